Source: an optimization exercise on an open RTL-to-GDS flow (aim: small area and a short achievable clock period). Production flows keep margins and buffers that such runs may drop.
The RTL was checked by simulation tests, not by an equivalence proof against the original design.
Order is by start time. A run may have started before the one above it ended, and the first run may already hold edits.
Some runs may be left out. An edit can pass the tests and still lose a function that they never use.
Power figures rest on the tool's default switching activity, not on a simulated workload.

[flow/config.mk]
export PLATFORM = sky130hd
export DESIGN_NAME = conv_layer_top
export DESIGN_NICKNAME = conv_layer_top
export VERILOG_FILES = /design/flow/design.v
export SDC_FILE = /design/flow/constraint.sdc
export NUM_CORES = 4
export LEC_CHECK = 0
export CAP_MARGIN = 20
export CORE_MARGIN = 2
export CORE_UTILIZATION = 40
export SLEW_MARGIN = 20
[flow/run.sh]
#!/bin/bash
# synth_recipe.tcl (not shown) runs the flow's synth.tcl, then flattens the netlist and writes it again
# the make line also repeats each setting of config.mk as NAME=value (left out here)
make -C /OpenROAD-flow-scripts/flow DESIGN_CONFIG=/design/flow/config.mk WORK_HOME=/design/flow/orfs CLKGATE_MAP_FILE= SYNTH_SCRIPT=/design/flow/synth_recipe.tcl finish
[flow/constraint.sdc]
create_clock -name core_clock -period 8.0 [get_ports {clk}]
set_input_delay 1.6000 -clock core_clock [delete_from_list [all_inputs] [get_ports {clk}]]
set_output_delay 1.6000 -clock core_clock [all_outputs]
set_load 0.01 [all_outputs]
[flow/design.v]
package conv_ctrl_pkg;
        localparam int num_channels = 3;
        localparam int num_lanes = 8;
        localparam int num_taps = 25;    
        localparam int channel_w = 2;
        localparam int tap_w = 5;
        localparam int lane_w = 3;
        localparam logic drain_idle = 1'b0;
        localparam logic drain_busy = 1'b1;
endpackage
package conv_types_pkg;
        localparam int sample_w = 12;
        localparam int weight_w = 8;
        localparam int acc_w = 25;      
        localparam int chsum_w = 27;    
        localparam int result_w = 12;
        localparam int scale_shift = 8;
        localparam int result_max = 2047;
        localparam int result_min = -2048;
endpackage
`timescale 1ns/1ps
import conv_types_pkg::*;
import conv_ctrl_pkg::*;
module weight_bank (
        input  logic clk,
        input  logic rst,
        input  logic weight_we,
        input  logic [channel_w-1:0] weight_channel,
        input  logic [tap_w-1:0] weight_tap,
        input  logic [weight_w-1:0] weight_data,
        input  logic [tap_w-1:0] tap,
        output logic [num_channels*weight_w-1:0] weights
);
        logic [weight_w-1:0] weight_regs [num_channels*num_taps];
        always_ff @(posedge clk) begin
                if (rst) begin
                        for (int i = 0; i < num_channels*num_taps; i++)
                                weight_regs[i] <= '0;
                end else if (weight_we && weight_channel < num_channels &&
                             weight_tap < num_taps) begin
                        weight_regs[weight_channel*num_taps + weight_tap] <= weight_data;
                end
        end
        always_comb begin
                for (int c = 0; c < num_channels; c++) begin
                        weights[c*weight_w +: weight_w] = weight_regs[c*num_taps + tap];
                end
        end
endmodule
`timescale 1ns/1ps
import conv_types_pkg::*;
import conv_ctrl_pkg::*;
module tap_sequencer (
        input  logic clk,
        input  logic rst,
        input  logic valid_in,
        input  logic [num_channels*num_lanes*sample_w-1:0] in_samples,
        output logic [tap_w-1:0] tap,
        input  logic [num_channels*weight_w-1:0] weights,
        output logic bus_en,             
        output logic bus_first,          
        output logic bus_last,           
        output logic [num_channels*num_lanes*sample_w-1:0] bus_samples,
        output logic [num_channels*weight_w-1:0] bus_weights
);
        logic tap_is_last;
        assign tap_is_last = (tap == tap_w'(num_taps - 1));
        always_ff @(posedge clk) begin
                if (rst) begin
                        tap <= '0;
                        bus_en <= 1'b0;
                        bus_first <= 1'b0;
                        bus_last <= 1'b0;
                end else begin
                        bus_en <= valid_in;
                        if (valid_in) begin
                                bus_first <= (tap == '0);
                                bus_last <= tap_is_last;
                                if (tap_is_last)
                                        tap <= '0;
                                else
                                        tap <= tap + tap_w'(1);
                        end
                end
        end
        always_ff @(posedge clk) begin
                if (valid_in) begin
                        bus_samples <= in_samples;
                        bus_weights <= weights;
                end
        end
endmodule
`timescale 1ns/1ps
import conv_types_pkg::*;
import conv_ctrl_pkg::*;
module mac_array (
        input  logic clk,
        input  logic rst,
        input  logic bus_en,
        input  logic bus_first,
        input  logic bus_last,
        input  logic [num_channels*num_lanes*sample_w-1:0] bus_samples,
        input  logic [num_channels*weight_w-1:0] bus_weights,
        output logic [num_channels*num_lanes*acc_w-1:0] totals,
        output logic totals_valid
);
        logic frame_done;        
        always_ff @(posedge clk) begin
                if (rst) begin
                        frame_done <= 1'b0;
                        totals_valid <= 1'b0;
                end else begin
                        frame_done <= bus_en & bus_last;
                        totals_valid <= frame_done;
                end
        end
        for (genvar c = 0; c < num_channels; c++) begin : g_channel
                for (genvar l = 0; l < num_lanes; l++) begin : g_lane
                        logic signed [sample_w-1:0] sample;
                        logic signed [weight_w-1:0] weight;
                        logic signed [acc_w-1:0] prod;
                        logic signed [acc_w-1:0] acc;
                        logic signed [acc_w-1:0] total;
                        assign sample = bus_samples[(c*num_lanes+l)*sample_w +: sample_w];
                        assign weight = bus_weights[c*weight_w +: weight_w];
                        assign prod = sample * weight;
                        always_ff @(posedge clk) begin
                                if (bus_en) begin
                                        if (bus_first)
                                                acc <= prod;
                                        else
                                                acc <= acc + prod;
                                end
                                if (frame_done)
                                        total <= acc;
                        end
                        assign totals[(c*num_lanes+l)*acc_w +: acc_w] = total;
                end
        end
endmodule
`timescale 1ns/1ps
import conv_types_pkg::*;
import conv_ctrl_pkg::*;
module result_drain (
        input  logic clk,
        input  logic rst,
        input  logic [num_channels*num_lanes*acc_w-1:0] totals,
        input  logic totals_valid,
        output logic valid_out,
        output logic [result_w-1:0] conv_out
);
        logic state;
        logic [lane_w-1:0] lane_cnt;             
        logic [num_lanes*result_w-1:0] lane_results;
        logic [num_lanes*result_w-1:0] out_buf;
        always_comb begin
                logic signed [chsum_w-1:0] lane_sum;
                logic signed [chsum_w-1:0] scaled;
                for (int l = 0; l < num_lanes; l++) begin
                        lane_sum = '0;
                        for (int c = 0; c < num_channels; c++) begin
                                lane_sum = lane_sum +
                                        $signed(totals[(c*num_lanes+l)*acc_w +: acc_w]);
                        end
                        scaled = lane_sum >>> scale_shift;
                        if (scaled > result_max)
                                lane_results[l*result_w +: result_w] = result_w'(result_max);
                        else if (scaled < result_min)
                                lane_results[l*result_w +: result_w] = result_w'(result_min);
                        else
                                lane_results[l*result_w +: result_w] = scaled[result_w-1:0];
                end
        end
        always_ff @(posedge clk) begin
                if (rst) begin
                        state <= drain_idle;
                        lane_cnt <= '0;
                end else begin
                        case (state)
                                drain_idle: begin
                                        if (totals_valid) begin
                                                state <= drain_busy;
                                                lane_cnt <= '0;
                                        end
                                end
                                drain_busy: begin
                                        if (lane_cnt == lane_w'(num_lanes - 1))
                                                state <= drain_idle;
                                        lane_cnt <= lane_cnt + lane_w'(1);
                                end
                                default: state <= drain_idle;
                        endcase
                end
        end
        always_ff @(posedge clk) begin
                if (totals_valid)
                        out_buf <= lane_results;
                else if (state == drain_busy)
                        out_buf <= {result_w'(0), out_buf[num_lanes*result_w-1:result_w]};
        end
        assign conv_out = out_buf[result_w-1:0];
        assign valid_out = (state == drain_busy);
endmodule
`timescale 1ns/1ps
module conv_layer_top (
        input  logic clk,
        input  logic rst,
        input  logic weight_we,
        input  logic [1:0] weight_channel,
        input  logic [4:0] weight_tap,
        input  logic [7:0] weight_data,
        input  logic valid_in,
        input  logic [287:0] in_samples,
        output logic valid_out,
        output logic [11:0] conv_out
);
        logic [4:0] tap;
        logic [23:0] weights;
        logic [599:0] totals;
        logic totals_valid;
        logic bus_en;
        logic bus_first;
        logic bus_last;
        logic [287:0] bus_samples;
        logic [23:0] bus_weights;
        weight_bank weight_bank0 (
                .clk            (clk),
                .rst            (rst),
                .weight_we      (weight_we),
                .weight_channel (weight_channel),
                .weight_tap     (weight_tap),
                .weight_data    (weight_data),
                .tap            (tap),
                .weights        (weights)
        );
        tap_sequencer tap_sequencer0 (
                .clk         (clk),
                .rst         (rst),
                .valid_in    (valid_in),
                .in_samples  (in_samples),
                .tap         (tap),
                .weights     (weights),
                .bus_en      (bus_en),
                .bus_first   (bus_first),
                .bus_last    (bus_last),
                .bus_samples (bus_samples),
                .bus_weights (bus_weights)
        );
        mac_array mac_array0 (
                .clk          (clk),
                .rst          (rst),
                .bus_en       (bus_en),
                .bus_first    (bus_first),
                .bus_last     (bus_last),
                .bus_samples  (bus_samples),
                .bus_weights  (bus_weights),
                .totals       (totals),
                .totals_valid (totals_valid)
        );
        result_drain result_drain0 (
                .clk          (clk),
                .rst          (rst),
                .totals       (totals),
                .totals_valid (totals_valid),
                .valid_out    (valid_out),
                .conv_out     (conv_out)
        );
endmodule
==> impl_results.md, run 1 <==
- Status: timing/DRC/antenna clean
- Worst slew pin tran: 1.173 ns
- Total clock sinks: around 2.5k
- Vias in the first global route: 147.9k
- CP Data Required Time: 8.67 ns
- Slew HR: 0.2130
- Clock Path Buffers: 4
- Setup Skew: between 0.09 and 0.1 ns
- Worst EP arrival: about 8.3 ns
- Maxcap violations: 0
- Nets@finish: 24.25k
- DIE AREA: ~0.55 sq mm
- Final Util: 0.4425
- CP Capture Type: flip-flop
- Largest net degree at the start of global routing: 155
- Ratio of final minimum period to clock period: 0.9559
- Max stage delay cell, worst path: o41ai_1
- Max Fclk: 0.1308 GHz
- CP Class: reg2reg
- H-tree levels: 5
- RSZ-0062 raised after global routing: true
- Startpoint types: flip-flop
- Fin. max-slew vios: 0
- CTS tree: built
- Port Buffers: approximately 320
- Worst hold path depth: 0
- Drt pass-1 iters: 6
- Avg WL per Cell: 21.82 um
- IO Pins: 320
- CTS root buf: clkbuf_16
- Num rows: 272
- Slowest stage delay, CP: 0.60 ns
- Vias per std cell: 5.241
- DRT iter0 DRCs: 9786
- Post-synth net total: 23.92k
- DRC: 0
- Vias: 144.4k
- Sum Neg Setup Slack: 0 ns
- Die W: 744.6 um
- Detail Placement HPWL: 466000 um
- Reg2Reg Depth: 28
- GRT overflow: 0
- Ys async rst share: 0
- Placer Congestion: roughly 0.9
- #FFs+latches synth: 2518
- WL final: 601100 um
- Tmin final: 7.647 ns
- Core area: roughly 0.55 sq mm
- First-pass GRT wire length: 912100 um
- Worst skew pair latency: slightly above 1 ns
- Synthesized area: ~0.22 sq mm
- Syn Area/Cell: between 10 and 15 sq um
- Final ANT Viol Nets: 0
- Num CTS Buffers: 308
- Setup violators final: 0
- Fin. Hold Viols: 0
- Fraction of layout cells with a size suffix above 1: 0.07488
- Initial antenna violation count: 42
- Number of flops mapped to enable cells by yosys: 2504
- Hold Path Class: reg2reg
- Post-CTS Hold Buffers: 0
- Yosys warns: 4
- CP max FO: 45
- Initial Util: 0.4006
- Die Y: 744.6 um
- All-Layer GR Usage: 0.2159
- Netlist cell types: 94
- Register area share after synthesis: 0.3440
- Synth Flop Type: edfxtp_1
- Clock Pin Slew Worst Setup and Hold Paths: 0.06 ns
- Gate Count Post-Synth: 19.71k
- Layout area overhead: 10.46%
## cell families after synthesis
family                   synth area share
multiplexers                      0.05160
flip-flops                         0.3440
AND/OR/NAND/NOR                    0.1276
XOR/XNOR                          0.04440
buffers and inverters             0.05745
AO/OA/AOI/OAI                     0.07948
adder cells (fa/ha/maj)            0.2954
## area by class of cell
cell class / instances / area [sq um]
diodes: 12 / 30.03
clock buffers: 359 / 7951
clock inverters: 187 / 1971
fillers: 50869 / 305300
inverters: 2745 / 10320
multi-input cells: 13849 / 131600
flip-flops and latches: 2518 / 75500
well taps: 7261 / 9085
repair buffers: 614 / 5894
## registers in the layout, indices dropped and copies added, names as in the netlist, 3 cells and up
signal	count
mac_array0.g_channel.g_lane.acc	600
mac_array0.g_channel.g_lane.total	600
result_drain0.lane_cnt	3
result_drain0.out_buf	96
tap_sequencer0.bus_samples	288
tap_sequencer0.bus_weights	24
tap_sequencer0.tap	5
weight_bank0.weight_regs	896
## metal layers
metal,GRT usage,share of wire
met4,0.07971,0.043
met1,0.2743,0.41
met5,0,0.00014
met2,0.3778,0.50
met3,0.02603,0.047
## cells in the mapped netlist, drive strengths merged, types with 86 or more instances
| cell type | instances | share of area |
|---|---|---|
| o21a | 106 | 0.0036 |
| xor2 | 414 | 0.017 |
| nor2 | 912 | 0.016 |
| o21ai | 760 | 0.017 |
| nand2b | 150 | 0.0043 |
| inv | 2745 | 0.047 |
| mux2 | 136 | 0.0070 |
| clkbuf | 507 | 0.0087 |
| nor2b | 105 | 0.0030 |
| ha | 1797 | 0.10 |
| or2 | 133 | 0.0038 |
| nand2 | 1359 | 0.023 |
| nand3 | 190 | 0.0043 |
| fa | 2114 | 0.19 |
| and2 | 2081 | 0.059 |
| o21bai | 160 | 0.0055 |
| xnor2 | 698 | 0.028 |
| a21oi | 814 | 0.019 |
| nor3 | 221 | 0.0050 |
| buf | 86 | 0.0018 |
| mux4 | 408 | 0.042 |
| a211oi | 104 | 0.0036 |
| a21o | 306 | 0.010 |
| edfxtp | 2504 | 0.34 |
## what timing repair did
item | in CTS | in global routing
resized for setup | 0 | 31
setup endpoints to repair | 0 | 27
setup buffers | 0 | 2
## worst max-delay path, delay by kind of cell (launching register included)
kind | cells | cell delay (ns)
AOI/OAI and AO/OA | 10 | 2.14
xor gates and xnor gates | 2 | 0.57
adders and majority gates | 6 | 2.73
buffers and inverters | 6 | 0.72
DFF | 1 | 0.38
and+or+nand+nor | 4 | 0.70
## metrics by stage
stage / hold slack [ns] / setup WS, ns / cells / area [sq um]
global route: 0.4584 / -0.08095 / 27538 / 242300
detailed placement: 0.4432 / 0.2757 / 26986 / 232200
finish: 0.4456 / 0.3529 / 27545 / 242300
CTS: 0.4442 / 0.2320 / 27532 / 242100
global placement: 0.4393 / 0.2193 / 26985 / 232200
floorplan: 0.4334 / -0.1283 / 19705 / 219400
## cell usage in the layout (no fill, tap or decap), types with 692 or more instances in the layout
master and n:
nor2_1 912, inv_1 2739, xnor2_1 692, fa_1 2114, edfxtp_1 2504, o21ai_0 748, and2_1 2081, a21oi_1 811
nand2_1 1355, ha_1 1795
## final timing paths
check                                           start                                         end  slack [ns]
min reg2reg  mac_array0.g_channel[1].g_lane[7].acc[8]  mac_array0.g_channel[1].g_lane[7].total[8]        0.45
min          mac_array0.g_channel[1].g_lane[7].acc[8]  mac_array0.g_channel[1].g_lane[7].total[8]        0.45
max                    tap_sequencer0.bus_weights[21]   mac_array0.g_channel[2].g_lane[1].acc[24]        0.35
max reg2reg            tap_sequencer0.bus_weights[21]   mac_array0.g_channel[2].g_lane[1].acc[24]        0.35
Power of run 1 is not shown: default switching activity piles up to over one toggle a cycle in this logic, so the estimate is an artifact.
==> run 2: changes to the inputs <==
==> flow/design.v (replaced) <==
package conv_ctrl_pkg;
        localparam int num_channels = 3;
        localparam int num_lanes = 8;
        localparam int num_taps = 25;    
        localparam int channel_w = 2;
        localparam int tap_w = 5;
        localparam int lane_w = 3;
        localparam logic drain_idle = 1'b0;
        localparam logic drain_busy = 1'b1;
endpackage
package conv_types_pkg;
        localparam int sample_w = 12;
        localparam int weight_w = 8;
        localparam int acc_w = 25;      
        localparam int chsum_w = 27;    
        localparam int result_w = 12;
        localparam int scale_shift = 8;
        localparam int result_max = 2047;
        localparam int result_min = -2048;
endpackage
`timescale 1ns/1ps
import conv_types_pkg::*;
import conv_ctrl_pkg::*;
module weight_bank (
        input  logic clk,
        input  logic rst,
        input  logic weight_we,
        input  logic [channel_w-1:0] weight_channel,
        input  logic [tap_w-1:0] weight_tap,
        input  logic [weight_w-1:0] weight_data,
        input  logic [tap_w-1:0] tap,
        output logic [num_channels*4-1:0] b_one,
        output logic [num_channels*4-1:0] b_two,
        output logic [num_channels*4-1:0] b_nz,
        output logic [num_channels*4-1:0] b_neg,
        output logic [7:0] b_nsum
);
        logic [weight_w-1:0] weight_regs [num_channels*num_taps];
        logic [weight_w-1:0] wdata;
        assign wdata = rst ? '0 : weight_data;
        always_ff @(posedge clk) begin
                for (int c = 0; c < num_channels; c++)
                        for (int t = 0; t < num_taps; t++)
                                if (rst || (weight_we && weight_channel == c && weight_tap == t))
                                        weight_regs[c*num_taps + t] <= wdata;
        end
        always_ff @(posedge clk) begin
                logic [weight_w-1:0] w;
                logic [2:0] g;
                logic [7:0] ns;
                ns = '0;
                for (int c = 0; c < num_channels; c++) begin
                        w = weight_regs[c*num_taps + tap];
                        for (int j = 0; j < 4; j++) begin
                                g = {w[2*j+1], w[2*j], (j == 0) ? 1'b0 : w[2*j-1]};
                                b_one[c*4+j] <= g[1] ^ g[0];
                                b_two[c*4+j] <= (g == 3'b100) || (g == 3'b011);
                                b_nz[c*4+j]  <= (g != 3'b000) && (g != 3'b111);
                                b_neg[c*4+j] <= g[2] && (g != 3'b111);
                                ns = ns + ((g[2] && (g != 3'b111)) ? (8'd1 << (2*j)) : 8'd0);
                        end
                end
                b_nsum <= ns;
        end
endmodule
`timescale 1ns/1ps
import conv_types_pkg::*;
import conv_ctrl_pkg::*;
module tap_sequencer (
        input  logic clk,
        input  logic rst,
        input  logic valid_in,
        input  logic [num_channels*num_lanes*sample_w-1:0] in_samples,
        output logic [tap_w-1:0] tap,
        output logic bus_en,             
        output logic bus_first,          
        output logic bus_last,           
        output logic [num_channels*num_lanes*sample_w-1:0] bus_samples
);
        logic tap_is_last;
        assign tap_is_last = (tap == tap_w'(num_taps - 1));
        always_ff @(posedge clk) begin
                if (rst) begin
                        tap <= '0;
                        bus_en <= 1'b0;
                end else begin
                        bus_en <= valid_in;
                        if (valid_in) begin
                                if (tap_is_last)
                                        tap <= '0;
                                else
                                        tap <= tap + tap_w'(1);
                        end
                end
        end
        always_ff @(posedge clk) begin
                bus_first <= (tap == '0);
                bus_last <= tap_is_last;
                bus_samples <= in_samples;
        end
endmodule
`timescale 1ns/1ps
import conv_types_pkg::*;
import conv_ctrl_pkg::*;
module fa3 (input logic a, input logic b, input logic c, output logic s, output logic co);
	assign s = a ^ b ^ c;
	assign co = (a & b) | (a & c) | (b & c);
endmodule
module ha2 (input logic a, input logic b, output logic s, output logic co);
	assign s = a ^ b;
	assign co = a & b;
endmodule
module lane_tree (
	input  logic [12:0] r0_0,
	input  logic [12:0] r0_1,
	input  logic [12:0] r0_2,
	input  logic [12:0] r0_3,
	input  logic [12:0] r1_0,
	input  logic [12:0] r1_1,
	input  logic [12:0] r1_2,
	input  logic [12:0] r1_3,
	input  logic [12:0] r2_0,
	input  logic [12:0] r2_1,
	input  logic [12:0] r2_2,
	input  logic [12:0] r2_3,
	input  logic [7:0] nsum,
	output logic [20:0] ps,
	output logic [20:0] pc
);
	logic fs0, fc0;
	logic fs1, fc1;
	logic fs2, fc2;
	logic fs3, fc3;
	logic fs4, fc4;
	logic fs5, fc5;
	logic fs6, fc6;
	logic fs7, fc7;
	logic fs8, fc8;
	logic fs9, fc9;
	logic fs10, fc10;
	logic fs11, fc11;
	logic fs12, fc12;
	logic fs13, fc13;
	logic fs14, fc14;
	logic fs15, fc15;
	logic fs16, fc16;
	logic fs17, fc17;
	logic fs18, fc18;
	logic fs19, fc19;
	logic fs20, fc20;
	logic fs21, fc21;
	logic fs22, fc22;
	logic fs23, fc23;
	logic fs24, fc24;
	logic fs25, fc25;
	logic fs26, fc26;
	logic fs27, fc27;
	logic fs28, fc28;
	logic fs29, fc29;
	logic fs30, fc30;
	logic fs31, fc31;
	logic fs32, fc32;
	logic fs33, fc33;
	logic fs34, fc34;
	logic fs35, fc35;
	logic fs36, fc36;
	logic fs37, fc37;
	logic fs38, fc38;
	logic fs39, fc39;
	logic fs40, fc40;
	logic fs41, fc41;
	logic fs42, fc42;
	logic fs43, fc43;
	logic fs44, fc44;
	logic fs45, fc45;
	logic fs46, fc46;
	logic fs47, fc47;
	logic fs48, fc48;
	logic fs49, fc49;
	logic fs50, fc50;
	logic fs51, fc51;
	logic fs52, fc52;
	logic fs53, fc53;
	logic fs54, fc54;
	logic fs55, fc55;
	logic fs56, fc56;
	logic fs57, fc57;
	logic fs58, fc58;
	logic fs59, fc59;
	logic fs60, fc60;
	logic fs61, fc61;
	logic fs62, fc62;
	logic fs63, fc63;
	logic fs64, fc64;
	logic fs65, fc65;
	logic fs66, fc66;
	logic fs67, fc67;
	logic fs68, fc68;
	logic fs69, fc69;
	logic fs70, fc70;
	logic fs71, fc71;
	logic fs72, fc72;
	logic fs73, fc73;
	logic fs74, fc74;
	logic fs75, fc75;
	logic fs76, fc76;
	logic fs77, fc77;
	logic fs78, fc78;
	logic fs79, fc79;
	logic fs80, fc80;
	logic fs81, fc81;
	logic fs82, fc82;
	logic fs83, fc83;
	logic fs84, fc84;
	logic fs85, fc85;
	logic fs86, fc86;
	logic fs87, fc87;
	logic fs88, fc88;
	logic fs89, fc89;
	logic fs90, fc90;
	logic fs91, fc91;
	logic fs92, fc92;
	logic fs93, fc93;
	logic fs94, fc94;
	logic fs95, fc95;
	logic fs96, fc96;
	logic fs97, fc97;
	logic fs98, fc98;
	logic fs99, fc99;
	logic fs100, fc100;
	logic fs101, fc101;
	logic fs102, fc102;
	logic fs103, fc103;
	logic fs104, fc104;
	logic fs105, fc105;
	logic fs106, fc106;
	logic fs107, fc107;
	logic fs108, fc108;
	logic fs109, fc109;
	logic fs110, fc110;
	logic fs111, fc111;
	logic fs112, fc112;
	logic fs113, fc113;
	logic fs114, fc114;
	logic fs115, fc115;
	logic fs116, fc116;
	logic fs117, fc117;
	logic fs118, fc118;
	logic fs119, fc119;
	logic fs120, fc120;
	logic fs121, fc121;
	logic fs122, fc122;
	logic fs123, fc123;
	logic fs124, fc124;
	logic fs125, fc125;
	logic fs126, fc126;
	logic fs127, fc127;
	logic fs128, fc128;
	logic fs129, fc129;
	logic fs130, fc130;
	logic fs131, fc131;
	logic fs132, fc132;
	logic fs133, fc133;
	logic fs134, fc134;
	logic fs135, fc135;
	fa3 u_fa0 (.a(nsum[0]), .b(r0_0[0]), .c(r1_0[0]), .s(fs0), .co(fc0));
	fa3 u_fa1 (.a(nsum[1]), .b(r0_0[1]), .c(r1_0[1]), .s(fs1), .co(fc1));
	ha2 u_ha2 (.a(r2_0[1]), .b(fc0), .s(fs2), .co(fc2));
	fa3 u_fa3 (.a(nsum[2]), .b(r0_0[2]), .c(r0_1[0]), .s(fs3), .co(fc3));
	fa3 u_fa4 (.a(r1_0[2]), .b(r1_1[0]), .c(r2_0[2]), .s(fs4), .co(fc4));
	fa3 u_fa5 (.a(r2_1[0]), .b(fc1), .c(fs3), .s(fs5), .co(fc5));
	ha2 u_ha6 (.a(fs4), .b(fc2), .s(fs6), .co(fc6));
	fa3 u_fa7 (.a(nsum[3]), .b(r0_0[3]), .c(r0_1[1]), .s(fs7), .co(fc7));
	fa3 u_fa8 (.a(r1_0[3]), .b(r1_1[1]), .c(r2_0[3]), .s(fs8), .co(fc8));
	fa3 u_fa9 (.a(r2_1[1]), .b(fc3), .c(fc4), .s(fs9), .co(fc9));
	fa3 u_fa10 (.a(fs7), .b(fs8), .c(fc5), .s(fs10), .co(fc10));
	ha2 u_ha11 (.a(fs9), .b(fc6), .s(fs11), .co(fc11));
	fa3 u_fa12 (.a(nsum[4]), .b(r0_0[4]), .c(r0_1[2]), .s(fs12), .co(fc12));
	fa3 u_fa13 (.a(r0_2[0]), .b(r1_0[4]), .c(r1_1[2]), .s(fs13), .co(fc13));
	fa3 u_fa14 (.a(r1_2[0]), .b(r2_0[4]), .c(r2_1[2]), .s(fs14), .co(fc14));
	fa3 u_fa15 (.a(r2_2[0]), .b(fc7), .c(fc8), .s(fs15), .co(fc15));
	fa3 u_fa16 (.a(fs12), .b(fs13), .c(fs14), .s(fs16), .co(fc16));
	fa3 u_fa17 (.a(fc9), .b(fs15), .c(fs16), .s(fs17), .co(fc17));
	ha2 u_ha18 (.a(fc10), .b(fs17), .s(fs18), .co(fc18));
	fa3 u_fa19 (.a(nsum[5]), .b(r0_0[5]), .c(r0_1[3]), .s(fs19), .co(fc19));
	fa3 u_fa20 (.a(r0_2[1]), .b(r1_0[5]), .c(r1_1[3]), .s(fs20), .co(fc20));
	fa3 u_fa21 (.a(r1_2[1]), .b(r2_0[5]), .c(r2_1[3]), .s(fs21), .co(fc21));
	fa3 u_fa22 (.a(r2_2[1]), .b(fc12), .c(fc13), .s(fs22), .co(fc22));
	fa3 u_fa23 (.a(fc14), .b(fs19), .c(fs20), .s(fs23), .co(fc23));
	fa3 u_fa24 (.a(fs21), .b(fc15), .c(fc16), .s(fs24), .co(fc24));
	fa3 u_fa25 (.a(fs22), .b(fs23), .c(fc17), .s(fs25), .co(fc25));
	ha2 u_ha26 (.a(fs24), .b(fc18), .s(fs26), .co(fc26));
	fa3 u_fa27 (.a(nsum[6]), .b(r0_0[6]), .c(r0_1[4]), .s(fs27), .co(fc27));
	fa3 u_fa28 (.a(r0_2[2]), .b(r0_3[0]), .c(r1_0[6]), .s(fs28), .co(fc28));
	fa3 u_fa29 (.a(r1_1[4]), .b(r1_2[2]), .c(r1_3[0]), .s(fs29), .co(fc29));
	fa3 u_fa30 (.a(r2_0[6]), .b(r2_1[4]), .c(r2_2[2]), .s(fs30), .co(fc30));
	fa3 u_fa31 (.a(r2_3[0]), .b(fc19), .c(fc20), .s(fs31), .co(fc31));
	fa3 u_fa32 (.a(fc21), .b(fs27), .c(fs28), .s(fs32), .co(fc32));
	fa3 u_fa33 (.a(fs29), .b(fs30), .c(fc22), .s(fs33), .co(fc33));
	fa3 u_fa34 (.a(fc23), .b(fs31), .c(fs32), .s(fs34), .co(fc34));
	fa3 u_fa35 (.a(fc24), .b(fs33), .c(fs34), .s(fs35), .co(fc35));
	ha2 u_ha36 (.a(fc25), .b(fs35), .s(fs36), .co(fc36));
	fa3 u_fa37 (.a(nsum[7]), .b(r0_0[7]), .c(r0_1[5]), .s(fs37), .co(fc37));
	fa3 u_fa38 (.a(r0_2[3]), .b(r0_3[1]), .c(r1_0[7]), .s(fs38), .co(fc38));
	fa3 u_fa39 (.a(r1_1[5]), .b(r1_2[3]), .c(r1_3[1]), .s(fs39), .co(fc39));
	fa3 u_fa40 (.a(r2_0[7]), .b(r2_1[5]), .c(r2_2[3]), .s(fs40), .co(fc40));
	fa3 u_fa41 (.a(r2_3[1]), .b(fc27), .c(fc28), .s(fs41), .co(fc41));
	fa3 u_fa42 (.a(fc29), .b(fc30), .c(fs37), .s(fs42), .co(fc42));
	fa3 u_fa43 (.a(fs38), .b(fs39), .c(fs40), .s(fs43), .co(fc43));
	fa3 u_fa44 (.a(fc31), .b(fc32), .c(fs41), .s(fs44), .co(fc44));
	fa3 u_fa45 (.a(fs42), .b(fs43), .c(fc33), .s(fs45), .co(fc45));
	fa3 u_fa46 (.a(fc34), .b(fs44), .c(fs45), .s(fs46), .co(fc46));
	ha2 u_ha47 (.a(fc35), .b(fs46), .s(fs47), .co(fc47));
	fa3 u_fa48 (.a(r0_0[8]), .b(r0_1[6]), .c(r0_2[4]), .s(fs48), .co(fc48));
	fa3 u_fa49 (.a(r0_3[2]), .b(r1_0[8]), .c(r1_1[6]), .s(fs49), .co(fc49));
	fa3 u_fa50 (.a(r1_2[4]), .b(r1_3[2]), .c(r2_0[8]), .s(fs50), .co(fc50));
	fa3 u_fa51 (.a(r2_1[6]), .b(r2_2[4]), .c(r2_3[2]), .s(fs51), .co(fc51));
	fa3 u_fa52 (.a(fc37), .b(fc38), .c(fc39), .s(fs52), .co(fc52));
	fa3 u_fa53 (.a(fc40), .b(fs48), .c(fs49), .s(fs53), .co(fc53));
	fa3 u_fa54 (.a(fs50), .b(fs51), .c(fc41), .s(fs54), .co(fc54));
	fa3 u_fa55 (.a(fc42), .b(fc43), .c(fs52), .s(fs55), .co(fc55));
	fa3 u_fa56 (.a(fs53), .b(fc44), .c(fs54), .s(fs56), .co(fc56));
	fa3 u_fa57 (.a(fs55), .b(fc45), .c(fs56), .s(fs57), .co(fc57));
	ha2 u_ha58 (.a(fc46), .b(fs57), .s(fs58), .co(fc58));
	fa3 u_fa59 (.a(r0_0[9]), .b(r0_1[7]), .c(r0_2[5]), .s(fs59), .co(fc59));
	fa3 u_fa60 (.a(r0_3[3]), .b(r1_0[9]), .c(r1_1[7]), .s(fs60), .co(fc60));
	fa3 u_fa61 (.a(r1_2[5]), .b(r1_3[3]), .c(r2_0[9]), .s(fs61), .co(fc61));
	fa3 u_fa62 (.a(r2_1[7]), .b(r2_2[5]), .c(r2_3[3]), .s(fs62), .co(fc62));
	fa3 u_fa63 (.a(fc48), .b(fc49), .c(fc50), .s(fs63), .co(fc63));
	fa3 u_fa64 (.a(fc51), .b(fs59), .c(fs60), .s(fs64), .co(fc64));
	fa3 u_fa65 (.a(fs61), .b(fs62), .c(fc52), .s(fs65), .co(fc65));
	fa3 u_fa66 (.a(fc53), .b(fs63), .c(fs64), .s(fs66), .co(fc66));
	fa3 u_fa67 (.a(fc54), .b(fc55), .c(fs65), .s(fs67), .co(fc67));
	fa3 u_fa68 (.a(fs66), .b(fc56), .c(fs67), .s(fs68), .co(fc68));
	ha2 u_ha69 (.a(fc57), .b(fs68), .s(fs69), .co(fc69));
	fa3 u_fa70 (.a(r0_0[10]), .b(r0_1[8]), .c(r0_2[6]), .s(fs70), .co(fc70));
	fa3 u_fa71 (.a(r0_3[4]), .b(r1_0[10]), .c(r1_1[8]), .s(fs71), .co(fc71));
	fa3 u_fa72 (.a(r1_2[6]), .b(r1_3[4]), .c(r2_0[10]), .s(fs72), .co(fc72));
	fa3 u_fa73 (.a(r2_1[8]), .b(r2_2[6]), .c(r2_3[4]), .s(fs73), .co(fc73));
	fa3 u_fa74 (.a(fc59), .b(fc60), .c(fc61), .s(fs74), .co(fc74));
	fa3 u_fa75 (.a(fc62), .b(fs70), .c(fs71), .s(fs75), .co(fc75));
	fa3 u_fa76 (.a(fs72), .b(fs73), .c(fc63), .s(fs76), .co(fc76));
	fa3 u_fa77 (.a(fc64), .b(fs74), .c(fs75), .s(fs77), .co(fc77));
	fa3 u_fa78 (.a(fc65), .b(fs76), .c(fc66), .s(fs78), .co(fc78));
	fa3 u_fa79 (.a(fs77), .b(fc67), .c(fs78), .s(fs79), .co(fc79));
	ha2 u_ha80 (.a(fc68), .b(fs79), .s(fs80), .co(fc80));
	fa3 u_fa81 (.a(r0_0[11]), .b(r0_1[9]), .c(r0_2[7]), .s(fs81), .co(fc81));
	fa3 u_fa82 (.a(r0_3[5]), .b(r1_0[11]), .c(r1_1[9]), .s(fs82), .co(fc82));
	fa3 u_fa83 (.a(r1_2[7]), .b(r1_3[5]), .c(r2_0[11]), .s(fs83), .co(fc83));
	fa3 u_fa84 (.a(r2_1[9]), .b(r2_2[7]), .c(r2_3[5]), .s(fs84), .co(fc84));
	fa3 u_fa85 (.a(fc70), .b(fc71), .c(fc72), .s(fs85), .co(fc85));
	fa3 u_fa86 (.a(fc73), .b(fs81), .c(fs82), .s(fs86), .co(fc86));
	fa3 u_fa87 (.a(fs83), .b(fs84), .c(fc74), .s(fs87), .co(fc87));
	fa3 u_fa88 (.a(fc75), .b(fs85), .c(fs86), .s(fs88), .co(fc88));
	fa3 u_fa89 (.a(fc76), .b(fs87), .c(fc77), .s(fs89), .co(fc89));
	fa3 u_fa90 (.a(fs88), .b(fc78), .c(fs89), .s(fs90), .co(fc90));
	ha2 u_ha91 (.a(fc79), .b(fs90), .s(fs91), .co(fc91));
	fa3 u_fa92 (.a(r0_0[12]), .b(r0_1[10]), .c(r0_2[8]), .s(fs92), .co(fc92));
	fa3 u_fa93 (.a(r0_3[6]), .b(r1_0[12]), .c(r1_1[10]), .s(fs93), .co(fc93));
	fa3 u_fa94 (.a(r1_2[8]), .b(r1_3[6]), .c(r2_0[12]), .s(fs94), .co(fc94));
	fa3 u_fa95 (.a(r2_1[10]), .b(r2_2[8]), .c(r2_3[6]), .s(fs95), .co(fc95));
	fa3 u_fa96 (.a(fc81), .b(fc82), .c(fc83), .s(fs96), .co(fc96));
	fa3 u_fa97 (.a(fc84), .b(fs92), .c(fs93), .s(fs97), .co(fc97));
	fa3 u_fa98 (.a(fs94), .b(fs95), .c(fc85), .s(fs98), .co(fc98));
	fa3 u_fa99 (.a(fc86), .b(fs96), .c(fs97), .s(fs99), .co(fc99));
	fa3 u_fa100 (.a(fc87), .b(fs98), .c(fc88), .s(fs100), .co(fc100));
	fa3 u_fa101 (.a(fs99), .b(fc89), .c(fs100), .s(fs101), .co(fc101));
	ha2 u_ha102 (.a(fc90), .b(fs101), .s(fs102), .co(fc102));
	fa3 u_fa103 (.a(r0_1[11]), .b(r0_2[9]), .c(r0_3[7]), .s(fs103), .co(fc103));
	fa3 u_fa104 (.a(r1_1[11]), .b(r1_2[9]), .c(r1_3[7]), .s(fs104), .co(fc104));
	fa3 u_fa105 (.a(r2_1[11]), .b(r2_2[9]), .c(r2_3[7]), .s(fs105), .co(fc105));
	fa3 u_fa106 (.a(fc92), .b(fc93), .c(fc94), .s(fs106), .co(fc106));
	fa3 u_fa107 (.a(fc95), .b(fs103), .c(fs104), .s(fs107), .co(fc107));
	fa3 u_fa108 (.a(fs105), .b(fc96), .c(fc97), .s(fs108), .co(fc108));
	fa3 u_fa109 (.a(fs106), .b(fs107), .c(fc98), .s(fs109), .co(fc109));
	fa3 u_fa110 (.a(fc99), .b(fs108), .c(fs109), .s(fs110), .co(fc110));
	fa3 u_fa111 (.a(fc100), .b(fs110), .c(fc101), .s(fs111), .co(fc111));
	fa3 u_fa112 (.a(r0_1[12]), .b(r0_2[10]), .c(r0_3[8]), .s(fs112), .co(fc112));
	fa3 u_fa113 (.a(r1_1[12]), .b(r1_2[10]), .c(r1_3[8]), .s(fs113), .co(fc113));
	fa3 u_fa114 (.a(r2_1[12]), .b(r2_2[10]), .c(r2_3[8]), .s(fs114), .co(fc114));
	fa3 u_fa115 (.a(fc103), .b(fc104), .c(fc105), .s(fs115), .co(fc115));
	fa3 u_fa116 (.a(fs112), .b(fs113), .c(fs114), .s(fs116), .co(fc116));
	fa3 u_fa117 (.a(fc106), .b(fc107), .c(fs115), .s(fs117), .co(fc117));
	fa3 u_fa118 (.a(fs116), .b(fc108), .c(fs117), .s(fs118), .co(fc118));
	fa3 u_fa119 (.a(fc109), .b(fs118), .c(fc110), .s(fs119), .co(fc119));
	fa3 u_fa120 (.a(r0_2[11]), .b(r0_3[9]), .c(r1_2[11]), .s(fs120), .co(fc120));
	fa3 u_fa121 (.a(r1_3[9]), .b(r2_2[11]), .c(r2_3[9]), .s(fs121), .co(fc121));
	fa3 u_fa122 (.a(fc112), .b(fc113), .c(fc114), .s(fs122), .co(fc122));
	fa3 u_fa123 (.a(fs120), .b(fs121), .c(fc115), .s(fs123), .co(fc123));
	fa3 u_fa124 (.a(fc116), .b(fs122), .c(fc117), .s(fs124), .co(fc124));
	fa3 u_fa125 (.a(fs123), .b(fc118), .c(fs124), .s(fs125), .co(fc125));
	fa3 u_fa126 (.a(r0_2[12]), .b(r0_3[10]), .c(r1_2[12]), .s(fs126), .co(fc126));
	fa3 u_fa127 (.a(r1_3[10]), .b(r2_2[12]), .c(r2_3[10]), .s(fs127), .co(fc127));
	fa3 u_fa128 (.a(fc120), .b(fc121), .c(fs126), .s(fs128), .co(fc128));
	fa3 u_fa129 (.a(fs127), .b(fc122), .c(fs128), .s(fs129), .co(fc129));
	fa3 u_fa130 (.a(fc123), .b(fs129), .c(fc124), .s(fs130), .co(fc130));
	fa3 u_fa131 (.a(r0_3[11]), .b(r1_3[11]), .c(r2_3[11]), .s(fs131), .co(fc131));
	fa3 u_fa132 (.a(fc126), .b(fc127), .c(fs131), .s(fs132), .co(fc132));
	fa3 u_fa133 (.a(fc128), .b(fs132), .c(fc129), .s(fs133), .co(fc133));
	fa3 u_fa134 (.a(r0_3[12]), .b(r1_3[12]), .c(r2_3[12]), .s(fs134), .co(fc134));
	fa3 u_fa135 (.a(fc131), .b(fs134), .c(fc132), .s(fs135), .co(fc135));
	assign ps[0] = r2_0[0];
	assign pc[0] = fs0;
	assign ps[1] = fs1;
	assign pc[1] = fs2;
	assign ps[2] = fs5;
	assign pc[2] = fs6;
	assign ps[3] = fs10;
	assign pc[3] = fs11;
	assign ps[4] = fc11;
	assign pc[4] = fs18;
	assign ps[5] = fs25;
	assign pc[5] = fs26;
	assign ps[6] = fc26;
	assign pc[6] = fs36;
	assign ps[7] = fc36;
	assign pc[7] = fs47;
	assign ps[8] = fc47;
	assign pc[8] = fs58;
	assign ps[9] = fc58;
	assign pc[9] = fs69;
	assign ps[10] = fc69;
	assign pc[10] = fs80;
	assign ps[11] = fc80;
	assign pc[11] = fs91;
	assign ps[12] = fc91;
	assign pc[12] = fs102;
	assign ps[13] = fc102;
	assign pc[13] = fs111;
	assign ps[14] = fc111;
	assign pc[14] = fs119;
	assign ps[15] = fc119;
	assign pc[15] = fs125;
	assign ps[16] = fc125;
	assign pc[16] = fs130;
	assign ps[17] = fc130;
	assign pc[17] = fs133;
	assign ps[18] = fc133;
	assign pc[18] = fs135;
	assign ps[19] = fc134;
	assign pc[19] = fc135;
	assign ps[20] = '0;
	assign pc[20] = '0;
endmodule
module mac_array (
        input  logic clk,
        input  logic rst,
        input  logic bus_en,
        input  logic bus_first,
        input  logic bus_last,
        input  logic [num_channels*num_lanes*sample_w-1:0] bus_samples,
        input  logic [num_channels*4-1:0] b_one,
        input  logic [num_channels*4-1:0] b_two,
        input  logic [num_channels*4-1:0] b_nz,
        input  logic [num_channels*4-1:0] b_neg,
        input  logic [7:0] b_nsum,
        output logic [num_lanes*26-1:0] sums,
        output logic sums_valid
);
        localparam int sum_w = 26;       
        localparam logic [sum_w-1:0] row_const = 26'h2719000;
        logic st2_en, st2_first, st2_last;
        always_ff @(posedge clk) begin
                if (rst) begin
                        st2_en <= 1'b0;
                        sums_valid <= 1'b0;
                end else begin
                        st2_en <= bus_en;
                        sums_valid <= st2_en & st2_last;
                end
        end
        always_ff @(posedge clk) begin
                st2_first <= bus_first;
                st2_last <= bus_last;
        end
        for (genvar l = 0; l < num_lanes; l++) begin : g_lane
                logic [12:0] r [num_channels][4];
                logic [20:0] ps, pc;
                logic [20:0] ps_q, pc_q;
                logic [sum_w-1:0] acc, acc_in, s3, c3, maj;
                for (genvar c = 0; c < num_channels; c++) begin : g_ch
                        logic [sample_w-1:0] x;
                        assign x = bus_samples[(c*num_lanes+l)*sample_w +: sample_w];
                        for (genvar j = 0; j < 4; j++) begin : g_dig
                                logic one, two, nz, neg;
                                assign one = b_one[c*4+j];
                                assign two = b_two[c*4+j];
                                assign nz = b_nz[c*4+j];
                                assign neg = b_neg[c*4+j];
                                assign r[c][j][0] = (one & x[0]) ^ neg;
                                for (genvar i = 1; i < sample_w; i++) begin : g_bit
                                        assign r[c][j][i] = ((one & x[i]) | (two & x[i-1])) ^ neg;
                                end
                                assign r[c][j][12] = ~((nz & x[11]) ^ neg);
                        end
                end
                lane_tree u_tree (
                        .r0_0(r[0][0]), .r0_1(r[0][1]), .r0_2(r[0][2]), .r0_3(r[0][3]),
                        .r1_0(r[1][0]), .r1_1(r[1][1]), .r1_2(r[1][2]), .r1_3(r[1][3]),
                        .r2_0(r[2][0]), .r2_1(r[2][1]), .r2_2(r[2][2]), .r2_3(r[2][3]),
                        .nsum(b_nsum), .ps(ps), .pc(pc)
                );
                always_ff @(posedge clk) begin
                        ps_q <= ps;
                        pc_q <= pc;
                end
                assign acc_in = st2_first ? row_const : acc;
                assign s3 = acc_in ^ sum_w'(ps_q) ^ sum_w'(pc_q);
                assign maj = (acc_in & sum_w'(ps_q)) | (acc_in & sum_w'(pc_q)) |
                             (sum_w'(ps_q) & sum_w'(pc_q));
                assign c3 = {maj[sum_w-2:0], 1'b0};
                always_ff @(posedge clk) begin
                        if (st2_en)
                                acc <= s3 + c3;
                end
                assign sums[l*sum_w +: sum_w] = acc;
        end
endmodule
`timescale 1ns/1ps
import conv_types_pkg::*;
import conv_ctrl_pkg::*;
module result_drain (
        input  logic clk,
        input  logic rst,
        input  logic [num_lanes*26-1:0] sums,
        input  logic sums_valid,
        output logic valid_out,
        output logic [result_w-1:0] conv_out
);
        localparam int sum_w = 26;
        logic state;
        logic [lane_w-1:0] lane_cnt;             
        logic [num_lanes*result_w-1:0] lane_results;
        logic [num_lanes*result_w-1:0] out_buf;
        always_comb begin
                logic [sum_w-1:0] s;
                for (int l = 0; l < num_lanes; l++) begin
                        s = sums[l*sum_w +: sum_w];
                        if (s[sum_w-1:19] == '0 || s[sum_w-1:19] == '1)
                                lane_results[l*result_w +: result_w] = s[19:8];
                        else if (s[sum_w-1])
                                lane_results[l*result_w +: result_w] = result_w'(result_min);
                        else
                                lane_results[l*result_w +: result_w] = result_w'(result_max);
                end
        end
        always_ff @(posedge clk) begin
                if (rst) begin
                        state <= drain_idle;
                        lane_cnt <= '0;
                end else begin
                        case (state)
                                drain_idle: begin
                                        if (sums_valid) begin
                                                state <= drain_busy;
                                                lane_cnt <= '0;
                                        end
                                end
                                drain_busy: begin
                                        if (lane_cnt == lane_w'(num_lanes - 1))
                                                state <= drain_idle;
                                        lane_cnt <= lane_cnt + lane_w'(1);
                                end
                                default: state <= drain_idle;
                        endcase
                end
        end
        always_ff @(posedge clk) begin
                if (sums_valid)
                        out_buf <= lane_results;
                else
                        out_buf <= {result_w'(0), out_buf[num_lanes*result_w-1:result_w]};
        end
        assign conv_out = out_buf[result_w-1:0];
        assign valid_out = (state == drain_busy);
endmodule
`timescale 1ns/1ps
module conv_layer_top (
        input  logic clk,
        input  logic rst,
        input  logic weight_we,
        input  logic [1:0] weight_channel,
        input  logic [4:0] weight_tap,
        input  logic [7:0] weight_data,
        input  logic valid_in,
        input  logic [287:0] in_samples,
        output logic valid_out,
        output logic [11:0] conv_out
);
        logic [4:0] tap;
        logic [11:0] b_one, b_two, b_nz, b_neg;
        logic [7:0] b_nsum;
        logic [207:0] sums;
        logic sums_valid;
        logic bus_en;
        logic bus_first;
        logic bus_last;
        logic [287:0] bus_samples;
        weight_bank weight_bank0 (
                .clk            (clk),
                .rst            (rst),
                .weight_we      (weight_we),
                .weight_channel (weight_channel),
                .weight_tap     (weight_tap),
                .weight_data    (weight_data),
                .tap            (tap),
                .b_one          (b_one),
                .b_two          (b_two),
                .b_nz           (b_nz),
                .b_neg          (b_neg),
                .b_nsum         (b_nsum)
        );
        tap_sequencer tap_sequencer0 (
                .clk         (clk),
                .rst         (rst),
                .valid_in    (valid_in),
                .in_samples  (in_samples),
                .tap         (tap),
                .bus_en      (bus_en),
                .bus_first   (bus_first),
                .bus_last    (bus_last),
                .bus_samples (bus_samples)
        );
        mac_array mac_array0 (
                .clk         (clk),
                .rst         (rst),
                .bus_en      (bus_en),
                .bus_first   (bus_first),
                .bus_last    (bus_last),
                .bus_samples (bus_samples),
                .b_one       (b_one),
                .b_two       (b_two),
                .b_nz        (b_nz),
                .b_neg       (b_neg),
                .b_nsum      (b_nsum),
                .sums        (sums),
                .sums_valid  (sums_valid)
        );
        result_drain result_drain0 (
                .clk        (clk),
                .rst        (rst),
                .sums       (sums),
                .sums_valid (sums_valid),
                .valid_out  (valid_out),
                .conv_out   (conv_out)
        );
endmodule
==> run 2 against run 1 <==
Against the previous run:
- still clean
- worst setup slack improved by 2.2 ns
- register-to-register slack improved by 2.2 ns
- via count decreased by 43%
==> impl_results.md, run 2 <==
- Status: timing/DRC/antenna clean
- Core area: 0.2741 sq mm (-50%)
- Netlist cell types: 95 (+1.1%)
- First-pass GRT wire length: 614600 um (-33%)
- Max stage delay cell, worst path: ha_2
- Post-CTS Hold Buffers: 0 (unchanged)
- Nets@finish: 11.64k (-52%)
- Final ANT Viol Nets: 0 (unchanged)
- Quantity of gates resized following cts: 0 (unchanged)
- #FFs+latches synth: 1584 (-37%)
- Register area share after synthesis: 0.3603 (+0.01625)
- Clock Pin Slew Worst Setup and Hold Paths: 0.07 ns (about the same)
- Vias: 82.14k (-43%)
- Total clock sinks: 1584 (-37%)
- Crit-path cells: ha_2 > buf_4 > a21oi_1 > nor2_1 > a21o_1 > o31ai_1 > a2111oi_2 > nor4_4 > buf_4 > a2111oi_4 > inv_1 > ha_1 > nor2_1 > fa_1
- Fill cells: 25.14k (-51%)
- IO Pins: 320 (unchanged)
- Reg2reg setup slack: 2.58 ns (+2.23 ns)
- FF+latch area: 0.03995 sq mm (-47%)
- Layout area overhead: 11.28%
- Largest register FFs: 600 (-33%)
- Avg WL per Cell: 31.20 um (+43%)
- Initial Util: 0.4030 (+0.002379)
- CP Data Required Time: 8.77 ns (+0.10 ns)
- Largest net degree at the start of global routing: 105 (-32%)
- RSZ-0062 raised after global routing: false
- Ys async rst share: 0 (unchanged)
- Worst EP arrival: 6.19 ns (-2.13 ns)
- Fin. max-slew vios: 0 (unchanged)
- CTS tree: built
- Area leader, netlist: edfxtp_1
- Design Area, Final: 0.1229 sq mm (-49%)
- Worst slew pin tran: 1.295 ns (+0.1223 ns)
- DP Cell Count: 13.38k (-50%)
- Maxcap violations: 0 (unchanged)
- GRT overflow: 0 (unchanged)
- Slew HR: 0.1356 (-0.07747)
- Setup violators final: 0 (unchanged)
- Commonest non-fill, non-tap cell in the layout: a22oi_1
- Hold Path Class: reg2reg
- Tmin final: 5.420 ns (-2.227 ns)
- Placer Congestion: 1.046 (+17%)
- Syn Area/Cell: 10.93 sq um (-1.8%)
- Number of flops mapped to enable cells by yosys: 808 (-68%)
- Sum Neg Setup Slack: 0 ns (unchanged)
- All-Layer GR Usage: 0.3025 (+0.08663)
- Startpoint types: flip-flop
- Slowest stage delay, CP: 0.70 ns (+0.10 ns)
- Post-Layout Cell Count: 13.79k (-50%)
- Vias in the first global route: 84.26k (-43%)
- Synth area leaders: edfxtp_1 (22%), fa_1 (21%), dfxtp_1 (14%)
- DRT iter0 DRCs: 10.43k (+6.6%)
- CP Class: reg2reg
- Die W: 529.5 um (-29%)
- CP max FO: 28 (-38%)
- Most frequent cells in the layout: a22oi_1 (1212), fa_1 (1164), inv_1 (1154)
- CP Capture Type: flip-flop
- Post-synth top cells: a22oi_1 (1212), fa_1 (1164), inv_1 (1157)
- Num rows: 192 (-29%)
- Synth Flop Type: edfxtp_1
- Initial antenna violation count: 56 (+33%)
- Vias per std cell: 5.957 (+14%)
- Max Fclk: 0.1845 GHz (+41%)
- # Post-CTS Setup Buffers: 0 (unchanged)
- Clock Path Buffers: 4 (unchanged)
- Die Y: 529.5 um (-29%)
- Detail Placement HPWL: 311300 um (-33%)
- CTS root buf: clkbuf_16
- Most flop-heavy register: weight_bank0.weight_regs
- Ratio of final minimum period to clock period: 0.6774 (-0.2784)
- Num CTS Buffers: 186 (-40%)
- Gate Count Post-Synth: 10.11k (-49%)
- WL final: 430300 um (-28%)
- Worst path bufs/invs: 3 (-3)
- H-tree levels: 4 (-1)
- Largest regs: weight_bank0.weight_regs: 600 flops, tap_sequencer0.bus_samples: 288 flops, mac_array0.g_lane.acc: 208 flops
- DRC: 0 (unchanged)
- Min-Delay Startpoint: tap_sequencer0.bus_last
- Fin. Hold Viols: 0 (unchanged)
- Setup Skew: 0.08791 ns (-0.002904 ns)
- Drt pass-1 iters: 10 (+4)
- Synthesized area: 0.1105 sq mm (-50%)
- Multi-input gate area: 0.06275 sq mm (-52%)
- Post-synth net total: 11.86k (-50%)
- Beginning of the critical path: tap_sequencer0.tap[0]
- Post-synth top area share: 0.2196 (-0.1231)
- Worst skew pair latency: 0.92 ns (-0.10 ns)
- CP delay by family, top: compound AO/OA/AOI/OAI gates
- Port Buffers: 319 (unchanged)
- Count leader, synth: a22oi_1
- Yosys warns: 21 (+17)
- Dpl cell area: 0.1163 sq mm (-50%)
- FF-to-FF Start: tap_sequencer0.tap[0]
- Fraction of layout cells with a size suffix above 1: 0.06566 (-0.009225)
- DIE AREA: 0.2804 sq mm (-49%)
==> run 2: per-stage QoR <==
step                setup slack, ns  hold WS (ns)  utilization
detailed placement            2.753        0.3199       0.4243
CTS                           2.680        0.3365       0.4477
global route                  2.312        0.3441       0.4481
floorplan                     2.564        0.3096            -
global placement              2.498        0.3134       0.4239
finish                        2.580        0.3315       0.4485
==> run 2: logic make-up (layout without fill, tap and decap cells) <==
group | count (synthesis) | count (layout) | synth area share
compound gates | 2262 | 2262 | 0.1483
buf+inv | 2061 | 1989 | 0.07354
flops | 1584 | 1584 | 0.3603
fa+ha+maj | 1448 | 1448 | 0.2431
xor+xnor | 1390 | 1390 | 0.1103
simple gates | 1271 | 1271 | 0.05536
mux | 93 | 93 | 0.009061
other cells | 0 | 66 | 0
==> run 2: worst paths after layout <==
path / to / cells past startpoint
worst max-delay path: weight_bank0.b_nsum[4] / 14
worst min-delay path: mac_array0.st2_last / 0
worst max register to register: weight_bank0.b_nsum[4] / 14
worst min register to register: mac_array0.st2_last / 0
==> run 2: final cells by class <==
| type | count | share of cell area |
|---|---|---|
| clock buffers | 238 | 0.04277 |
| multi-input cells | 6464 | 0.5105 |
| diodes | 66 | 0.001344 |
| well taps | 3686 | 0.03752 |
| inverters | 1160 | 0.03542 |
| flip-flops and latches | 1584 | 0.3250 |
| repair buffers | 484 | 0.03802 |
| clock inverters | 107 | 0.009455 |
==> run 2: metal layers <==
layer  track usage  vias to the layer above  wire length (um)
met5             0                        -               314
met4        0.1825                       30             28280
met3       0.07581                     1285             43890
met2        0.4630                     5278            193100
met1        0.3852                    41633            164600
li1              -                    33913                 -
Power of run 2 is left out for the same reason.
==> run 3: changes to the inputs <==
--- a/flow/design.v
+++ b/flow/design.v
@@ -30,8 +30,10 @@
         input  logic [weight_w-1:0] weight_data,
         input  logic [tap_w-1:0] tap,
+        input  logic valid_in,
         output logic [num_channels*4-1:0] b_one,
         output logic [num_channels*4-1:0] b_two,
         output logic [num_channels*4-1:0] b_nz,
         output logic [num_channels*4-1:0] b_neg,
+        output logic [num_channels*4-1:0] b_sx,     
         output logic [7:0] b_nsum
 );
@@ -54,12 +56,13 @@
                         for (int j = 0; j < 4; j++) begin
                                 g = {w[2*j+1], w[2*j], (j == 0) ? 1'b0 : w[2*j-1]};
-                                b_one[c*4+j] <= g[1] ^ g[0];
-                                b_two[c*4+j] <= (g == 3'b100) || (g == 3'b011);
-                                b_nz[c*4+j]  <= (g != 3'b000) && (g != 3'b111);
-                                b_neg[c*4+j] <= g[2] && (g != 3'b111);
+                                b_one[c*4+j] <= valid_in && (g[1] ^ g[0]);
+                                b_two[c*4+j] <= valid_in && ((g == 3'b100) || (g == 3'b011));
+                                b_nz[c*4+j]  <= valid_in && (g != 3'b000) && (g != 3'b111);
+                                b_neg[c*4+j] <= valid_in && g[2] && (g != 3'b111);
+                                b_sx[c*4+j]  <= valid_in && !(g[2] && (g != 3'b111));
                                 ns = ns + ((g[2] && (g != 3'b111)) ? (8'd1 << (2*j)) : 8'd0);
                         end
                 end
-                b_nsum <= ns;
+                b_nsum <= valid_in ? ns : 8'd0;
         end
 endmodule
@@ -454,4 +457,5 @@
         input  logic [num_channels*4-1:0] b_nz,
         input  logic [num_channels*4-1:0] b_neg,
+        input  logic [num_channels*4-1:0] b_sx,
         input  logic [7:0] b_nsum,
         output logic [num_lanes*26-1:0] sums,
@@ -471,5 +475,5 @@
         end
         always_ff @(posedge clk) begin
-                st2_first <= bus_first;
+                st2_first <= bus_en & bus_first;
                 st2_last <= bus_last;
         end
@@ -483,14 +487,15 @@
                         assign x = bus_samples[(c*num_lanes+l)*sample_w +: sample_w];
                         for (genvar j = 0; j < 4; j++) begin : g_dig
-                                logic one, two, nz, neg;
+                                logic one, two, nz, neg, sx;
                                 assign one = b_one[c*4+j];
                                 assign two = b_two[c*4+j];
                                 assign nz = b_nz[c*4+j];
                                 assign neg = b_neg[c*4+j];
+                                assign sx = b_sx[c*4+j];
                                 assign r[c][j][0] = (one & x[0]) ^ neg;
                                 for (genvar i = 1; i < sample_w; i++) begin : g_bit
                                         assign r[c][j][i] = ((one & x[i]) | (two & x[i-1])) ^ neg;
                                 end
-                                assign r[c][j][12] = ~((nz & x[11]) ^ neg);
+                                assign r[c][j][12] = (nz & x[11]) ^ sx;
                         end
                 end
@@ -511,6 +516,5 @@
                 assign c3 = {maj[sum_w-2:0], 1'b0};
                 always_ff @(posedge clk) begin
-                        if (st2_en)
-                                acc <= s3 + c3;
+                        acc <= s3 + c3;
                 end
                 assign sums[l*sum_w +: sum_w] = acc;
@@ -589,5 +593,5 @@
 );
         logic [4:0] tap;
-        logic [11:0] b_one, b_two, b_nz, b_neg;
+        logic [11:0] b_one, b_two, b_nz, b_neg, b_sx;
         logic [7:0] b_nsum;
         logic [207:0] sums;
@@ -605,8 +609,10 @@
                 .weight_data    (weight_data),
                 .tap            (tap),
+                .valid_in       (valid_in),
                 .b_one          (b_one),
                 .b_two          (b_two),
                 .b_nz           (b_nz),
                 .b_neg          (b_neg),
+                .b_sx           (b_sx),
                 .b_nsum         (b_nsum)
         );
@@ -633,4 +639,5 @@
                 .b_nz        (b_nz),
                 .b_neg       (b_neg),
+                .b_sx        (b_sx),
                 .b_nsum      (b_nsum),
                 .sums        (sums),
--- a/flow/config.mk
+++ b/flow/config.mk
@@ -6,6 +6,8 @@
 export NUM_CORES = 4
 export LEC_CHECK = 0
+export ABC_CLOCK_PERIOD_IN_PS = 3500
 export CAP_MARGIN = 20
 export CORE_MARGIN = 2
 export CORE_UTILIZATION = 40
+export SETUP_SLACK_MARGIN = 4.5
 export SLEW_MARGIN = 20
==> run 3 against run 2 <==
Against the previous run:
- the layout now fails its checks (max-capacitance violations, max-slew violations)
- critical endpoint is now mac_array0.g_lane[6].pc_q[10]
- highest routed layer unchanged
- die area is 1.7% lower
- sequential share of layout area is 5.5 points lower
- routed wire length is 25% higher
- core utilization is 7.5 points higher
==> impl_results.md, run 3 <==
- DRT iter0 DRCs: 14.38k (+38%)
- Yosys warns: 21 (unchanged)
- Setup Skew: 0.08885 ns (+0.0009457 ns)
- Xor/xnor share of the synthesized area: 0.1129 (+0.002565)
- Vias per std cell: 6.419 (+7.8%)
- Worst EP arrival: 5.08 ns (-1.11 ns)
- H-tree levels: 4 (unchanged)
- Sum Neg Setup Slack: 0 ns (unchanged)
- Largest register FFs: 600 (unchanged)
- Drt pass-1 iters: 16 (+6)
- Synth Flop Type: dfxtp_1
- Vias: 93.45k (+14%)
- Largest net degree at the start of global routing: 76 (-28%)
- Ratio of final minimum period to clock period: 0.5315 (-0.1460)
- Initial Util: 0.4015 (-0.001502)
- CTS tree: built
- GRT overflow: 0 (unchanged)
- Post-synth top area share: 0.2147 (-0.004919)
- Core area: 0.2703 sq mm (-1.4%)
- Largest regs: weight_bank0.weight_regs: 600 flops, tap_sequencer0.bus_samples: 288 flops, mac_array0.g_lane.acc: 208 flops
- Main combinational cell family by area after synthesis: adder cells
- Netlist cell types: 91 (-4.2%)
- WL final: 538300 um (+25%)
- Avg WL per Cell: 36.98 um (+18%)
- Status: failed layout checks
- Commonest non-fill, non-tap cell in the layout: inv_1
- Most flop-heavy register: weight_bank0.weight_regs
- All-Layer GR Usage: 0.3507 (+0.04825)
- Die W: 524.9 um (-0.88%)
- Synthesized area: 0.1085 sq mm (-1.8%)
- Post-synth net total: 11.87k (+0.042%)
- DRC: 0 (unchanged)
- CP Capture Type: flip-flop
- Post-synthesis simple-gate area fraction: 0.05795 (+0.002583)
- #FFs+latches synth: 1596 (+0.76%)
- Num rows: 191 (-0.52%)
- RSZ-0062 raised after global routing: true
- Post-CTS Hold Buffers: 0 (unchanged)
- Initial antenna violation count: 61 (+8.9%)
- Synth area leaders: fa_1 (21%), dfxtp_1 (18%), edfxtp_1 (17%)
- CP Class: reg2reg
- Complex-gate fraction of the synthesized area: 0.1497 (+0.001389)
- Worst skew pair latency: 0.94 ns (+0.02 ns)
- Register area share after synthesis: 0.3498 (-0.01052)
- Gate Count Post-Synth: 10.11k (+0.049%)
- Placer Congestion: 1.048 (+0.22%)
- Setup violators final: 0 (unchanged)
- Worst slew pin tran: 1.645 ns (+0.3504 ns)
- CP max FO: 5 (-82%)
- Maxcap violations: 1 (+1)
- Port Buffers: 319 (unchanged)
- Number of flops mapped to enable cells by yosys: 600 (-26%)
- Clock Pin Slew Worst Setup and Hold Paths: 0.07 ns (about the same)
- Hold Path Class: reg2reg
- Fraction of layout cells with a size suffix above 1: 0.2850 (+0.2194)
- DIE AREA: 0.2755 sq mm (-1.7%)
- Mux cell area share after synthesis: 0.007575 (-0.001486)
- CP Data Required Time: 8.83 ns (+0.06 ns)
- Nets@finish: 12.54k (+7.8%)
- Max Fclk: 0.2352 GHz (+27%)
- First-pass GRT wire length: 687200 um (+12%)
- IO Pins: 320 (unchanged)
- Post-synth top cells: a22oi_1 (1233), inv_1 (1170), fa_1 (1164)
- Startpoint types: flip-flop
- Fin. max-slew vios: 9 (+9)
- Tmin final: 4.252 ns (-1.168 ns)
- Detail Placement HPWL: 302300 um (-2.9%)
- Fin. Hold Viols: 0 (unchanged)
- SO Viols: max-capacitance violations, max-slew violations
- Count leader, synth: a22oi_1
- Most frequent cells in the layout: inv_1 (990), dfxtp_1 (911), a22oi_1 (881)
- Vias in the first global route: 89.89k (+6.7%)
- Final ANT Viol Nets: 0 (unchanged)
- Clock Path Buffers: 4 (unchanged)
- Syn Area/Cell: 10.73 sq um (-1.8%)
- Die Y: 524.9 um (-0.88%)
- Layout area overhead: 30.41%
- Area leader, netlist: fa_1
- Slew HR: -0.09837 (-0.2339)
- CTS root buf: clkbuf_16
- Adder-cell share of the synthesized area: 0.2475 (+0.004356)
- Ys async rst share: 0 (unchanged)
- Num CTS Buffers: 183 (-1.6%)
- Total clock sinks: 1596 (+0.76%)
## run 3: timing repair
item                                    in CTS  in global routing
pin swaps                                  266                634
setup buffers                              468                302
gates cloned                                49                 76
resized for setup                          839               1242
endpoints found under the setup margin     436                344
## run 3: per-layer routing
| layer | share of wire | GRT usage | up-vias |
|---|---|---|---|
| met5 | 0.0032 | 0.002078 | - |
| met1 | 0.33 | 0.4176 | 46613 |
| met4 | 0.11 | 0.2647 | 57 |
| met2 | 0.40 | 0.5085 | 8400 |
| met3 | 0.16 | 0.1381 | 2838 |
| li1 | - | - | 35543 |
## run 3: final timing paths
kind | start | endpoint | slack [ns] | cells past startpoint
worst min register to register | tap_sequencer0.bus_last | mac_array0.st2_last | 0.35 | 0
worst max register to register | weight_bank0.b_two[2] | mac_array0.g_lane[6].pc_q[10] | 3.75 | 15
worst min-delay path | tap_sequencer0.bus_last | mac_array0.st2_last | 0.35 | 0
worst max-delay path | weight_bank0.b_two[2] | mac_array0.g_lane[6].pc_q[10] | 3.75 | 15
## run 3: area by class of cell
type                    instances  area (sq um)
repair buffers               1383         17870
clock buffers                 237          5025
clock inverters                94          1211
fillers                     22653        128800
inverters                    1171          4433
diodes                         54         135.1
well taps                    3570          4467
flip-flops and latches       1596         38180
multi-input cells            6454         70200
## run 3: worst max-delay path, stage by stage, from the launching register on
cell        delay [ns]
dfxtp_4           0.41
buf_12            0.16
buf_16            0.15
buf_12            0.14
a22oi_1           0.31
xnor2_1           0.13
fa_2              0.57
clkinvlp_4        0.23
fa_1              0.45
inv_1             0.09
fa_2              0.24
fa_1              0.44
inv_1             0.09
fa_1              0.42
inv_1             0.08
ha_2              0.26
## run 3: cell families (layout without fill, tap and decap cells)
family	Yosys count	after routing
buf+inv	2065	2885
simple gates	1319	1320
mux	76	76
compound gates	2214	2214
fa+ha+maj	1448	1448
flops	1596	1596
other cells	0	54
xor+xnor	1396	1396
## run 3: stage by stage
stage,worst slack [ns],area [sq um],utilization,hold WS [ns],std cells
floorplan,3.768,111000,-,0.3096,10114
global placement,2.246,115300,0.4264,0.3148,13278
detailed placement,2.759,115300,0.4266,0.3192,13278
CTS,4.006,131800,0.4876,0.3342,14126
global route,3.800,141400,0.5232,0.3465,14518
finish,3.748,141500,0.5236,0.3459,14559
Power of run 3 is not shown: the default activity estimate is doubtful for this run.
==> run 4: changes to the inputs <==
==> flow/design.v (replaced) <==
package conv_ctrl_pkg;
        localparam int num_channels = 3;
        localparam int num_lanes = 8;
        localparam int num_taps = 25;    
        localparam int channel_w = 2;
        localparam int tap_w = 5;
        localparam int lane_w = 3;
        localparam logic drain_idle = 1'b0;
        localparam logic drain_busy = 1'b1;
endpackage
package conv_types_pkg;
        localparam int sample_w = 12;
        localparam int weight_w = 8;
        localparam int acc_w = 25;      
        localparam int chsum_w = 27;    
        localparam int result_w = 12;
        localparam int scale_shift = 8;
        localparam int result_max = 2047;
        localparam int result_min = -2048;
endpackage
`timescale 1ns/1ps
import conv_types_pkg::*;
import conv_ctrl_pkg::*;
module weight_bank (
        input  logic clk,
        input  logic rst,
        input  logic weight_we,
        input  logic [channel_w-1:0] weight_channel,
        input  logic [tap_w-1:0] weight_tap,
        input  logic [weight_w-1:0] weight_data,
        input  logic [tap_w-1:0] tap,
        input  logic valid_in,
        output logic [num_channels*4-1:0] b_one,
        output logic [num_channels*4-1:0] b_two,
        output logic [num_channels*4-1:0] b_nz,
        output logic [num_channels*4-1:0] b_neg,
        output logic [num_channels*4-1:0] b_sx,     
        output logic [7:0] b_nsum
);
        logic [weight_w-1:0] weight_regs [num_channels*num_taps];
        logic [weight_w-1:0] wdata;
        logic rst_q;
        logic we_q;
        logic [channel_w-1:0] wch_q;
        logic [tap_w-1:0] wtap_q;
        logic [weight_w-1:0] wd_q;
        always_ff @(posedge clk) begin
                rst_q <= rst;
                we_q <= weight_we && weight_channel < num_channels && weight_tap < num_taps;
                wch_q <= weight_channel;
                wtap_q <= weight_tap;
                wd_q <= weight_data;
        end
        assign wdata = rst_q ? '0 : wd_q;
        always_ff @(posedge clk) begin
                for (int c = 0; c < num_channels; c++)
                        for (int t = 0; t < num_taps; t++)
                                if (rst_q || (we_q && wch_q == c && wtap_q == t))
                                        weight_regs[c*num_taps + t] <= wdata;
        end
        always_ff @(posedge clk) begin
                logic [weight_w-1:0] w;
                logic [2:0] g;
                logic [7:0] ns;
                ns = '0;
                for (int c = 0; c < num_channels; c++) begin
                        if (rst_q)
                                w = '0;
                        else if (we_q && wch_q == c && wtap_q == tap)
                                w = wd_q;
                        else
                                w = weight_regs[c*num_taps + tap];
                        for (int j = 0; j < 4; j++) begin
                                g = {w[2*j+1], w[2*j], (j == 0) ? 1'b0 : w[2*j-1]};
                                b_one[c*4+j] <= valid_in && (g[1] ^ g[0]);
                                b_two[c*4+j] <= valid_in && ((g == 3'b100) || (g == 3'b011));
                                b_nz[c*4+j]  <= valid_in && (g != 3'b000) && (g != 3'b111);
                                b_neg[c*4+j] <= valid_in && g[2] && (g != 3'b111);
                                b_sx[c*4+j]  <= valid_in && !(g[2] && (g != 3'b111));
                                ns = ns + ((g[2] && (g != 3'b111)) ? (8'd1 << (2*j)) : 8'd0);
                        end
                end
                b_nsum <= valid_in ? ns : 8'd0;
        end
endmodule
`timescale 1ns/1ps
import conv_types_pkg::*;
import conv_ctrl_pkg::*;
module tap_sequencer (
        input  logic clk,
        input  logic rst,
        input  logic valid_in,
        input  logic [num_channels*num_lanes*sample_w-1:0] in_samples,
        output logic [tap_w-1:0] tap,
        output logic bus_en,             
        output logic bus_first,          
        output logic bus_last,           
        output logic [num_channels*num_lanes*sample_w-1:0] bus_samples
);
        logic tap_is_last;
        assign tap_is_last = (tap == tap_w'(num_taps - 1));
        always_ff @(posedge clk) begin
                if (rst) begin
                        tap <= '0;
                        bus_en <= 1'b0;
                end else begin
                        bus_en <= valid_in;
                        if (valid_in) begin
                                if (tap_is_last)
                                        tap <= '0;
                                else
                                        tap <= tap + tap_w'(1);
                        end
                end
        end
        always_ff @(posedge clk) begin
                bus_first <= (tap == '0);
                bus_last <= tap_is_last;
                bus_samples <= in_samples;
        end
endmodule
`timescale 1ns/1ps
import conv_types_pkg::*;
import conv_ctrl_pkg::*;
module fa3 (input logic a, input logic b, input logic c, output logic s, output logic co);
	assign s = a ^ b ^ c;
	assign co = (a & b) | (a & c) | (b & c);
endmodule
module ha2 (input logic a, input logic b, output logic s, output logic co);
	assign s = a ^ b;
	assign co = a & b;
endmodule
module lane_tree (
	input  logic [12:0] r0_0,
	input  logic [12:0] r0_1,
	input  logic [12:0] r0_2,
	input  logic [12:0] r0_3,
	input  logic [12:0] r1_0,
	input  logic [12:0] r1_1,
	input  logic [12:0] r1_2,
	input  logic [12:0] r1_3,
	input  logic [12:0] r2_0,
	input  logic [12:0] r2_1,
	input  logic [12:0] r2_2,
	input  logic [12:0] r2_3,
	input  logic [7:0] nsum,
	output logic [20:0] o0,
	output logic [20:0] o1,
	output logic [20:0] o2
);
	logic s0, k0;
	logic s1, k1;
	logic s2, k2;
	logic s3, k3;
	logic s4, k4;
	logic s5, k5;
	logic s6, k6;
	logic s7, k7;
	logic s8, k8;
	logic s9, k9;
	logic s10, k10;
	logic s11, k11;
	logic s12, k12;
	logic s13, k13;
	logic s14, k14;
	logic s15, k15;
	logic s16, k16;
	logic s17, k17;
	logic s18, k18;
	logic s19, k19;
	logic s20, k20;
	logic s21, k21;
	logic s22, k22;
	logic s23, k23;
	logic s24, k24;
	logic s25, k25;
	logic s26, k26;
	logic s27, k27;
	logic s28, k28;
	logic s29, k29;
	logic s30, k30;
	logic s31, k31;
	logic s32, k32;
	logic s33, k33;
	logic s34, k34;
	logic s35, k35;
	logic s36, k36;
	logic s37, k37;
	logic s38, k38;
	logic s39, k39;
	logic s40, k40;
	logic s41, k41;
	logic s42, k42;
	logic s43, k43;
	logic s44, k44;
	logic s45, k45;
	logic s46, k46;
	logic s47, k47;
	logic s48, k48;
	logic s49, k49;
	logic s50, k50;
	logic s51, k51;
	logic s52, k52;
	logic s53, k53;
	logic s54, k54;
	logic s55, k55;
	logic s56, k56;
	logic s57, k57;
	logic s58, k58;
	logic s59, k59;
	logic s60, k60;
	logic s61, k61;
	logic s62, k62;
	logic s63, k63;
	logic s64, k64;
	logic s65, k65;
	logic s66, k66;
	logic s67, k67;
	logic s68, k68;
	logic s69, k69;
	logic s70, k70;
	logic s71, k71;
	logic s72, k72;
	logic s73, k73;
	logic s74, k74;
	logic s75, k75;
	logic s76, k76;
	logic s77, k77;
	logic s78, k78;
	logic s79, k79;
	logic s80, k80;
	logic s81, k81;
	logic s82, k82;
	logic s83, k83;
	logic s84, k84;
	logic s85, k85;
	logic s86, k86;
	logic s87, k87;
	logic s88, k88;
	logic s89, k89;
	logic s90, k90;
	logic s91, k91;
	logic s92, k92;
	logic s93, k93;
	logic s94, k94;
	logic s95, k95;
	logic s96, k96;
	logic s97, k97;
	logic s98, k98;
	logic s99, k99;
	logic s100, k100;
	logic s101, k101;
	logic s102, k102;
	logic s103, k103;
	logic s104, k104;
	logic s105, k105;
	logic s106, k106;
	logic s107, k107;
	logic s108, k108;
	logic s109, k109;
	logic s110, k110;
	logic s111, k111;
	logic s112, k112;
	logic s113, k113;
	logic s114, k114;
	logic s115, k115;
	logic s116, k116;
	logic s117, k117;
	ha2 u_0 (.a(nsum[0]), .b(r0_0[0]), .s(s0), .co(k0));
	fa3 u_1 (.a(nsum[1]), .b(r0_0[1]), .c(r1_0[1]), .s(s1), .co(k1));
	fa3 u_2 (.a(nsum[2]), .b(r0_0[2]), .c(r0_1[0]), .s(s2), .co(k2));
	fa3 u_3 (.a(r1_0[2]), .b(r1_1[0]), .c(r2_0[2]), .s(s3), .co(k3));
	ha2 u_4 (.a(r2_1[0]), .b(k1), .s(s4), .co(k4));
	fa3 u_5 (.a(nsum[3]), .b(r0_0[3]), .c(r0_1[1]), .s(s5), .co(k5));
	fa3 u_6 (.a(r1_0[3]), .b(r1_1[1]), .c(r2_0[3]), .s(s6), .co(k6));
	fa3 u_7 (.a(r2_1[1]), .b(k2), .c(k3), .s(s7), .co(k7));
	ha2 u_8 (.a(s5), .b(s6), .s(s8), .co(k8));
	fa3 u_9 (.a(nsum[4]), .b(r0_0[4]), .c(r0_1[2]), .s(s9), .co(k9));
	fa3 u_10 (.a(r0_2[0]), .b(r1_0[4]), .c(r1_1[2]), .s(s10), .co(k10));
	fa3 u_11 (.a(r1_2[0]), .b(r2_0[4]), .c(r2_1[2]), .s(s11), .co(k11));
	fa3 u_12 (.a(r2_2[0]), .b(k5), .c(k6), .s(s12), .co(k12));
	fa3 u_13 (.a(s9), .b(s10), .c(s11), .s(s13), .co(k13));
	ha2 u_14 (.a(k7), .b(k8), .s(s14), .co(k14));
	fa3 u_15 (.a(nsum[5]), .b(r0_0[5]), .c(r0_1[3]), .s(s15), .co(k15));
	fa3 u_16 (.a(r0_2[1]), .b(r1_0[5]), .c(r1_1[3]), .s(s16), .co(k16));
	fa3 u_17 (.a(r1_2[1]), .b(r2_0[5]), .c(r2_1[3]), .s(s17), .co(k17));
	fa3 u_18 (.a(r2_2[1]), .b(k9), .c(k10), .s(s18), .co(k18));
	fa3 u_19 (.a(k11), .b(s15), .c(s16), .s(s19), .co(k19));
	fa3 u_20 (.a(s17), .b(k12), .c(k13), .s(s20), .co(k20));
	ha2 u_21 (.a(s18), .b(s19), .s(s21), .co(k21));
	fa3 u_22 (.a(nsum[6]), .b(r0_0[6]), .c(r0_1[4]), .s(s22), .co(k22));
	fa3 u_23 (.a(r0_2[2]), .b(r0_3[0]), .c(r1_0[6]), .s(s23), .co(k23));
	fa3 u_24 (.a(r1_1[4]), .b(r1_2[2]), .c(r1_3[0]), .s(s24), .co(k24));
	fa3 u_25 (.a(r2_0[6]), .b(r2_1[4]), .c(r2_2[2]), .s(s25), .co(k25));
	fa3 u_26 (.a(r2_3[0]), .b(k15), .c(k16), .s(s26), .co(k26));
	fa3 u_27 (.a(k17), .b(s22), .c(s23), .s(s27), .co(k27));
	fa3 u_28 (.a(s24), .b(s25), .c(k18), .s(s28), .co(k28));
	fa3 u_29 (.a(k19), .b(s26), .c(s27), .s(s29), .co(k29));
	ha2 u_30 (.a(k20), .b(s28), .s(s30), .co(k30));
	fa3 u_31 (.a(nsum[7]), .b(r0_0[7]), .c(r0_1[5]), .s(s31), .co(k31));
	fa3 u_32 (.a(r0_2[3]), .b(r0_3[1]), .c(r1_0[7]), .s(s32), .co(k32));
	fa3 u_33 (.a(r1_1[5]), .b(r1_2[3]), .c(r1_3[1]), .s(s33), .co(k33));
	fa3 u_34 (.a(r2_0[7]), .b(r2_1[5]), .c(r2_2[3]), .s(s34), .co(k34));
	fa3 u_35 (.a(r2_3[1]), .b(k22), .c(k23), .s(s35), .co(k35));
	fa3 u_36 (.a(k24), .b(k25), .c(s31), .s(s36), .co(k36));
	fa3 u_37 (.a(s32), .b(s33), .c(s34), .s(s37), .co(k37));
	fa3 u_38 (.a(k26), .b(k27), .c(s35), .s(s38), .co(k38));
	fa3 u_39 (.a(s36), .b(s37), .c(k28), .s(s39), .co(k39));
	ha2 u_40 (.a(k29), .b(s38), .s(s40), .co(k40));
	fa3 u_41 (.a(r0_0[8]), .b(r0_1[6]), .c(r0_2[4]), .s(s41), .co(k41));
	fa3 u_42 (.a(r0_3[2]), .b(r1_0[8]), .c(r1_1[6]), .s(s42), .co(k42));
	fa3 u_43 (.a(r1_2[4]), .b(r1_3[2]), .c(r2_0[8]), .s(s43), .co(k43));
	fa3 u_44 (.a(r2_1[6]), .b(r2_2[4]), .c(r2_3[2]), .s(s44), .co(k44));
	fa3 u_45 (.a(k31), .b(k32), .c(k33), .s(s45), .co(k45));
	fa3 u_46 (.a(k34), .b(s41), .c(s42), .s(s46), .co(k46));
	fa3 u_47 (.a(s43), .b(s44), .c(k35), .s(s47), .co(k47));
	fa3 u_48 (.a(k36), .b(k37), .c(s45), .s(s48), .co(k48));
	fa3 u_49 (.a(s46), .b(k38), .c(s47), .s(s49), .co(k49));
	ha2 u_50 (.a(s48), .b(k39), .s(s50), .co(k50));
	fa3 u_51 (.a(r0_0[9]), .b(r0_1[7]), .c(r0_2[5]), .s(s51), .co(k51));
	fa3 u_52 (.a(r0_3[3]), .b(r1_0[9]), .c(r1_1[7]), .s(s52), .co(k52));
	fa3 u_53 (.a(r1_2[5]), .b(r1_3[3]), .c(r2_0[9]), .s(s53), .co(k53));
	fa3 u_54 (.a(r2_1[7]), .b(r2_2[5]), .c(r2_3[3]), .s(s54), .co(k54));
	fa3 u_55 (.a(k41), .b(k42), .c(k43), .s(s55), .co(k55));
	fa3 u_56 (.a(k44), .b(s51), .c(s52), .s(s56), .co(k56));
	fa3 u_57 (.a(s53), .b(s54), .c(k45), .s(s57), .co(k57));
	fa3 u_58 (.a(k46), .b(s55), .c(s56), .s(s58), .co(k58));
	fa3 u_59 (.a(k47), .b(k48), .c(s57), .s(s59), .co(k59));
	ha2 u_60 (.a(s58), .b(k49), .s(s60), .co(k60));
	fa3 u_61 (.a(r0_0[10]), .b(r0_1[8]), .c(r0_2[6]), .s(s61), .co(k61));
	fa3 u_62 (.a(r0_3[4]), .b(r1_0[10]), .c(r1_1[8]), .s(s62), .co(k62));
	fa3 u_63 (.a(r1_2[6]), .b(r1_3[4]), .c(r2_0[10]), .s(s63), .co(k63));
	fa3 u_64 (.a(r2_1[8]), .b(r2_2[6]), .c(r2_3[4]), .s(s64), .co(k64));
	fa3 u_65 (.a(k51), .b(k52), .c(k53), .s(s65), .co(k65));
	fa3 u_66 (.a(k54), .b(s61), .c(s62), .s(s66), .co(k66));
	fa3 u_67 (.a(s63), .b(s64), .c(k55), .s(s67), .co(k67));
	fa3 u_68 (.a(k56), .b(s65), .c(s66), .s(s68), .co(k68));
	fa3 u_69 (.a(k57), .b(s67), .c(k58), .s(s69), .co(k69));
	ha2 u_70 (.a(s68), .b(k59), .s(s70), .co(k70));
	fa3 u_71 (.a(r0_0[11]), .b(r0_1[9]), .c(r0_2[7]), .s(s71), .co(k71));
	fa3 u_72 (.a(r0_3[5]), .b(r1_0[11]), .c(r1_1[9]), .s(s72), .co(k72));
	fa3 u_73 (.a(r1_2[7]), .b(r1_3[5]), .c(r2_0[11]), .s(s73), .co(k73));
	fa3 u_74 (.a(r2_1[9]), .b(r2_2[7]), .c(r2_3[5]), .s(s74), .co(k74));
	fa3 u_75 (.a(k61), .b(k62), .c(k63), .s(s75), .co(k75));
	fa3 u_76 (.a(k64), .b(s71), .c(s72), .s(s76), .co(k76));
	fa3 u_77 (.a(s73), .b(s74), .c(k65), .s(s77), .co(k77));
	fa3 u_78 (.a(k66), .b(s75), .c(s76), .s(s78), .co(k78));
	fa3 u_79 (.a(k67), .b(s77), .c(k68), .s(s79), .co(k79));
	ha2 u_80 (.a(s78), .b(k69), .s(s80), .co(k80));
	fa3 u_81 (.a(r0_0[12]), .b(r0_1[10]), .c(r0_2[8]), .s(s81), .co(k81));
	fa3 u_82 (.a(r0_3[6]), .b(r1_0[12]), .c(r1_1[10]), .s(s82), .co(k82));
	fa3 u_83 (.a(r1_2[8]), .b(r1_3[6]), .c(r2_0[12]), .s(s83), .co(k83));
	fa3 u_84 (.a(r2_1[10]), .b(r2_2[8]), .c(r2_3[6]), .s(s84), .co(k84));
	fa3 u_85 (.a(k71), .b(k72), .c(k73), .s(s85), .co(k85));
	fa3 u_86 (.a(k74), .b(s81), .c(s82), .s(s86), .co(k86));
	fa3 u_87 (.a(s83), .b(s84), .c(k75), .s(s87), .co(k87));
	fa3 u_88 (.a(k76), .b(s85), .c(s86), .s(s88), .co(k88));
	fa3 u_89 (.a(k77), .b(s87), .c(k78), .s(s89), .co(k89));
	ha2 u_90 (.a(s88), .b(k79), .s(s90), .co(k90));
	fa3 u_91 (.a(r0_1[11]), .b(r0_2[9]), .c(r0_3[7]), .s(s91), .co(k91));
	fa3 u_92 (.a(r1_1[11]), .b(r1_2[9]), .c(r1_3[7]), .s(s92), .co(k92));
	fa3 u_93 (.a(r2_1[11]), .b(r2_2[9]), .c(r2_3[7]), .s(s93), .co(k93));
	fa3 u_94 (.a(k81), .b(k82), .c(k83), .s(s94), .co(k94));
	fa3 u_95 (.a(k84), .b(s91), .c(s92), .s(s95), .co(k95));
	fa3 u_96 (.a(s93), .b(k85), .c(k86), .s(s96), .co(k96));
	fa3 u_97 (.a(s94), .b(s95), .c(k87), .s(s97), .co(k97));
	fa3 u_98 (.a(k88), .b(s96), .c(s97), .s(s98), .co(k98));
	fa3 u_99 (.a(r0_1[12]), .b(r0_2[10]), .c(r0_3[8]), .s(s99), .co(k99));
	fa3 u_100 (.a(r1_1[12]), .b(r1_2[10]), .c(r1_3[8]), .s(s100), .co(k100));
	fa3 u_101 (.a(r2_1[12]), .b(r2_2[10]), .c(r2_3[8]), .s(s101), .co(k101));
	fa3 u_102 (.a(k91), .b(k92), .c(k93), .s(s102), .co(k102));
	fa3 u_103 (.a(s99), .b(s100), .c(s101), .s(s103), .co(k103));
	fa3 u_104 (.a(k94), .b(k95), .c(s102), .s(s104), .co(k104));
	fa3 u_105 (.a(s103), .b(k96), .c(s104), .s(s105), .co(k105));
	fa3 u_106 (.a(r0_2[11]), .b(r0_3[9]), .c(r1_2[11]), .s(s106), .co(k106));
	fa3 u_107 (.a(r1_3[9]), .b(r2_2[11]), .c(r2_3[9]), .s(s107), .co(k107));
	fa3 u_108 (.a(k99), .b(k100), .c(k101), .s(s108), .co(k108));
	fa3 u_109 (.a(s106), .b(s107), .c(k102), .s(s109), .co(k109));
	fa3 u_110 (.a(k103), .b(s108), .c(k104), .s(s110), .co(k110));
	fa3 u_111 (.a(r0_2[12]), .b(r0_3[10]), .c(r1_2[12]), .s(s111), .co(k111));
	fa3 u_112 (.a(r1_3[10]), .b(r2_2[12]), .c(r2_3[10]), .s(s112), .co(k112));
	fa3 u_113 (.a(k106), .b(k107), .c(s111), .s(s113), .co(k113));
	fa3 u_114 (.a(s112), .b(k108), .c(s113), .s(s114), .co(k114));
	fa3 u_115 (.a(r0_3[11]), .b(r1_3[11]), .c(r2_3[11]), .s(s115), .co(k115));
	fa3 u_116 (.a(k111), .b(k112), .c(s115), .s(s116), .co(k116));
	fa3 u_117 (.a(r0_3[12]), .b(r1_3[12]), .c(r2_3[12]), .s(s117), .co(k117));
	assign o0[0] = r1_0[0];
	assign o1[0] = r2_0[0];
	assign o2[0] = s0;
	assign o0[1] = r2_0[1];
	assign o1[1] = k0;
	assign o2[1] = s1;
	assign o0[2] = s2;
	assign o1[2] = s3;
	assign o2[2] = s4;
	assign o0[3] = k4;
	assign o1[3] = s7;
	assign o2[3] = s8;
	assign o0[4] = s12;
	assign o1[4] = s13;
	assign o2[4] = s14;
	assign o0[5] = k14;
	assign o1[5] = s20;
	assign o2[5] = s21;
	assign o0[6] = k21;
	assign o1[6] = s29;
	assign o2[6] = s30;
	assign o0[7] = k30;
	assign o1[7] = s39;
	assign o2[7] = s40;
	assign o0[8] = k40;
	assign o1[8] = s49;
	assign o2[8] = s50;
	assign o0[9] = s59;
	assign o1[9] = k50;
	assign o2[9] = s60;
	assign o0[10] = s69;
	assign o1[10] = k60;
	assign o2[10] = s70;
	assign o0[11] = s79;
	assign o1[11] = k70;
	assign o2[11] = s80;
	assign o0[12] = s89;
	assign o1[12] = k80;
	assign o2[12] = s90;
	assign o0[13] = k89;
	assign o1[13] = k90;
	assign o2[13] = s98;
	assign o0[14] = k97;
	assign o1[14] = s105;
	assign o2[14] = k98;
	assign o0[15] = s109;
	assign o1[15] = k105;
	assign o2[15] = s110;
	assign o0[16] = k109;
	assign o1[16] = s114;
	assign o2[16] = k110;
	assign o0[17] = k113;
	assign o1[17] = s116;
	assign o2[17] = k114;
	assign o0[18] = k115;
	assign o1[18] = s117;
	assign o2[18] = k116;
	assign o0[19] = k117;
	assign o1[19] = '0;
	assign o2[19] = '0;
	assign o0[20] = '0;
	assign o1[20] = '0;
	assign o2[20] = '0;
endmodule
module acc_tree (
	input  logic [25:0] a,
	input  logic [2:0] kc,
	input  logic [20:0] q0,
	input  logic [20:0] q1,
	input  logic [20:0] q2,
	output logic [25:0] o0,
	output logic [25:0] o1
);
	logic s0, k0;
	logic s1, k1;
	logic s2, k2;
	logic s3, k3;
	logic s4, k4;
	logic s5, k5;
	logic s6, k6;
	logic s7, k7;
	logic s8, k8;
	logic s9, k9;
	logic s10, k10;
	logic s11, k11;
	logic s12, k12;
	logic s13, k13;
	logic s14, k14;
	logic s15, k15;
	logic s16, k16;
	logic s17, k17;
	logic s18, k18;
	logic s19, k19;
	logic s20, k20;
	logic s21, k21;
	logic s22, k22;
	logic s23, k23;
	logic s24, k24;
	logic s25, k25;
	logic s26, k26;
	logic s27, k27;
	logic s28, k28;
	logic s29, k29;
	logic s30, k30;
	logic s31, k31;
	logic s32, k32;
	logic s33, k33;
	logic s34, k34;
	logic s35, k35;
	logic s36, k36;
	logic s37, k37;
	logic s38, k38;
	logic s39, k39;
	logic s40, k40;
	logic s41, k41;
	logic s42, k42;
	logic s43, k43;
	logic s44, k44;
	logic s45, k45;
	logic s46, k46;
	logic s47, k47;
	logic s48, k48;
	logic s49, k49;
	logic s50, k50;
	logic s51, k51;
	logic s52, k52;
	logic s53, k53;
	logic s54, k54;
	logic s55, k55;
	logic s56, k56;
	logic s57, k57;
	fa3 u_0 (.a(q0[0]), .b(q1[0]), .c(q2[0]), .s(s0), .co(k0));
	fa3 u_1 (.a(q0[1]), .b(q1[1]), .c(q2[1]), .s(s1), .co(k1));
	ha2 u_2 (.a(a[1]), .b(k0), .s(s2), .co(k2));
	fa3 u_3 (.a(q0[2]), .b(q1[2]), .c(q2[2]), .s(s3), .co(k3));
	fa3 u_4 (.a(a[2]), .b(k1), .c(s3), .s(s4), .co(k4));
	fa3 u_5 (.a(q0[3]), .b(q1[3]), .c(q2[3]), .s(s5), .co(k5));
	fa3 u_6 (.a(a[3]), .b(k3), .c(s5), .s(s6), .co(k6));
	fa3 u_7 (.a(q0[4]), .b(q1[4]), .c(q2[4]), .s(s7), .co(k7));
	fa3 u_8 (.a(a[4]), .b(k5), .c(s7), .s(s8), .co(k8));
	fa3 u_9 (.a(q0[5]), .b(q1[5]), .c(q2[5]), .s(s9), .co(k9));
	fa3 u_10 (.a(a[5]), .b(k7), .c(s9), .s(s10), .co(k10));
	fa3 u_11 (.a(q0[6]), .b(q1[6]), .c(q2[6]), .s(s11), .co(k11));
	fa3 u_12 (.a(a[6]), .b(k9), .c(s11), .s(s12), .co(k12));
	fa3 u_13 (.a(q0[7]), .b(q1[7]), .c(q2[7]), .s(s13), .co(k13));
	fa3 u_14 (.a(a[7]), .b(kc[0]), .c(k11), .s(s14), .co(k14));
	ha2 u_15 (.a(s13), .b(k12), .s(s15), .co(k15));
	fa3 u_16 (.a(q0[8]), .b(q1[8]), .c(q2[8]), .s(s16), .co(k16));
	fa3 u_17 (.a(a[8]), .b(k13), .c(s16), .s(s17), .co(k17));
	ha2 u_18 (.a(k14), .b(s17), .s(s18), .co(k18));
	fa3 u_19 (.a(q0[9]), .b(q1[9]), .c(q2[9]), .s(s19), .co(k19));
	fa3 u_20 (.a(a[9]), .b(k16), .c(s19), .s(s20), .co(k20));
	ha2 u_21 (.a(k17), .b(s20), .s(s21), .co(k21));
	fa3 u_22 (.a(q0[10]), .b(q1[10]), .c(q2[10]), .s(s22), .co(k22));
	fa3 u_23 (.a(a[10]), .b(k19), .c(s22), .s(s23), .co(k23));
	ha2 u_24 (.a(k20), .b(s23), .s(s24), .co(k24));
	fa3 u_25 (.a(q0[11]), .b(q1[11]), .c(q2[11]), .s(s25), .co(k25));
	fa3 u_26 (.a(a[11]), .b(k22), .c(s25), .s(s26), .co(k26));
	ha2 u_27 (.a(k23), .b(s26), .s(s27), .co(k27));
	fa3 u_28 (.a(q0[12]), .b(q1[12]), .c(q2[12]), .s(s28), .co(k28));
	fa3 u_29 (.a(a[12]), .b(k25), .c(s28), .s(s29), .co(k29));
	ha2 u_30 (.a(k26), .b(s29), .s(s30), .co(k30));
	fa3 u_31 (.a(q0[13]), .b(q1[13]), .c(q2[13]), .s(s31), .co(k31));
	fa3 u_32 (.a(a[13]), .b(k28), .c(s31), .s(s32), .co(k32));
	ha2 u_33 (.a(k29), .b(s32), .s(s33), .co(k33));
	fa3 u_34 (.a(q0[14]), .b(q1[14]), .c(q2[14]), .s(s34), .co(k34));
	fa3 u_35 (.a(a[14]), .b(kc[1]), .c(k31), .s(s35), .co(k35));
	fa3 u_36 (.a(s34), .b(k32), .c(s35), .s(s36), .co(k36));
	fa3 u_37 (.a(q0[15]), .b(q1[15]), .c(q2[15]), .s(s37), .co(k37));
	fa3 u_38 (.a(a[15]), .b(k34), .c(s37), .s(s38), .co(k38));
	ha2 u_39 (.a(k35), .b(s38), .s(s39), .co(k39));
	fa3 u_40 (.a(q0[16]), .b(q1[16]), .c(q2[16]), .s(s40), .co(k40));
	fa3 u_41 (.a(a[16]), .b(k37), .c(s40), .s(s41), .co(k41));
	ha2 u_42 (.a(k38), .b(s41), .s(s42), .co(k42));
	fa3 u_43 (.a(q0[17]), .b(q1[17]), .c(q2[17]), .s(s43), .co(k43));
	fa3 u_44 (.a(a[17]), .b(k40), .c(s43), .s(s44), .co(k44));
	ha2 u_45 (.a(k41), .b(s44), .s(s45), .co(k45));
	fa3 u_46 (.a(q0[18]), .b(q1[18]), .c(q2[18]), .s(s46), .co(k46));
	fa3 u_47 (.a(a[18]), .b(k43), .c(s46), .s(s47), .co(k47));
	ha2 u_48 (.a(k44), .b(s47), .s(s48), .co(k48));
	fa3 u_49 (.a(q0[19]), .b(q1[19]), .c(q2[19]), .s(s49), .co(k49));
	fa3 u_50 (.a(a[19]), .b(k46), .c(s49), .s(s50), .co(k50));
	ha2 u_51 (.a(k47), .b(s50), .s(s51), .co(k51));
	fa3 u_52 (.a(q0[20]), .b(q1[20]), .c(q2[20]), .s(s52), .co(k52));
	fa3 u_53 (.a(a[20]), .b(k49), .c(s52), .s(s53), .co(k53));
	ha2 u_54 (.a(k50), .b(s53), .s(s54), .co(k54));
	fa3 u_55 (.a(a[21]), .b(kc[2]), .c(k52), .s(s55), .co(k55));
	ha2 u_56 (.a(k53), .b(s55), .s(s56), .co(k56));
	ha2 u_57 (.a(a[22]), .b(k55), .s(s57), .co(k57));
	assign o0[0] = a[0];
	assign o1[0] = s0;
	assign o0[1] = s1;
	assign o1[1] = s2;
	assign o0[2] = k2;
	assign o1[2] = s4;
	assign o0[3] = k4;
	assign o1[3] = s6;
	assign o0[4] = k6;
	assign o1[4] = s8;
	assign o0[5] = k8;
	assign o1[5] = s10;
	assign o0[6] = k10;
	assign o1[6] = s12;
	assign o0[7] = s14;
	assign o1[7] = s15;
	assign o0[8] = k15;
	assign o1[8] = s18;
	assign o0[9] = k18;
	assign o1[9] = s21;
	assign o0[10] = k21;
	assign o1[10] = s24;
	assign o0[11] = k24;
	assign o1[11] = s27;
	assign o0[12] = k27;
	assign o1[12] = s30;
	assign o0[13] = k30;
	assign o1[13] = s33;
	assign o0[14] = k33;
	assign o1[14] = s36;
	assign o0[15] = k36;
	assign o1[15] = s39;
	assign o0[16] = k39;
	assign o1[16] = s42;
	assign o0[17] = k42;
	assign o1[17] = s45;
	assign o0[18] = k45;
	assign o1[18] = s48;
	assign o0[19] = k48;
	assign o1[19] = s51;
	assign o0[20] = k51;
	assign o1[20] = s54;
	assign o0[21] = k54;
	assign o1[21] = s56;
	assign o0[22] = k56;
	assign o1[22] = s57;
	assign o0[23] = a[23];
	assign o1[23] = k57;
	assign o0[24] = a[24];
	assign o1[24] = '0;
	assign o0[25] = a[25];
	assign o1[25] = '0;
endmodule
module mac_array (
        input  logic clk,
        input  logic rst,
        input  logic bus_en,
        input  logic bus_first,
        input  logic bus_last,
        input  logic [num_channels*num_lanes*sample_w-1:0] bus_samples,
        input  logic [num_channels*4-1:0] b_one,
        input  logic [num_channels*4-1:0] b_two,
        input  logic [num_channels*4-1:0] b_nz,
        input  logic [num_channels*4-1:0] b_neg,
        input  logic [num_channels*4-1:0] b_sx,
        input  logic [7:0] b_nsum,
        output logic [num_lanes*26-1:0] sums,
        output logic sums_valid
);
        localparam int sum_w = 26;       
        localparam logic [sum_w-1:0] row_const = 26'h2719000;
        logic st2_en, st2_first, st2_last;
        always_ff @(posedge clk) begin
                if (rst) begin
                        st2_en <= 1'b0;
                        sums_valid <= 1'b0;
                end else begin
                        st2_en <= bus_en;
                        sums_valid <= st2_en & st2_last;
                end
        end
        always_ff @(posedge clk) begin
                st2_first <= bus_en & bus_first;
                st2_last <= bus_last;
        end
        for (genvar l = 0; l < num_lanes; l++) begin : g_lane
                logic [12:0] r [num_channels][4];
                logic [20:0] p0, p1, p2;
                logic [20:0] p0_q, p1_q, p2_q;
                logic [sum_w-1:0] acc, acc_in, t0, t1;
                logic [2:0] kc, kc_in;
                logic [7:0] blk0, blk1, blk2;
                logic [4:0] blk3;
                for (genvar c = 0; c < num_channels; c++) begin : g_ch
                        logic [sample_w-1:0] x;
                        assign x = bus_samples[(c*num_lanes+l)*sample_w +: sample_w];
                        for (genvar j = 0; j < 4; j++) begin : g_dig
                                logic one, two, nz, neg, sx;
                                assign one = b_one[c*4+j];
                                assign two = b_two[c*4+j];
                                assign nz = b_nz[c*4+j];
                                assign neg = b_neg[c*4+j];
                                assign sx = b_sx[c*4+j];
                                assign r[c][j][0] = (one & x[0]) ^ neg;
                                for (genvar i = 1; i < sample_w; i++) begin : g_bit
                                        assign r[c][j][i] = ((one & x[i]) | (two & x[i-1])) ^ neg;
                                end
                                assign r[c][j][12] = (nz & x[11]) ^ sx;
                        end
                end
                lane_tree u_tree (
                        .r0_0(r[0][0]), .r0_1(r[0][1]), .r0_2(r[0][2]), .r0_3(r[0][3]),
                        .r1_0(r[1][0]), .r1_1(r[1][1]), .r1_2(r[1][2]), .r1_3(r[1][3]),
                        .r2_0(r[2][0]), .r2_1(r[2][1]), .r2_2(r[2][2]), .r2_3(r[2][3]),
                        .nsum(b_nsum), .o0(p0), .o1(p1), .o2(p2)
                );
                always_ff @(posedge clk) begin
                        p0_q <= p0;
                        p1_q <= p1;
                        p2_q <= p2;
                end
                assign acc_in = st2_first ? row_const : acc;
                assign kc_in = st2_first ? 3'b000 : kc;
                acc_tree u_acc (
                        .a(acc_in), .kc(kc_in), .q0(p0_q), .q1(p1_q), .q2(p2_q),
                        .o0(t0), .o1(t1)
                );
                assign blk0 = {1'b0, t0[6:0]} + {1'b0, t1[6:0]};
                assign blk1 = {1'b0, t0[13:7]} + {1'b0, t1[13:7]};
                assign blk2 = {1'b0, t0[20:14]} + {1'b0, t1[20:14]};
                assign blk3 = t0[25:21] + t1[25:21];
                always_ff @(posedge clk) begin
                        acc <= {blk3, blk2[6:0], blk1[6:0], blk0[6:0]};
                        kc <= {blk2[7], blk1[7], blk0[7]};
                end
                assign sums[l*sum_w +: sum_w] = acc + {kc[2], 6'b0, kc[1], 6'b0, kc[0], 7'b0};
        end
endmodule
`timescale 1ns/1ps
import conv_types_pkg::*;
import conv_ctrl_pkg::*;
module result_drain (
        input  logic clk,
        input  logic rst,
        input  logic [num_lanes*26-1:0] sums,
        input  logic sums_valid,
        output logic valid_out,
        output logic [result_w-1:0] conv_out
);
        localparam int sum_w = 26;
        logic state;
        logic [lane_w-1:0] lane_cnt;             
        logic [num_lanes*result_w-1:0] lane_results;
        logic [num_lanes*result_w-1:0] out_buf;
        always_comb begin
                logic [sum_w-1:0] s;
                for (int l = 0; l < num_lanes; l++) begin
                        s = sums[l*sum_w +: sum_w];
                        if (s[sum_w-1:19] == '0 || s[sum_w-1:19] == '1)
                                lane_results[l*result_w +: result_w] = s[19:8];
                        else if (s[sum_w-1])
                                lane_results[l*result_w +: result_w] = result_w'(result_min);
                        else
                                lane_results[l*result_w +: result_w] = result_w'(result_max);
                end
        end
        always_ff @(posedge clk) begin
                if (rst) begin
                        state <= drain_idle;
                        lane_cnt <= '0;
                end else begin
                        case (state)
                                drain_idle: begin
                                        if (sums_valid) begin
                                                state <= drain_busy;
                                                lane_cnt <= '0;
                                        end
                                end
                                drain_busy: begin
                                        if (lane_cnt == lane_w'(num_lanes - 1))
                                                state <= drain_idle;
                                        lane_cnt <= lane_cnt + lane_w'(1);
                                end
                                default: state <= drain_idle;
                        endcase
                end
        end
        always_ff @(posedge clk) begin
                if (sums_valid)
                        out_buf <= lane_results;
                else
                        out_buf <= {result_w'(0), out_buf[num_lanes*result_w-1:result_w]};
        end
        assign conv_out = out_buf[result_w-1:0];
        assign valid_out = (state == drain_busy);
endmodule
`timescale 1ns/1ps
module conv_layer_top (
        input  logic clk,
        input  logic rst,
        input  logic weight_we,
        input  logic [1:0] weight_channel,
        input  logic [4:0] weight_tap,
        input  logic [7:0] weight_data,
        input  logic valid_in,
        input  logic [287:0] in_samples,
        output logic valid_out,
        output logic [11:0] conv_out
);
        logic [4:0] tap;
        logic [11:0] b_one, b_two, b_nz, b_neg, b_sx;
        logic [7:0] b_nsum;
        logic [207:0] sums;
        logic sums_valid;
        logic bus_en;
        logic bus_first;
        logic bus_last;
        logic [287:0] bus_samples;
        weight_bank weight_bank0 (
                .clk            (clk),
                .rst            (rst),
                .weight_we      (weight_we),
                .weight_channel (weight_channel),
                .weight_tap     (weight_tap),
                .weight_data    (weight_data),
                .tap            (tap),
                .valid_in       (valid_in),
                .b_one          (b_one),
                .b_two          (b_two),
                .b_nz           (b_nz),
                .b_neg          (b_neg),
                .b_sx           (b_sx),
                .b_nsum         (b_nsum)
        );
        tap_sequencer tap_sequencer0 (
                .clk         (clk),
                .rst         (rst),
                .valid_in    (valid_in),
                .in_samples  (in_samples),
                .tap         (tap),
                .bus_en      (bus_en),
                .bus_first   (bus_first),
                .bus_last    (bus_last),
                .bus_samples (bus_samples)
        );
        mac_array mac_array0 (
                .clk         (clk),
                .rst         (rst),
                .bus_en      (bus_en),
                .bus_first   (bus_first),
                .bus_last    (bus_last),
                .bus_samples (bus_samples),
                .b_one       (b_one),
                .b_two       (b_two),
                .b_nz        (b_nz),
                .b_neg       (b_neg),
                .b_sx        (b_sx),
                .b_nsum      (b_nsum),
                .sums        (sums),
                .sums_valid  (sums_valid)
        );
        result_drain result_drain0 (
                .clk        (clk),
                .rst        (rst),
                .sums       (sums),
                .sums_valid (sums_valid),
                .valid_out  (valid_out),
                .conv_out   (conv_out)
        );
endmodule
--- a/flow/config.mk
+++ b/flow/config.mk
@@ -6,8 +6,8 @@
 export NUM_CORES = 4
 export LEC_CHECK = 0
-export ABC_CLOCK_PERIOD_IN_PS = 3500
+export ABC_CLOCK_PERIOD_IN_PS = 3300
 export CAP_MARGIN = 20
 export CORE_MARGIN = 2
 export CORE_UTILIZATION = 40
-export SETUP_SLACK_MARGIN = 4.5
+export SETUP_SLACK_MARGIN = 4.7
 export SLEW_MARGIN = 20
==> run 4 against run 3 <==
Against the previous run:
- the run now finishes clean
- synthesized cell count is 7.2% higher
- final cell count increased by 6.3%
- die area is 8.0% higher
- critical path depth increased by 1
- highest routed layer unchanged
==> impl_results.md, run 4 <==
- IO Pins: 320 (unchanged)
- Switching power: 26.03 mW
- P_leak: 58.47 nW
- Ys async rst share: 0 (unchanged)
- Tot Pwr: 61.07 mW
- Num rows: 198 (+3.7%)
- CP delay by family, top: compound AO/OA/AOI/OAI gates
- Netlist cell types: 109 (+20%)
- Vias per std cell: 6.258 (-2.5%)
- Max Fclk: 0.2487 GHz (+5.7%)
- Placer Congestion: 1.006 (-4.0%)
- Worst EP arrival: 4.83 ns (-0.25 ns)
- Layout area overhead: 25.27%
- DRC: 0 (unchanged)
- Num CTS Buffers: 206 (+13%)
- Sw Share: 0.4262
- GRT overflow: 0 (unchanged)
- Final ANT Viol Nets: 0 (unchanged)
- Largest regs: weight_bank0.weight_regs: 600 flops, tap_sequencer0.bus_samples: 288 flops, mac_array0.g_lane.acc: 208 flops
- Clock Pin Slew Worst Setup and Hold Paths: 0.08 ns (about the same)
- Comb power frac: 0.604
- Initial antenna violation count: 56 (-8.2%)
- CP Capture Type: flip-flop
- Initial Util: 0.4027 (+0.001189)
- #FFs+latches synth: 1781 (+12%)
- Synth area leaders: dfxtp_1 (20%), fa_1 (20%), edfxtp_1 (15%)
- CP Class: reg2reg
- Nets@finish: 13.31k (+6.1%)
- DRT iter0 DRCs: 14.39k (+0.076%)
- Post-Layout Cell Count: 15.48k (+6.3%)
- Maxcap violations: 0 (-1)
- Die W: 545.6 um (+3.9%)
- Area leader, netlist: dfxtp_1
- Largest net degree at the start of global routing: 76 (unchanged)
- H-tree levels: 4 (unchanged)
- Vias: 96.89k (+3.7%)
- Synth Flop Type: dfxtp_1
- Fin. Hold Viols: 0 (unchanged)
- Startpoint types: flip-flop
- CTS tree: built
- Drt pass-1 iters: 8 (-8)
- CP Data Required Time: 8.80 ns (-0.03 ns)
- Largest register FFs: 600 (unchanged)
- Post-CTS Hold Buffers: 0 (unchanged)
- All-Layer GR Usage: 0.3724 (+0.02166)
- Seq pwr share: 0.233
- Core area: 0.2913 sq mm (+7.8%)
- Die Y: 545.6 um (+3.9%)
- Fin. max-slew vios: 0 (-9)
- Gate Count Post-Synth: 10.84k (+7.2%)
- DIE AREA: 0.2977 sq mm (+8.0%)
- CP max FO: 6 (+1)
- Synthesized area: 0.1173 sq mm (+8.1%)
- Clock Path Buffers: 4 (unchanged)
- Setup violators final: 0 (unchanged)
- DP Cell Count: 14.32k (+7.9%)
- Setup Skew: 0.06749 ns (-0.02137 ns)
- WHS: 0.3247 ns (-0.02121 ns)
- Slew HR: 0.2280 (+0.3264)
- CTS root buf: clkbuf_16
- Commonest non-fill, non-tap cell in the layout: inv_1
- Sum Neg Setup Slack: 0 ns (unchanged)
- Register area share after synthesis: 0.3551 (+0.005334)
- Most frequent cells in the layout: inv_1 (1215), dfxtp_1 (1090), a22oi_1 (974)
- Pwr dens: 415.5 mW/mm^2
- Most flop-heavy register: weight_bank0.weight_regs
- Number of flops mapped to enable cells by yosys: 600 (unchanged)
- Count leader, synth: inv_1
- Design internal power: approximately 35 mW
- Yosys warns: 21 (unchanged)
- Worst path bufs/invs: 5 (-2)
- RSZ-0062 raised after global routing: true
- First-pass GRT wire length: 773000 um (+12%)
- Crit-path cells: ha_4 > buf_12 > buf_12 > buf_16 > buf_4 > a22oi_1 > nor3_1 > a21oi_1 > nand4_1 > nor2_1 > a41o_1 > inv_1 > ha_4 > and2b_4 > fa_1 > and2_1
- Ratio of final minimum period to clock period: 0.5026 (-0.02885)
- Avg WL per Cell: 38.35 um (+3.7%)
- Total clock sinks: 1781 (+12%)
- Post-synth net total: 12.80k (+7.8%)
- Detail Placement HPWL: 337200 um (+12%)
- Worst slew pin tran: 1.156 ns (-0.4889 ns)
- Post-synth top area share: 0.2015 (-0.01320)
- Clock Power Share: 0.163
- Tmin final: 4.021 ns (-0.2308 ns)
- Vias in the first global route: 95.35k (+6.1%)
- Fraction of layout cells with a size suffix above 1: 0.2118 (-0.07322)
- Post-synth top cells: inv_1 (1309), a22oi_1 (1188), dfxtp_1 (1181)
- Fill cells: 25.34k (+12%)
- Status: timing/DRC/antenna clean
- Worst skew pair latency: 0.96 ns (+0.02 ns)
- Max stage delay cell, worst path: a22oi_1
- WL final: 593800 um (+10%)
- Largest vdd supply drop: 438.1 uV
- Port Buffers: 319 (unchanged)
- Syn Area/Cell: 10.82 sq um (+0.84%)
- Hold Path Class: reg2reg
- Slowest stage delay, CP: 0.41 ns (-0.16 ns)
run 4: changes by cell type in the layout (fill, tap and decap cells not counted), moves of 78 or more:
cell	before	now
a22oi_2	352	214
fa_1	808	935
dfxtp_1	911	1090
inv_2	168	90
xnor2_1	468	580
fa_2	356	245
a22oi_1	881	974
ha_1	143	402
nor2_1	304	225
inv_1	990	1215
buf_6	196	84
run 4: logic make-up after synthesis:
group | count (synthesis) | synth area share
multiplexers | 73 | 0.006740
buffers and inverters | 2238 | 0.07536
adder cells (fa/ha/maj) | 1648 | 0.2513
XOR/XNOR | 1495 | 0.1117
AO/OA/AOI/OAI | 2196 | 0.1387
AND/OR/NAND/NOR | 1412 | 0.06115
flip-flops | 1781 | 0.3551
run 4: cell type report:
cell class / instances / area, sq um / share of cell area
clock buffers: 277 / 5837 / 0.03972
inverters: 1314 / 4961 / 0.03376
well taps: 3900 / 4880 / 0.03320
multi-input cells: 6826 / 71760 / 0.4883
flip-flops and latches: 1781 / 41890 / 0.2851
diodes: 54 / 135.1 / 0.0009195
repair buffers: 1229 / 16310 / 0.1109
clock inverters: 101 / 1192 / 0.008113
run 4: layer usage:
metal,vias to the layer above,global-route usage,wire length [um]
met3,2771,0.1283,78310
li1,37636,-,-
met1,48267,0.4369,201700
met5,-,0.006090,769
met2,8161,0.5425,244500
met4,55,0.3221,68500
run 4: timing repair:
item | in CTS | in global routing
gates resized for setup | 697 | 912
endpoints found under the setup margin | 489 | 277
gates cloned | 79 | 42
setup buffers | 361 | 245
pin swaps | 114 | 389
run 4: path summary, 6_finish.rpt:
path	cells after the start	start	endpoint	slack (ns)
min reg2reg	0	tap_sequencer0.bus_last	mac_array0.st2_last	0.32
max	16	tap_sequencer0.tap[1]	weight_bank0.b_nsum[4]	3.98
max reg2reg	16	tap_sequencer0.tap[1]	weight_bank0.b_nsum[4]	3.98
min	0	tap_sequencer0.bus_last	mac_array0.st2_last	0.32
run 4: power by group through the flow:
stage | sequential, mW | combinational (mW) | clock [mW]
2_1_floorplan | 13.2 | 23.1 | 0
3_3_place_gp | 14.5 | 28.9 | 0
3_5_place_dp | 14.5 | 29.9 | 0
4_1_cts | 14.1 | 32.4 | 9.99
5_1_grt | 14.4 | 41.1 | 10.4
6_report | 14.3 | 36.9 | 9.95
run 4: per-stage QoR:
step	instance area [sq um]	utilization	setup slack [ns]
2_1_floorplan	117700	-	4.036
3_3_place_gp	123500	0.4238	2.660
3_5_place_dp	123500	0.4240	2.677
4_1_cts	139800	0.4797	4.135
5_1_grt	146900	0.5041	3.973
6_report	147000	0.5044	3.979
==> run 5: changes to the inputs <==
--- a/flow/design.v
+++ b/flow/design.v
@@ -35,6 +35,5 @@
         output logic [num_channels*4-1:0] b_nz,
         output logic [num_channels*4-1:0] b_neg,
-        output logic [num_channels*4-1:0] b_sx,     
-        output logic [7:0] b_nsum
+        output logic [num_channels*4-1:0] b_sx      
 );
         logic [weight_w-1:0] weight_regs [num_channels*num_taps];
@@ -62,6 +61,4 @@
                 logic [weight_w-1:0] w;
                 logic [2:0] g;
-                logic [7:0] ns;
-                ns = '0;
                 for (int c = 0; c < num_channels; c++) begin
                         if (rst_q)
@@ -78,8 +75,6 @@
                                 b_neg[c*4+j] <= valid_in && g[2] && (g != 3'b111);
                                 b_sx[c*4+j]  <= valid_in && !(g[2] && (g != 3'b111));
-                                ns = ns + ((g[2] && (g != 3'b111)) ? (8'd1 << (2*j)) : 8'd0);
                         end
                 end
-                b_nsum <= valid_in ? ns : 8'd0;
         end
 endmodule
@@ -639,5 +634,4 @@
         input  logic [num_channels*4-1:0] b_neg,
         input  logic [num_channels*4-1:0] b_sx,
-        input  logic [7:0] b_nsum,
         output logic [num_lanes*26-1:0] sums,
         output logic sums_valid
@@ -646,4 +640,11 @@
         localparam logic [sum_w-1:0] row_const = 26'h2719000;
         logic st2_en, st2_first, st2_last;
+        logic [7:0] b_nsum;
+        always_comb begin
+                b_nsum = '0;
+                for (int c = 0; c < num_channels; c++)
+                        for (int j = 0; j < 4; j++)
+                                b_nsum = b_nsum + (b_neg[c*4+j] ? (8'd1 << (2*j)) : 8'd0);
+        end
         always_ff @(posedge clk) begin
                 if (rst) begin
@@ -785,5 +786,4 @@
         logic [4:0] tap;
         logic [11:0] b_one, b_two, b_nz, b_neg, b_sx;
-        logic [7:0] b_nsum;
         logic [207:0] sums;
         logic sums_valid;
@@ -805,6 +805,5 @@
                 .b_nz           (b_nz),
                 .b_neg          (b_neg),
-                .b_sx           (b_sx),
-                .b_nsum         (b_nsum)
+                .b_sx           (b_sx)
         );
         tap_sequencer tap_sequencer0 (
@@ -831,5 +830,4 @@
                 .b_neg       (b_neg),
                 .b_sx        (b_sx),
-                .b_nsum      (b_nsum),
                 .sums        (sums),
                 .sums_valid  (sums_valid)
--- a/flow/config.mk
+++ b/flow/config.mk
@@ -6,8 +6,9 @@
 export NUM_CORES = 4
 export LEC_CHECK = 0
-export ABC_CLOCK_PERIOD_IN_PS = 3300
-export CAP_MARGIN = 20
+export ABC_CLOCK_PERIOD_IN_PS = 3400
+export CAP_MARGIN = 40
 export CORE_MARGIN = 2
 export CORE_UTILIZATION = 40
-export SETUP_SLACK_MARGIN = 4.7
-export SLEW_MARGIN = 20
+export CTS_BUF_LIST = sky130_fd_sc_hd__clkbuf_8
+export SETUP_SLACK_MARGIN = 4.6
+export SLEW_MARGIN = 40
==> run 5 against run 4 <==
Against the previous run:
- worst hold slack gained 0.0078 ns
- sequential share of layout area increased by 0.61 points
- clock skew grew 0.0060 ns
- combinational power down 6.0%
- critical endpoint is now weight_bank0.b_nz[6]
- total power decreased by 5.2%
==> impl_results.md, run 5 <==
- Slew HR: 0.3324 (+0.1044)
- Most flop-heavy register: weight_bank0.weight_regs
- IO Pins: 320 (unchanged)
- Maxcap violations: 0 (unchanged)
- Max Fclk: 0.2603 GHz (+4.6%)
- H-tree levels: 5 (+1)
- DRT iter0 DRCs: 13.32k (-7.4%)
- Die Y: 545.9 um (about the same)
- Design internal power: 32.70 mW (-6.7%)
- Vias: 95.57k (-1.4%)
- Post-CTS Hold Buffers: 0 (unchanged)
- Syn Area/Cell: 10.80 sq um (-0.20%)
- Netlist cell types: 106 (-2.8%)
- Nets@finish: 13.30k (-0.098%)
- CTS tree: built
- Vias per std cell: 6.154 (-1.7%)
- Sw Share: 0.4352 (+0.009038)
- Largest regs: weight_bank0.weight_regs: 600 flops, tap_sequencer0.bus_samples: 288 flops, mac_array0.g_lane.acc: 208 flops
- Most frequent cells in the layout: inv_1 (1254), a22oi_1 (1095), dfxtp_1 (1091)
- CP Class: reg2reg
- Vias in the first global route: 95.64k (+0.30%)
- FF-to-FF Start: tap_sequencer0.tap[1]
- Placer Congestion: 1.037 (+3.1%)
- Avg WL per Cell: 37.04 um (-3.4%)
- Setup Skew: 0.07348 ns (+0.005993 ns)
- Hold Path Class: reg2reg
- Largest net degree at the start of global routing: 62 (-18%)
- Post-Layout Cell Count: 15.53k (+0.32%)
- Min-Delay Startpoint: tap_sequencer0.bus_last
- Tot Pwr: 57.90 mW (-5.2%)
- Synthesized area: 0.1174 sq mm (+0.11%)
- Sum Neg Setup Slack: 0 ns (unchanged)
- Die W: 545.9 um (about the same)
- CP Data Required Time: 9.02 ns (+0.22 ns)
- CP Capture Type: flip-flop
- Reg2Reg Depth: 15 (-1)
- Clock Pin Slew Worst Setup and Hold Paths: 0.06 ns (-0.02 ns)
- All-Layer GR Usage: 0.3681 (-0.004269)
- First-pass GRT wire length: 769100 um (-0.51%)
- Fill cells: 25.94k (+2.4%)
- Final worst slack: 4.158 ns (+0.1786 ns)
- Setup WS pre-CTS: 2.457 ns (-0.2199 ns)
- Register area share after synthesis: 0.3533 (-0.001746)
- Worst skew pair latency: 1.15 ns (+0.19 ns)
- Status: timing/DRC/antenna clean
- Fraction of layout cells with a size suffix above 1: 0.1829 (-0.02898)
- DRC: 0 (unchanged)
- Initial antenna violation count: 56 (unchanged)
- WL final: 575300 um (-3.1%)
- Post-synth top cells: inv_1 (1207), a22oi_1 (1191), fa_1 (1180)
- Beginning of the critical path: tap_sequencer0.tap[1]
- Ratio of final minimum period to clock period: 0.4803 (-0.02233)
- Number of flops mapped to enable cells by yosys: 600 (unchanged)
- Clock Power Share: 0.156 (-0.007)
- Worst EP arrival: 4.87 ns (+0.04 ns)
- Count leader, synth: inv_1
- RSZ-0062 raised after global routing: true
- Post-synth net total: 12.83k (+0.26%)
- DP Cell Count: 14.37k (+0.34%)
- Worst slew pin tran: 1.000 ns (-0.1565 ns)
- Total clock sinks: 1773 (-0.45%)
- Fin. Hold Viols: 0 (unchanged)
- Synth Flop Type: dfxtp_1
- Ys async rst share: 0 (unchanged)
- Commonest non-fill, non-tap cell in the layout: inv_1
- Num rows: 198 (unchanged)
- Post-synth top area share: 0.2011 (-0.0003873)
- CP max FO: 33 (+27)
- Largest register FFs: 600 (unchanged)
- Layout area overhead: 21.96%
- Area leader, netlist: fa_1
- Tmin final: 3.842 ns (-0.1786 ns)
- Core area: 0.2916 sq mm (about the same)
- CTS root buf: clkbuf_8
- Worst setup endpoint: weight_bank0.b_nz[6]
- Synth area leaders: fa_1 (20%), dfxtp_1 (20%), edfxtp_1 (15%)
- Num CTS Buffers: 320 (+55%)
- DIE AREA: 0.2980 sq mm (+0.11%)
- Switching power: 25.20 mW (-3.2%)
- Initial Util: 0.4028 (about the same)
- #FFs+latches synth: 1773 (-0.45%)
- Multi-input gate area: 0.07087 sq mm (-1.2%)
- Startpoint types: flip-flop
- Final ANT Viol Nets: 0 (unchanged)
- Port Buffers: 319 (unchanged)
- Drt pass-1 iters: 10 (+2)
- Pwr dens: 404.2 mW/mm^2 (-2.7%)
- Reg2reg setup slack: 4.16 ns (+0.18 ns)
- GRT overflow: 0 (unchanged)
- FF+latch area: 0.04171 sq mm (-0.44%)
- Fin. max-slew vios: 0 (unchanged)
- Gate Count Post-Synth: 10.88k (+0.30%)
- Seq pwr share: 0.245 (+0.012)
- RR Endpoint: weight_bank0.b_nz[6]
- Clock Path Buffers: 4 (unchanged)
- P_leak: 57.33 nW (-1.9%)
- Largest vdd supply drop: 283.8 uV (-35%)
- Yosys warns: 21 (unchanged)
- Setup violators final: 0 (unchanged)
- Comb power frac: 0.599 (-0.005)
- Detail Placement HPWL: 359500 um (+6.6%)
## run 5: changes by cell type in the layout (fill, tap and decap cells not counted), moves of 36 or more
cell,change
fa_2,-74
o21bai_1,-37
buf_4,-37
a22oi_2,-115
fa_1,+71
clkbuf_8,+340
buf_6,-36
xor2_1,-165
a22oi_1,+121
inv_2,-51
inv_1,+39
o21ai_0,+80
xnor2_1,+189
clkbuf_16,-220
## run 5: layout make-up
type	instances	share of cell area
timing repair buffer	1104	0.1007
tap	3900	0.03407
timing repair inverter	4	0.0002446
multi-input combinational	6929	0.4947
inverter	1213	0.03250
sequential	1773	0.2912
clock inverter	195	0.009835
antenna	37	0.0006464
clock buffer	376	0.03613
## run 5: what timing repair did
action / 4_1_cts / 5_1_grt
cloned: 59 / 31
pin swaps: 93 / 262
resized for setup: 631 / 514
setup endpoints to repair: 473 / 230
setup buffers: 331 / 131
## run 5: cells by family (layout without fill, tap and decap cells)
kind of cell | count (synthesis) | in the layout | share of synthesized area
flops | 1773 | 1773 | 0.3533
mux | 61 | 61 | 0.005476
xor+xnor | 1491 | 1491 | 0.1113
compound gates | 2241 | 2241 | 0.1393
simple gates | 1488 | 1488 | 0.06591
buf+inv | 2174 | 2892 | 0.07367
fa+ha+maj | 1648 | 1648 | 0.2510
other cells | 0 | 37 | 0
## run 5: worst max-delay path, stage by stage (launching register included)
cell and delay [ns]:
dfxtp_4 0.37, buf_4 0.15, ha_4 0.20, buf_16 0.19
inv_1 0.10, buf_6 0.23, nor2_4 0.14, buf_4 0.18
a32o_1 0.25, a221oi_2 0.34, nand4_1 0.45, nor2_2 0.31
a41oi_2 0.18, ha_2 0.26, nand2b_4 0.16, mux2i_1 0.18
## run 5: how the worst min path moves through the flow
| stage | to | cells past startpoint |
|---|---|---|
| final | mac_array0.st2_last | 0 |
| after global routing | mac_array0.st2_last | 0 |
| after CTS | mac_array0.st2_last | 0 |
| after detailed placement | mac_array0.st2_last | 0 |
| after global placement | mac_array0.st2_last | 0 |
| after floorplan | mac_array0.st2_last | 0 |
## run 5: power by group through the flow
stage	combinational, mW	sequential, mW	clock [mW]
floorplan	23.5	13.1	0
global placement	29.5	14.5	0
detailed placement	30.7	14.5	0
CTS	32.7	14.1	9.13
global route	39.1	14.3	9.53
finish	34.7	14.2	9.04
## run 5: per-layer routing
metal | up-vias | part of all wire | global-route usage
li1 | 37873 | - | -
met1 | 47646 | 0.35 | 0.4326
met2 | 7469 | 0.42 | 0.5384
met3 | 2543 | 0.12 | 0.1183
met4 | 40 | 0.12 | 0.3271
met5 | - | 0.00066 | 0
## run 5: through the flow
| stage | utilization | hold WS (ns) | cell area (sq um) |
|---|---|---|---|
| 2_1_floorplan | - | 0.3096 | 117600 |
| 3_3_place_gp | 0.4240 | 0.3181 | 123600 |
| 3_5_place_dp | 0.4267 | 0.3161 | 124400 |
| 4_1_cts | 0.4768 | 0.3360 | 139000 |
| 5_1_grt | 0.4911 | 0.3459 | 143200 |
| 6_report | 0.4913 | 0.3324 | 143200 |
==> run 6: changes to the inputs <==
==> flow/flow/run.sh (new file) <==
#!/bin/bash
# The standard layout, with one step added after the standard synthesis:
# flow/polarity.py removes inverters between full adders by flipping full
# adders to their dual (a full adder is self-dual), and the layout then runs
# on that netlist. Registers and all other cells are left as synthesis made them.
set -euo pipefail
bash standard.sh synth > synth.log 2>&1
R=orfs/results/${FLOW_PLATFORM}/conv_layer_top/base
cp $R/1_2_yosys.v $R/1_2_yosys_std.v
python3 flow/polarity.py $R/1_2_yosys_std.v $R/1_2_yosys.v > polarity.log 2>&1
rm -f $R/1_synth.odb
bash standard.sh > layout.log 2>&1
==> flow/flow/polarity.py (new file) <==
#!/usr/bin/env python3
"""Remove inverters between full adders in a Yosys netlist of sky130hd cells.

A full adder is self-dual: FA(~a, ~b, ~c) = (~sum, ~cout). Each fa cell may be
flipped (its inputs take the complement of what they took, and its outputs then
carry the complement of what they carried). The script picks flips by local
search so that the fewest inverters are needed, then removes every inv cell and
puts back one inverter per signal whose complement some pin needs.

usage: polarity.py IN.v OUT.v
"""
import re
import sys
from collections import defaultdict

src = open(sys.argv[1]).read()

m = re.search(r"\bmodule\s+(\w+)\s*\((.*?)\);", src, re.S)
body_start = m.end()
end = src.rindex("endmodule")

# Cell instances: TYPE NAME ( .PIN(NET), ... );  possibly preceded by (* ... *) attributes
inst_re = re.compile(r"(?:\(\*[^*]*\*\)\s*)*(sky130_fd_sc_hd__\w+)\s+(\S+)\s*\((.*?)\);", re.S)
pin_re = re.compile(r"\.(\w+)\(\s*(.*?)\s*\)\s*(?:,|$)", re.S)

cells = []
spans = []
for im in inst_re.finditer(src, body_start, end):
    typ, name, pins = im.group(1), im.group(2), im.group(3)
    pm = {p: n for p, n in pin_re.findall(pins)}
    cells.append((typ, name, pm))
    spans.append((im.start(), im.end()))

# Declarations of ports
outputs = set()
for dm in re.finditer(r"\boutput\s+(?:\[(\d+):(\d+)\]\s*)?(\w+)\s*;", src):
    if dm.group(1):
        hi, lo = int(dm.group(1)), int(dm.group(2))
        for i in range(min(hi, lo), max(hi, lo) + 1):
            outputs.add(f"{dm.group(3)}[{i}]")
    else:
        outputs.add(dm.group(3))

OUT_PINS = {"X", "Y", "Q", "Q_N", "SUM", "COUT", "HI", "LO"}


def is_inv(t):
    return re.fullmatch(r"sky130_fd_sc_hd__inv_\d+", t) is not None


def is_fa(t):
    return re.fullmatch(r"sky130_fd_sc_hd__fa_\d+", t) is not None


inv_of = {}      # inverter output net -> input net
driver = {}      # net -> cell index (non-inverter)
for i, (t, n, pm) in enumerate(cells):
    if is_inv(t):
        inv_of[pm["Y"]] = pm["A"]
    else:
        for p, net in pm.items():
            if p in OUT_PINS:
                driver[net] = i

# Inverters that drive output ports are kept as they are (rare)
keep_inv = set()
for i, (t, n, pm) in enumerate(cells):
    if is_inv(t) and pm["Y"] in outputs:
        keep_inv.add(i)


def literal(net):
    par = 0
    while net in inv_of:
        net = inv_of[net]
        par ^= 1
    return net, par


# Consumers: (cell index, pin, base, parity)
uses = defaultdict(list)   # base -> list of (cell, pin, par)
for i, (t, n, pm) in enumerate(cells):
    if is_inv(t) and i not in keep_inv:
        continue
    for p, net in pm.items():
        if p in OUT_PINS:
            continue
        if not net or net.startswith("1'") or net.startswith("'"):
            continue
        b, par = literal(net)
        uses[b].append((i, p, par))

fa_idx = [i for i, (t, n, pm) in enumerate(cells)
          if is_fa(t) and not any(net in outputs for p, net in pm.items() if p in OUT_PINS)]
flip = defaultdict(int)


def phys(b):
    d = driver.get(b)
    return flip[d] if d is not None and is_fa(cells[d][0]) else 0


def need(u):
    i, p, par = u
    return par ^ (flip[i] if is_fa(cells[i][0]) else 0)


def cost(b):
    ph = phys(b)
    return 1 if any(need(u) != ph for u in uses[b]) else 0


# Signals touching each fa
touch = defaultdict(set)
for i in fa_idx:
    pm = cells[i][2]
    for p, net in pm.items():
        if p in OUT_PINS:
            touch[i].add(net)
        else:
            touch[i].add(literal(net)[0])

before = sum(cost(b) for b in uses)
for it in range(20):
    changed = 0
    for i in fa_idx:
        c0 = sum(cost(b) for b in touch[i])
        flip[i] ^= 1
        c1 = sum(cost(b) for b in touch[i])
        if c1 < c0:
            changed += 1
        else:
            flip[i] ^= 1
    if not changed:
        break
after = sum(cost(b) for b in uses)
print(f"inverted signals needed: {before} -> {after}; flipped {sum(flip[i] for i in fa_idx)} of {len(fa_idx)} fa", file=sys.stderr)

# Rewrite
new_inv = {}
extra = []
k = 0


def comp_net(b):
    global k
    if b not in new_inv:
        nn = f"_pinv{k}_"
        k += 1
        new_inv[b] = nn
        a = b + " " if b.startswith("\\") else b
        extra.append(f"  wire {nn};\n  sky130_fd_sc_hd__inv_1 _pinvc{k}_ (\n    .A({a}),\n    .Y({nn})\n  );\n")
    return new_inv[b]


new_pins = {}
for b, us in uses.items():
    ph = phys(b)
    for (i, p, par) in us:
        net = b if need((i, p, par)) == ph else comp_net(b)
        new_pins[(i, p)] = net

out = [src[:body_start]]
pos = body_start
for i, ((t, n, pm), (s, e)) in enumerate(zip(cells, spans)):
    out.append(src[pos:s])
    pos = e
    if is_inv(t) and i not in keep_inv:
        continue
    parts = []
    for p, net in pm.items():
        nn = new_pins.get((i, p), net)
        if nn.startswith("\\"):
            nn += " "
        parts.append(f"    .{p}({nn})")
    out.append(f"{t} {n} (\n" + ",\n".join(parts) + "\n  );")
out.append(src[pos:end])
out.append("".join(extra))
out.append(src[end:])
open(sys.argv[2], "w").write("".join(out))
==> flow/standard.sh (new file) <==
#!/bin/bash
# synth_recipe.tcl (not shown) runs the flow's synth.tcl, then flattens the netlist and writes it again
# the make line also repeats each setting of config.mk as NAME=value (left out here)
make -C /OpenROAD-flow-scripts/flow DESIGN_CONFIG=/design/flow/config.mk WORK_HOME=/design/flow/orfs CLKGATE_MAP_FILE= SYNTH_SCRIPT=/design/flow/synth_recipe.tcl "${@:-finish}"
removed: flow/run.sh
==> run 6 against run 5 <==
Against the previous run:
- still clean on timing, DRC and antenna
- routed wire length about the same
- core utilization fell by 0.16 points
- final area is 1.8% lower
- critical path depth down 1
- global-route usage is 0.24 points higher
- clock power rose by 3.4%
- critical path type unchanged
- highest routed layer unchanged
==> impl_results.md, run 6 <==
- Fill cells: 25.36k (-2.2%)
- Largest net degree at the start of global routing: 75 (+21%)
- First-pass GRT wire length: 751700 um (-2.3%)
- Maxcap violations: 0 (unchanged)
- WL final: 575800 um (about the same)
- Avg WL per Cell: 38.95 um (+5.2%)
- Synthesized area: 0.1152 sq mm (-1.9%)
- Vias per std cell: 6.341 (+3.0%)
- Post-Layout Cell Count: 14.78k (-4.8%)
- Clock Path Buffers: 4 (unchanged)
- Vias in the first global route: 93.35k (-2.4%)
- RSZ-0062 raised after global routing: true
- Slew HR: 0.3599 (+0.02744)
- Syn Area/Cell: 11.21 sq um (+3.8%)
- Tmin final: 3.755 ns (-0.08691 ns)
- Detail Placement HPWL: 350700 um (-2.4%)
- Num CTS Buffers: 323 (+0.94%)
- Highest metal used: met5
- Drt pass-1 iters: 12 (+2)
- H-tree levels: 5 (unchanged)
- Clock Pin Slew Worst Setup and Hold Paths: 0.07 ns (about the same)
- Beginning of the critical path: tap_sequencer0.tap[1]
- Layout area overhead: 22.16%
- Vias: 93.74k (-1.9%)
- CTS root buf: clkbuf_8
- DP Cell Count: 13.65k (-5.0%)
- CP Capture Type: flip-flop
- Post-synth net total: 12.23k (-4.7%)
- Setup violators final: 0 (unchanged)
- Design internal power: 32.67 mW (about the same)
- Total clock sinks: 1773 (unchanged)
- IO Pins: 320 (unchanged)
- Worst skew pair latency: 1.14 ns (about the same)
- Fraction of layout cells with a size suffix above 1: 0.1874 (+0.004521)
- Clock Power Share: 0.165 (+0.009)
- Max Fclk: 0.2663 GHz (+2.3%)
- Commonest non-fill, non-tap cell in the layout: dfxtp_1
- Pwr dens: 403.5 mW/mm^2 (-0.18%)
- Most flop-heavy register: weight_bank0.weight_regs
- Worst EP arrival: 4.81 ns (-0.06 ns)
- Largest vdd supply drop: 353.5 uV (+25%)
- Post-CTS Hold Buffers: 0 (unchanged)
- Final ANT Viol Nets: 0 (unchanged)
- CP max FO: 17 (-48%)
- Startpoint types: flip-flop
- Placer Congestion: 1.017 (-1.9%)
- Core area: 0.2874 sq mm (-1.4%)
- Setup Skew: 0.09532 ns (+0.02184 ns)
- Gate Count Post-Synth: 10.28k (-5.5%)
- DRT iter0 DRCs: 13.32k (-0.045%)
- Most frequent cells in the layout: dfxtp_1 (1105), a22oi_1 (1094), fa_1 (976)
- Sum Neg Setup Slack: 0 ns (unchanged)
- Status: timing/DRC/antenna clean
- Min-Delay Startpoint: tap_sequencer0.bus_last
- All-Layer GR Usage: 0.3705 (+0.002381)
- Die Y: 540.7 um (-0.95%)
- Fin. max-slew vios: 0 (unchanged)
- Sw Share: 0.4247 (-0.01056)
- CTS tree: built
- Ratio of final minimum period to clock period: 0.4694 (-0.01086)
- GRT overflow: 0 (unchanged)
- Nets@finish: 12.64k (-4.9%)
- Worst slew pin tran: 0.9602 ns (-0.03978 ns)
- Yosys warns: 21 (unchanged)
- DIE AREA: 0.2923 sq mm (-1.9%)
- Largest register FFs: 600 (unchanged)
- Die W: 540.7 um (-0.95%)
- FF-to-FF Start: tap_sequencer0.tap[1]
- Switching power: 24.11 mW (-4.3%)
- Met2 Wirelength: 239000 um (-0.38%)
- Largest regs: weight_bank0.weight_regs: 600 flops, tap_sequencer0.bus_samples: 288 flops, mac_array0.g_lane.acc: 208 flops
- Fin. Hold Viols: 0 (unchanged)
- Num rows: 197 (-0.51%)
- CP Class: reg2reg
- Port Buffers: 319 (unchanged)
- Comb power frac: 0.586 (-0.013)
- Seq pwr share: 0.249 (+0.004)
- DRC: 0 (unchanged)
- Met3 wire length: 73270 um (+6.4%)
- Initial antenna violation count: 65 (+16%)
- Initial Util: 0.4008 (-0.001946)
- P_leak: 54.23 nW (-5.4%)
- CP Data Required Time: 9.06 ns (+0.04 ns)
- Hold Path Class: reg2reg
- M1 wire length: 198400 um (-0.61%)
==> run 6: worst paths after layout <==
path              slack [ns]                     to  depth (start not counted)
setup / recovery        4.24  weight_bank0.b_nz[10]                         14
hold reg to reg         0.34    mac_array0.st2_last                          0
setup reg to reg        4.24  weight_bank0.b_nz[10]                         14
hold / removal          0.34    mac_array0.st2_last                          0
==> run 6: timing repair <==
action / in CTS / in global routing
setup buffers: 256 / 132
resized for setup: 641 / 529
pin swaps: 119 / 210
cloned: 63 / 44
endpoints found under the setup margin: 423 / 202
endpoints found under the hold margin: 0 / 0
==> run 6: power groups by stage <==
stage | registers, mW | logic (mW) | clock network (mW)
detailed placement | 14.4 | 29.7 | 0
CTS | 14.0 | 31.5 | 9.47
global route | 14.3 | 37.2 | 9.84
finish | 14.2 | 33.3 | 9.35
floorplan | 13.2 | 22.9 | 0
global placement | 14.4 | 28.6 | 0
==> run 6: metrics by stage <==
stage	utilization	area [sq um]	power, mW	setup WS (ns)	hold slack [ns]
floorplan	-	115300	36.06	4.568	0.3096
global placement	0.4218	121200	43.06	2.507	0.3466
detailed placement	0.4235	121700	44.15	2.302	0.3221
CTS	0.4730	135900	55.05	4.306	0.3422
global route	0.4894	140700	61.29	4.322	0.3510
finish	0.4897	140700	56.78	4.245	0.3376
==> run 6: final cells by class <==
class,instances,area (sq um),share of cell area
Antenna cell,56,140.1,0.0009957
Clock buffer,375,5161,0.03667
Clock inverter,208,1668,0.01185
Inverter,615,2440,0.01734
Multi-Input combinational cell,6929,70860,0.5035
Sequential cell,1773,41710,0.2964
Tap cell,3781,4731,0.03361
Timing Repair Buffer,1044,14010,0.09956
Timing Repair inverter,2,20.02,0.0001422
==> run 6: routing by layer <==
layer / vias to the layer above / global-route usage
met5: - / 0.001808
met4: 18 / 0.3350
met3: 2374 / 0.1191
met2: 7639 / 0.5383
met1: 47108 / 0.4363
li1: 36596 / -
==> run 6: critical path: stages, from the launching register on <==
cell and delay (ns):
dfxtp_4 0.39, ha_4 0.25, buf_4 0.20, buf_4 0.18
buf_16 0.18, a222oi_1 0.55, o32ai_1 0.18, nor4_2 0.25
nand4_1 0.45, a22oi_2 0.42, inv_2 0.08, ha_2 0.21
inv_2 0.09, nor2_4 0.04, a211oi_2 0.21
==> run 7: changes to the inputs <==
--- a/flow/design.v
+++ b/flow/design.v
@@ -29,11 +29,11 @@
         input  logic [tap_w-1:0] weight_tap,
         input  logic [weight_w-1:0] weight_data,
-        input  logic [tap_w-1:0] tap,
+        input  logic [num_taps-1:0] tap,         
         input  logic valid_in,
-        output logic [num_channels*4-1:0] b_one,
-        output logic [num_channels*4-1:0] b_two,
-        output logic [num_channels*4-1:0] b_nz,
-        output logic [num_channels*4-1:0] b_neg,
-        output logic [num_channels*4-1:0] b_sx      
+        output logic [2*num_channels*4-1:0] b_one,
+        output logic [2*num_channels*4-1:0] b_two,
+        output logic [2*num_channels*4-1:0] b_nz,
+        output logic [2*num_channels*4-1:0] b_neg,
+        output logic [2*num_channels*4-1:0] b_sx    
 );
         logic [weight_w-1:0] weight_regs [num_channels*num_taps];
@@ -58,21 +58,37 @@
                                         weight_regs[c*num_taps + t] <= wdata;
         end
+        logic wr_hit;
+        always_comb begin
+                wr_hit = 1'b0;
+                for (int t = 0; t < num_taps; t++)
+                        if (wtap_q == t)
+                                wr_hit = tap[t];
+        end
         always_ff @(posedge clk) begin
                 logic [weight_w-1:0] w;
                 logic [2:0] g;
+                logic one, two, nz, neg, sx;
                 for (int c = 0; c < num_channels; c++) begin
                         if (rst_q)
                                 w = '0;
-                        else if (we_q && wch_q == c && wtap_q == tap)
+                        else if (we_q && wch_q == c && wr_hit)
                                 w = wd_q;
-                        else
-                                w = weight_regs[c*num_taps + tap];
+                        else begin
+                                w = '0;
+                                for (int t = 0; t < num_taps; t++)
+                                        w = w | (tap[t] ? weight_regs[c*num_taps + t] : '0);
+                        end
                         for (int j = 0; j < 4; j++) begin
                                 g = {w[2*j+1], w[2*j], (j == 0) ? 1'b0 : w[2*j-1]};
-                                b_one[c*4+j] <= valid_in && (g[1] ^ g[0]);
-                                b_two[c*4+j] <= valid_in && ((g == 3'b100) || (g == 3'b011));
-                                b_nz[c*4+j]  <= valid_in && (g != 3'b000) && (g != 3'b111);
-                                b_neg[c*4+j] <= valid_in && g[2] && (g != 3'b111);
-                                b_sx[c*4+j]  <= valid_in && !(g[2] && (g != 3'b111));
+                                one = valid_in && (g[1] ^ g[0]);
+                                two = valid_in && ((g == 3'b100) || (g == 3'b011));
+                                nz = valid_in && (g != 3'b000) && (g != 3'b111);
+                                neg = valid_in && g[2] && (g != 3'b111);
+                                sx = valid_in && !(g[2] && (g != 3'b111));
+                                {b_one[c*4+j], b_one[12+c*4+j]} <= {one, !one};
+                                {b_two[c*4+j], b_two[12+c*4+j]} <= {two, !two};
+                                {b_nz[c*4+j], b_nz[12+c*4+j]} <= {nz, !nz};
+                                {b_neg[c*4+j], b_neg[12+c*4+j]} <= {neg, !neg};
+                                {b_sx[c*4+j], b_sx[12+c*4+j]} <= {sx, !sx};
                         end
                 end
@@ -87,5 +103,5 @@
         input  logic valid_in,
         input  logic [num_channels*num_lanes*sample_w-1:0] in_samples,
-        output logic [tap_w-1:0] tap,
+        output logic [num_taps-1:0] tap,         
         output logic bus_en,             
         output logic bus_first,          
@@ -94,21 +110,17 @@
 );
         logic tap_is_last;
-        assign tap_is_last = (tap == tap_w'(num_taps - 1));
+        assign tap_is_last = tap[num_taps-1];
         always_ff @(posedge clk) begin
                 if (rst) begin
-                        tap <= '0;
+                        tap <= num_taps'(1);
                         bus_en <= 1'b0;
                 end else begin
                         bus_en <= valid_in;
-                        if (valid_in) begin
-                                if (tap_is_last)
-                                        tap <= '0;
-                                else
-                                        tap <= tap + tap_w'(1);
-                        end
+                        if (valid_in)
+                                tap <= {tap[num_taps-2:0], tap[num_taps-1]};
                 end
         end
         always_ff @(posedge clk) begin
-                bus_first <= (tap == '0);
+                bus_first <= tap[0];
                 bus_last <= tap_is_last;
                 bus_samples <= in_samples;
@@ -629,9 +641,9 @@
         input  logic bus_last,
         input  logic [num_channels*num_lanes*sample_w-1:0] bus_samples,
-        input  logic [num_channels*4-1:0] b_one,
-        input  logic [num_channels*4-1:0] b_two,
-        input  logic [num_channels*4-1:0] b_nz,
-        input  logic [num_channels*4-1:0] b_neg,
-        input  logic [num_channels*4-1:0] b_sx,
+        input  logic [2*num_channels*4-1:0] b_one,
+        input  logic [2*num_channels*4-1:0] b_two,
+        input  logic [2*num_channels*4-1:0] b_nz,
+        input  logic [2*num_channels*4-1:0] b_neg,
+        input  logic [2*num_channels*4-1:0] b_sx,
         output logic [num_lanes*26-1:0] sums,
         output logic sums_valid
@@ -673,9 +685,9 @@
                         for (genvar j = 0; j < 4; j++) begin : g_dig
                                 logic one, two, nz, neg, sx;
-                                assign one = b_one[c*4+j];
-                                assign two = b_two[c*4+j];
-                                assign nz = b_nz[c*4+j];
-                                assign neg = b_neg[c*4+j];
-                                assign sx = b_sx[c*4+j];
+                                assign one = (l < 4) ? b_one[c*4+j] : !b_one[12+c*4+j];
+                                assign two = (l < 4) ? b_two[c*4+j] : !b_two[12+c*4+j];
+                                assign nz = (l < 4) ? b_nz[c*4+j] : !b_nz[12+c*4+j];
+                                assign neg = (l < 4) ? b_neg[c*4+j] : !b_neg[12+c*4+j];
+                                assign sx = (l < 4) ? b_sx[c*4+j] : !b_sx[12+c*4+j];
                                 assign r[c][j][0] = (one & x[0]) ^ neg;
                                 for (genvar i = 1; i < sample_w; i++) begin : g_bit
@@ -784,6 +796,6 @@
         output logic [11:0] conv_out
 );
-        logic [4:0] tap;
-        logic [11:0] b_one, b_two, b_nz, b_neg, b_sx;
+        logic [24:0] tap;
+        logic [23:0] b_one, b_two, b_nz, b_neg, b_sx;
         logic [207:0] sums;
         logic sums_valid;
==> run 7 against run 6 <==
Against the previous run:
- still clean
- global-route usage is 9.9 points lower
- worst hold slack better by 0.049 ns
- clock-buffer cell count is 8 higher
- final area is 6.6% lower
- sequential share of layout area is 3.4 points higher
- critical path depth is 5 lower
- final cell count is 4.4% lower
- combinational power is 15% lower
- die area is 2.1% lower
- largest cell class unchanged
==> impl_results.md, run 7 <==
- Slew HR: 0.3689 (+0.009071)
- Total clock sinks: 1853 (+4.5%)
- Most flop-heavy register: weight_bank0.weight_regs
- RR Endpoint: mac_array0.g_lane[7].p2_q[10]
- Comb power frac: 0.550 (-0.036)
- Gate Count Post-Synth: 9854 (-4.1%)
- Yosys warns: 21 (unchanged)
- Reg2reg setup slack: 4.54 ns (+0.29 ns)
- First-pass GRT wire length: 570400 um (-24%)
- Worst slew pin tran: 0.9445 ns (-0.01565 ns)
- CP Data Required Time: 8.87 ns (-0.19 ns)
- Fin. Hold Viols: 0 (unchanged)
- CP Class: reg2reg
- GRT overflow: 0 (unchanged)
- Hold Path Class: reg2reg
- Num rows: 194 (-1.5%)
- Clock Power Share: 0.176 (+0.011)
- Seq pwr share: 0.274 (+0.025)
- Post-synth net total: 11.80k (-3.5%)
- Max Fclk: 0.2887 GHz (+8.4%)
- Maxcap violations: 0 (unchanged)
- Syn Area/Cell: 11.44 sq um (+2.1%)
- Beginning of the critical path: weight_bank0.b_one[17]
- Worst setup endpoint: mac_array0.g_lane[7].p2_q[10]
- Crit-path cells: buf_12 > o22ai_1 > xor2_1 > fa_1 > inv_1 > fa_1 > fa_1 > fa_1 > ha_1
- CP Capture Type: flip-flop
- RSZ-0062 raised after global routing: true
- Switching power: 21.17 mW (-12%)
- Design internal power: 30.36 mW (-7.0%)
- CTS root buf: clkbuf_8
- Status: timing/DRC/antenna clean
- Commonest non-fill, non-tap cell in the layout: fa_1
- Largest regs: weight_bank0.weight_regs: 600 flops, tap_sequencer0.bus_samples: 288 flops, mac_array0.g_lane.acc: 208 flops
- Initial antenna violation count: 27 (-58%)
- Die W: 534.9 um (-1.1%)
- Tot Pwr: 51.53 mW (-9.2%)
- Initial Util: 0.4029 (+0.002017)
- Placer Congestion: 0.9477 (-6.8%)
- Worst EP arrival: 4.33 ns (-0.48 ns)
- Largest register FFs: 600 (unchanged)
- Worst skew pair latency: 1.01 ns (-0.13 ns)
- DRT iter0 DRCs: 11.08k (-17%)
- Largest net degree at the start of global routing: 97 (+29%)
- Fin. max-slew vios: 0 (unchanged)
- Vias in the first global route: 83.68k (-10%)
- Synthesized area: 0.1127 sq mm (-2.1%)
- Max stage delay cell, worst path: fa_1
- Clock Path Buffers: 4 (unchanged)
- Ratio of final minimum period to clock period: 0.4330 (-0.03639)
- Most frequent cells in the layout: fa_1 (1132), dfxtp_1 (1115), inv_1 (817)
- Fraction of layout cells with a size suffix above 1: 0.1307 (-0.05666)
- DRC: 0 (unchanged)
- Nets@finish: 12.10k (-4.3%)
- Clock Pin Slew Worst Setup and Hold Paths: 0.06 ns (about the same)
- Final ANT Viol Nets: 0 (unchanged)
- Pwr dens: 392.1 mW/mm^2 (-2.8%)
- P_leak: 51.64 nW (-4.8%)
- All-Layer GR Usage: 0.2710 (-0.09950)
- Most used cell, CP: fa_1
- Startpoint types: flip-flop
- Layout area overhead: 16.56%
- Post-CTS Hold Buffers: 0 (unchanged)
- Avg WL per Cell: 30.39 um (-22%)
- Reg2Reg Depth: 9 (-5)
- Core area: 0.2799 sq mm (-2.6%)
- Slowest stage delay, CP: 0.63 ns (+0.08 ns)
- Setup Skew: 0.09799 ns (+0.002661 ns)
- Sw Share: 0.4108 (-0.01393)
- FF-to-FF Start: weight_bank0.b_one[17]
- Die Y: 534.9 um (-1.1%)
- IO Pins: 320 (unchanged)
- DIE AREA: 0.2861 sq mm (-2.1%)
- Sum Neg Setup Slack: 0 ns (unchanged)
- Largest vdd supply drop: 301.6 uV (-15%)
- Tmin final: 3.464 ns (-0.2911 ns)
- Num CTS Buffers: 319 (-1.2%)
- Drt pass-1 iters: 10 (-2)
- Port Buffers: 319 (unchanged)
- CP max FO: 48 (+31)
- Vias: 83.55k (-11%)
- Detail Placement HPWL: 272500 um (-22%)
- Setup violators final: 0 (unchanged)
- CTS tree: built
- H-tree levels: 5 (unchanged)
- WL final: 429700 um (-25%)
- Vias per std cell: 5.909 (-6.8%)
[run 7: what timing repair did]
item / CTS / global route
setup endpoints to repair: 415 / 136
pin swaps: 23 / 38
setup buffers: 67 / 136
resized for setup: 309 / 282
cloned: 8 / 60
[run 7: power groups by stage]
stage / clock network [mW] / registers [mW] / logic [mW]
floorplan: 0 / 13.4 / 20.3
global placement: 0 / 14.2 / 26.1
detailed placement: 0 / 14.2 / 26.9
CTS: 9.20 / 14.0 / 27.5
global route: 9.63 / 14.3 / 31.9
finish: 9.08 / 14.1 / 28.3
[run 7: worst min-delay path by stage]
stage	start	cells past startpoint	endpoint	slack (ns)
floorplan	tap_sequencer0.bus_last	0	mac_array0.st2_last	0.31
global placement	tap_sequencer0.bus_last	0	mac_array0.st2_last	0.37
detailed placement	tap_sequencer0.bus_last	0	mac_array0.st2_last	0.37
CTS	tap_sequencer0.bus_last	0	mac_array0.st2_last	0.37
global route	tap_sequencer0.bus_last	0	mac_array0.st2_last	0.40
finish	tap_sequencer0.bus_last	0	mac_array0.st2_last	0.39
[run 7: routing by layer]
metal  vias up  routed length (um)  track usage
li1      34335                   -            -
met1     41661              160700       0.3495
met2      5946              180900       0.4067
met3      1590               56310      0.07964
met4        13               31640       0.1521
met5         -                 154            0
[run 7: final cells by class]
class / instances / area [sq um]
fill: 25042 / 148500
multi-input combinational: 6461 / 64590
sequential: 1853 / 43410
timing repair buffer: 736 / 9000
clock buffer: 383 / 5271
tap: 3724 / 4659
inverter: 783 / 3075
clock inverter: 181 / 1369
antenna: 17 / 42.54
[run 7: worst max-delay path, delay by kind of cell, from the launching register on]
kind | cells | cell delay (ns)
adder cells (fa/ha/maj) | 5 | 2.20
flip-flops | 1 | 0.34
buffers and inverters | 2 | 0.33
AO/OA/AOI/OAI | 1 | 0.18
XOR/XNOR | 1 | 0.18
[run 7: metrics by stage]
stage	instances	hold WS [ns]	cell area, sq um	setup slack (ns)	utilization
floorplan	9854	0.3096	112800	4.547	-
global placement	13279	0.3667	118800	3.485	0.4245
detailed placement	13283	0.3662	119000	3.565	0.4253
CTS	13922	0.3740	127600	4.552	0.4561
global route	14123	0.3950	131400	4.528	0.4694
finish	14138	0.3869	131400	4.536	0.4696
==> run 8: changes to the inputs <==
--- a/flow/flow/run.sh
+++ b/flow/flow/run.sh
@@ -4,4 +4,5 @@
 # adders to their dual (a full adder is self-dual), and the layout then runs
 # on that netlist. Registers and all other cells are left as synthesis made them.
+# The ports are buffered as in the standard flow, with the smallest buffer.
 set -euo pipefail
 bash standard.sh synth > synth.log 2>&1
@@ -10,3 +11,3 @@
 python3 flow/polarity.py $R/1_2_yosys_std.v $R/1_2_yosys.v > polarity.log 2>&1
 rm -f $R/1_synth.odb
-bash standard.sh > layout.log 2>&1
+bash standard.sh "BUFFER_PORTS_ARGS=-buffer_cell sky130_fd_sc_hd__buf_1" finish > layout.log 2>&1
==> run 8 against run 7 <==
Against the previous run:
- non-clock buffer count grew 5
- sequential cell count is the same
- final area shrank 1.2%
- clock power shrank 2%
- worst setup slack gained 0.028 ns
- routed wire length grew 0.55%
- register-to-register slack gained 0.03 ns
- synthesized cell count is the same
- fmax grew 0.81%
- still clean
- total power grew 0.58%
- combinational power grew 2%
- core utilization shrank 0.58 points
==> impl_results.md, run 8 <==
- Max Fclk: 0.2910 GHz (+0.81%)
- Commonest non-fill, non-tap cell in the layout: fa_1
- Detail Placement HPWL: 270600 um (-0.70%)
- Worst skew pair latency: 1.02 ns (about the same)
- CTS tree: built
- Status: timing/DRC/antenna clean
- Die Y: 534.9 um (unchanged)
- Setup Skew: 0.09948 ns (+0.001498 ns)
- CP Capture Type: flip-flop
- Vias in the first global route: 83.76k (+0.090%)
- Fin. Hold Viols: 0 (unchanged)
- WL final: 432000 um (+0.55%)
- GRT overflow: 0 (unchanged)
- Vias: 83.59k (+0.055%)
- Fraction of layout cells with a size suffix above 1: 0.1350 (+0.004243)
- DRT iter0 DRCs: 10.88k (-1.8%)
- Final Util: 0.4638 (-0.005798)
- Max stage delay cell, worst path: fa_1
- Hold Path Class: reg2reg
- Initial antenna violation count: 33 (+22%)
- Syn Area/Cell: 11.44 sq um (unchanged)
- CP Data Required Time: 8.84 ns (-0.03 ns)
- Most used cell, CP: fa_1
- DIE AREA: 0.2861 sq mm (unchanged)
- Most frequent cells in the layout: fa_1 (1126), dfxtp_1 (1109), inv_1 (813)
- Post-synth net total: 11.80k (unchanged)
- Largest net degree at the start of global routing: 76 (-22%)
- Ratio of final minimum period to clock period: 0.4296 (-0.003485)
- First-pass GRT wire length: 568800 um (-0.26%)
- Avg WL per Cell: 30.53 um (+0.45%)
- Drt pass-1 iters: 9 (-1)
- All-Layer GR Usage: 0.2690 (-0.002024)
- Num rows: 194 (unchanged)
- Largest register FFs: 600 (unchanged)
- Crit-path cells: buf_12 > clkbuf_16 > a22oi_1 > xor2_1 > fa_1 > fa_2 > fa_1 > fa_1 > inv_1 > ha_1
- Largest regs: weight_bank0.weight_regs: 600 flops, tap_sequencer0.bus_samples: 288 flops, mac_array0.g_lane.acc: 208 flops
- Num CTS Buffers: 322 (+0.94%)
- P_leak: 50.79 nW (-1.6%)
- DRC: 0 (unchanged)
- Layout area overhead: 15.12%
- Startpoint types: flip-flop
- CTS root buf: clkbuf_8
- Clock Pin Slew Worst Setup and Hold Paths: 0.06 ns (about the same)
- Fill cells: 25.30k (+1.0%)
- Clock Path Buffers: 4 (unchanged)
- Port Buffers: 319 (unchanged)
- Vias per std cell: 5.907 (about the same)
- Die W: 534.9 um (unchanged)
- Placer Congestion: 0.9450 (-0.28%)
- Setup violators final: 0 (unchanged)
- Most flop-heavy register: weight_bank0.weight_regs
- Tmin final: 3.436 ns (-0.02788 ns)
- Sum Neg Setup Slack: 0 ns (unchanged)
- Slew HR: 0.3874 (+0.01843)
- Initial Util: 0.4029 (unchanged)
- IO Pins: 320 (unchanged)
- Synthesized area: 0.1127 sq mm (unchanged)
- Fin. max-slew vios: 0 (unchanged)
- Reg2reg setup slack: 4.56 ns (+0.03 ns)
- Yosys warns: 21 (unchanged)
- Pwr dens: 399.3 mW/mm^2 (+1.8%)
- Worst slew pin tran: 0.9176 ns (-0.02694 ns)
- Maxcap violations: 0 (unchanged)
- CP Class: reg2reg
- CP max FO: 12 (-75%)
- RSZ-0062 raised after global routing: true
- H-tree levels: 5 (unchanged)
- Final ANT Viol Nets: 0 (unchanged)
- Total clock sinks: 1853 (unchanged)
- Largest vdd supply drop: 310.4 uV (+2.9%)
- Nets@finish: 12.11k (+0.058%)
- Worst EP arrival: 4.27 ns (-0.06 ns)
- Slowest stage delay, CP: 0.50 ns (-0.13 ns)
- Gate Count Post-Synth: 9854 (unchanged)
- Core area: 0.2799 sq mm (unchanged)
-- run 8: report_power, final --
group	leakage, nW	switching, mW	total [mW]	internal [mW]
combinational	30.9	15.6	28.8	13.2
sequential	16.3	1.81	14.2	12.3
clock	3.67	4.12	8.88	4.76
total	50.8	21.5	51.8	30.3
-- run 8: area by class of cell --
cell class / instances / area, sq um / area share
inverters: 783 / 3068 / 0.02364
multi-input cells: 6460 / 64670 / 0.4982
clock buffers: 380 / 5230 / 0.04029
flip-flops and latches: 1853 / 43440 / 0.3347
diodes: 17 / 42.54 / 0.0003278
clock inverters: 194 / 1260 / 0.009707
repair buffers: 741 / 7430 / 0.05724
well taps: 3724 / 4659 / 0.03590
-- run 8: path summary, 6_finish.rpt --
| kind | startpoint | end | depth (start not counted) |
|---|---|---|---|
| min | tap_sequencer0.bus_last | mac_array0.st2_last | 0 |
| min reg2reg | tap_sequencer0.bus_last | mac_array0.st2_last | 0 |
| max | weight_bank0.b_one[0] | mac_array0.g_lane[1].p2_q[11] | 10 |
| max reg2reg | weight_bank0.b_one[0] | mac_array0.g_lane[1].p2_q[11] | 10 |
-- run 8: metrics by stage --
step	setup WS, ns	power, mW	instances	cell area [sq um]	hold slack [ns]
final	4.564	51.83	14152	129800	0.3778
after global routing	4.517	55.91	14139	129800	0.3909
after CTS	4.544	50.54	13912	125400	0.3834
after detailed placement	3.414	41.22	13278	117000	0.3691
after global placement	3.349	40.27	13273	116800	0.3700
after floorplan	4.547	33.64	9854	112800	0.3096
-- run 8: critical path: cells and delay by family (launching register included) --
family	cells	cell delay, ns
xor gates and xnor gates	1	0.27
buffers and inverters	3	0.42
AOI/OAI and AO/OA	1	0.24
DFF	1	0.36
adders and majority gates	5	1.97
-- run 8: per-layer routing --
layer / global-route usage / vias up / wire (um)
li1: - / 34347 / -
met1: 0.3483 / 41410 / 159300
met2: 0.4040 / 6158 / 180600
met3: 0.07648 / 1660 / 60050
met4: 0.1507 / 16 / 32010
met5: 0 / - / 114
-- run 8: timing repair --
| action | in CTS | in global routing |
|---|---|---|
| pin swaps | 11 | 44 |
| setup buffers | 51 | 150 |
| hold buffers | 0 | 0 |
| resized for setup | 294 | 332 |
| cloned | 9 | 71 |
| setup endpoints to repair | 394 | 140 |
==> run 9: changes to the inputs <==
--- a/flow/config.mk
+++ b/flow/config.mk
@@ -10,5 +10,7 @@
 export CORE_MARGIN = 2
 export CORE_UTILIZATION = 40
-export CTS_BUF_LIST = sky130_fd_sc_hd__clkbuf_8
+export CTS_BUF_LIST = sky130_fd_sc_hd__clkbuf_16
+export CTS_CLUSTER_DIAMETER = 100
+export CTS_CLUSTER_SIZE = 20
 export SETUP_SLACK_MARGIN = 4.6
 export SLEW_MARGIN = 40
==> run 9 against run 8 <==
Against the previous run:
- critical endpoint is now mac_array0.g_lane[5].p2_q[13]
- register-to-register slack about the same
- synthesized area unchanged
- combinational power about the same
- largest power group unchanged
- final cell count decreased by 2.8%
- final area decreased by 2.6%
- worst setup slack improved by 0.0026 ns
- core utilization decreased by 1.2 points
- clock power decreased by about 30%
- die area unchanged
- via count decreased by 2.5%
- clock skew decreased by 0.0082 ns
==> impl_results.md, run 9 <==
- Worst path bufs/invs: 2 (-1)
- Detail Placement HPWL: 270600 um (unchanged)
- Max stage delay cell, worst path: fa_1
- P_leak: 48.77 nW (-4.0%)
- Worst skew pair latency: 0.85 ns (-0.17 ns)
- Fin. max-slew vios: 0 (unchanged)
- Commonest non-fill, non-tap cell in the layout: fa_1
- Most flop-heavy register: weight_bank0.weight_regs
- DRC: 0 (unchanged)
- CP Class: reg2reg
- Clock Path Buffers: 3 (-1)
- CP max FO: 24 (+12)
- Initial antenna violation count: 31 (-6.1%)
- Final worst slack: 4.566 ns (+0.002600 ns)
- Vias per std cell: 5.924 (+0.29%)
- Vias: 81.48k (-2.5%)
- IO Pins: 320 (unchanged)
- Ratio of final minimum period to clock period: 0.4292 (about the same)
- Hold Path Class: reg2reg
- Min-Delay Startpoint: tap_sequencer0.bus_last
- Fill cells: 25.53k (+0.92%)
- Tmin final: 3.434 ns (-0.002600 ns)
- CP Data Required Time: 8.66 ns (-0.18 ns)
- Nets@finish: 11.89k (-1.8%)
- Sum Neg Setup Slack: 0 ns (unchanged)
- Total clock sinks: 1853 (unchanged)
- Synthesized area: 0.1127 sq mm (unchanged)
- Maxcap violations: 0 (unchanged)
- Initial Util: 0.4029 (unchanged)
- Post-CTS Hold Buffers: 0 (unchanged)
- Tot Pwr: 49.07 mW (-5.3%)
- Fraction of layout cells with a size suffix above 1: 0.1057 (-0.02927)
- Gate Count Post-Synth: 9854 (unchanged)
- FF-to-FF Start: weight_bank0.b_one[15]
- Port Buffers: 319 (unchanged)
- CTS root buf: clkbuf_16
- Largest regs: weight_bank0.weight_regs: 600 flops, tap_sequencer0.bus_samples: 288 flops, mac_array0.g_lane.acc: 208 flops
- H-tree levels: 3 (-2)
- Final ANT Viol Nets: 0 (unchanged)
- Avg WL per Cell: 30.72 um (+0.64%)
- Largest vdd supply drop: 331.0 uV (+6.6%)
- CP Capture Type: flip-flop
- Setup Skew: 0.09131 ns (-0.008173 ns)
- Drt pass-1 iters: 11 (+2)
- DRT iter0 DRCs: 11.41k (+4.9%)
- Largest net degree at the start of global routing: 76 (unchanged)
- Core area: 0.2799 sq mm (unchanged)
- Worst slew pin tran: 0.9608 ns (+0.04324 ns)
- Post-synth net total: 11.80k (unchanged)
- Setup violators final: 0 (unchanged)
- Clock Pin Slew Worst Setup and Hold Paths: 0.09 ns (+0.03 ns)
- Dpl cell area: 0.1170 sq mm (unchanged)
- Slew HR: 0.3585 (-0.02887)
- Die Y: 534.9 um (unchanged)
- Max Fclk: 0.2912 GHz (about the same)
- WL final: 422600 um (-2.2%)
- Slowest stage delay, CP: 0.47 ns (-0.03 ns)
- RSZ-0062 raised after global routing: true
- FF+latch area: 0.04344 sq mm (about the same)
- Die W: 534.9 um (unchanged)
- Beginning of the critical path: weight_bank0.b_one[15]
- GRT overflow: 0 (unchanged)
- Setup WS pre-CTS: 3.414 ns (unchanged)
- Multi-input gate area: 0.06459 sq mm (-0.12%)
- All-Layer GR Usage: 0.2683 (-0.0006928)
- Vias in the first global route: 81.47k (-2.7%)
- Crit-path cells: buf_12 > o22ai_1 > xor2_1 > fa_1 > fa_1 > fa_1 > inv_1 > fa_1 > fa_1
- Placer Congestion: 0.9450 (unchanged)
- CP delay by family, top: adder cells
- Layout area overhead: 12.17%
- Design Area, Final: 0.1265 sq mm (-2.6%)
- Pwr dens: 388.0 mW/mm^2 (-2.8%)
- WHS: 0.3759 ns (-0.001908 ns)
- First-pass GRT wire length: 564900 um (-0.70%)
- CTS tree: built
- Num CTS Buffers: 113 (-65%)
- Most frequent cells in the layout: fa_1 (1136), dfxtp_1 (1101), xor2_1 (782)
- Syn Area/Cell: 11.44 sq um (unchanged)
- Worst EP arrival: 4.10 ns (-0.17 ns)
- Yosys warns: 21 (unchanged)
- DIE AREA: 0.2861 sq mm (unchanged)
- Most used cell, CP: fa_1
- Startpoint types: flip-flop
- Num rows: 194 (unchanged)
- Status: timing/DRC/antenna clean
- Fin. Hold Viols: 0 (unchanged)
- Largest register FFs: 600 (unchanged)
[run 9: cell count changes in the layout (fill, tap and decap cells not counted), moves of 10 or more]
cell        change
bufinv_16      -10
o22ai_1        +10
dfxtp_2        +11
inv_1          -52
fa_2           -10
clkbuf_8      -378
clkinv_1       -16
fa_1           +10
o22ai_2        -12
clkbuf_16     +104
clkinv_2       -37
clkinvlp_4     -10
[run 9: worst register-to-register path, cell delays in order, from the launching register on]
cell	delay (ns)
dfxtp_4	0.39
buf_12	0.17
o22ai_1	0.37
xor2_1	0.16
fa_1	0.47
fa_1	0.44
fa_1	0.37
inv_1	0.08
fa_1	0.42
fa_1	0.45
[run 9: timing repair]
item | 4_1_cts | 5_1_grt
pin swaps | 13 | 33
endpoints found under the setup margin | 392 | 130
gates cloned | 13 | 61
gates resized for setup | 309 | 300
setup buffers | 62 | 131
[run 9: final cells by class]
cell class | instances | area share
diodes | 20 | 0.0003957
clock buffers | 114 | 0.02256
clock inverters | 74 | 0.004690
inverters | 783 | 0.02433
multi-input cells | 6459 | 0.5107
flip-flops and latches | 1853 | 0.3435
well taps | 3724 | 0.03684
repair buffers | 728 | 0.05696
[run 9: final timing paths]
| check | to | slack (ns) | cells past startpoint |
|---|---|---|---|
| max | mac_array0.g_lane[5].p2_q[13] | 4.57 | 9 |
| min | mac_array0.st2_last | 0.38 | 0 |
| max reg2reg | mac_array0.g_lane[5].p2_q[13] | 4.57 | 9 |
| min reg2reg | mac_array0.st2_last | 0.38 | 0 |
[run 9: metrics by stage]
step / std cells / utilization
final: 13755 / 0.4519
after global routing: 13740 / 0.4517
after CTS: 13541 / 0.4379
after detailed placement: 13278 / 0.4182
after global placement: 13273 / 0.4173
after floorplan: 9854 / -
[run 9: routing by layer]
| metal | global-route usage | vias up | part of all wire |
|---|---|---|---|
| li1 | - | 33755 | - |
| met1 | 0.3529 | 40836 | 0.38 |
| met2 | 0.4031 | 5476 | 0.42 |
| met3 | 0.06985 | 1387 | 0.13 |
| met4 | 0.1467 | 30 | 0.069 |
| met5 | 0 | - | 0.00060 |
[run 9: power breakdown]
group          internal [mW]  leakage (nW)  switching [mW]  total, mW
clock                   2.75          1.82            3.44       6.19
sequential              12.3          16.3            1.79       14.1
combinational           13.2          30.7            15.5       28.8
==> run 10: changes to the inputs <==
--- a/flow/config.mk
+++ b/flow/config.mk
@@ -9,5 +9,5 @@
 export CAP_MARGIN = 40
 export CORE_MARGIN = 2
-export CORE_UTILIZATION = 40
+export CORE_UTILIZATION = 50
 export CTS_BUF_LIST = sky130_fd_sc_hd__clkbuf_16
 export CTS_CLUSTER_DIAMETER = 100
==> run 10 against run 9 <==
Against the previous run:
- via count rose by 0.43%
- total power shrank 0.33%
- first-iteration DRC count increased by 0.96%
- routed wire length fell by 0.39%
- core utilization grew 11 points
- highest routed layer unchanged
==> impl_results.md, run 10 <==
- Status: timing/DRC/antenna clean
- Fin. max-slew vios: 0 (unchanged)
- CP Data Required Time: 8.71 ns (+0.05 ns)
- Worst slew pin tran: 1.032 ns (+0.07132 ns)
- Fill cells: 18.76k (-27%)
- Startpoint types: flip-flop
- Post-synth net total: 11.80k (unchanged)
- Die Y: 478.9 um (-10%)
- Largest regs: weight_bank0.weight_regs: 600 flops, tap_sequencer0.bus_samples: 288 flops, mac_array0.g_lane.acc: 208 flops
- Core area: 0.2245 sq mm (-20%)
- Vias per std cell: 6.291 (+6.2%)
- Largest vdd supply drop: 323.0 uV (-2.4%)
- Vias in the first global route: 80.89k (-0.71%)
- Fraction of layout cells with a size suffix above 1: 0.1041 (-0.001615)
- Initial antenna violation count: 29 (-6.5%)
- WHS: 0.3316 ns (-0.04430 ns)
- CP Capture Type: flip-flop
- Tot Pwr: 48.90 mW (-0.33%)
- Placer Congestion: 0.9397 (-0.56%)
- Maxcap violations: 0 (unchanged)
- Setup Skew: 0.05663 ns (-0.03468 ns)
- WL final: 421000 um (-0.39%)
- Yosys warns: 21 (unchanged)
- DRT iter0 DRCs: 11.52k (+0.96%)
- Total clock sinks: 1853 (unchanged)
- Max Fclk: 0.2878 GHz (-1.2%)
- RSZ-0062 raised after global routing: true
- Ratio of final minimum period to clock period: 0.4343 (+0.005060)
- CP Class: reg2reg
- Design Area, Final: 0.1257 sq mm (-0.62%)
- Post-CTS Hold Buffers: 0 (unchanged)
- Worst skew pair latency: 0.83 ns (-0.02 ns)
- Fin. Hold Viols: 0 (unchanged)
- Num CTS Buffers: 113 (unchanged)
- Sum Neg Setup Slack: 0 ns (unchanged)
- Most flop-heavy register: weight_bank0.weight_regs
- Final ANT Viol Nets: 0 (unchanged)
- Drt pass-1 iters: 9 (-2)
- First-pass GRT wire length: 567700 um (+0.50%)
- Clock Pin Slew Worst Setup and Hold Paths: 0.09 ns (about the same)
- Largest net degree at the start of global routing: 97 (+28%)
- Final Util: 0.5599 (+0.1081)
- CTS root buf: clkbuf_16
- Most frequent cells in the layout: fa_1 (1140), dfxtp_1 (1118), xor2_1 (775)
- GRT overflow: 0 (unchanged)
- Worst EP arrival: 4.19 ns (+0.09 ns)
- Commonest non-fill, non-tap cell in the layout: fa_1
- Setup violators final: 0 (unchanged)
- Pwr dens: 389.1 mW/mm^2 (+0.29%)
- Tmin final: 3.474 ns (+0.04048 ns)
- Hold Path Class: reg2reg
- DIE AREA: 0.2293 sq mm (-20%)
- Die W: 478.9 um (-10%)
- Vias: 81.83k (+0.43%)
- Avg WL per Cell: 32.36 um (+5.3%)
- IO Pins: 320 (unchanged)
- H-tree levels: 3 (unchanged)
- P_leak: 48.95 nW (+0.38%)
- Dpl cell area: 0.1160 sq mm (-0.84%)
- Synthesized area: 0.1127 sq mm (unchanged)
- Nets@finish: 11.88k (-0.059%)
- Multi-input gate area: 0.06467 sq mm (+0.12%)
- FF+latch area: 0.04342 sq mm (about the same)
- Detail Placement HPWL: 265300 um (-2.0%)
- Initial Util: 0.5023 (+0.09946)
- Slew HR: 0.3066 (-0.05190)
- Port Buffers: 319 (unchanged)
- CP max FO: 8 (-67%)
- Syn Area/Cell: 11.44 sq um (unchanged)
- CTS tree: built
- Num rows: 174 (-10%)
- Layout area overhead: 11.47%
- Gate Count Post-Synth: 9854 (unchanged)
- DRC: 0 (unchanged)
- Largest register FFs: 600 (unchanged)
- Clock Path Buffers: 3 (unchanged)
- All-Layer GR Usage: 0.3401 (+0.07177)
[run 10: final timing paths]
check             slack, ns                             from  cells after the start                            end
setup / recovery       4.53  tap_sequencer0.bus_samples[159]                      9  mac_array0.g_lane[5].p2_q[10]
hold / removal         0.33          tap_sequencer0.bus_last                      0            mac_array0.st2_last
setup reg to reg       4.53  tap_sequencer0.bus_samples[159]                      9  mac_array0.g_lane[5].p2_q[10]
hold reg to reg        0.33          tap_sequencer0.bus_last                      0            mac_array0.st2_last
[run 10: final cells by class]
type,instances,area share
repair buffers,721,0.05826
well taps,2992,0.02979
clock buffers,115,0.02290
inverters,783,0.02431
clock inverters,72,0.004460
flip-flops and latches,1853,0.3455
diodes,14,0.0002787
multi-input cells,6459,0.5145
[run 10: timing repair]
action | in CTS | in global routing
pin swaps | 9 | 46
setup buffers | 49 | 128
endpoints found under the setup margin | 409 | 127
gates resized for setup | 297 | 302
gates cloned | 28 | 52
[run 10: metal layers]
metal,vias to the layer above,part of all wire,global-route usage,wire length (um)
met5,-,0.00074,0.001864,310
met4,32,0.062,0.1509,26210
met1,40646,0.38,0.4586,161100
li1,33749,-,-,-
met2,5982,0.41,0.4904,171800
met3,1425,0.15,0.1229,61540
[run 10: worst max-delay path: stages (launching register included)]
cell and delay (ns):
dfxtp_1 0.36, clkinvlp_4 0.37, o22ai_1 0.36, xor2_1 0.16
fa_1 0.53, inv_1 0.06, fa_1 0.41, fa_1 0.42
fa_1 0.41, ha_1 0.28
[run 10: power by group]
group / switching [mW] / internal (mW)
clock: 3.48 / 2.67
sequential: 1.75 / 12.3
combinational: 15.6 / 13.0
total: 20.9 / 28.0
[run 10: stage by stage]
step / worst slack [ns] / cells
after floorplan: 4.547 / 9854
after global placement: 3.509 / 12548
after detailed placement: 3.739 / 12549
after CTS: 4.520 / 12813
after global routing: 4.515 / 13000
final: 4.526 / 13009
==> run 11: changes to the inputs <==
--- a/flow/config.mk
+++ b/flow/config.mk
@@ -6,8 +6,9 @@
 export NUM_CORES = 4
 export LEC_CHECK = 0
+export ABC_AREA = 1
 export ABC_CLOCK_PERIOD_IN_PS = 3400
 export CAP_MARGIN = 40
 export CORE_MARGIN = 2
-export CORE_UTILIZATION = 50
+export CORE_UTILIZATION = 40
 export CTS_BUF_LIST = sky130_fd_sc_hd__clkbuf_16
 export CTS_CLUSTER_DIAMETER = 100
==> run 11 against run 10 <==
Against the previous run:
- synthesized cell count rose by 6.4%
- first-iteration DRC count shrank 8.3%
- still clean
- total power grew 15%
==> impl_results.md, run 11 <==
- Vias per std cell: 5.702 (-9.4%)
- DP Cell Count: 14.18k (+13%)
- Layout area overhead: 15.81%
- Avg WL per Cell: 29.70 um (-8.2%)
- Vias: 83.90k (+2.5%)
- Worst slew pin tran: 0.9910 ns (-0.04121 ns)
- Status: timing/DRC/antenna clean
- Hold Path Class: reg2reg
- Core area: 0.2770 sq mm (+23%)
- Placer Congestion: 1.004 (+6.8%)
- CP Capture Type: flip-flop
- Commonest non-fill, non-tap cell in the layout: xor2_1
- RSZ-0062 raised after global routing: true
- Ratio of final minimum period to clock period: 0.4322 (-0.002086)
- Clock Power Share: 0.108 (-0.018)
- Switching power: 26.05 mW (+25%)
- Total clock sinks: 1853 (unchanged)
- Clock Path Buffers: 3 (unchanged)
- Die Y: 532.3 um (+11%)
- Num CTS Buffers: 111 (-1.8%)
- Final ANT Viol Nets: 0 (unchanged)
- Final Util: 0.4668 (-0.09311)
- Worst EP arrival: 4.13 ns (-0.06 ns)
- Initial Util: 0.4031 (-0.09921)
- Drt pass-1 iters: 7 (-2)
- Pwr dens: 436.2 mW/mm^2 (+12%)
- First-pass GRT wire length: 591600 um (+4.2%)
- GRT overflow: 0 (unchanged)
- Port Buffers: 319 (unchanged)
- Most frequent cells in the layout: xor2_1 (1415), inv_1 (1346), dfxtp_1 (1121)
- Yosys warns: 21 (unchanged)
- Startpoint types: flip-flop
- Maxcap violations: 0 (unchanged)
- Largest register FFs: 600 (unchanged)
- Final worst slack: 4.542 ns (+0.01669 ns)
- Fill cells: 25.29k (+35%)
- Fin. max-slew vios: 0 (unchanged)
- Seq pwr share: 0.252 (-0.036)
- Post-synth net total: 12.43k (+5.3%)
- Slew HR: 0.3394 (+0.03277)
- Max Fclk: 0.2892 GHz (+0.48%)
- Syn Area/Cell: 10.65 sq um (-6.9%)
- Nets@finish: 12.88k (+8.4%)
- Comb power frac: 0.640 (+0.054)
- Post-CTS Hold Buffers: 0 (unchanged)
- Post-Layout Cell Count: 14.71k (+13%)
- Setup violators final: 0 (unchanged)
- H-tree levels: 3 (unchanged)
- Design internal power: 30.36 mW (+8.3%)
- Worst skew pair latency: 0.83 ns (about the same)
- Dpl cell area: 0.1171 sq mm (+0.93%)
- CTS root buf: clkbuf_16
- CTS tree: built
- WL final: 437100 um (+3.8%)
- Clock Pin Slew Worst Setup and Hold Paths: 0.09 ns (about the same)
- Setup Skew: 0.05282 ns (-0.003807 ns)
- Detail Placement HPWL: 299200 um (+13%)
- Design Area, Final: 0.1293 sq mm (+2.9%)
- Sw Share: 0.4618 (+0.03486)
- IO Pins: 320 (unchanged)
- Gate Count Post-Synth: 10.48k (+6.4%)
- Synthesized area: 0.1117 sq mm (-0.97%)
- Largest net degree at the start of global routing: 106 (+9.3%)
- Die W: 532.3 um (+11%)
- All-Layer GR Usage: 0.2877 (-0.05236)
- Num rows: 193 (+11%)
- Slowest stage delay, CP: 0.65 ns (+0.12 ns)
- Largest vdd supply drop: 339.0 uV (+5.0%)
- Most flop-heavy register: weight_bank0.weight_regs
- Sum Neg Setup Slack: 0 ns (unchanged)
- Fraction of layout cells with a size suffix above 1: 0.1466 (+0.04255)
- CP Data Required Time: 8.67 ns (-0.04 ns)
- Crit-path cells: nand2_1 > xor2_1 > fa_2 > fa_2 > fa_1 > inv_1 > fa_1
- Largest regs: weight_bank0.weight_regs: 600 flops, tap_sequencer0.bus_samples: 288 flops, mac_array0.g_lane.acc: 208 flops
- DRC: 0 (unchanged)
- Tmin final: 3.458 ns (-0.01669 ns)
- P_leak: 54.66 nW (+12%)
- Vias in the first global route: 82.20k (+1.6%)
- Initial antenna violation count: 23 (-21%)
- CP Class: reg2reg
- Max stage delay cell, worst path: dfxtp_1
- DRT iter0 DRCs: 10.57k (-8.3%)
- Setup WS pre-CTS: 3.551 ns (-0.1878 ns)
- Fin. Hold Viols: 0 (unchanged)
- CP max FO: 5 (-3)
- DIE AREA: 0.2834 sq mm (+24%)
[run 11: metrics by stage]
| stage | hold slack, ns | power (mW) |
|---|---|---|
| floorplan | 0.3096 | 37.35 |
| global placement | 0.3195 | 46.72 |
| CTS | 0.3490 | 54.81 |
| finish | 0.3487 | 56.40 |
| global route | 0.3636 | 61.20 |
| detailed placement | 0.3280 | 48.05 |
[run 11: final timing paths]
kind / from / depth (start not counted) / to / slack [ns]
setup reg to reg: tap_sequencer0.bus_samples[227] / 7 / mac_array0.g_lane[2].p2_q[13] / 4.54
hold / removal: tap_sequencer0.bus_last / 0 / mac_array0.st2_last / 0.35
setup / recovery: tap_sequencer0.bus_samples[227] / 7 / mac_array0.g_lane[2].p2_q[13] / 4.54
hold reg to reg: tap_sequencer0.bus_last / 0 / mac_array0.st2_last / 0.35
[run 11: repair_timing]
item,CTS,global route
gates cloned,23,52
endpoints found under the setup margin,542,299
setup buffers,102,170
gates resized for setup,544,631
pin swaps,38,196
[run 11: power groups by stage]
stage / Combinational (mW) / Clock, mW / Sequential [mW]
2_1_floorplan: 23.6 / 0 / 13.7
3_3_place_gp: 32.5 / 0 / 14.3
3_5_place_dp: 33.7 / 0 / 14.3
4_1_cts: 34.5 / 6.19 / 14.1
5_1_grt: 40.3 / 6.51 / 14.4
6_report: 36.1 / 6.10 / 14.2
[run 11: layout make-up]
type                    count  area (sq um)  area share
diodes                      8         20.02   0.0001548
clock buffers             113          2828     0.02187
clock inverters            68         529.3    0.004093
inverters                1456          5898     0.04562
multi-input cells        6670         63940      0.4945
flip-flops and latches   1853         43390      0.3356
well taps                3705          4636     0.03585
repair buffers            841          8059     0.06233
[run 11: layer usage]
| layer | up-vias | global-route usage | part of all wire |
|---|---|---|---|
| met5 | - | 0 | 0.00089 |
| met4 | 16 | 0.1603 | 0.076 |
| met3 | 1453 | 0.09690 | 0.13 |
| met2 | 5670 | 0.4128 | 0.41 |
| met1 | 41512 | 0.3791 | 0.38 |
| li1 | 35249 | - | - |
[run 11: critical path: cells and delay by family, from the launching register on]
kind,cells,cell delay (ns)
flops,1,0.65
buf+inv,1,0.05
simple gates,1,0.12
xor+xnor,1,0.58
fa+ha+maj,4,1.94
==> run 12: changes to the inputs <==
--- a/flow/config.mk
+++ b/flow/config.mk
@@ -6,6 +6,5 @@
 export NUM_CORES = 4
 export LEC_CHECK = 0
-export ABC_AREA = 1
-export ABC_CLOCK_PERIOD_IN_PS = 3400
+export ABC_CLOCK_PERIOD_IN_PS = 4500
 export CAP_MARGIN = 40
 export CORE_MARGIN = 2
==> run 12 against run 11 <==
Against the previous run:
- first-iteration DRC count up 8.0%
- worst setup slack better by 0.024 ns
- combinational power down about 20%
- via count down 2.9%
- total power down 13%
- global-route usage down 1.9 points
- highest routed layer unchanged
==> impl_results.md, run 12 <==
- Slowest stage delay, CP: 0.47 ns (-0.18 ns)
- Design internal power: 28.30 mW (-6.8%)
- Beginning of the critical path: weight_bank0.b_one[15]
- Largest vdd supply drop: 331.0 uV (-2.4%)
- Detail Placement HPWL: 270600 um (-9.6%)
- Seq pwr share: 0.288 (+0.036)
- Worst slew pin tran: 0.9608 ns (-0.03011 ns)
- Fin. max-slew vios: 0 (unchanged)
- Clock Path Buffers: 3 (unchanged)
- Most used cell, CP: fa_1
- Post-synth net total: 11.80k (-5.1%)
- End of the worst hold path: mac_array0.st2_last
- Largest net degree at the start of global routing: 76 (-28%)
- Initial antenna violation count: 31 (+35%)
- Met3 wire length: 54900 um (-4.3%)
- IO Pins: 320 (unchanged)
- Status: timing/DRC/antenna clean
- RSZ-0062 raised after global routing: true
- CTS tree: built
- Most flop-heavy register: weight_bank0.weight_regs
- Max stage delay cell, worst path: fa_1
- Worst hold path depth: 0 (unchanged)
- CTS root buf: clkbuf_16
- Fill cells: 25.53k (+0.96%)
- Slew HR: 0.3585 (+0.01914)
- Min-Delay Startpoint: tap_sequencer0.bus_last
- Num CTS Buffers: 113 (+1.8%)
- Fraction of layout cells with a size suffix above 1: 0.1057 (-0.04094)
- Die W: 534.9 um (+0.49%)
- Most frequent cells in the layout: fa_1 (1136), dfxtp_1 (1101), xor2_1 (782)
- Yosys warns: 21 (unchanged)
- Gate Count Post-Synth: 9854 (-6.0%)
- Initial Util: 0.4029 (about the same)
- WL final: 422600 um (-3.3%)
- Layout area overhead: 12.17%
- Largest regs: weight_bank0.weight_regs: 600 flops, tap_sequencer0.bus_samples: 288 flops, mac_array0.g_lane.acc: 208 flops
- Placer Congestion: 0.9450 (-5.8%)
- Setup Skew: 0.09131 ns (+0.03849 ns)
- GRT overflow: 0 (unchanged)
- Setup violators final: 0 (unchanged)
- Avg WL per Cell: 30.72 um (+3.4%)
- H-tree levels: 3 (unchanged)
- Pwr dens: 388.0 mW/mm^2 (-11%)
- Highest metal used: met5
- Switching power: 20.77 mW (-20%)
- CP max FO: 24 (+19)
- DRC: 0 (unchanged)
- Die Y: 534.9 um (+0.49%)
- Nets@finish: 11.89k (-7.7%)
- Crit-path cells: buf_12 > o22ai_1 > xor2_1 > fa_1 > fa_1 > fa_1 > inv_1 > fa_1 > fa_1
- Largest register FFs: 600 (unchanged)
- Core area: 0.2799 sq mm (+1.0%)
- Clock Pin Slew Worst Setup and Hold Paths: 0.09 ns (about the same)
- Worst skew pair latency: 0.85 ns (+0.02 ns)
- Final ANT Viol Nets: 0 (unchanged)
- CP Data Required Time: 8.66 ns (about the same)
- Vias: 81.48k (-2.9%)
- Ratio of final minimum period to clock period: 0.4292 (-0.002974)
- Drt pass-1 iters: 11 (+4)
- All-Layer GR Usage: 0.2683 (-0.01941)
- Num rows: 194 (+0.52%)
- FF-to-FF Start: weight_bank0.b_one[15]
- Commonest non-fill, non-tap cell in the layout: fa_1
- Tmin final: 3.434 ns (-0.02379 ns)
- Fin. Hold Viols: 0 (unchanged)
- Vias per std cell: 5.924 (+3.9%)
- DIE AREA: 0.2861 sq mm (+0.98%)
- CP Class: reg2reg
- Sum Neg Setup Slack: 0 ns (unchanged)
- Synthesized area: 0.1127 sq mm (+0.98%)
- DRT iter0 DRCs: 11.41k (+8.0%)
- M1 wire length: 160000 um (-4.5%)
- Reg2Reg Depth: 9 (+2)
- Hold Path Class: reg2reg
- Met2 Wirelength: 178300 um (-0.26%)
- Reg2reg setup slack: 4.57 ns (+0.02 ns)
- P_leak: 48.77 nW (-11%)
- Port Buffers: 319 (unchanged)
- Sw Share: 0.4233 (-0.03851)
- RR Endpoint: mac_array0.g_lane[5].p2_q[13]
- Maxcap violations: 0 (unchanged)
- Total clock sinks: 1853 (unchanged)
- Vias in the first global route: 81.47k (-0.89%)
- Tot Pwr: 49.07 mW (-13%)
- Comb power frac: 0.586 (-0.054)
- Worst EP arrival: 4.10 ns (-0.03 ns)
- Syn Area/Cell: 11.44 sq um (+7.4%)
- Clock Power Share: 0.126 (+0.018)
- Max Fclk: 0.2912 GHz (+0.69%)
- CP Capture Type: flip-flop
- Startpoint types: flip-flop
- First-pass GRT wire length: 564900 um (-4.5%)
-- run 12: through the flow --
step           hold WS [ns]  area (sq um)  cells    util  setup slack, ns
6_report             0.3759        126500  13755  0.4519            4.566
5_1_grt              0.3939        126400  13740  0.4517            4.515
4_1_cts              0.3814        122600  13541  0.4379            4.591
3_5_place_dp         0.3691        117000  13278  0.4182            3.414
3_3_place_gp         0.3700        116800  13273  0.4173            3.349
2_1_floorplan        0.3096        112800   9854       -            4.547
-- run 12: worst max path at each step --
stage	endpoint	slack, ns	cells after the start
after global routing	mac_array0.g_lane[3].kc[2]	4.51	13
final	mac_array0.g_lane[5].p2_q[13]	4.57	9
after global placement	weight_bank0.b_neg[13]	3.35	11
after detailed placement	weight_bank0.b_neg[13]	3.41	11
after floorplan	mac_array0.g_lane[3].acc[20]	4.55	13
after CTS	mac_array0.g_lane[0].p2_q[9]	4.59	10
-- run 12: power by group through the flow --
stage	sequential, mW	clock, mW	combinational [mW]
after floorplan	13.4	0	20.3
after global routing	14.3	6.60	32.2
after global placement	14.2	0	26.1
after detailed placement	14.3	0	27.0
final	14.1	6.19	28.8
after CTS	14.0	6.28	27.5
-- run 12: worst max-delay path: cells and delay by family (launching register included) --
family	cells	cell delay, ns
adders and majority gates	5	2.15
AOI/OAI and AO/OA	1	0.31
buffers and inverters	2	0.25
DFF	1	0.39
xor gates and xnor gates	1	0.16
-- run 12: repair_timing --
action                     in CTS  in global routing
gates resized for setup       309                300
gates cloned                   13                 61
setup buffers                  62                131
setup endpoints to repair     392                130
pin swaps                      13                 33
hold endpoints to repair        0                  0
hold buffers                    0                  0
-- run 12: metal layers --
metal  vias to the layer above  global-route usage
met5                         -                   0
met4                        30              0.1467
met3                      1387             0.06985
met2                      5476              0.4031
met1                     40836              0.3529
li1                      33755                   -
-- run 12: layout make-up --
| type | count | area [sq um] | area share |
|---|---|---|---|
| Inverter | 783 | 3077 | 0.02433 |
| Clock inverter | 74 | 593.1 | 0.004690 |
| Tap cell | 3724 | 4659 | 0.03684 |
| Multi-Input combinational cell | 6459 | 64590 | 0.5107 |
| Clock buffer | 114 | 2853 | 0.02256 |
| Antenna cell | 20 | 50.05 | 0.0003957 |
| Timing Repair Buffer | 728 | 7203 | 0.05696 |
| Sequential cell | 1853 | 43440 | 0.3435 |
==> run 13: changes to the inputs <==
--- a/flow/config.mk
+++ b/flow/config.mk
@@ -6,5 +6,5 @@
 export NUM_CORES = 4
 export LEC_CHECK = 0
-export ABC_CLOCK_PERIOD_IN_PS = 4500
+export ABC_CLOCK_PERIOD_IN_PS = 3600
 export CAP_MARGIN = 40
 export CORE_MARGIN = 2
@@ -13,4 +13,4 @@
 export CTS_CLUSTER_DIAMETER = 100
 export CTS_CLUSTER_SIZE = 20
-export SETUP_SLACK_MARGIN = 4.6
+export SETUP_SLACK_MARGIN = 4.4
 export SLEW_MARGIN = 40
==> run 13 against run 12 <==
Against the previous run:
- global-route usage decreased by 0.43 points
- largest cell class unchanged
- via count is 3.7% lower
- final area decreased by 3.8%
- first-iteration DRC count decreased by 16%
- still clean on timing, DRC and antenna
- synthesized cell count stayed put
- worst setup slack got worse by 0.15 ns
- synthesized area unchanged
==> impl_results.md, run 13 <==
- Worst path bufs/invs: 2 (unchanged)
- Vias per std cell: 5.809 (-1.9%)
- DIE AREA: 0.2861 sq mm (unchanged)
- Total clock sinks: 1853 (unchanged)
- Vias in the first global route: 80.13k (-1.6%)
- Pwr dens: 387.5 mW/mm^2 (-0.13%)
- Initial antenna violation count: 23 (-26%)
- Design Area, Final: 0.1217 sq mm (-3.8%)
- Crit-path cells: buf_4 > a22oi_1 > nand4_1 > or3_1 > a21oi_2 > nor3_4 > ha_1 > nand2b_1 > nor4_4 > buf_4 > nor2_1
- CP delay by family, top: simple AND/OR/NAND/NOR gates
- Fin. Hold Viols: 0 (unchanged)
- Final ANT Viol Nets: 0 (unchanged)
- CP max FO: 19 (-21%)
- Layout area overhead: 7.902%
- CP Capture Type: flip-flop
- Num rows: 194 (unchanged)
- Ratio of final minimum period to clock period: 0.4484 (+0.01914)
- Setup WS pre-CTS: 3.142 ns (-0.2721 ns)
- CTS root buf: clkbuf_16
- Worst EP arrival: 4.27 ns (+0.17 ns)
- Tmin final: 3.587 ns (+0.1531 ns)
- P_leak: 46.86 nW (-3.9%)
- Setup Skew: 0.03701 ns (-0.05430 ns)
- Worst skew pair latency: 0.80 ns (-0.05 ns)
- Slew HR: 0.4190 (+0.06052)
- Switching power: 19.74 mW (-4.9%)
- Design internal power: 27.40 mW (-3.2%)
- Worst slew pin tran: 0.8683 ns (-0.09259 ns)
- Drt pass-1 iters: 7 (-4)
- Maxcap violations: 0 (unchanged)
- CP Data Required Time: 8.68 ns (+0.02 ns)
- First-pass GRT wire length: 556900 um (-1.4%)
- Port Buffers: 319 (unchanged)
- Seq pwr share: 0.299 (+0.011)
- All-Layer GR Usage: 0.2640 (-0.004300)
- Largest register FFs: 600 (unchanged)
- Avg WL per Cell: 28.73 um (-6.5%)
- Die Y: 534.9 um (unchanged)
- Initial Util: 0.4029 (unchanged)
- Hold Path Class: reg2reg
- Nets@finish: 11.66k (-1.9%)
- CTS tree: built
- RSZ-0062 raised after global routing: false
- Slowest stage delay, CP: 0.54 ns (+0.07 ns)
- Fraction of layout cells with a size suffix above 1: 0.06238 (-0.04330)
- Vias: 78.49k (-3.7%)
- Placer Congestion: 0.9570 (+1.3%)
- IO Pins: 320 (unchanged)
- Die W: 534.9 um (unchanged)
- Clock Power Share: 0.127 (about the same)
- DRT iter0 DRCs: 9591 (-16%)
- Synthesized area: 0.1127 sq mm (unchanged)
- Sw Share: 0.4188 (-0.004473)
- Num CTS Buffers: 110 (-2.7%)
- Sum Neg Setup Slack: 0 ns (unchanged)
- Clock Path Buffers: 3 (unchanged)
- H-tree levels: 3 (unchanged)
- GRT overflow: 0 (unchanged)
- Yosys warns: 21 (unchanged)
- Core area: 0.2799 sq mm (unchanged)
- DRC: 0 (unchanged)
- Max Fclk: 0.2788 GHz (-4.3%)
- Clock Pin Slew Worst Setup and Hold Paths: 0.09 ns (about the same)
- Dpl cell area: 0.1170 sq mm (about the same)
- Setup violators final: 0 (unchanged)
- Most flop-heavy register: weight_bank0.weight_regs
- Largest net degree at the start of global routing: 152 (+100%)
- Startpoint types: flip-flop
- Commonest non-fill, non-tap cell in the layout: fa_1
- Largest vdd supply drop: 281.3 uV (-15%)
- Largest regs: weight_bank0.weight_regs: 600 flops, tap_sequencer0.bus_samples: 288 flops, mac_array0.g_lane.acc: 208 flops
- Max stage delay cell, worst path: or3_1
- Syn Area/Cell: 11.44 sq um (unchanged)
- Most used cell, CP: buf_4
- WL final: 388200 um (-8.2%)
- Most frequent cells in the layout: fa_1 (1171), dfxtp_1 (1159), inv_1 (801)
- Comb power frac: 0.574 (-0.012)
- CP Class: reg2reg
- Post-synth net total: 11.80k (unchanged)
- Gate Count Post-Synth: 9854 (unchanged)
- Fin. max-slew vios: 0 (unchanged)
- Detail Placement HPWL: 272300 um (+0.62%)
- Status: timing/DRC/antenna clean
- Final worst slack: 4.413 ns (-0.1531 ns)
-- run 13: power by group through the flow --
stage	combinational, mW	clock, mW	sequential (mW)
4_1_cts	27.0	6.10	14.1
6_report	27.1	5.98	14.1
2_1_floorplan	20.3	0	13.4
3_5_place_dp	26.7	0	14.3
3_3_place_gp	25.8	0	14.2
5_1_grt	30.8	6.42	14.3
-- run 13: path summary, 6_finish.rpt --
path	start	to	slack (ns)	cells after the start
setup reg to reg	tap_sequencer0.tap[23]	weight_bank0.b_nz[14]	4.41	11
hold reg to reg	tap_sequencer0.bus_last	mac_array0.st2_last	0.34	0
hold / removal	tap_sequencer0.bus_last	mac_array0.st2_last	0.34	0
setup / recovery	tap_sequencer0.tap[23]	weight_bank0.b_nz[14]	4.41	11
-- run 13: worst reg2reg max path: stages, from the launching register on --
cell and delay, ns:
dfxtp_1 0.49, buf_4 0.37, a22oi_1 0.32, nand4_1 0.27, or3_1 0.54, a21oi_2 0.34, nor3_4 0.11, ha_1 0.26
nand2b_1 0.19, nor4_4 0.37, buf_4 0.20, nor2_1 0.04
-- run 13: through the flow --
step | utilization | power [mW] | hold WS, ns | std cells
after floorplan | - | 33.64 | 0.3096 | 9854
after global placement | 0.4173 | 40.07 | 0.3200 | 13273
after detailed placement | 0.4180 | 40.99 | 0.3147 | 13277
after CTS | 0.4323 | 47.17 | 0.3357 | 13476
after global routing | 0.4346 | 51.54 | 0.3391 | 13504
final | 0.4347 | 47.14 | 0.3363 | 13511
-- run 13: layout make-up --
type | instances | area (sq um)
antenna | 9 | 22.52
clock buffer | 110 | 2753
clock inverter | 69 | 503.0
fill | 26038 | 158200
inverter | 783 | 2972
multi-input combinational | 6459 | 64010
sequential | 1853 | 43290
tap | 3724 | 4659
timing repair buffer | 504 | 3451
-- run 13: repair_timing --
| item | in CTS | in global routing |
|---|---|---|
| setup buffers | 19 | 19 |
| gates resized for setup | 136 | 110 |
| hold buffers | 0 | 0 |
| pin swaps | 5 | 5 |
| endpoints found under the setup margin | 347 | 131 |
| cloned | 1 | 5 |
-- run 13: layer usage --
layer,up-vias,GRT usage,share of wire
met5,-,0,0.00019
met4,12,0.1384,0.061
met3,938,0.06653,0.11
met2,4666,0.3995,0.43
met1,39615,0.3485,0.40
li1,33254,-,-

-- re-timing with driven ports --
How much do the figures lean on ideal ports? The routed layouts below were timed once more, with nothing changed but the port constraints.
Step 1 (the two cells are an assumption about what drives the block):
set clk [get_ports {clk}]
set_driving_cell -lib_cell sky130_fd_sc_hd__clkbuf_16 $clk
set_driving_cell -lib_cell sky130_fd_sc_hd__buf_2 [delete_from_list [all_inputs] $clk]
Step 2 moves the port delays by t, midway between the first and last clock arrival at a register: inputs arrive t later, outputs are due t later. That takes back most of the time a late clock gives input paths.
Slacks: ideal / step 1 / step 2; pairs: ideal / step 1.
run | t, ns | slack for setup (ns) | clock arrival spread, ns
run 1 | 1.098 | 0.353 / 0.353 / 0.353 | 0.106 / 0.106
run 2 | 0.977 | 2.580 / 2.580 / 2.580 | 0.097 / 0.096
run 3 | 1.006 | 3.748 / 3.748 / 3.551 | 0.100 / 0.101
run 4 | 1.025 | 3.979 / 3.979 / 3.937 | 0.086 / 0.086
run 5 | 1.212 | 4.158 / 4.158 / 4.158 | 0.083 / 0.083
run 6 | 1.197 | 4.245 / 4.245 / 4.245 | 0.096 / 0.096
run 7 | 1.058 | 4.536 / 4.536 / 4.536 | 0.109 / 0.109
run 8 | 1.065 | 4.564 / 4.564 / 3.955 | 0.099 / 0.100
run 9 | 0.906 | 4.566 / 4.566 / 3.890 | 0.091 / 0.091
run 10 | 0.889 | 4.526 / 4.526 / 4.526 | 0.059 / 0.060
run 11 | 0.895 | 4.542 / 4.542 / 4.114 | 0.056 / 0.056
run 12 | 0.906 | 4.566 / 4.566 / 3.890 | 0.091 / 0.091
run 13 | 0.875 | 4.413 / 4.413 / 4.413 | 0.042 / 0.042
